Context: an optimization exercise on an open-source flow, tuned for small area, a short achievable clock period and few clock cycles per item. The choices shown serve that exercise and are no tape-out recipe.
Where RTL was checked, it was by simulation tests only, not by an equivalence proof against the original.
Order is by start time. A run may have started before the one above it ended, and the first run may already hold edits.
The series may have gaps, and a smaller design here may also do less where the tests do not look.
Only the layout flow was run in runs 4 to 12, 25 and 26; the RTL was not checked for function there.

--- flow/config.mk ---
export PLATFORM = sky130hd
export DESIGN_NAME = invoke_id_remap_table_core
export DESIGN_NICKNAME = invoke_id_remap_table_core
export VERILOG_FILES = /design/flow/design.v
export SDC_FILE = /design/flow/constraint.sdc
export NUM_CORES = 4
export LEC_CHECK = 0
export CAP_MARGIN = 20
export CORE_MARGIN = 2
export CORE_UTILIZATION = 40
export SLEW_MARGIN = 20
--- flow/constraint.sdc ---
create_clock -name core_clock -period 5.0 [get_ports {clk}]
set_input_delay 1.0000 -clock core_clock [delete_from_list [all_inputs] [get_ports {clk}]]
set_output_delay 1.0000 -clock core_clock [all_outputs]
set_load 0.01 [all_outputs]
--- flow/design.v ---
package iirt_pkg;
    localparam int PORT_W  = 8;
    localparam int ORIG_W  = 16;
    localparam int GEN_W   = 15;
    localparam int TDATA_W = 40;
    typedef enum logic [1:0] {
        KIND_ASSIGNED = 2'd0,
        KIND_ROUTED   = 2'd1,
        KIND_NO_MATCH = 2'd2,
        KIND_FULL     = 2'd3
    } kind_t;
    typedef struct packed {
        logic [PORT_W-1:0] port;
        logic [ORIG_W-1:0] orig;
        logic [GEN_W-1:0]  gen;
    } entry_t;
    typedef struct packed {
        logic capture;     
        logic request;     
        logic scan_step;   
        logic finish;      
    } dp_cmd_t;
    typedef struct packed {
        logic out_free;    
        logic fill_zero;   
        logic match;       
        logic pend_valid;  
        logic scan_last;   
    } dp_stat_t;
endpackage
module iirt_ctrl (
    input  logic              clk,
    input  logic              rst_n,
    input  logic              in_valid,
    input  logic              in_op,
    output logic              in_ready,
    input  iirt_pkg::dp_stat_t stat,
    output iirt_pkg::dp_cmd_t  cmd
);
    typedef enum logic [2:0] {
        ST_IDLE,
        ST_REQ,
        ST_SCAN_RD,
        ST_SCAN_EV,
        ST_FINAL
    } state_t;
    state_t state_reg, state_next;
    logic   ready_reg;
    always_comb
    begin
        state_next = state_reg;
        cmd        = '0;
        unique case (state_reg)
            ST_IDLE:
            begin
                if (in_valid)
                begin
                    cmd.capture = 1'b1;
                    if (!in_op)
                        state_next = ST_REQ;
                    else if (stat.fill_zero)
                        state_next = ST_FINAL;
                    else
                        state_next = ST_SCAN_RD;
                end
            end
            ST_REQ:
            begin
                if (stat.out_free)
                begin
                    cmd.request = 1'b1;
                    state_next  = ST_IDLE;
                end
            end
            ST_SCAN_RD:
            begin
                state_next = ST_SCAN_EV;
            end
            ST_SCAN_EV:
            begin
                if (!(stat.match && stat.pend_valid && !stat.out_free))
                begin
                    cmd.scan_step = 1'b1;
                    state_next    = stat.scan_last ? ST_FINAL : ST_SCAN_RD;
                end
            end
            ST_FINAL:
            begin
                if (stat.out_free)
                begin
                    cmd.finish = 1'b1;
                    state_next = ST_IDLE;
                end
            end
            default:
            begin
                state_next = ST_IDLE;
            end
        endcase
    end
    always_ff @(posedge clk or negedge rst_n)
    begin
        if (!rst_n)
        begin
            state_reg <= ST_IDLE;
            ready_reg <= 1'b1;
        end
        else
        begin
            state_reg <= state_next;
            ready_reg <= (state_next == ST_IDLE);
        end
    end
    assign in_ready = ready_reg;
endmodule
module iirt_dpath #(
    parameter int unsigned TABLE_DEPTH = 16,
    parameter int unsigned ID_LIMIT    = 32767
) (
    input  logic                          clk,
    input  logic                          rst_n,
    input  logic [iirt_pkg::TDATA_W-1:0]  in_data,
    input  iirt_pkg::dp_cmd_t             cmd,
    output iirt_pkg::dp_stat_t            stat,
    output logic                          out_valid,
    input  logic                          out_ready,
    output logic [iirt_pkg::TDATA_W-1:0]  out_data,
    output logic [1:0]                    out_kind,
    output logic                          out_last
);
    localparam int IDX_W = (TABLE_DEPTH > 1) ? $clog2(TABLE_DEPTH) : 1;
    localparam int CNT_W = $clog2(TABLE_DEPTH + 1);
    localparam int PAD_W = iirt_pkg::TDATA_W - iirt_pkg::PORT_W - iirt_pkg::ORIG_W - iirt_pkg::GEN_W;
    localparam logic [iirt_pkg::GEN_W-1:0] GEN_ONE  = 1;
    localparam logic [PAD_W-1:0]           PAD_ZERO = '0;
    logic [iirt_pkg::PORT_W+iirt_pkg::ORIG_W+iirt_pkg::GEN_W-1:0] mem [0:TABLE_DEPTH-1];
    iirt_pkg::entry_t rdata_reg;
    logic [iirt_pkg::PORT_W-1:0] port_reg;
    logic [iirt_pkg::ORIG_W-1:0] orig_reg;
    logic [iirt_pkg::GEN_W-1:0]  gen_reg;
    logic [CNT_W-1:0]  fill_reg,  fill_next;
    logic [iirt_pkg::GEN_W-1:0]  id_reg,    id_next;
    logic [IDX_W-1:0]  rd_reg,    rd_next;
    logic [CNT_W-1:0]  keep_reg,  keep_next;
    logic              pend_reg,  pend_next;
    logic [iirt_pkg::PORT_W-1:0] pport_reg;
    logic [iirt_pkg::ORIG_W-1:0] porig_reg;
    logic              oval_reg,  oval_next;
    iirt_pkg::kind_t             okind_reg, okind_next;
    logic [iirt_pkg::PORT_W-1:0] oport_reg, oport_next;
    logic [iirt_pkg::ORIG_W-1:0] oorig_reg, oorig_next;
    logic [iirt_pkg::GEN_W-1:0]  ogen_reg,  ogen_next;
    logic              olast_reg, olast_next;
    logic              out_free, full, match, out_load;
    logic [iirt_pkg::GEN_W-1:0]  id_step;
    logic              wr_en;
    logic [IDX_W-1:0]  wr_addr;
    iirt_pkg::entry_t            wr_data;
    assign out_free = !oval_reg || out_ready;
    assign full     = (fill_reg == CNT_W'(TABLE_DEPTH));
    assign match    = (rdata_reg.gen == gen_reg);
    assign id_step  = ({1'b0, id_reg} == 16'(ID_LIMIT)) ? GEN_ONE : id_reg + GEN_ONE;
    assign stat.out_free   = out_free;
    assign stat.fill_zero  = (fill_reg == '0);
    assign stat.match      = match;
    assign stat.pend_valid = pend_reg;
    assign stat.scan_last  = ((CNT_W'(rd_reg) + CNT_W'(1)) == fill_reg);
    always_comb
    begin
        fill_next  = fill_reg;
        id_next    = id_reg;
        rd_next    = rd_reg;
        keep_next  = keep_reg;
        pend_next  = pend_reg;
        out_load   = 1'b0;
        okind_next = okind_reg;
        oport_next = oport_reg;
        oorig_next = oorig_reg;
        ogen_next  = ogen_reg;
        olast_next = olast_reg;
        wr_en      = 1'b0;
        wr_addr    = fill_reg[IDX_W-1:0];
        wr_data    = {port_reg, orig_reg, id_step};
        if (cmd.capture)
        begin
            rd_next   = '0;
            keep_next = '0;
            pend_next = 1'b0;
        end
        if (cmd.request)
        begin
            out_load   = 1'b1;
            oport_next = '0;
            oorig_next = '0;
            olast_next = 1'b1;
            if (full)
            begin
                okind_next = iirt_pkg::KIND_FULL;
                ogen_next  = '0;
            end
            else
            begin
                okind_next = iirt_pkg::KIND_ASSIGNED;
                ogen_next  = id_step;
                id_next    = id_step;
                fill_next  = fill_reg + CNT_W'(1);
                wr_en      = 1'b1;
            end
        end
        if (cmd.scan_step)
        begin
            rd_next = rd_reg + IDX_W'(1);
            if (match)
            begin
                if (pend_reg)
                begin
                    out_load   = 1'b1;
                    okind_next = iirt_pkg::KIND_ROUTED;
                    oport_next = pport_reg;
                    oorig_next = porig_reg;
                    ogen_next  = gen_reg;
                    olast_next = 1'b0;
                end
                pend_next = 1'b1;
            end
            else
            begin
                wr_en     = 1'b1;
                wr_addr   = keep_reg[IDX_W-1:0];
                wr_data   = rdata_reg;
                keep_next = keep_reg + CNT_W'(1);
            end
        end
        if (cmd.finish)
        begin
            out_load   = 1'b1;
            ogen_next  = gen_reg;
            olast_next = 1'b1;
            fill_next  = keep_reg;
            pend_next  = 1'b0;
            if (pend_reg)
            begin
                okind_next = iirt_pkg::KIND_ROUTED;
                oport_next = pport_reg;
                oorig_next = porig_reg;
            end
            else
            begin
                okind_next = iirt_pkg::KIND_NO_MATCH;
                oport_next = '0;
                oorig_next = '0;
            end
        end
        oval_next = out_load ? 1'b1 : (out_ready ? 1'b0 : oval_reg);
    end
    always_ff @(posedge clk or negedge rst_n)
    begin
        if (!rst_n)
        begin
            fill_reg <= '0;
            id_reg   <= '0;
            rd_reg   <= '0;
            keep_reg <= '0;
            pend_reg <= 1'b0;
            oval_reg <= 1'b0;
        end
        else
        begin
            fill_reg <= fill_next;
            id_reg   <= id_next;
            rd_reg   <= rd_next;
            keep_reg <= keep_next;
            pend_reg <= pend_next;
            oval_reg <= oval_next;
        end
    end
    always_ff @(posedge clk)
    begin
        if (cmd.capture)
        begin
            port_reg <= in_data[iirt_pkg::PORT_W-1:0];
            orig_reg <= in_data[iirt_pkg::PORT_W+iirt_pkg::ORIG_W-1:iirt_pkg::PORT_W];
            gen_reg  <= in_data[iirt_pkg::PORT_W+iirt_pkg::ORIG_W+iirt_pkg::GEN_W-1:iirt_pkg::PORT_W+iirt_pkg::ORIG_W];
        end
        if (cmd.scan_step && match)
        begin
            pport_reg <= rdata_reg.port;
            porig_reg <= rdata_reg.orig;
        end
        if (out_load)
        begin
            okind_reg <= okind_next;
            oport_reg <= oport_next;
            oorig_reg <= oorig_next;
            ogen_reg  <= ogen_next;
            olast_reg <= olast_next;
        end
    end
    always_ff @(posedge clk)
    begin
        if (wr_en)
            mem[wr_addr] <= wr_data;
        rdata_reg <= mem[rd_reg];
    end
    assign out_valid = oval_reg;
    assign out_kind  = okind_reg;
    assign out_last  = olast_reg;
    assign out_data  = {PAD_ZERO, ogen_reg, oorig_reg, oport_reg};
endmodule
module invoke_id_remap_table_core #(
    parameter int unsigned TABLE_DEPTH = 16,
    parameter int unsigned ID_LIMIT    = 32767
) (
    input  logic                         clk,
    input  logic                         rst_n,
    input  logic [iirt_pkg::TDATA_W-1:0] s_tdata,
    input  logic [0:0]                   s_tuser,
    input  logic                         s_tvalid,
    output logic                         s_tready,
    output logic [iirt_pkg::TDATA_W-1:0] m_tdata,
    output logic [1:0]                   m_tuser,
    output logic                         m_tlast,
    output logic                         m_tvalid,
    input  logic                         m_tready
);
    iirt_pkg::dp_cmd_t  cmd;
    iirt_pkg::dp_stat_t stat;
    iirt_ctrl u_ctrl (
        .clk      (clk),
        .rst_n    (rst_n),
        .in_valid (s_tvalid),
        .in_op    (s_tuser[0]),
        .in_ready (s_tready),
        .stat     (stat),
        .cmd      (cmd)
    );
    iirt_dpath #(
        .TABLE_DEPTH (TABLE_DEPTH),
        .ID_LIMIT    (ID_LIMIT)
    ) u_dpath (
        .clk       (clk),
        .rst_n     (rst_n),
        .in_data   (s_tdata),
        .cmd       (cmd),
        .stat      (stat),
        .out_valid (m_tvalid),
        .out_ready (m_tready),
        .out_data  (m_tdata),
        .out_kind  (m_tuser),
        .out_last  (m_tlast)
    );
endmodule
--- flow/run.sh ---
#!/bin/bash
# synth_recipe.tcl (not shown) runs the flow's synth.tcl, then flattens the netlist and writes it again
# the make line also repeats each setting of config.mk as NAME=value (left out here)
make -C /OpenROAD-flow-scripts/flow DESIGN_CONFIG=/design/flow/config.mk WORK_HOME=/design/flow/orfs CLKGATE_MAP_FILE= SYNTH_SCRIPT=/design/flow/synth_recipe.tcl finish
==> summary.md, run 1 <==
The largest individual stage delay along the critical path comes from the cell nor2_1. The simple-gate area share of the yosys netlist was 3.88%; the initial cell density of the core was 40.2%. The overall routed net length was 69300 um; the final-report hold violation count was 0.

The run gives 0 as the number of endpoints failing setup at the final stage. The synthesized area is 31100 um^2. After detailed routing, the wire length on met1 is 30800 um. In this design, the stage delay of the slowest critical-path cell is 0.69 ns. The post-synthesis sequential element count was 803. The die covers 79900 um^2. The worst setup path is launched from a flip-flop. The mux cell area share after synthesis is 14.8%, and the number of sinks on the clock net is 803. OpenSTA, run right after detailed placement, puts the worst setup slack at 1.06 ns.

Cells with a size suffix above 1 make up 25.4% of the layout. The number of max-slew violations in the final report came out at 0. Data on the critical path is required at its endpoint by 5.36 ns. In this run the remaining antenna-violating nets after routing total 0. The logs give 0 ns for the setup TNS and 0 for the count of maximum capacitance violations.

Derived from the worst setup path, the maximum achievable clock frequency is 275 MHz. Once routing completed, OpenROAD measured the worst setup slack at 1.36 ns. Synthesis produced 1509 cells.

For this run the aggregate overflow at the end of global routing stands at 0. The number of placed I/O pins is 90, and the die outline width is 283 um. Entering global routing, the biggest net connects 64 pins. The area growth from synthesis to layout is 17.8%. The final setup skew was 0.0245 ns; the post-layout net count was 1704.

The dominant combinational cell family by area after synthesis was multiplexers. Total number of vias: 15036. The pre-antenna-repair detailed-routing pass consisted of 5 iterations. After Yosys synthesis, XOR and XNOR cells account for 1.10% of the synthesized area.

The final critical path takes up 72.8% of the cycle. The via density per instance was 5.44. The run finished with no timing, DRC or antenna violations. The post-CTS resize count was 0. The maximum net fanout on the critical path was 31; the mean cell area of the mapped netlist was 20.6 um^2. The run gives 103000 um as the first-pass GRT wire length. The H-tree generated during clock tree synthesis spans 3 levels.

Clock-pin slew was measured on the worst setup and hold paths at 0.06 ns. Setup repair after global routing left no endpoint under its margin. The DRC marker count from the first detailed-route iteration is 1412, and the area used by multi-input combinational logic is 7260 um^2. For the via count of the first global-routing pass, the log shows 15441. The wire-length estimate of the detail-placed layout is 38800 um.

The initialized floorplan defines 102 standard-cell rows. The count of filler cells inserted in the layout is 6309, and the initial antenna violation count is 2. Buffers added to address setup during post-CTS repair amount to 0. The combined global-route utilization of all metal layers came out at 17.8%. In the synthesized netlist the dominant register cell turns out to be edfxtp_1. TritonCTS built the clock tree.

For the floorplan core area, the log shows 77200 um^2. The number of design rule violations left after detail routing is 0. The library cell used most frequently in the layout, excluding fill and tap cells, is edfxtp_1. For the source-to-sink clock delay at the later pin of the worst-skew pair, the log shows 0.63 ns. In this run, post-CTS hold repair placed 0 buffers. The type of element capturing the critical path was a flip-flop.

Headroom to the max-slew limit came out at 26.1%. The count of warnings emitted by yosys came out at 2. The count of flip-flops with a built-in enable after synthesis is 729.

The clock tree root buffer cell was clkbuf_16. Routability-driven placement finished with a final weighted congestion of 0.783. Buffers placed on the I/O ports in this run total 87. The logs give 75.8% for the sequential element share of the synthesized area and 23600 um^2 for the area occupied by registers. The number of nets in the synthesized netlist is 1559. Data arrives at the worst endpoint at 4.01 ns. Number of buffers between clock root and the deepest sink: 3.

The flip-flop count of the largest register, all copies and words added was 624. The library cells used most frequently in the layout, excluding fill and tap cells, are edfxtp_1, mux4_2, nand2_1. Clock tree synthesis inserted a total of 83 buffers.

The signal on the critical path passes through xnor2_1 > nand4_1 > nor2_1 > a21o_2 > buf_4 > buf_4 > nand2_1 > nand2_1. The category of the most critical setup path is flip-flop to flip-flop. The minimum period implied by the final worst setup slack came out at 3.64 ns. Detailed routing placed a total of 33400 um of wire on met2. After synthesis, the share of flip-flops with an asynchronous set or reset is 4.36%. The met3 wire length is 4100 um. Compound-gate portion of the synthesized area: 2.60%.

Measured along the y axis, the die boundary spans 283 um. The min-delay analysis places its worst path in the category flip-flop to flip-flop. The detailed router used layers up to and including met4.

The count of distinct cell types in the synthesized netlist was 69; the share of synthesized cell area in full adder, half adder and majority cells was 0.201%. The pin slew with the least headroom to its limit is 1.10 ns, and the wire length per cell is 25.1 um.
area by class of cell:
class,count,share of cell area [%]
multi-input combinational,618,19.9
inverter,10,0.103
sequential,803,64.4
timing repair buffer,138,4.15
antenna,1,0.00684
clock buffer,107,6.12
tap,1040,3.56
clock inverter,46,1.80
layer usage:
| layer | GRT usage (%) | vias up |
|---|---|---|
| li1 | - | 6461 |
| met1 | 26.0 | 8087 |
| met2 | 28.0 | 427 |
| met3 | 2.82 | 61 |
| met4 | 4.79 | 0 |
| met5 | 0 | - |
final timing paths:
| path | from | endpoint | slack, ns | depth (start not counted) |
|---|---|---|---|---|
| min in group asynchronous | rst_n | u_dpath.id_reg[11] | 0.48 | 1 |
| max | u_dpath.gen_reg[14] | u_dpath.mem[4][34] | 1.36 | 8 |
| min reg2reg | u_dpath.rdata_reg[38] | u_dpath.pport_reg[7] | 0.43 | 0 |
| max reg2reg | u_dpath.gen_reg[14] | u_dpath.mem[4][34] | 1.36 | 8 |
| max in group asynchronous | rst_n | u_dpath.rd_reg[2] | 3.89 | 1 |
| min | u_dpath.rdata_reg[38] | u_dpath.pport_reg[7] | 0.43 | 0 |
stage by stage:
stage	area (um^2)	cells	hold slack, ns	utilization, %
after detailed placement	33700	2608	0.416	43.6
final	36600	2763	0.428	47.4
after CTS	36600	2761	0.429	47.3
after global routing	36600	2762	0.435	47.4
after floorplan	31100	1509	0.408	-
after global placement	33700	2608	0.419	43.6
cells by family after synthesis:
| group | after synthesis |
|---|---|
| compound gates | 118 |
| xor+xnor | 39 |
| fa+ha+maj | 5 |
| buf+inv | 88 |
| flops | 803 |
| mux | 212 |
| other cells | 1 |
| simple gates | 243 |
critical path, delay by kind of cell (launching register included):
kind / cells / cell delay (ns)
flip-flops: 1 / 0.45
AO/OA/AOI/OAI: 1 / 0.29
buffers and inverters: 2 / 0.94
XOR/XNOR: 1 / 0.19
AND/OR/NAND/NOR: 4 / 1.47
cell usage after synthesis (all sizes together) (6+ instances only):
cell | instances | share of area, %
o31ai | 13 | 0.31
nand4 | 12 | 0.28
mux2 | 11 | 0.51
nand3 | 25 | 0.42
clkbuf | 35 | 0.42
dfxtp | 39 | 2.5
o21ai | 34 | 0.56
xor2 | 15 | 0.42
a22o | 27 | 0.76
a21oi | 17 | 0.29
nor2 | 32 | 0.42
nand2 | 130 | 1.6
o22ai | 9 | 0.18
buf | 43 | 1.0
nand2b | 8 | 0.19
xnor2 | 24 | 0.68
edfxtp | 729 | 70
mux4 | 195 | 14
mux2i | 6 | 0.19
inv | 10 | 0.12
dfrtp | 34 | 2.7
Testbench counts, summed over its fixed seeds: cycles 42,044, items 3,200.
Power of run 1 is not shown: the default activity estimate is doubtful for this run.
==> inputs of run 2 (changes only) <==
==> flow/design.v (replaced) <==
package iirt_pkg;
    localparam int PORT_W  = 8;
    localparam int ORIG_W  = 16;
    localparam int GEN_W   = 15;
    localparam int TDATA_W = 40;
    typedef enum logic [1:0] {
        KIND_ASSIGNED = 2'd0,
        KIND_ROUTED   = 2'd1,
        KIND_NO_MATCH = 2'd2,
        KIND_FULL     = 2'd3
    } kind_t;
    typedef struct packed {
        logic [PORT_W-1:0] port;
        logic [ORIG_W-1:0] orig;
        logic [GEN_W-1:0]  gen;
    } entry_t;
    typedef struct packed {
        logic capture;     
        logic request;     
        logic scan_step;   
        logic finish;      
    } dp_cmd_t;
    typedef struct packed {
        logic out_free;    
        logic fill_zero;   
        logic match;       
        logic pend_valid;  
        logic scan_last;   
    } dp_stat_t;
endpackage
module invoke_id_remap_table_core #(
    parameter int unsigned TABLE_DEPTH = 16,
    parameter int unsigned ID_LIMIT    = 32767
) (
    input  logic                         clk,
    input  logic                         rst_n,
    input  logic [iirt_pkg::TDATA_W-1:0] s_tdata,
    input  logic [0:0]                   s_tuser,
    input  logic                         s_tvalid,
    output logic                         s_tready,
    output logic [iirt_pkg::TDATA_W-1:0] m_tdata,
    output logic [1:0]                   m_tuser,
    output logic                         m_tlast,
    output logic                         m_tvalid,
    input  logic                         m_tready
);
    localparam int D   = TABLE_DEPTH;
    localparam int PW  = iirt_pkg::PORT_W;
    localparam int OW  = iirt_pkg::ORIG_W;
    localparam int GW  = iirt_pkg::GEN_W;
    localparam int PAD = iirt_pkg::TDATA_W - PW - OW - GW;
    localparam logic [GW-1:0] GEN_ONE = 1;
    localparam logic [GW-1:0] GEN_LIM = ID_LIMIT;
    logic          ir_v, ir_op;
    logic [PW-1:0] ir_port;
    logic [OW-1:0] ir_orig;
    logic [GW-1:0] ir_gen;
    logic [D-1:0]  v;
    logic [PW-1:0] t_port [0:D-1];
    logic [OW-1:0] t_orig [0:D-1];
    logic [GW-1:0] t_gen  [0:D-1];
    logic [GW-1:0] nid;      
    logic          busy;     
    logic          oval, olast;
    logic [1:0]    okind;
    logic [PW-1:0] oport;
    logic [OW-1:0] oorig;
    logic [GW-1:0] ogen;
    logic          out_free, adv, take, do_req, do_resp, full, any, more;
    logic [GW-1:0] key;
    logic [D-1:0]  m, sel, shl;
    logic [PW-1:0] sel_port;
    logic [OW-1:0] sel_orig;
    assign out_free = !oval || m_tready;
    assign adv      = out_free && !busy;
    assign s_tready = !ir_v || adv;
    assign take     = s_tvalid && s_tready;
    assign do_req   = ir_v && adv && !ir_op;
    assign do_resp  = (ir_v && adv && ir_op) || (busy && out_free);
    assign full     = &v;
    assign key      = busy ? ogen : ir_gen;
    always_comb
    begin
        logic seen;
        for (int i = 0; i < D; i++)
            m[i] = v[i] && (t_gen[i] == key);
        seen = 1'b0;
        more = 1'b0;
        for (int i = D - 1; i >= 0; i--)
        begin
            sel[i] = m[i] && !seen;
            more   = more || (m[i] && seen);
            seen   = seen || m[i];
        end
        any = seen;
        sel_port = '0;
        sel_orig = '0;
        for (int i = 0; i < D; i++)
        begin
            sel_port = sel_port | (t_port[i] & {PW{sel[i]}});
            sel_orig = sel_orig | (t_orig[i] & {OW{sel[i]}});
        end
        shl[0] = 1'b1;
        for (int i = 1; i < D; i++)
            shl[i] = shl[i-1] && v[i-1];
    end
    always_ff @(posedge clk or negedge rst_n)
    begin
        if (!rst_n)
        begin
            ir_v <= 1'b0;
            v    <= '0;
            nid  <= GEN_ONE;
            busy <= 1'b0;
            oval <= 1'b0;
        end
        else
        begin
            if (take)
                ir_v <= 1'b1;
            else if (adv)
                ir_v <= 1'b0;
            if (do_req && !full)
            begin
                for (int i = 0; i < D; i++)
                    if (shl[i])
                        v[i] <= (i == 0) ? 1'b1 : v[i-1];
                nid <= (nid == GEN_LIM) ? GEN_ONE : nid + GEN_ONE;
            end
            if (do_resp)
            begin
                v    <= v & ~sel;
                busy <= more;
            end
            if (do_req || do_resp)
                oval <= 1'b1;
            else if (m_tready)
                oval <= 1'b0;
        end
    end
    always_ff @(posedge clk)
    begin
        if (take)
        begin
            ir_op   <= s_tuser[0];
            ir_port <= s_tdata[PW-1:0];
            ir_orig <= s_tdata[PW+OW-1:PW];
            ir_gen  <= s_tdata[PW+OW+GW-1:PW+OW];
        end
    end
    always_ff @(posedge clk)
    begin
        if (do_req && !full)
        begin
            for (int i = 0; i < D; i++)
                if (shl[i])
                begin
                    if (i == 0)
                    begin
                        t_port[i] <= ir_port;
                        t_orig[i] <= ir_orig;
                        t_gen[i]  <= nid;
                    end
                    else
                    begin
                        t_port[i] <= t_port[i-1];
                        t_orig[i] <= t_orig[i-1];
                        t_gen[i]  <= t_gen[i-1];
                    end
                end
        end
    end
    always_ff @(posedge clk)
    begin
        if (out_free)
        begin
            if (!do_resp)
            begin
                okind <= full ? iirt_pkg::KIND_FULL : iirt_pkg::KIND_ASSIGNED;
                olast <= 1'b1;
                oport <= '0;
                oorig <= '0;
                ogen  <= full ? '0 : nid;
            end
            else
            begin
                okind <= any ? iirt_pkg::KIND_ROUTED : iirt_pkg::KIND_NO_MATCH;
                olast <= !more;
                oport <= sel_port;
                oorig <= sel_orig;
                ogen  <= key;
            end
        end
    end
    assign m_tvalid = oval;
    assign m_tuser  = okind;
    assign m_tlast  = olast;
    assign m_tdata  = {{PAD{1'b0}}, ogen, oorig, oport};
endmodule
==> run 2 against run 1 <==
Setup slack got worse by 0.82 ns. Highest routed layer unchanged. Die area fell by 5.3%. Critical path type unchanged. Sequential cell count fell by 63.
==> summary.md, run 2 <==
The flow ran to the end and the layout has no timing, DRC or antenna violations. The run gives 90 as the number of placed I/O pins. The worst slack after detailed placement was 0.506 ns; the final-report hold violation count was 0.

The critical path is of the flip-flop to flip-flop type. The synthesized design contains 740 register bits. In the layout the commonest cells are edfxtp_1, xor2_1, nand2_1.

Floorplan row count: 99. Data arrives at the worst endpoint at 4.81 ns. For this run, the total global-route usage over all layers was measured as 16.5%. STA classifies the critical path endpoint as a flip-flop. The via density per instance is 5.31, and the setup TNS is 0 ns. The count of port buffers added during placement is 87. Synthesis produced a netlist with a net count of 1790. Minimum period implied by the final worst setup slack: 4.46 ns.

The final route contains 15524 vias. The clock drives 740 sinks. The net count of the finished layout is 1950. The count of warnings emitted by yosys was 4. For the final design area excluding fillers, the log shows 34100 um^2. The first-pass GRT wire length was 95000 um.

The tools report the kind of launch point of the worst setup path as a flip-flop. Synthesized area: 29400 um^2. Setup repair after global routing left no endpoint under its margin.

Sequential elements use 75.0% of the synthesized area. Headroom to the max-slew limit came out at 32.5%. The clock slew at the register clock pins of the worst setup and hold paths works out to 0.06 ns. For the pin with the worst max-slew slack, the measured transition is 1.01 ns. The total congestion overflow after global routing is 0, and the CTS H-tree depth is 3. The placed instances occupy a cell area of 31700 um^2. After synthesis, the mean cell area works out to 16.9 um^2.

The biggest area contributor in the post-synthesis netlist is edfxtp_1. The initial antenna violation count was 0. The final setup slack of the worst path is 0.541 ns, and the fmax is 224 MHz. Most frequently used cell type in the post-synthesis netlist: edfxtp_1.

The register with the most flip-flops in the layout has 256 of them. Dividing the detail-routed wire length by the instance count gives 21.2 um. Post-CTS resize count: 0. The number of cells produced by synthesis was 1744; the number of buffers added for setup after CTS was 0. In this run the biggest area consumer among cell types represents 72.1% of the synthesized area. The synthesized design contains 706 enable-type register cells. The detailed router finished its first iteration with 1304 violations.

The final setup skew was 0.0166 ns; the die outline width was 275 um. The area added between synthesis and finish came out at 16.0%. The tree is rooted in a clkbuf_16. The post-route clock period utilization was 89.2%.

For this run, the leading register cell type out of synthesis is edfxtp_1. Counting flops per register, the top entry is t_orig. Counting instances in the post-synthesis netlist gives the leading cell types as edfxtp_1, xor2_1, nand2_1, xnor2_1, nand3_1. The number of hold buffers added after CTS was 0.

The routed design has 61900 um of wire. The final HPWL from detailed placement came out at 43500 um. Routability-driven placement finished with a final weighted congestion of 0.802. Via count of the first global-routing pass: 15968.

TritonCTS built the clock tree. Entering global routing, the biggest net connects 45 pins. The number of max-slew violations in the final report came out at 0. The post-route netlist has 13.6% of its cells at a drive strength greater than 1. For this configuration, the core starts out at a cell density of 40.4%. Clock latency on the worst-skew pair, taken at its later pin, is 0.62 ns. The async set-reset flop share out of synthesis is 4.59%.

The class of the tightest hold or removal check was flip-flop to flip-flop. The run gives 5.35 ns as the required time of the critical path. The core region is 72800 um^2. The run gives 0 as the number of design rule violations left after detail routing. In this run the worst path has a maximum fanout of 21. Counting along the longest clock path gives a buffer depth of 3. The count of nets left with antenna violations once routing finished came out at 0. The logs give 75700 um^2 for the total die area and 72 for the number of buffers created by CTS. In this run the vertical extent of the chip is 275 um. Leading cell type in the layout, fill and taps excluded: edfxtp_1. The logs give 0 for the count of maximum capacitance violations and 0 for the number of endpoints failing setup at the final stage. The logs give 76 for the count of distinct cell types in the synthesized netlist and 6 for the detailed-router iteration count before antenna repair. After synthesis, the cell types taking the most area are edfxtp_1, xor2_1, xnor2_1.
[run 2: cell count changes after synthesis, sizes merged, moves of 22 or more]
cell and change:
xor2 +129, edfxtp -23, nand3 +48, a2111oi +22
a221oi +39, dfxtp -39, a222oi +29, nor4 +29
o21ai -24, a22oi +28, a22o -25, mux4 -195
xnor2 +85, nand4 +41
[run 2: worst max-delay path, stage by stage (launching register included)]
cell and delay [ns]:
dfrtp_2 0.72, buf_12 0.25, mux2i_4 0.53, buf_4 0.30
xor2_1 0.18, nand4_1 0.16, nor4_2 0.37, buf_4 0.20
or2b_2 0.36, buf_4 0.22, a2111oi_0 0.08, a221oi_1 0.38
a41o_1 0.32, nand4_1 0.11
[run 2: routing by layer]
metal,GRT usage [%],wire length [um],vias up
li1,-,-,7175
met5,0,0,-
met3,2.39,2750,84
met1,22.9,28100,7844
met2,26.9,29800,421
met4,5.06,1250,0
[run 2: layout make-up]
cell class	count	area, um^2
well taps	959	1200
clock buffers	95	1950
diodes	2	5.00
fillers	6232	38700
clock inverters	39	407
multi-input cells	914	6860
repair buffers	170	1590
flip-flops and latches	740	22100
inverters	6	22.5
[run 2: stage by stage]
step | std cells | util, % | hold slack, ns
6_report | 2925 | 46.8 | 0.414
5_1_grt | 2923 | 46.8 | 0.426
4_1_cts | 2922 | 46.8 | 0.418
3_5_place_dp | 2788 | 43.5 | 0.405
3_3_place_gp | 2788 | 43.5 | 0.401
2_1_floorplan | 1744 | - | 0.400
[run 2: cells by family after synthesis]
| kind of cell | share of synthesized area, % |
|---|---|
| fa+ha+maj | 0.0766 |
| compound gates | 6.43 |
| simple gates | 7.90 |
| xor+xnor | 7.54 |
| other cells | 0.0128 |
| buf+inv | 1.88 |
| mux | 1.15 |
| flops | 75.0 |
[run 2: path summary, 6_finish.rpt]
kind / start / end / slack (ns) / cells after the start
worst max register to register: busy / oorig[6] / 0.54 / 13
min in group asynchronous: rst_n / v[3] / 0.52 / 1
worst min register to register: ir_orig[9] / t_orig[0][9] / 0.41 / 0
max in group asynchronous: rst_n / busy / 3.87 / 1
worst max-delay path: busy / oorig[6] / 0.54 / 13
worst min-delay path: ir_orig[9] / t_orig[0][9] / 0.41 / 0
Testbench counts for the RTL of run 2, summed over its fixed seeds: cycles 3,216, items 3,200.
Power of run 2 is not shown: the default activity estimate is doubtful for this run.
==> inputs of run 3 (changes only) <==
--- a/flow/design.v
+++ b/flow/design.v
@@ -61,44 +61,53 @@
     logic [GW-1:0] t_gen  [0:D-1];
     logic [GW-1:0] nid;      
     logic          busy;     
+    logic [D-1:0]  pend;     
     logic          oval, olast;
     logic [1:0]    okind;
     logic [PW-1:0] oport;
     logic [OW-1:0] oorig;
     logic [GW-1:0] ogen;
-    logic          out_free, adv, take, do_req, do_resp, full, any, more;
-    logic [GW-1:0] key;
-    logic [D-1:0]  m, sel, shl;
+    logic          out_free, adv, take, req_n, resp_n, do_app, full, any, more, plast;
+    logic [D-1:0]  vq, m, psel, pb, s, shl;
     logic [PW-1:0] sel_port;
     logic [OW-1:0] sel_orig;
     assign out_free = !oval || m_tready;
     assign adv      = out_free && !busy;
     assign s_tready = !ir_v || adv;
     assign take     = s_tvalid && s_tready;
-    assign do_req   = ir_v && adv && !ir_op;
-    assign do_resp  = (ir_v && adv && ir_op) || (busy && out_free);
+    assign req_n    = ir_v && !ir_op && !busy;    
+    assign resp_n   = ir_v &&  ir_op && !busy;    
     assign full     = &v;
-    assign key      = busy ? ogen : ir_gen;
+    assign do_app   = req_n && out_free && !full;
     always_comb
     begin
         logic seen;
+        vq = v & {D{resp_n}};
         for (int i = 0; i < D; i++)
-            m[i] = v[i] && (t_gen[i] == key);
+            m[i] = vq[i] && (t_gen[i] == ir_gen);
+        any  = |m;
+        more = 1'b0;
         seen = 1'b0;
-        more = 1'b0;
+        for (int i = 0; i < D; i++)
+        begin
+            more = more || (m[i] && seen);
+            seen = seen || m[i];
+        end
+        seen = 1'b0;
         for (int i = D - 1; i >= 0; i--)
         begin
-            sel[i] = m[i] && !seen;
-            more   = more || (m[i] && seen);
-            seen   = seen || m[i];
-        end
-        any = seen;
+            psel[i] = pend[i] && !seen;
+            seen    = seen || pend[i];
+        end
+        plast = ((pend & ~psel) == '0);
+        pb    = psel & {D{busy}};
+        s     = m | pb;
         sel_port = '0;
         sel_orig = '0;
         for (int i = 0; i < D; i++)
         begin
-            sel_port = sel_port | (t_port[i] & {PW{sel[i]}});
-            sel_orig = sel_orig | (t_orig[i] & {OW{sel[i]}});
+            sel_port = sel_port | (t_port[i] & {PW{s[i]}});
+            sel_orig = sel_orig | (t_orig[i] & {OW{s[i]}});
         end
         shl[0] = 1'b1;
         for (int i = 1; i < D; i++)
@@ -120,23 +129,26 @@
                 ir_v <= 1'b1;
             else if (adv)
                 ir_v <= 1'b0;
-            if (do_req && !full)
+            if (do_app)
             begin
                 for (int i = 0; i < D; i++)
                     if (shl[i])
                         v[i] <= (i == 0) ? 1'b1 : v[i-1];
                 nid <= (nid == GEN_LIM) ? GEN_ONE : nid + GEN_ONE;
             end
-            if (do_resp)
-            begin
-                v    <= v & ~sel;
-                busy <= more;
-            end
-            if (do_req || do_resp)
-                oval <= 1'b1;
-            else if (m_tready)
-                oval <= 1'b0;
-        end
+            else if (out_free)
+                v <= v & ~m;
+            if (out_free)
+            begin
+                busy <= busy ? !plast : (resp_n && more);
+                oval <= req_n || (resp_n && !more) || busy;
+            end
+        end
+    end
+    always_ff @(posedge clk)
+    begin
+        if (out_free)
+            pend <= busy ? (pend & ~psel) : m;
     end
     always_ff @(posedge clk)
     begin
@@ -150,7 +162,7 @@
     end
     always_ff @(posedge clk)
     begin
-        if (do_req && !full)
+        if (do_app)
         begin
             for (int i = 0; i < D; i++)
                 if (shl[i])
@@ -174,21 +186,24 @@
     begin
         if (out_free)
         begin
-            if (!do_resp)
+            oport <= sel_port;
+            oorig <= sel_orig;
+            if (busy)
+            begin
+                okind <= iirt_pkg::KIND_ROUTED;
+                olast <= plast;
+            end
+            else if (resp_n)
+            begin
+                okind <= any ? iirt_pkg::KIND_ROUTED : iirt_pkg::KIND_NO_MATCH;
+                olast <= 1'b1;
+                ogen  <= ir_gen;
+            end
+            else
             begin
                 okind <= full ? iirt_pkg::KIND_FULL : iirt_pkg::KIND_ASSIGNED;
                 olast <= 1'b1;
-                oport <= '0;
-                oorig <= '0;
                 ogen  <= full ? '0 : nid;
-            end
-            else
-            begin
-                okind <= any ? iirt_pkg::KIND_ROUTED : iirt_pkg::KIND_NO_MATCH;
-                olast <= !more;
-                oport <= sel_port;
-                oorig <= sel_orig;
-                ogen  <= key;
             end
         end
     end
==> run 3 against run 2 <==
Still clean on timing, DRC and antenna. Die area rose by 0.30%. Core utilization rose by 0.28 points. Final cell count rose by 0.89%. First-iteration DRC count rose by 30%. Clock skew rose by 0.0090 ns. Largest cell class unchanged.
==> summary.md, run 3 <==
The total area inside the core boundary comes to 73000 um^2. Detailed routing inserted a total of 16890 vias. 0 antenna diodes ended up in the layout. The pin slew with the least headroom to its limit was 1.15 ns.

Most frequently used cell type in the post-synthesis netlist: edfxtp_1. In this run the worst hold path is classified as flip-flop to flip-flop. The initial antenna violation count came out at 0. Detailed-router iteration count before antenna repair: 7. The required time of the critical path is 5.46 ns, and the count of nets left with antenna violations after detail routing is 0. For this run, the leading register cell type out of synthesis is edfxtp_1. STA classifies the critical path startpoint as a flip-flop.

Yosys printed 4 warnings. The number of cells produced by synthesis came out at 1777. TritonCTS built the clock tree. Clock tree root buffer cell: clkbuf_16.

The die is 276 um wide. The reg2reg setup slack came out at 1.10 ns. The post-layout net count is 1979, and the maximum net fanout on the critical path is 13. Summed over its instances, the top area cell type makes up 73.5% of the synthesized netlist area.

Including well taps, the total number of placed cells is 2815. The sequential element share of the synthesized area is 76.4%, and the buffer and inverter count on the worst path is 2. The initial utilization of the core area, before any placement, comes to 40.4%.

Synthesis inferred 756 register bits. Headroom to the max-slew limit came out at 23.4%. Of all flip-flops after synthesis, the portion carrying an async set or reset was 4.50%. The final layout contains routed wiring with a total length of 74800 um. The filler-free cell count of the finished design is 2951, and the count of flip-flops with a built-in enable after synthesis is 722.

Counting buffers and inverters, the worst setup path is 10 cells deep. For the number of buffers added for setup after CTS, the log shows 0. Entering global routing, the biggest net connects 50 pins. The number of max-slew violations in the final report is 0, and the number of endpoints failing setup at the final stage is 0. By count the netlist is led by edfxtp_1, xnor2_1, nand2_1, nand3_1, a22oi_1. In this run the tool buffered the top-level ports with 87 buffer cells. The run gives 0 as the final-report hold violation count. The cell count of the worst reg-to-reg path works out to 10.

The number of buffers created by CTS is 75, and the via density per instance is 5.72. The type of element capturing the critical path is a flip-flop. For the worst setup path, the data arrival time is 4.36 ns. The synthesized netlist occupies a cell area of 29500 um^2. Summed over all instances, the cell type with the most area after synthesis is edfxtp_1.

By area the synthesized netlist is led by edfxtp_1, xnor2_1, dfrtp_1. At the end of routability-driven placement, the weighted congestion stood at 0.839. The hold buffer count at cts was 0; the fmax was 256 MHz. In this run the number of H-tree levels came out at 3.

The number of sinks on the clock net came out at 756. The source-to-sink clock delay at the later pin of the worst-skew pair was 0.63 ns. In the layout the commonest cells are edfxtp_1, xnor2_1, nand2_1.

The category of the most critical setup path was flip-flop to flip-flop. In the routed design, unresolved DRC markers number 0. The run gives 75900 um^2 as the total die area. In this run the core area contains 99 standard-cell rows. The total congestion overflow after global routing is 0. Counting flops per register, the top entry is t_orig. Once the clock tree was built, the resizer swapped 0 gates to a different size. Detailed placement ended at an HPWL of 46900 um. After clock tree synthesis, the clock-pin slew on the worst setup and hold paths is 0.06 ns.

The minimum period implied by the final worst setup slack came out at 3.90 ns. Synthesis produced a netlist with a net count of 1823. Setup total negative slack on the finished layout was measured at 0 ns. The slowest stage of the critical path is the edfxtp_1 cell.

After the first detailed-routing iteration, the DRC count stood at 1689. The post-route clock period utilization was 78.0%. The register with the most flip-flops in the layout has 256 of them.

The count of distinct cell types in the synthesized netlist is 66. Cells fill 47.1% of the core in the end. The run finished with no timing, DRC or antenna violations. After detailed routing, the average wire length per cell comes to 25.3 um. The critical path goes through xor2_1 > or4_1 > nor4_1 > buf_4 > a21o_1 > buf_4 > a22oi_1 > nand3_1 > a21oi_1 > nand3_1. Measured along the y axis, the die boundary spans 276 um. Via count of the first global-routing pass: 17359.

The tools report the count of maximum capacitance violations as 0. Setup repair after global routing left no endpoint under its margin. The library cell used most frequently in the layout, excluding fill and tap cells, is edfxtp_1. 90 I/O pins were placed. The first global-routing pass estimated 110000 um of wire. The largest single stage delay on the critical path is 1.02 ns. The mean cell area of the mapped netlist came out at 16.6 um^2. Global routing used 19.6% of the available tracks across all layers. Clock skew on the completed layout was measured at 0.0256 ns. Among cell families on the critical path, the largest total delay comes from simple AND/OR/NAND/NOR gates. The area added between synthesis and finish was 16.5%; the count of cells along the worst hold path was 0. The number of buffers between clock root and the deepest sink was 3; the layout cell share with drive strength beyond 1 was 11.0%.
-- run 3: changes by cell type after synthesis, sizes merged, moves of 18 or more --
cell / change
a22oi: +54
nor2: -18
a22o: +30
xor2: -60
nand2: -31
a21oi: +18
o21ai: +26
xnor2: +60
a2111oi: -20
-- run 3: path summary, 6_finish.rpt --
check / from / endpoint
min in group asynchronous: rst_n / ir_v
hold / removal: ir_orig[9] / t_orig[0][9]
max in group asynchronous: rst_n / v[10]
setup / recovery: ir_gen[5] / oorig[15]
hold reg to reg: ir_orig[9] / t_orig[0][9]
setup reg to reg: ir_gen[5] / oorig[15]
-- run 3: cell type report --
cell class	count	area (um^2)
repair buffers	154	1370
well taps	959	1200
clock buffers	97	2020
fillers	6058	38600
multi-input cells	941	6720
clock inverters	39	488
flip-flops and latches	756	22500
inverters	5	20.0
-- run 3: metal layers --
layer,share of wire [%],GRT usage (%),wire (um)
met5,0,0,0
met4,2.6,6.40,1910
met3,7.5,3.37,5600
met2,49,32.8,36500
met1,41,26.1,30800
-- run 3: logic make-up after synthesis --
| kind of cell | synth area share [%] |
|---|---|
| AND/OR/NAND/NOR | 7.73 |
| flip-flops | 76.4 |
| AO/OA/AOI/OAI | 6.85 |
| other | 0.0127 |
| XOR/XNOR | 7.52 |
| buffers and inverters | 1.30 |
| adder cells (fa/ha/maj) | 0.178 |
-- run 3: stage by stage --
step	worst slack, ns	hold slack, ns	cell area (um^2)
2_1_floorplan	0.297	0.400	29500
4_1_cts	1.09	0.420	34400
3_3_place_gp	0.910	0.401	31800
5_1_grt	0.926	0.425	34400
3_5_place_dp	0.865	0.405	31800
6_report	1.10	0.420	34400
-- run 3: worst register-to-register path, delay by kind of cell, from the launching register on --
family                 cells  cell delay, ns
flip-flops                 1            1.02
AND/OR/NAND/NOR            4            1.29
AO/OA/AOI/OAI              3            0.70
XOR/XNOR                   1            0.21
buffers and inverters      2            0.54
Testbench counts for the RTL of run 3, summed over its fixed seeds: cycles 3,216, items 3,200.
Power of run 3 is not shown: the default activity estimate is doubtful for this run.
==> inputs of run 4 (changes only) <==
--- a/flow/design.v
+++ b/flow/design.v
@@ -62,16 +62,26 @@
     logic [GW-1:0] nid;      
     logic          busy;     
     logic [D-1:0]  pend;     
+    logic [GW-1:0] kgen;     
     logic          oval, olast;
     logic [1:0]    okind;
     logic [PW-1:0] oport;
     logic [OW-1:0] oorig;
     logic [GW-1:0] ogen;
+    logic          sval, slast;
+    logic [1:0]    skind;
+    logic [PW-1:0] sport;
+    logic [OW-1:0] sorig;
+    logic [GW-1:0] sgen;
+    logic          rval, rlast;
+    logic [1:0]    rkind;
+    logic [GW-1:0] rgen;
+    logic          opop, oload;
     logic          out_free, adv, take, req_n, resp_n, do_app, full, any, more, plast;
     logic [D-1:0]  vq, m, psel, pb, s, shl;
     logic [PW-1:0] sel_port;
     logic [OW-1:0] sel_orig;
-    assign out_free = !oval || m_tready;
+    assign out_free = !sval;               
     assign adv      = out_free && !busy;
     assign s_tready = !ir_v || adv;
     assign take     = s_tvalid && s_tready;
@@ -109,6 +119,25 @@
             sel_port = sel_port | (t_port[i] & {PW{s[i]}});
             sel_orig = sel_orig | (t_orig[i] & {OW{s[i]}});
         end
+        rval = out_free && (req_n || (resp_n && !more) || busy);
+        if (busy)
+        begin
+            rkind = iirt_pkg::KIND_ROUTED;
+            rlast = plast;
+            rgen  = kgen;
+        end
+        else if (resp_n)
+        begin
+            rkind = any ? iirt_pkg::KIND_ROUTED : iirt_pkg::KIND_NO_MATCH;
+            rlast = 1'b1;
+            rgen  = ir_gen;
+        end
+        else
+        begin
+            rkind = full ? iirt_pkg::KIND_FULL : iirt_pkg::KIND_ASSIGNED;
+            rlast = 1'b1;
+            rgen  = full ? '0 : nid;
+        end
         shl[0] = 1'b1;
         for (int i = 1; i < D; i++)
             shl[i] = shl[i-1] && v[i-1];
@@ -122,6 +151,7 @@
             nid  <= GEN_ONE;
             busy <= 1'b0;
             oval <= 1'b0;
+            sval <= 1'b0;
         end
         else
         begin
@@ -139,14 +169,19 @@
             else if (out_free)
                 v <= v & ~m;
             if (out_free)
-            begin
                 busy <= busy ? !plast : (resp_n && more);
-                oval <= req_n || (resp_n && !more) || busy;
-            end
-        end
-    end
-    always_ff @(posedge clk)
-    begin
+            if (oload)
+                oval <= sval || rval;
+            if (!oload && rval)
+                sval <= 1'b1;
+            else if (opop)
+                sval <= 1'b0;
+        end
+    end
+    always_ff @(posedge clk)
+    begin
+        if (!busy)
+            kgen <= ir_gen;
         if (out_free)
             pend <= busy ? (pend & ~psel) : m;
     end
@@ -182,29 +217,39 @@
                 end
         end
     end
-    always_ff @(posedge clk)
-    begin
-        if (out_free)
-        begin
-            oport <= sel_port;
-            oorig <= sel_orig;
-            if (busy)
+    assign opop  = oval && m_tready;
+    assign oload = !oval || m_tready;
+    always_ff @(posedge clk)
+    begin
+        if (oload)
+        begin
+            if (sval)
             begin
-                okind <= iirt_pkg::KIND_ROUTED;
-                olast <= plast;
-            end
-            else if (resp_n)
-            begin
-                okind <= any ? iirt_pkg::KIND_ROUTED : iirt_pkg::KIND_NO_MATCH;
-                olast <= 1'b1;
-                ogen  <= ir_gen;
+                okind <= skind;
+                olast <= slast;
+                oport <= sport;
+                oorig <= sorig;
+                ogen  <= sgen;
             end
             else
             begin
-                okind <= full ? iirt_pkg::KIND_FULL : iirt_pkg::KIND_ASSIGNED;
-                olast <= 1'b1;
-                ogen  <= full ? '0 : nid;
+                okind <= rkind;
+                olast <= rlast;
+                oport <= sel_port;
+                oorig <= sel_orig;
+                ogen  <= rgen;
             end
+        end
+    end
+    always_ff @(posedge clk)
+    begin
+        if (!sval)
+        begin
+            skind <= rkind;
+            slast <= rlast;
+            sport <= sel_port;
+            sorig <= sel_orig;
+            sgen  <= rgen;
         end
     end
     assign m_tvalid = oval;
--- a/flow/config.mk
+++ b/flow/config.mk
@@ -8,4 +8,5 @@
 export CAP_MARGIN = 20
 export CORE_MARGIN = 2
 export CORE_UTILIZATION = 40
+export SETUP_SLACK_MARGIN = 1.5
 export SLEW_MARGIN = 20
==> run 4 against run 3 <==
Register-to-register slack improved by 0.48 ns. Non-clock buffer count increased by 70. Setup slack improved by 0.48 ns. Critical path type unchanged. Die area increased by 5.2%. Final cell count up 10%.
==> summary.md, run 4 <==
The count of maximum capacitance violations was 0; the number of sinks on the clock net was 814. The first detailed-routing pass took 5 iterations. The share of the synthesized area in the top cell type was 71.3%; the count of flip-flops with a built-in enable after synthesis was 737.

The minimum period implied by the final worst setup slack works out to 3.43 ns. Across all layers, the routed design uses 17706 vias. Summing the areas of all compound-gate instances in the mapped netlist gives 6.85% of the synthesized area. t_orig holds more flip-flops than any other register. Of all nets on the critical path, the largest fanout is 18.

The run gives 1.57 ns as the final setup slack of the worst path. A synthesized cell averages 16.1 um^2. Hold repair after CTS inserted 0 buffers.

In this run, synthesis produced a sequential element count of 814. The register with the most flip-flops in the layout has 256 of them. Once detailed placement completed, the half-perimeter wirelength came to 49600 um.

The count of nets left with antenna violations after detail routing came out at 0. TritonCTS built the clock tree. STA classifies the critical path endpoint as a flip-flop.

During placement, the flow inserted port buffers numbering 87. In this run, CTS created clock tree buffers numbering 80. The number of max-slew violations in the final report is 0, and the height of the chip is 283 um.

The tools report the antenna diode instance count as 0. The final layout contains 2195 nets. Yosys instantiated no cell more often than edfxtp_1. Initial antenna violation count: 2. The tools report the number of cells produced by synthesis as 1929. The run finished with no timing, DRC or antenna violations. By area the synthesized netlist is led by edfxtp_1, xor2_1, xnor2_1. Category of the most critical setup path: flip-flop to flip-flop.

The tools report the number of design rule violations left after detail routing as 0. Class of the tightest hold or removal check: flip-flop to flip-flop. At the placement stage, the worst setup path has a slack of 1.06 ns. The top cell type by total area after synthesis is edfxtp_1.

The tools report the clock tree root buffer cell as clkbuf_16. The DRC marker count from the first detailed-route iteration was 1541; the final-report hold violation count was 0. Entering global routing, the biggest net connects 66 pins. The via count of the first global-routing pass is 18127, and the simple-gate area share of the yosys netlist is 7.62%.

The logs give 116000 um for the first-pass GRT wire length and 90 for the number of placed I/O pins. Relative to the synthesized area, the layout overhead comes to 19.3%. Of the cells placed in the final design, the portion with a size suffix greater than 1 is 14.2%. The relative slew slack was 33.5%. The count of distinct cell types in the synthesized netlist was 63; the number of buffers between clock root and the deepest sink was 3. The die covers 79900 um^2. The floorplan core area came out at 77200 um^2. After detailed routing, the number of vias per cell comes to 5.44. The pin slew with the least headroom to its limit was 0.997 ns.

The core occupancy in the finished layout came out at 48.0%. The die is 283 um wide. The async set-reset flop share out of synthesis came out at 4.30%. For the synthesized netlist net count, the log shows 1975.

Leading cell type in the layout, fill and taps excluded: edfxtp_1. In the final timing run, aggregate negative setup slack is 0 ns. Setup repair after global routing could not meet its margin everywhere. Data arrives at the worst endpoint at 3.89 ns. The floorplan row count is 102, and the clock slew at the register clock pins of the worst setup and hold paths is 0.06 ns. The share of synthesized cell area in full adder, half adder and majority cells is 0.137%. Summed over all layers, the routed wires come to 79500 um. Timing would allow up to 292 MHz. The filler cells instantiated in the layout total 6536. Clock skew on the completed layout was measured at 0.0220 ns. Global routing consumed, over all layers together, 19.9% of the routing resources.

The run gives 0 as the number of endpoints failing setup at the final stage. Sequential cells were found to cover 76.8% of the synthesized design area. Summed over all layers, the global routing overflow is 0.

STA classifies the critical path startpoint as a flip-flop. Clock latency on the worst-skew pair, taken at its later pin, is 0.62 ns. STA puts the critical path data required time at 5.46 ns. The H-tree generated during clock tree synthesis spans 3 levels. Count of warnings emitted by yosys: 4. The mapped netlist covers 31000 um^2. The top cell types in the final layout, fill and taps aside, are edfxtp_1, nand2_1, xor2_1. The synthesized netlist devotes 7.14% of its cell area to XOR and XNOR gates.

The top flip-flop cell by instance count after synthesis was edfxtp_1. After synthesis, the share of cell area in mux cells is 0%. For this configuration, the core starts out at a cell density of 40.2%.

After layout, the worst path uses 68.5% of the clock period. The wire length per cell was 24.4 um. The final weighted congestion in routability-driven placement came out at 0.830. For the worst slack on hold paths, the log shows 0.421 ns. Ranked by instance count, the synthesized netlist is headed by edfxtp_1, nand2_1, xor2_1, xnor2_1, a22oi_1.

Dominant combinational cell family by area after synthesis: simple AND/OR/NAND/NOR gates.
[run 4: area by class of cell]
cell class	count	area (um^2)	area share, %
Sequential cell	814	23900	64.4
Multi-Input combinational cell	1020	6950	18.8
Clock buffer	119	2400	6.49
Timing Repair Buffer	224	2190	5.92
Tap cell	1040	1300	3.51
Clock inverter	28	304	0.821
Inverter	9	38.8	0.105
[run 4: cells by family (layout without fill, tap and decap cells)]
family | count (synthesis) | count (layout)
AO/OA/AOI/OAI | 301 | 303
XOR/XNOR | 253 | 253
adder cells (fa/ha/maj) | 4 | 4
buffers and inverters | 97 | 380
flip-flops | 814 | 814
other | 1 | 1
AND/OR/NAND/NOR | 459 | 459
[run 4: per-stage QoR]
| stage | area (um^2) | instances |
|---|---|---|
| floorplan | 31100 | 1929 |
| global placement | 33500 | 3041 |
| detailed placement | 33500 | 3041 |
| CTS | 36700 | 3227 |
| global route | 37000 | 3254 |
| finish | 37000 | 3254 |
[run 4: timing repair]
action / CTS / global route
gates resized for setup: 13 / 25
pin swaps: 6 / 9
cloned: 1 / 1
setup endpoints to repair: 176 / 155
setup buffers: 38 / 26
[run 4: per-layer routing]
layer / up-vias / global-route usage (%) / wire (um) / part of all wire [%]
li1: 7887 / - / - / -
met1: 8992 / 25.6 / 32500 / 41
met2: 694 / 34.0 / 39600 / 50
met3: 133 / 3.60 / 5380 / 6.8
met4: 0 / 6.29 / 1990 / 2.5
met5: - / 0 / 0 / 0
[run 4: path summary, 6_finish.rpt]
check                      startpoint            to  slack (ns)  depth (start not counted)
setup / recovery                 busy          sval        1.57                         11
hold / removal             ir_orig[8]  t_orig[0][8]        0.42                          0
setup reg to reg                 busy          sval        1.57                         11
hold reg to reg            ir_orig[8]  t_orig[0][8]        0.42                          0
max in group asynchronous       rst_n          sval        3.84                          1
min in group asynchronous       rst_n       nid[12]        0.50                          1
[run 4: critical path, cell delays in order (launching register included)]
cell	delay [ns]
dfrtp_2	0.51
inv_1	0.10
and3_2	0.34
buf_6	0.24
nand4_1	0.23
or4_4	0.65
and4_1	0.24
a22oi_1	0.18
nor3_1	0.08
or3_1	0.30
nand4_1	0.23
a221oi_1	0.14
Power of run 4 is not shown: the default activity estimate is doubtful for this run.
==> inputs of run 5 (changes only) <==
--- a/flow/design.v
+++ b/flow/design.v
@@ -60,9 +60,9 @@
     logic [OW-1:0] t_orig [0:D-1];
     logic [GW-1:0] t_gen  [0:D-1];
     logic [GW-1:0] nid;      
-    logic          busy;     
-    logic [D-1:0]  pend;     
-    logic [GW-1:0] kgen;     
+    logic          b_v, b_op, b_full;
+    logic [GW-1:0] b_gen;
+    logic [D-1:0]  b_sel;    
     logic          oval, olast;
     logic [1:0]    okind;
     logic [PW-1:0] oport;
@@ -73,74 +73,44 @@
     logic [PW-1:0] sport;
     logic [OW-1:0] sorig;
     logic [GW-1:0] sgen;
-    logic          rval, rlast;
+    logic          take, a_go, b_free, b_emit, b_last, full, oload;
+    logic [D-1:0]  m, psel, brem, shl;
     logic [1:0]    rkind;
-    logic [GW-1:0] rgen;
-    logic          opop, oload;
-    logic          out_free, adv, take, req_n, resp_n, do_app, full, any, more, plast;
-    logic [D-1:0]  vq, m, psel, pb, s, shl;
-    logic [PW-1:0] sel_port;
-    logic [OW-1:0] sel_orig;
-    assign out_free = !sval;               
-    assign adv      = out_free && !busy;
-    assign s_tready = !ir_v || adv;
+    logic [PW-1:0] rport;
+    logic [OW-1:0] rorig;
+    assign b_emit   = b_v && !sval;
+    assign b_free   = !b_v || (b_emit && b_last);
+    assign a_go     = ir_v && b_free;
+    assign s_tready = !ir_v || b_free;
     assign take     = s_tvalid && s_tready;
-    assign req_n    = ir_v && !ir_op && !busy;    
-    assign resp_n   = ir_v &&  ir_op && !busy;    
     assign full     = &v;
-    assign do_app   = req_n && out_free && !full;
     always_comb
     begin
         logic seen;
-        vq = v & {D{resp_n}};
         for (int i = 0; i < D; i++)
-            m[i] = vq[i] && (t_gen[i] == ir_gen);
-        any  = |m;
-        more = 1'b0;
-        seen = 1'b0;
-        for (int i = 0; i < D; i++)
-        begin
-            more = more || (m[i] && seen);
-            seen = seen || m[i];
-        end
-        seen = 1'b0;
-        for (int i = D - 1; i >= 0; i--)
-        begin
-            psel[i] = pend[i] && !seen;
-            seen    = seen || pend[i];
-        end
-        plast = ((pend & ~psel) == '0);
-        pb    = psel & {D{busy}};
-        s     = m | pb;
-        sel_port = '0;
-        sel_orig = '0;
-        for (int i = 0; i < D; i++)
-        begin
-            sel_port = sel_port | (t_port[i] & {PW{s[i]}});
-            sel_orig = sel_orig | (t_orig[i] & {OW{s[i]}});
-        end
-        rval = out_free && (req_n || (resp_n && !more) || busy);
-        if (busy)
-        begin
-            rkind = iirt_pkg::KIND_ROUTED;
-            rlast = plast;
-            rgen  = kgen;
-        end
-        else if (resp_n)
-        begin
-            rkind = any ? iirt_pkg::KIND_ROUTED : iirt_pkg::KIND_NO_MATCH;
-            rlast = 1'b1;
-            rgen  = ir_gen;
-        end
-        else
-        begin
-            rkind = full ? iirt_pkg::KIND_FULL : iirt_pkg::KIND_ASSIGNED;
-            rlast = 1'b1;
-            rgen  = full ? '0 : nid;
-        end
+            m[i] = v[i] && ir_op && (t_gen[i] == ir_gen);
         shl[0] = 1'b1;
         for (int i = 1; i < D; i++)
             shl[i] = shl[i-1] && v[i-1];
+        seen = 1'b0;
+        for (int i = D - 1; i >= 0; i--)
+        begin
+            psel[i] = b_sel[i] && !seen;
+            seen    = seen || b_sel[i];
+        end
+        brem   = b_sel & ~psel;
+        b_last = !b_op || (brem == '0);
+        rport  = '0;
+        rorig  = '0;
+        for (int i = 0; i < D; i++)
+        begin
+            rport = rport | (t_port[i] & {PW{psel[i]}});
+            rorig = rorig | (t_orig[i] & {OW{psel[i]}});
+        end
+        if (b_op)
+            rkind = seen ? iirt_pkg::KIND_ROUTED : iirt_pkg::KIND_NO_MATCH;
+        else
+            rkind = b_full ? iirt_pkg::KIND_FULL : iirt_pkg::KIND_ASSIGNED;
     end
     always_ff @(posedge clk or negedge rst_n)
     begin
@@ -149,7 +119,7 @@
             ir_v <= 1'b0;
             v    <= '0;
             nid  <= GEN_ONE;
-            busy <= 1'b0;
+            b_v  <= 1'b0;
             oval <= 1'b0;
             sval <= 1'b0;
         end
@@ -157,33 +127,26 @@
         begin
             if (take)
                 ir_v <= 1'b1;
-            else if (adv)
+            else if (a_go)
                 ir_v <= 1'b0;
-            if (do_app)
+            if (a_go && !ir_op && !full)
             begin
                 for (int i = 0; i < D; i++)
                     if (shl[i])
                         v[i] <= (i == 0) ? 1'b1 : v[i-1];
                 nid <= (nid == GEN_LIM) ? GEN_ONE : nid + GEN_ONE;
             end
-            else if (out_free)
+            else if (a_go)
                 v <= v & ~m;
-            if (out_free)
-                busy <= busy ? !plast : (resp_n && more);
+            if (b_free)
+                b_v <= a_go;
             if (oload)
-                oval <= sval || rval;
-            if (!oload && rval)
+                oval <= sval || b_emit;
+            if (!oload && b_emit)
                 sval <= 1'b1;
-            else if (opop)
+            else if (oload)
                 sval <= 1'b0;
         end
-    end
-    always_ff @(posedge clk)
-    begin
-        if (!busy)
-            kgen <= ir_gen;
-        if (out_free)
-            pend <= busy ? (pend & ~psel) : m;
     end
     always_ff @(posedge clk)
     begin
@@ -197,7 +160,7 @@
     end
     always_ff @(posedge clk)
     begin
-        if (do_app)
+        if (a_go && !ir_op && !full)
         begin
             for (int i = 0; i < D; i++)
                 if (shl[i])
@@ -217,7 +180,18 @@
                 end
         end
     end
-    assign opop  = oval && m_tready;
+    always_ff @(posedge clk)
+    begin
+        if (b_free)
+        begin
+            b_op   <= ir_op;
+            b_full <= full;
+            b_gen  <= ir_op ? ir_gen : (full ? '0 : nid);
+            b_sel  <= m;
+        end
+        else if (b_emit)
+            b_sel <= brem;
+    end
     assign oload = !oval || m_tready;
     always_ff @(posedge clk)
     begin
@@ -234,10 +208,10 @@
             else
             begin
                 okind <= rkind;
-                olast <= rlast;
-                oport <= sel_port;
-                oorig <= sel_orig;
-                ogen  <= rgen;
+                olast <= b_last;
+                oport <= rport;
+                oorig <= rorig;
+                ogen  <= b_gen;
             end
         end
     end
@@ -246,10 +220,10 @@
         if (!sval)
         begin
             skind <= rkind;
-            slast <= rlast;
-            sport <= sel_port;
-            sorig <= sel_orig;
-            sgen  <= rgen;
+            slast <= b_last;
+            sport <= rport;
+            sorig <= rorig;
+            sgen  <= b_gen;
         end
     end
     assign m_tvalid = oval;
--- a/flow/config.mk
+++ b/flow/config.mk
@@ -8,5 +8,5 @@
 export CAP_MARGIN = 20
 export CORE_MARGIN = 2
 export CORE_UTILIZATION = 40
-export SETUP_SLACK_MARGIN = 1.5
+export SETUP_SLACK_MARGIN = 2.0
 export SLEW_MARGIN = 20
==> run 5 against run 4 <==
Final cell count increased by 1.9%. Core utilization rose by 4.3 points. Largest cell class unchanged. Maximum frequency fell by 11%. Via count is 3.2% higher. Highest routed layer unchanged. Still clean. Routed wire length grew 9.4%. Sequential share of layout area decreased by 5.1 points. Setup slack worse by 0.44 ns.
==> summary.md, run 5 <==
The flow ran to the end and the layout has no timing, DRC or antenna violations. The detailed router put a total of 34600 um of wire on met1. In this run the biggest area consumer among cell types represents 71.6% of the synthesized area.

Before antenna repair, the detailed router went through 6 iterations. The floorplan step set the die width to 282 um. Floorplan row count: 102.

In the final design database the tool counted 2255 nets. In this run the cell area measured after placement is 33400 um^2. The first global-routing pass estimated 121000 um of wire.

The register with the most flip-flops in the layout has 256 of them. Setup violations remaining at the end of the flow were counted as 0. Minimum period implied by the final worst setup slack: 3.86 ns. The tools report the DRC marker count from the first detailed-route iteration as 1859. The library cells used most frequently in the layout, excluding fill and tap cells, are edfxtp_1, xor2_1, nand2_1. For this run, the top clock speed supported by timing is 259 MHz. Dividing the detail-routed wire length by the instance count gives 26.2 um. The number of buffers created by CTS is 79. The synthesized design contains 739 enable-type register cells.

The count of maximum capacitance violations came out at 0. The total number of vias is 18274. TritonCTS built the clock tree. The final critical path takes up 77.2% of the cycle. The initial antenna violation count came out at 0.

The total area inside the core boundary comes to 77100 um^2. The area added between synthesis and finish works out to 30.1%. The share of the Yosys chip area taken by registers is 77.2%. In this run the remaining antenna-violating nets after routing total 0.

More flip-flops sit in one register than any other, and that register is t_orig. The final-report hold violation count is 0. From bottom edge to top edge, the die measures 282 um. 0 antenna diodes ended up in the layout. Setup repair after global routing could not meet its margin everywhere.

By area the synthesized netlist is led by edfxtp_1, xor2_1, dfrtp_1. Maximum net fanout on the critical path: 8. The setup path with the least slack is of type flip-flop to primary output. The final HPWL from detailed placement was 46900 um; the count of warnings emitted by yosys was 4. Total die area: 79700 um^2. By instance count, the leading cell after synthesis is edfxtp_1. No sink is reached through more buffers than the 3 on the longest clock path.

The tools report the number of design rule violations left after detail routing as 0. The min-delay analysis places its worst path in the category flip-flop to flip-flop. The final setup skew came out at 0.0348 ns.

The setup TNS came out at 0 ns. After synthesis, the share of flip-flops with an asynchronous set or reset is 4.29%. The number of placed I/O pins is 90, and the number of sinks on the clock net is 816. The post-route netlist has 22.2% of its cells at a drive strength greater than 1. The relative slew slack was 29.1%; the synthesized area was 31000 um^2. The run gives 0 as the total congestion overflow after global routing. The library cell used most frequently in the layout, excluding fill and tap cells, is edfxtp_1.

The initial utilization of the core area, before any placement, comes to 40.2%. Fill cells in the final layout number 6084. The source-to-sink clock delay at the later pin of the worst-skew pair was 0.64 ns; the combined global-route utilization of all metal layers was 20.9%. The post-synthesis sequential element count came out at 816. The filler-free cell count of the finished design is 3315.

The met2 routed wirelength was 42600 um; the required time of the critical path was 4.00 ns. After detailed routing, the total wire length is 87000 um. Input and output buffers added on the ports amount to 87.

At the worst endpoint, the arrival time is 2.86 ns. The tools report the final weighted congestion in routability-driven placement as 0.806. The number of cells produced by synthesis is 1893, and the largest net degree at the start of global routing is 53. The top flip-flop cell by instance count after synthesis is edfxtp_1. The number of max-slew violations in the final report was 0; the number of cells in the design after placement was 2971. The met3 wire length is 6190 um.

After routing the design area is 40300 um^2. After synthesis, the most frequently instantiated cells are edfxtp_1, xor2_1, nand2_1, clkbuf_1, xnor2_1. The tools report the synthesized netlist net count as 1939.

The tree is rooted in a clkbuf_16. The via count of the first global-routing pass came out at 18307. The worst slack on hold paths is 0.416 ns, and the pin slew with the least headroom to its limit is 1.06 ns. A synthesized cell averages 16.4 um^2.

STA classifies the critical path endpoint as a primary output. The CTS H-tree depth was 3; the via density per instance was 5.51. The top cell type by total area after synthesis is edfxtp_1. Routed signal wires occupy layers up through met4. The count of distinct cell types in the synthesized netlist was 62; the clock slew at the register clock pins of the worst setup and hold paths was 0.06 ns. The tools report the kind of launch point of the worst setup path as a flip-flop.
==> run 5: cell count changes in the layout (fill, tap and decap cells not counted), moves of 25 or more <==
cell	previous run	this run
a22oi_1	95	24
xor2_1	137	165
buf_4	104	57
nand4_1	64	21
xnor2_1	116	82
nand2_1	159	125
buf_12	19	75
inv_1	6	38
buf_16	0	44
a21oi_1	61	25
nor4_1	25	50
a221oi_2	0	29
==> run 5: cell families (layout without fill, tap and decap cells) <==
family | after synthesis | in the layout | share of synthesized area, %
buffers and inverters | 143 | 510 | 1.78
and+or+nand+nor | 356 | 371 | 5.60
DFF | 816 | 816 | 77.2
muxes | 16 | 16 | 0.582
AOI/OAI and AO/OA | 311 | 311 | 7.74
other | 1 | 1 | 0.0121
adders and majority gates | 3 | 3 | 0.109
xor gates and xnor gates | 247 | 247 | 6.98
==> run 5: worst max-delay path, stage by stage (launching register included) <==
cell and delay [ns]:
edfxtp_1 0.54, nor4_2 0.44, nand3_1 0.28, o211ai_1 0.32, nand2_2 0.10, o311a_4 0.34
nand2_4 0.10, buf_6 0.11
==> run 5: through the flow <==
stage / utilization [%] / worst slack (ns)
floorplan: - / 1.11
global placement: 43.3 / 0.994
detailed placement: 43.3 / 1.01
CTS: 50.6 / 1.18
global route: 52.3 / 1.00
finish: 52.3 / 1.14
==> run 5: worst paths after layout <==
path	start	endpoint	slack, ns	depth (start not counted)
setup / recovery	b_sel[9]	s_tready	1.14	7
hold / removal	ir_orig[14]	t_orig[0][14]	0.42	0
setup reg to reg	b_sel[9]	t_orig[15][8]	1.24	13
hold reg to reg	ir_orig[14]	t_orig[0][14]	0.42	0
max in group asynchronous	rst_n	sval	3.86	1
min in group asynchronous	rst_n	nid[11]	0.52	1
==> run 5: cell type report <==
cell class | instances | area (um^2) | share of cell area (%)
Timing Repair inverter | 5 | 37.5 | 0.0931
Multi-Input combinational cell | 949 | 7370 | 18.3
Tap cell | 1040 | 1300 | 3.23
Sequential cell | 816 | 23900 | 59.3
Clock inverter | 35 | 348 | 0.863
Timing Repair Buffer | 318 | 5000 | 12.4
Clock buffer | 112 | 2170 | 5.39
Inverter | 40 | 158 | 0.391
==> run 5: routing by layer <==
| metal | GRT usage [%] | vias up |
|---|---|---|
| met5 | 0 | - |
| met4 | 8.72 | 0 |
| met3 | 4.04 | 183 |
| met2 | 34.4 | 801 |
| met1 | 27.1 | 9250 |
| li1 | - | 8040 |
==> run 5: repair_timing <==
action / in CTS / in global routing
setup buffers: 86 / 22
gates resized for setup: 179 / 115
setup endpoints to repair: 756 / 757
hold endpoints to repair: 0 / 0
gates cloned: 64 / 25
pin swaps: 20 / 30
hold buffers: 0 / 0
Power of run 5 is not shown: the default activity estimate is doubtful for this run.
==> inputs of run 6 (changes only) <==
--- a/flow/design.v
+++ b/flow/design.v
@@ -51,16 +51,21 @@
     localparam int PAD = iirt_pkg::TDATA_W - PW - OW - GW;
     localparam logic [GW-1:0] GEN_ONE = 1;
     localparam logic [GW-1:0] GEN_LIM = ID_LIMIT;
-    logic          ir_v, ir_op;
+    logic          ir_op;
     logic [PW-1:0] ir_port;
     logic [OW-1:0] ir_orig;
     logic [GW-1:0] ir_gen;
+    assign ir_op   = s_tuser[0];
+    assign ir_port = s_tdata[PW-1:0];
+    assign ir_orig = s_tdata[PW+OW-1:PW];
+    assign ir_gen  = s_tdata[PW+OW+GW-1:PW+OW];
     logic [D-1:0]  v;
     logic [PW-1:0] t_port [0:D-1];
     logic [OW-1:0] t_orig [0:D-1];
     logic [GW-1:0] t_gen  [0:D-1];
     logic [GW-1:0] nid;      
     logic          b_v, b_op, b_full;
+    logic          b_multi;  
     logic [GW-1:0] b_gen;
     logic [D-1:0]  b_sel;    
     logic          oval, olast;
@@ -73,16 +78,16 @@
     logic [PW-1:0] sport;
     logic [OW-1:0] sorig;
     logic [GW-1:0] sgen;
-    logic          take, a_go, b_free, b_emit, b_last, full, oload;
+    logic          a_go, b_free, b_emit, b_last, full, oload;
+    logic          m_multi, r_multi;
     logic [D-1:0]  m, psel, brem, shl;
     logic [1:0]    rkind;
     logic [PW-1:0] rport;
     logic [OW-1:0] rorig;
     assign b_emit   = b_v && !sval;
-    assign b_free   = !b_v || (b_emit && b_last);
-    assign a_go     = ir_v && b_free;
-    assign s_tready = !ir_v || b_free;
-    assign take     = s_tvalid && s_tready;
+    assign b_free   = !b_v || (b_emit && !b_multi);
+    assign s_tready = b_free;
+    assign a_go     = s_tvalid && b_free;
     assign full     = &v;
     always_comb
     begin
@@ -99,7 +104,21 @@
             seen    = seen || b_sel[i];
         end
         brem   = b_sel & ~psel;
-        b_last = !b_op || (brem == '0);
+        b_last = !b_multi;
+        m_multi = 1'b0;
+        seen    = 1'b0;
+        for (int i = 0; i < D; i++)
+        begin
+            m_multi = m_multi || (m[i] && seen);
+            seen    = seen || m[i];
+        end
+        r_multi = 1'b0;
+        seen    = 1'b0;
+        for (int i = 0; i < D; i++)
+        begin
+            r_multi = r_multi || (brem[i] && seen);
+            seen    = seen || brem[i];
+        end
         rport  = '0;
         rorig  = '0;
         for (int i = 0; i < D; i++)
@@ -108,7 +127,7 @@
             rorig = rorig | (t_orig[i] & {OW{psel[i]}});
         end
         if (b_op)
-            rkind = seen ? iirt_pkg::KIND_ROUTED : iirt_pkg::KIND_NO_MATCH;
+            rkind = (b_sel != '0) ? iirt_pkg::KIND_ROUTED : iirt_pkg::KIND_NO_MATCH;
         else
             rkind = b_full ? iirt_pkg::KIND_FULL : iirt_pkg::KIND_ASSIGNED;
     end
@@ -116,7 +135,6 @@
     begin
         if (!rst_n)
         begin
-            ir_v <= 1'b0;
             v    <= '0;
             nid  <= GEN_ONE;
             b_v  <= 1'b0;
@@ -125,10 +143,6 @@
         end
         else
         begin
-            if (take)
-                ir_v <= 1'b1;
-            else if (a_go)
-                ir_v <= 1'b0;
             if (a_go && !ir_op && !full)
             begin
                 for (int i = 0; i < D; i++)
@@ -150,16 +164,6 @@
     end
     always_ff @(posedge clk)
     begin
-        if (take)
-        begin
-            ir_op   <= s_tuser[0];
-            ir_port <= s_tdata[PW-1:0];
-            ir_orig <= s_tdata[PW+OW-1:PW];
-            ir_gen  <= s_tdata[PW+OW+GW-1:PW+OW];
-        end
-    end
-    always_ff @(posedge clk)
-    begin
         if (a_go && !ir_op && !full)
         begin
             for (int i = 0; i < D; i++)
@@ -192,6 +196,15 @@
         else if (b_emit)
             b_sel <= brem;
     end
+    always_ff @(posedge clk or negedge rst_n)
+    begin
+        if (!rst_n)
+            b_multi <= 1'b0;
+        else if (b_free)
+            b_multi <= a_go && m_multi;
+        else if (b_emit)
+            b_multi <= r_multi;
+    end
     assign oload = !oval || m_tready;
     always_ff @(posedge clk)
     begin
--- a/flow/config.mk
+++ b/flow/config.mk
@@ -8,5 +8,4 @@
 export CAP_MARGIN = 20
 export CORE_MARGIN = 2
 export CORE_UTILIZATION = 40
-export SETUP_SLACK_MARGIN = 2.0
 export SLEW_MARGIN = 20
==> run 6 against run 5 <==
Cell area shrank 14%. Sequential cell count down 40. Non-clock buffer count is 162 lower. Critical endpoint is now oorig[0]. Still clean on timing, DRC and antenna. Clock skew fell by 0.019 ns. Count of clock-buffer cells in the layout shrank 1. Area after synthesis decreased by 3.3%.
==> summary.md, run 6 <==
The total congestion overflow after global routing was 0. Synthesis produced a netlist whose cell count is 1833. The H-tree generated during clock tree synthesis spans 3 levels.

From left edge to right edge, the die measures 278 um. Port buffering added 87 buffers. The repair_antennas step left the layout with diodes totalling 0.

The first global-routing pass estimated 107000 um of wire. The count of warnings emitted by yosys was 4. Largest register by flop count: t_orig.

The slowest stage of the critical path is the edfxtp_1 cell. The finished cells cover 34800 um^2. After detailed routing, the average wire length per cell comes to 23.7 um.

Walking the worst path, the cells encountered are or4_4 > nor2_4 > nand2_1 > nor3b_4 > buf_4 > a221oi_1 > a32oi_1. In the final timing run, aggregate negative setup slack is 0 ns. STA classifies the critical path endpoint as a flip-flop.

Summing every instance area after synthesis gives 30000 um^2. The logs give 0 for the count of nets left with antenna violations after detail routing and 2014 for the post-layout net count. The critical path starts at b_sel[15]. The cell count of the worst reg-to-reg path works out to 7. STA classifies the critical path startpoint as a flip-flop. Most frequently used cell type in the post-synthesis netlist: edfxtp_1.

By area the synthesized netlist is led by edfxtp_1, xor2_1, dfrtp_1. The startpoint identified for the worst hold timing path is t_orig[5][6]. Gates resized during post-CTS repair numbered 0. The hold buffer count at cts is 0, and the post-synthesis sequential element count is 776. After detailed routing, the number of remaining DRC violations is 0.

The category of the most critical setup path is flip-flop to flip-flop. Summed over all instances, the cell type with the most area after synthesis is edfxtp_1. For the number of sinks on the clock net, the log shows 776. Destination of the critical timing path: oorig[0]. Combined global-route utilization of all metal layers: 18.3%. The final setup skew was 0.0154 ns; the sequential element share of the synthesized area was 75.8%. Measured on the finished design, the core utilization comes to 46.8%. The biggest cell delay along the critical path was 0.81 ns; the height of the chip was 278 um.

In this run the worst path has a maximum fanout of 22. The filler cells instantiated in the layout total 6312. The congestion estimate from routability-driven global placement came to 0.811.

Counting distinct cell types in the post-synthesis netlist gives 71. The tree is rooted in a clkbuf_16. For the worst setup path, the data arrival time is 4.24 ns. In the final layout, the share of cells above drive strength 1 is 11.9%. The post-route clock period utilization is 77.8%, and the reg2reg setup slack is 1.11 ns.

The run gives 7 as the detailed-router iteration count before antenna repair. The run gives 0 as the final-report hold violation count. The mean cell area of the mapped netlist is 16.3 um^2. Setup repair after global routing left no endpoint under its margin. The run gives 0.61 ns as the source-to-sink clock delay at the later pin of the worst-skew pair. The flow ran to the end and the layout has no timing, DRC or antenna violations. The area added between synthesis and finish is 16.2%, and the final setup slack of the worst path is 1.11 ns.

The commonest cells after synthesis are edfxtp_1, xor2_1, nand2_1, a22oi_1, nor4_1. The worst register-to-register path ends at oorig[0]. The run gives 257 MHz as the fmax. The via count of the first global-routing pass is 17272. The floorplan row count came out at 100. The synthesized design devotes to its leading area cell type 70.1% of total area. Worst slack after detailed placement: 0.621 ns. For the total die area, the log shows 77100 um^2. Post-CTS timing repair inserted 0 buffers for setup. The run gives 77 as the number of buffers created by CTS.

The area after detailed placement was 32300 um^2; the DRC marker count from the first detailed-route iteration was 1645. Setup violations remaining at the end of the flow were counted as 0. Yosys mapped a number of flops with a built-in enable equal to 699. The initial antenna violation count was 1; the count of maximum capacitance violations was 0. For the pin with the worst max-slew slack, the measured transition is 1.05 ns. The number of logic stages on the critical path including buffering works out to 7. The run gives 74300 um^2 as the floorplan core area. The minimum period implied by the final worst setup slack is 3.89 ns. The largest net degree at the start of global routing was 73; the overall routed net length was 71100 um. The number of max-slew violations in the final report came out at 0. Critical register-to-register path startpoint: b_sel[15]. The synthesized netlist net count is 1879.

The initial utilization of the core area, before any placement, comes to 40.3%. The top flip-flop cell by instance count after synthesis is edfxtp_1. The register with the most flip-flops in the layout has 256 of them. In this run the count of I/O pins placed on the die edge is 90. Leaving out fill and tap cells, the most frequent cell in the layout is edfxtp_1.

The buffer and inverter count on the worst path was 1. After clock tree synthesis, the clock-pin slew on the worst setup and hold paths is 0.06 ns. In this run the worst hold path is classified as flip-flop to flip-flop. The via density per instance works out to 5.55.

In the layout the commonest cells are edfxtp_1, xor2_1, nand2_1. TritonCTS built the clock tree. Broken down by cell family, the worst path's largest delay share belongs to simple AND/OR/NAND/NOR gates. The final HPWL from detailed placement was 45400 um; the relative slew slack was 30.2%.

The number of buffers between clock root and the deepest sink was 3. Of all flip-flops after synthesis, the portion carrying an async set or reset was 4.51%. Required time of the critical path: 5.35 ns. The routed layout has 16624 vias.
==> run 6: worst register-to-register path: stages (launching register included) <==
cell      delay (ns)
edfxtp_1        0.81
or4_4           0.73
nor2_4          0.17
nand2_1         0.15
nor3b_4         0.71
buf_4           0.43
a221oi_1        0.16
a32oi_1         0.46
==> run 6: stage by stage <==
| stage | hold slack, ns | instances |
|---|---|---|
| after detailed placement | 0.432 | 2858 |
| after floorplan | 0.418 | 1833 |
| after CTS | 0.447 | 2996 |
| after global placement | 0.429 | 2858 |
| final | 0.444 | 2996 |
| after global routing | 0.457 | 2996 |
==> run 6: cell type report <==
cell class	instances	area, um^2	share of cell area [%]
Tap cell	969	1210	3.48
Timing Repair Buffer	156	1470	4.23
Clock inverter	27	273	0.784
Multi-Input combinational cell	920	6750	19.4
Clock buffer	111	2240	6.44
Sequential cell	776	22700	65.3
Inverter	37	139	0.399
==> run 6: logic make-up (layout without fill, tap and decap cells) <==
group / count (synthesis) / in the layout / share of synthesized area (%)
adders and majority gates: 7 / 7 / 0.246
AOI/OAI and AO/OA: 266 / 266 / 7.00
xor gates and xnor gates: 253 / 253 / 7.40
other: 1 / 1 / 0.0125
DFF: 776 / 776 / 75.8
and+or+nand+nor: 377 / 377 / 6.97
buffers and inverters: 137 / 331 / 1.98
muxes: 16 / 16 / 0.601
==> run 6: worst min-delay path by stage <==
stage / end / slack (ns) / cells past startpoint
2_1_floorplan: sorig[0] / 0.42 / 2
3_3_place_gp: t_port[3][5] / 0.43 / 0
3_5_place_dp: t_port[12][2] / 0.43 / 0
4_1_cts: t_orig[6][6] / 0.45 / 0
5_1_grt: t_orig[7][0] / 0.46 / 0
6_report: t_orig[6][6] / 0.44 / 0
==> run 6: layer usage <==
layer  GRT usage [%]  vias up  routed length, um
li1                -     7399                  -
met1            24.8     8510              30600
met2            30.3      615              34300
met3            3.18      100               4630
met4            5.77        0               1580
met5               0        -                  0
Power of run 6 is not shown: the default activity estimate is doubtful for this run.
==> inputs of run 7 (changes only) <==
--- a/flow/config.mk
+++ b/flow/config.mk
@@ -8,4 +8,5 @@
 export CAP_MARGIN = 20
 export CORE_MARGIN = 2
 export CORE_UTILIZATION = 40
+export SETUP_SLACK_MARGIN = 1.5
 export SLEW_MARGIN = 20
==> run 7 against run 6 <==
Hold slack got worse by 0.0011 ns. Maximum frequency rose by 7.2%. Via count is 0.82% higher. Still clean. Register-to-register slack better by 0.58 ns. Final cell count is 0.20% higher. Routed wire length is 1.8% higher. Largest cell class unchanged.
==> summary.md, run 7 <==
The run finished with no timing, DRC or antenna violations. The tools report the number of buffers created by CTS as 77. Between clock sinks in the finished design, the worst skew comes to 0.0183 ns. For the worst setup path, the data required time is 5.52 ns. The run gives 77100 um^2 as the total die area. The initial antenna violation count was 0; the hold buffer count at cts was 0. Category of the most critical setup path: input port to flip-flop.

Via density per instance: 5.58. Top cell type by total area after synthesis: edfxtp_1. The area added between synthesis and finish is 15.9%.

STA classifies the critical path startpoint as an input port. The post-synthesis sequential element count was 776. The clock tree root buffer cell was clkbuf_16. The minimum period implied by the final worst setup slack came out at 3.63 ns. The via count of the first global-routing pass came out at 17280.

The tools report the startpoint of the worst hold path as t_orig[6][10]. The synthesized design contains 699 enable-type register cells. The clock slew at the register clock pins of the worst setup and hold paths was 0.06 ns; the number of max-slew violations in the final report was 0. The count of distinct cell types in the synthesized netlist is 71, and the number of design rule violations left after detail routing is 0. After synthesis, the cell types taking the most area are edfxtp_1, xor2_1, dfrtp_1. For the number of endpoints failing setup at the final stage, the log shows 0. In the final layout, the share of cells above drive strength 1 is 12.1%. Setup repair after global routing could not meet its margin everywhere. The final-report hold violation count was 0; the count of port buffers added during placement was 87.

The setup TNS came out at 0 ns. The run gives 2016 as the post-layout net count. For the worst setup path, the data arrival time is 4.15 ns.

TritonCTS built the clock tree. For this block, the initial DRC count from the detailed router was 1738. After global routing the overflow that remains totals 0. Along the worst path, the maximum fanout reaches 6. The HPWL after detailed placement is 45700 um.

CTS saw 776 sinks. The floorplan step set the die width to 278 um. The class of the tightest hold or removal check was flip-flop to flip-flop. The most frequently used cell type in the post-synthesis netlist is edfxtp_1. The core region is 74300 um^2.

More flip-flops sit in one register than any other, and that register is t_orig. Counting every net in the synthesized netlist gives 1879. After detailed routing, the total wire length is 72400 um. The source-to-sink clock delay at the later pin of the worst-skew pair was 0.61 ns; the largest net degree at the start of global routing was 45. At the pin with the least slew margin, the transition time is 0.911 ns. 0 antenna diodes ended up in the layout. The register with the most flip-flops in the layout has 256 of them. The fmax came out at 275 MHz.

The critical register-to-register path startpoint is b_sel[9]. The clock passes through at most 3 buffers. After detailed routing, the average wire length per cell comes to 24.1 um.

Summing over every cut layer, the via total after detailed routing is 16760. The CTS H-tree depth was 3; the mean cell area of the mapped netlist was 16.3 um^2. Counting every instance in the synthesized netlist gives 1833. The floorplan has 100 rows. The sequential element share of the synthesized area was 75.8%. For the first-pass GRT wire length, the log shows 107000 um. Type of element capturing the critical path: a flip-flop. Once detail routing completed, the nets flagged for antenna violations numbered 0. The post-route clock period utilization came out at 72.6%. The tools report the count of maximum capacitance violations as 0. The number of placed I/O pins is 90. The share of the synthesized area in the top cell type was 70.1%. The leading cell type in the layout, fill and taps excluded was edfxtp_1. Timing startpoint of the critical path: s_tdata[36]. The congestion estimate from routability-driven global placement came to 0.807.

The commonest cells after synthesis are edfxtp_1, xor2_1, nand2_1, a22oi_1, nor4_1. The initial cell density of the core was 40.3%; the relative slew slack was 39.3%. The count of filler cells inserted in the layout was 6370.

Among all flip-flop cells after synthesis, the most frequent one is edfxtp_1. The run gives 10 as the detailed-router iteration count before antenna repair. For this run, asynchronously set or reset flops after synthesis account for 4.51%.

The Yosys step of the flow raised 4 warnings. In the layout the commonest cells are edfxtp_1, xor2_1, nand2_1. For the combined global-route utilization of all metal layers, the log shows 18.6%. The synthesized area is 30000 um^2, and the height of the chip is 278 um.
## run 7: worst max-delay path, stage by stage
cell and delay (ns):
clkdlybuf4s50_1 0.70, xor2_1 0.29, nor4_1 0.43, nand4_1 0.41
and4_1 0.39, and4_1 0.21, maj3_1 0.35, nand3_1 0.09
nor3_1 0.06, a211oi_2 0.20
## run 7: metrics by stage
stage	setup slack, ns	utilization [%]	hold slack (ns)	instances	area [um^2]
2_1_floorplan	1.07	-	0.418	1833	30100
3_5_place_dp	0.576	43.4	0.432	2856	32300
5_1_grt	1.27	46.7	0.447	3002	34700
6_report	1.37	46.7	0.443	3002	34700
3_3_place_gp	0.617	43.4	0.429	2856	32300
4_1_cts	1.41	46.7	0.434	3001	34700
## run 7: final timing paths
path,endpoint,slack [ns],depth (start not counted)
min,t_orig[7][10],0.44,0
max,b_multi,1.37,10
max in group asynchronous,sval,3.84,1
min in group asynchronous,nid[13],0.53,1
min reg2reg,t_orig[7][10],0.44,0
max reg2reg,oorig[0],1.69,8
## run 7: final cells by class
cell class                 count  area, um^2  area share [%]
timing repair inverter         1        7.51          0.0216
timing repair buffer         156        1450            4.17
tap                          969        1210            3.49
inverter                      37         150           0.432
sequential                   776       22700            65.4
multi-input combinational    921        6790            19.6
clock buffer                 110        2220            6.38
clock inverter                32         193           0.555
## run 7: metal layers
layer | part of all wire (%) | GRT usage [%] | vias up
li1 | - | - | 7424
met1 | 42 | 25.0 | 8500
met2 | 47 | 30.0 | 686
met3 | 6.7 | 3.27 | 150
met4 | 3.4 | 7.46 | 0
met5 | 0 | 0 | -
## run 7: repair_timing
item                       in CTS  in global routing
setup buffers                   2                  0
gates resized for setup         5                  6
pin swaps                       1                  0
setup endpoints to repair     133                 99
cloned                          1                  1
## run 7: logic make-up after synthesis
group | after synthesis | share of synthesized area [%]
other cells | 1 | 0.0125
fa+ha+maj | 7 | 0.246
simple gates | 377 | 6.97
mux | 16 | 0.601
xor+xnor | 253 | 7.40
flops | 776 | 75.8
compound gates | 266 | 7.00
buf+inv | 137 | 1.98
Power of run 7 is not shown: the default activity estimate is doubtful for this run.
==> inputs of run 8 (changes only) <==
--- a/flow/design.v
+++ b/flow/design.v
@@ -51,14 +51,10 @@
     localparam int PAD = iirt_pkg::TDATA_W - PW - OW - GW;
     localparam logic [GW-1:0] GEN_ONE = 1;
     localparam logic [GW-1:0] GEN_LIM = ID_LIMIT;
-    logic          ir_op;
+    logic          ir_v, ir_op;
     logic [PW-1:0] ir_port;
     logic [OW-1:0] ir_orig;
     logic [GW-1:0] ir_gen;
-    assign ir_op   = s_tuser[0];
-    assign ir_port = s_tdata[PW-1:0];
-    assign ir_orig = s_tdata[PW+OW-1:PW];
-    assign ir_gen  = s_tdata[PW+OW+GW-1:PW+OW];
     logic [D-1:0]  v;
     logic [PW-1:0] t_port [0:D-1];
     logic [OW-1:0] t_orig [0:D-1];
@@ -78,16 +74,38 @@
     logic [PW-1:0] sport;
     logic [OW-1:0] sorig;
     logic [GW-1:0] sgen;
-    logic          a_go, b_free, b_emit, b_last, full, oload;
+    logic          take, a_go, b_free, b_emit, b_last, full, oload;
     logic          m_multi, r_multi;
     logic [D-1:0]  m, psel, brem, shl;
     logic [1:0]    rkind;
     logic [PW-1:0] rport;
     logic [OW-1:0] rorig;
+    function automatic logic multi(input logic [15:0] x);
+        logic [7:0] a1, t1;
+        logic [3:0] a2, t2;
+        logic [1:0] a3, t3;
+        for (int i = 0; i < 8; i++)
+        begin
+            a1[i] = x[2*i] || x[2*i+1];
+            t1[i] = x[2*i] && x[2*i+1];
+        end
+        for (int i = 0; i < 4; i++)
+        begin
+            a2[i] = a1[2*i] || a1[2*i+1];
+            t2[i] = t1[2*i] || t1[2*i+1] || (a1[2*i] && a1[2*i+1]);
+        end
+        for (int i = 0; i < 2; i++)
+        begin
+            a3[i] = a2[2*i] || a2[2*i+1];
+            t3[i] = t2[2*i] || t2[2*i+1] || (a2[2*i] && a2[2*i+1]);
+        end
+        multi = t3[0] || t3[1] || (a3[0] && a3[1]);
+    endfunction
     assign b_emit   = b_v && !sval;
     assign b_free   = !b_v || (b_emit && !b_multi);
-    assign s_tready = b_free;
-    assign a_go     = s_tvalid && b_free;
+    assign a_go     = ir_v && b_free;
+    assign s_tready = !ir_v || b_free;
+    assign take     = s_tvalid && s_tready;
     assign full     = &v;
     always_comb
     begin
@@ -103,22 +121,10 @@
             psel[i] = b_sel[i] && !seen;
             seen    = seen || b_sel[i];
         end
-        brem   = b_sel & ~psel;
-        b_last = !b_multi;
-        m_multi = 1'b0;
-        seen    = 1'b0;
-        for (int i = 0; i < D; i++)
-        begin
-            m_multi = m_multi || (m[i] && seen);
-            seen    = seen || m[i];
-        end
-        r_multi = 1'b0;
-        seen    = 1'b0;
-        for (int i = 0; i < D; i++)
-        begin
-            r_multi = r_multi || (brem[i] && seen);
-            seen    = seen || brem[i];
-        end
+        brem    = b_sel & ~psel;
+        b_last  = !b_multi;
+        m_multi = multi(m);
+        r_multi = multi(brem);
         rport  = '0;
         rorig  = '0;
         for (int i = 0; i < D; i++)
@@ -135,6 +141,7 @@
     begin
         if (!rst_n)
         begin
+            ir_v <= 1'b0;
             v    <= '0;
             nid  <= GEN_ONE;
             b_v  <= 1'b0;
@@ -143,6 +150,10 @@
         end
         else
         begin
+            if (take)
+                ir_v <= 1'b1;
+            else if (a_go)
+                ir_v <= 1'b0;
             if (a_go && !ir_op && !full)
             begin
                 for (int i = 0; i < D; i++)
@@ -164,6 +175,16 @@
     end
     always_ff @(posedge clk)
     begin
+        if (take)
+        begin
+            ir_op   <= s_tuser[0];
+            ir_port <= s_tdata[PW-1:0];
+            ir_orig <= s_tdata[PW+OW-1:PW];
+            ir_gen  <= s_tdata[PW+OW+GW-1:PW+OW];
+        end
+    end
+    always_ff @(posedge clk)
+    begin
         if (a_go && !ir_op && !full)
         begin
             for (int i = 0; i < D; i++)
--- a/flow/config.mk
+++ b/flow/config.mk
@@ -8,5 +8,5 @@
 export CAP_MARGIN = 20
 export CORE_MARGIN = 2
 export CORE_UTILIZATION = 40
-export SETUP_SLACK_MARGIN = 1.5
+export SETUP_SLACK_MARGIN = 2.0
 export SLEW_MARGIN = 20
==> run 8 against run 7 <==
Hold slack got worse by 0.024 ns. Routed wire length decreased by 3.6%. Synthesized cell count rose by 0.27%. Non-clock buffer count rose by 21. Critical path type is now flip-flop to flip-flop. Via count increased by 0.66%. Die area rose by 3.2%. Cell area increased by 4.8%. Final cell count up 3.4%. Clock skew up 0.0015 ns. Critical endpoint unchanged.
==> summary.md, run 8 <==
The later pin in the worst-skew pair is clocked with a latency of 0.63 ns. The layout cell share with drive strength beyond 1 was 13.6%. Setup repair after global routing could not meet its margin everywhere. The count of flip-flops with a built-in enable after synthesis was 739. Destination of the critical timing path: b_multi.

The tools report the combined global-route utilization of all metal layers as 17.3%. Fill cells in the final layout number 6486. Clock tree synthesis inserted a total of 81 buffers. For this run, the number of Yosys warnings is 4. The run gives 2.03 ns as the final setup slack of the worst path. The fmax was 337 MHz; the floorplan row count was 101. Measured against its own limit, the worst slew margin works out to 24.2%. The post-route clock period utilization came out at 59.3%.

The mean cell area of the mapped netlist is 16.8 um^2, and the clock slew at the register clock pins of the worst setup and hold paths is 0.06 ns. The first global-routing pass estimated 104000 um of wire. The total area inside the core boundary comes to 76300 um^2. The cell count after synthesis came out at 1838. The routed layout has 16870 vias. For this run, design rule violations remaining after detail routing come to 0.

The worst slack after detailed placement was 1.38 ns; the area added between synthesis and finish was 17.6%. The tools report the area used by multi-input combinational logic as 6760 um^2. For the finished layout, the period the worst path requires is 2.97 ns. The tools report the type of element capturing the critical path as a flip-flop.

The number of nets in the synthesized netlist is 1884. By count the netlist is led by edfxtp_1, xor2_1, a22oi_1, clkbuf_1, nor4_1. The wire length per cell was 22.5 um; the post-layout net count was 2053. For this run, the leading register cell type out of synthesis is edfxtp_1.

The detailed-router iteration count before antenna repair is 9, and the count of nets left with antenna violations after detail routing is 0. In the routed layout, each cell is associated on average with a via count of 5.44. The longest clock path from root to sink contains 3 buffers. The overall routed net length was 69800 um. The top cell types in the final layout, fill and taps aside, are edfxtp_1, xor2_1, clkbuf_16, clkdlybuf4s50_1, a22oi_1. Leaving out fill and tap cells, the most frequent cell in the layout is edfxtp_1. For the required time of the critical path, the log shows 5.51 ns. The first routing iteration left 1636 violations. The clock tree root buffer cell is clkbuf_16. The floorplan step set the die height to 282 um. The worst register-to-register path ends at b_multi.

Final setup skew: 0.0199 ns. For the CTS H-tree depth, the log shows 3. The signal arrival time at the worst endpoint is 3.47 ns. The worst register-to-register path begins at b_sel[15].

The share of the Yosys chip area taken by registers is 77.3%. The logs give 3103 for the filler-free cell count of the finished design and 30900 um^2 for the synthesized area. Category of the most critical setup path: flip-flop to flip-flop. For flop-to-flop paths, the worst setup slack is 2.03 ns.

The count of buffers added on input and output ports is 87. STA classifies the critical path startpoint as a flip-flop. Top cell type by total area after synthesis: edfxtp_1.

The logs give 0 for the initial antenna violation count and 17181 for the via count of the first global-routing pass. The total die area is 79600 um^2. The sequential cells in the finished layout cover a total of 23900 um^2. The class of the tightest hold or removal check is flip-flop to flip-flop. The tools report the count of distinct cell types in the synthesized netlist as 57. The tools report the final HPWL from detailed placement as 43500 um. For the final routed database, the setup TNS stands at 0 ns.

From left edge to right edge, the die measures 282 um. The largest net degree at the start of global routing came out at 48. In this run the count of I/O pins placed on the die edge is 90. The number of placed instances, taps included, is 2898.

The most frequently used cell type in the post-synthesis netlist was edfxtp_1. The pin slew with the least headroom to its limit came out at 1.14 ns. The cell count of the worst reg-to-reg path was 8; the final weighted congestion in routability-driven placement was 0.829.

The tools report the total congestion overflow after global routing as 0. For the final-report hold violation count, the log shows 0. The tree built by TritonCTS fans out to 817 sinks.

The tools report the count of maximum capacitance violations as 0. Once the floorplan was initialized, standard cells occupied 40.5% of the core. Largest register by flop count: t_orig. TritonCTS built the clock tree.

Of all nets on the critical path, the largest fanout is 5. The timing startpoint of the critical path is b_sel[15]. The register with the most flip-flops in the layout has 256 of them. The antenna diode instance count is 0, and the number of max-slew violations in the final report is 0. The async set-reset flop share out of synthesis came out at 4.41%. After synthesis the netlist holds a flip-flop and latch count of 817. In the post-synthesis netlist, the biggest area contributors are edfxtp_1, xor2_1, dfrtp_1. Number of endpoints failing setup at the final stage: 0. The run finished with no timing, DRC or antenna violations. The share of the synthesized area in the top cell type was 71.7%.
[run 8: critical path, cell delays in order (launching register included)]
cell and delay [ns]:
edfxtp_1 0.44, buf_12 0.16, or4_4 0.59, a2111oi_4 0.36, o31ai_2 0.19, o21a_1 0.16
o22a_1 0.18, or4_4 0.49, a32o_1 0.27
[run 8: worst min path at each step]
stage | from | to | depth (start not counted)
finish | ir_orig[15] | t_orig[0][15] | 0
global route | ir_orig[10] | t_orig[0][10] | 0
CTS | ir_orig[3] | t_orig[0][3] | 0
detailed placement | ir_orig[3] | t_orig[0][3] | 0
global placement | ir_port[4] | t_port[0][4] | 0
floorplan | ir_orig[0] | t_orig[0][0] | 0
[run 8: routing by layer]
layer	global-route usage, %	wire [um]
met4	5.77	1770
met5	0	0
met3	2.57	4170
met1	23.2	29600
met2	28.9	34200
[run 8: logic make-up after synthesis]
logic type	synth area share (%)
AO/OA/AOI/OAI	7.68
XOR/XNOR	7.10
adder cells (fa/ha/maj)	0.170
buffers and inverters	1.73
flip-flops	77.3
multiplexers	0.578
other	0.0121
AND/OR/NAND/NOR	5.38
[run 8: stage by stage]
step,util [%],hold slack [ns],area [um^2]
after floorplan,-,0.400,31000
after global placement,43.4,0.403,33100
after detailed placement,43.4,0.406,33100
after CTS,47.0,0.421,35900
after global routing,47.7,0.428,36400
final,47.7,0.419,36400
[run 8: timing repair]
action / CTS / global route
hold buffers: 0 / 0
gates cloned: 6 / 5
resized for setup: 22 / 31
setup endpoints to repair: 482 / 92
setup buffers: 8 / 37
pin swaps: 4 / 20
[run 8: final cells by class]
type | instances | share of cell area (%)
Clock buffer | 104 | 6.04
Clock inverter | 45 | 1.08
Inverter | 34 | 0.371
Multi-Input combinational cell | 895 | 18.6
Sequential cell | 817 | 65.7
Tap cell | 1030 | 3.54
Timing Repair Buffer | 177 | 4.64
Timing Repair inverter | 1 | 0.0137
Power of run 8 is not shown: the default activity estimate is doubtful for this run.
==> inputs of run 9 (changes only) <==
--- a/flow/config.mk
+++ b/flow/config.mk
@@ -8,5 +8,5 @@
 export CAP_MARGIN = 20
 export CORE_MARGIN = 2
 export CORE_UTILIZATION = 40
-export SETUP_SLACK_MARGIN = 2.0
+export SETUP_SLACK_MARGIN = 1.0
 export SLEW_MARGIN = 20
==> run 9 against run 8 <==
Cell area fell by 1.8%. Area after synthesis did not move. Synthesized cell count did not move. Critical endpoint is now t_orig[15][13]. Largest cell class unchanged. Highest routed layer unchanged.
==> summary.md, run 9 <==
After detailed routing, the average wire length per cell comes to 21.2 um. In this design, the stage delay of the slowest critical-path cell is 0.86 ns. The die covers 79600 um^2. The count of nets left with antenna violations after detail routing was 0; the number of placed I/O pins was 90. The layout cell share with drive strength beyond 1 was 10.3%. For this configuration, the core starts out at a cell density of 40.5%.

In the synthesized netlist the async set-or-reset flop fraction comes to 4.41%. The longest clock path from root to sink contains 3 buffers. The pin slew with the least headroom to its limit works out to 1.09 ns. The logs give 6550 um^2 for the area used by multi-input combinational logic and 0 for the initial antenna violation count. From synthesis to final layout, the design area changed by 15.6%. Yosys mapped the design onto 57 distinct sky130hd cell types. The run gives 817 as the number of sinks on the clock net. The flow ran to the end and the layout has no timing, DRC or antenna violations.

The die is 282 um wide. For the worst setup path, the data arrival time is 3.67 ns. Along the worst path, the maximum fanout reaches 40.

For this block, the via count after detailed routing is 16430. Summed over all layers, the global routing overflow is 0. The critical path contains buffers and inverters numbering 0 combined. The tree is rooted in a clkbuf_16. Dividing the synthesized area by the synthesized cell count gives 16.8 um^2. The logs give 0 for the antenna diode instance count and 16647 for the via count of the first global-routing pass. In this run the tightest slew margin relative to its limit is 27.6%. CTS built an H-tree with a depth of 3. Counting the buffers created by CTS gives 80. The detailed-router iteration count before antenna repair is 7, and the minimum period implied by the final worst setup slack is 3.44 ns.

Data on the critical path is required at its endpoint by 5.23 ns. For the post-CTS resize count, the log shows 0. For the setup TNS, the log shows 0 ns.

Synthesis produced a netlist whose cell count is 1838. The slowest stage of the critical path belongs to the cell and3_2. The top flip-flop cell by instance count after synthesis was edfxtp_1. The largest register by flop count was t_orig. The run gives 0.0295 ns as the final setup skew.

The height of the chip works out to 282 um. In this run the standard cell core region covers 76300 um^2. In the post-synthesis netlist, the cell with the most instances is edfxtp_1. Global routing used 16.4% of the available tracks across all layers. The final weighted congestion in routability-driven placement was 0.791. The first routing iteration left 1567 violations.

In this run the post-CTS setup repair buffer count came out at 0. In the layout the commonest cells are edfxtp_1, xor2_1, clkdlybuf4s50_1. Traced cell by cell, the critical path runs through and3_1 > nand4_1 > o211ai_1 > nor2_4 > and4_4 > and3_2.

The first global-routing pass estimated 99700 um of wire. After filler insertion, the fill cell instance count of the layout stands at 6526. Hold buffer count at cts: 0. The number of design rule violations left after detail routing is 0, and the share of the synthesized area in the top cell type is 71.7%. The tools report the final-report hold violation count as 0. The biggest area contributor in the post-synthesis netlist is edfxtp_1. Setup repair after global routing left no endpoint under its margin.

The floorplan row count is 101. For the area occupied by registers, the log shows 23900 um^2. For this block, the routed nets add up to 64600 um of wire. By area the synthesized netlist is led by edfxtp_1, xor2_1, dfrtp_1.

TritonCTS built the clock tree. The clock slew at the register clock pins of the worst setup and hold paths was 0.06 ns. Entering global routing, the biggest net connects 49 pins.

The via density per instance is 5.40. The number of endpoints failing setup at the final stage is 0, and the post-synthesis sequential element count is 817. By count the netlist is led by edfxtp_1, xor2_1, a22oi_1, clkbuf_1, nor4_1.

Static timing analysis puts the maximum clock frequency at 290 MHz. The count of warnings emitted by yosys is 4. Leaving out fill and tap cells, the most frequent cell in the layout is edfxtp_1. The tightest min-delay check is of the flip-flop to flip-flop type. The category of the most critical setup path was flip-flop to flip-flop.

Once detailed placement completed, the half-perimeter wirelength came to 43600 um. Max-cap violations in this run came to 0. Type of element capturing the critical path: a flip-flop. Once placement finished, the instance area stood at 33100 um^2. The share of the Yosys chip area taken by registers is 77.3%. The tools report the synthesized netlist net count as 1884. STA classifies the critical path startpoint as a flip-flop. The final design area excluding fillers is 35800 um^2, and the count of flip-flops with a built-in enable after synthesis is 739.

The register with the most flip-flops in the layout has 256 of them. The cell family contributing the most delay on the critical path is simple AND/OR/NAND/NOR gates. The source-to-sink clock delay at the later pin of the worst-skew pair came out at 0.63 ns. The number of max-slew violations in the final report came out at 0. After synthesis the cells add up to 30900 um^2. During placement, the flow inserted port buffers numbering 87.

After layout, the worst path uses 68.9% of the clock period. The net count of the finished layout is 2002.
==> run 9: cell counts after synthesis <==
No cell type changed its count.
==> run 9: through the flow <==
stage / util [%] / std cells / worst slack [ns] / hold slack [ns]
floorplan: - / 1838 / 1.11 / 0.400
global placement: 43.4 / 2901 / 1.30 / 0.403
detailed placement: 43.4 / 2901 / 1.14 / 0.405
CTS: 46.8 / 3042 / 1.12 / 0.416
global route: 46.8 / 3045 / 1.29 / 0.424
finish: 46.8 / 3045 / 1.56 / 0.420
==> run 9: worst paths after layout <==
| check | from | endpoint | slack (ns) | cells after the start |
|---|---|---|---|---|
| setup / recovery | v[0] | t_orig[15][13] | 1.56 | 6 |
| hold / removal | ir_orig[0] | t_orig[0][0] | 0.42 | 0 |
| setup reg to reg | v[0] | t_orig[15][13] | 1.56 | 6 |
| hold reg to reg | ir_orig[0] | t_orig[0][0] | 0.42 | 0 |
| max in group asynchronous | rst_n | sval | 3.88 | 1 |
| min in group asynchronous | rst_n | nid[4] | 0.51 | 1 |
==> run 9: kinds of logic (layout without fill, tap and decap cells) <==
| kind of cell | Yosys count | in the layout | synth area share (%) |
|---|---|---|---|
| buf+inv | 132 | 309 | 1.73 |
| other cells | 1 | 1 | 0.0121 |
| xor+xnor | 251 | 251 | 7.10 |
| mux | 16 | 16 | 0.578 |
| simple gates | 297 | 297 | 5.38 |
| compound gates | 319 | 319 | 7.68 |
| flops | 817 | 817 | 77.3 |
| fa+ha+maj | 5 | 5 | 0.170 |
==> run 9: routing by layer <==
| layer | vias to the layer above | share of wire, % | track usage [%] |
|---|---|---|---|
| li1 | 7485 | - | - |
| met1 | 8310 | 44 | 22.1 |
| met2 | 544 | 48 | 27.0 |
| met3 | 91 | 5.8 | 2.79 |
| met4 | 0 | 2.3 | 5.33 |
| met5 | - | 0 | 0 |
==> run 9: layout make-up <==
type	instances	area share, %
multi-input cells	889	18.3
flip-flops and latches	817	66.9
clock buffers	107	6.11
clock inverters	34	1.25
inverters	34	0.357
repair buffers	134	3.43
well taps	1030	3.60
Power of run 9 is not shown: the default activity estimate is doubtful for this run.
==> inputs of run 10 (changes only) <==
--- a/flow/config.mk
+++ b/flow/config.mk
@@ -8,5 +8,5 @@
 export CAP_MARGIN = 20
 export CORE_MARGIN = 2
 export CORE_UTILIZATION = 40
-export SETUP_SLACK_MARGIN = 1.0
+export SETUP_SLACK_MARGIN = 2.5
 export SLEW_MARGIN = 20
==> run 10 against run 9 <==
Routed wire length grew 26%. Clock skew shrank 0.0099 ns. Hold slack lost 0.0025 ns. Setup slack gained 0.42 ns. Synthesized cell count is the same. Non-clock buffer count grew 87. Area after synthesis is the same. Still clean. Sequential cell count is the same. Critical path depth grew 2. Via count grew 10%. Final cell count grew 5.3%. Count of clock-buffer cells in the layout shrank 1. Highest routed layer unchanged.
==> summary.md, run 10 <==
The flow ran to the end and the layout has no timing, DRC or antenna violations. The Yosys step of the flow raised 4 warnings. The count of distinct cell types in the synthesized netlist came out at 57. Buffers placed on the I/O ports in this run total 87. For this run, the leading register cell type out of synthesis is edfxtp_1.

The core region is 76300 um^2. Setup violations remaining at the end of the flow were counted as 0. The tools report the final HPWL from detailed placement as 44400 um. TritonCTS built the clock tree. Post-route clock period utilization: 60.5%.

The final setup skew is 0.0196 ns. The congestion estimate from routability-driven global placement came to 0.819. In this run the deepest clock path goes through 3 buffers. For the detailed-router iteration count before antenna repair, the log shows 6.

The post-layout net count was 2149; the number of design rule violations left after detail routing was 0. The category of the most critical setup path is flip-flop to flip-flop. For the final routed database, the setup TNS stands at 0 ns.

The library cell used most frequently in the layout, excluding fill and tap cells, is edfxtp_1. Clock latency on the worst-skew pair, taken at its later pin, is 0.63 ns. Once detail routing completed, the nets flagged for antenna violations numbered 0.

After synthesis, the cell types taking the most area are edfxtp_1, xor2_1, dfrtp_1. The tools report the number of sinks on the clock net as 817. The initial antenna violation count was 0. t_orig holds more flip-flops than any other register. The floorplan step set the die height to 282 um. Setup repair after global routing could not meet its margin everywhere. The synthesized design contains 739 enable-type register cells. For the worst setup path, the data required time is 5.52 ns.

The min-delay analysis places its worst path in the category flip-flop to flip-flop. The final-report hold violation count is 0, and the via count of the first global-routing pass is 18277. The share of the synthesized area in the top cell type was 71.7%; the signal arrival time at the worst endpoint was 3.55 ns. Entering global routing, the biggest net connects 48 pins. Summed over all layers, the routed wires come to 81700 um. The register with the most flip-flops in the layout has 256 of them.

The filler cells instantiated in the layout total 6349. The tools report the critical register-to-register path startpoint as b_sel[12]. The initial cell density of the core was 40.5%. After clock tree synthesis, the clock-pin slew on the worst setup and hold paths is 0.06 ns.

The die is 282 um wide. The synthesized area is 30900 um^2. The worst hold path begins at ir_orig[7]. The path with the worst hold slack has its endpoint at t_orig[0][7]. The pin slew with the least headroom to its limit came out at 0.944 ns. Leaving out fill and tap cells, the most frequent cells in the layout are edfxtp_1, xor2_1, buf_4. The tools report the hold buffer count at cts as 0.

The run gives 3 as the CTS H-tree depth. Along the worst hold path, the cell count comes to 0. Counting instances in the post-synthesis netlist gives the leading cell types as edfxtp_1, xor2_1, a22oi_1, clkbuf_1, nor4_1. The maximum net fanout on the critical path came out at 5. Counting flops and latches in the post-synthesis netlist gives 817. For the sequential element share of the synthesized area, the log shows 77.3%.

Yosys instantiated no cell more often than edfxtp_1. The kind of launch point of the worst setup path is a flip-flop. Number of max-slew violations in the final report: 0.

The type of element capturing the critical path was a flip-flop. The number of buffers created by CTS is 82, and the first-pass GRT wire length is 118000 um. The mean cell area of the mapped netlist works out to 16.8 um^2. The area growth from synthesis to layout is 23.4%. The run gives 330 MHz as the fmax. The count of maximum capacitance violations was 0.

For flop-to-flop paths, the worst setup slack is 1.97 ns. The wire length per cell works out to 25.5 um. The reg-to-reg endpoint was b_multi. The filler-free cell count of the finished design was 3206; the floorplan row count was 101. The combined global-route utilization of all metal layers was 20.2%. 90 I/O pins were placed. The total congestion overflow after global routing was 0. In this run, placement finished with an instance count of 2897. Using the TritonRoute via totals, the vias-per-cell ratio works out to 5.66. Top cell type by total area after synthesis: edfxtp_1.

The minimum period implied by the final worst setup slack came out at 3.03 ns. Of all flip-flops after synthesis, the portion carrying an async set or reset was 4.41%. Headroom to the max-slew limit came out at 37.1%.

The total number of vias was 18146; the layout cell share with drive strength beyond 1 was 22.1%. Measured in cells, the most critical reg-to-reg path has a length of 8. The tools report the clock tree root buffer cell as clkbuf_16.

The number of cells produced by synthesis was 1838; the total die area was 79600 um^2. The synthesized netlist net count is 1884. The run gives 2104 as the DRC marker count from the first detailed-route iteration.
==> run 10: cell counts after synthesis <==
Identical to the previous run, type by type.
==> run 10: per-stage QoR <==
stage,utilization (%),cell area [um^2],hold slack (ns),worst slack [ns]
4_1_cts,49.4,37700,0.419,2.07
6_report,50.0,38200,0.418,1.97
3_5_place_dp,43.6,33300,0.405,1.11
3_3_place_gp,43.5,33200,0.404,1.18
5_1_grt,50.0,38200,0.427,1.91
2_1_floorplan,-,31200,0.400,1.44
==> run 10: cell type report <==
type                            instances  area (um^2)  area share (%)
Timing Repair Buffer                  221         2350            6.15
Clock buffer                          106         2220            5.82
Clock inverter                         47          418            1.09
Tap cell                             1030         1290            3.37
Antenna cell                            4         10.0          0.0262
Inverter                               34          151           0.396
Sequential cell                       817        23900            62.7
Timing Repair inverter                  1         7.51          0.0197
Multi-Input combinational cell        946         7800            20.4
==> run 10: critical path, cell delays in order (launching register included) <==
cell	delay (ns)
edfxtp_1	0.49
buf_4	0.19
or4_4	0.57
or4_4	0.45
a31oi_2	0.20
o2111a_1	0.20
nand4_1	0.10
or4_4	0.45
a32o_1	0.28
==> run 10: what timing repair did <==
action                                  CTS  global route
setup buffers                            64            23
resized for setup                       238            42
hold endpoints to repair                  0             0
pin swaps                                65            39
endpoints found under the setup margin  746           483
gates cloned                             58             7
==> run 10: cells by family after synthesis <==
logic type / synth area share, %
other: 0.0121
buffers and inverters: 1.73
and+or+nand+nor: 5.38
AOI/OAI and AO/OA: 7.68
adders and majority gates: 0.170
DFF: 77.3
xor gates and xnor gates: 7.10
muxes: 0.578
==> run 10: how the worst max path moves through the flow <==
stage	from	to	slack, ns
CTS	b_sel[12]	b_multi	2.07
finish	b_sel[12]	b_multi	1.97
global placement	sval	t_orig[5][12]	1.18
global route	b_sel[15]	b_multi	1.91
detailed placement	sval	t_orig[5][5]	1.11
floorplan	sval	t_gen[15][0]	1.44
==> run 10: per-layer routing <==
layer / vias to the layer above / global-route usage [%] / routed length [um]
li1: 7894 / - / -
met1: 9290 / 26.4 / 32700
met2: 804 / 34.4 / 40900
met3: 158 / 3.25 / 5750
met4: 0 / 6.78 / 2370
met5: - / 0 / 0
Power of run 10 is not shown: the default activity estimate is doubtful for this run.
==> inputs of run 11 (changes only) <==
--- a/flow/config.mk
+++ b/flow/config.mk
@@ -8,5 +8,6 @@
 export CAP_MARGIN = 20
 export CORE_MARGIN = 2
 export CORE_UTILIZATION = 40
-export SETUP_SLACK_MARGIN = 2.5
+export CTS_BUF_LIST = sky130_fd_sc_hd__clkbuf_4 sky130_fd_sc_hd__clkbuf_8
+export SETUP_SLACK_MARGIN = 2.0
 export SLEW_MARGIN = 20
==> run 11 against run 10 <==
Still clean. Sequential cell count is the same. Sequential share of layout area grew 3.1 points. Clock skew grew 0.0095 ns. Register-to-register slack improved by 0.03 ns. Routed wire length decreased by 14%.
==> summary.md, run 11 <==
The run finished with no timing, DRC or antenna violations. After global routing, the most crowded layer is met2. Synthesis produced a netlist with a net count of 1884. Total die area: 79600 um^2. Yosys attributes the largest share of cell area to edfxtp_1, xor2_1, dfrtp_1.

By count the netlist is led by edfxtp_1, xor2_1, a22oi_1, clkbuf_1, nor4_1. The most common cell in the synthesized netlist is edfxtp_1. Global routing used 29.6% of the available met2 tracks. Final design area excluding fillers: 36400 um^2. The worst setup path is launched from a flip-flop. For this block, the initial DRC count from the detailed router was 1707. The H-tree generated during clock tree synthesis spans 4 levels. TritonCTS built the clock tree. For the final-report hold violation count, the log shows 0. 90 I/O pins were placed.

For this run, design rule violations remaining after detail routing come to 0. In this run the vertical extent of the chip is 282 um. In this run the mean area of a mapped cell was 16.8 um^2. The maximum net fanout on the critical path is 7, and the simple-gate area share of the yosys netlist is 5.38%. Summing the areas of all xor and xnor instances in the mapped netlist gives 7.10% of the synthesized area.

Port buffering added 87 buffers. Clock skew on the completed layout was measured at 0.0291 ns. Cell with the largest stage delay on the worst path: or4_4.

The wire length per cell was 22.1 um; the number of sinks on the clock net was 817. At the worst endpoint, the required time is 5.66 ns. Summing all multi-input logic gate instances after layout gives 6710 um^2. Headroom to the max-slew limit came out at 23.2%. The first global-routing pass estimated 106000 um of wire. The compound-gate portion of the synthesized area came out at 7.68%. The dominant combinational cell family by area after synthesis is compound AO/OA/AOI/OAI gates. The post-layout net count is 2104, and the mux cell area share after synthesis is 0.578%.

The source-to-sink clock delay at the later pin of the worst-skew pair came out at 0.77 ns. The share of synthesized cell area in full adder, half adder and majority cells was 0.170%; the count of filler cells inserted in the layout was 6498. Counting the buffers created by CTS gives 131.

The via density per instance works out to 5.40. The post-synthesis sequential element count works out to 817. On the worst path, the slowest cell contributes a delay of 0.54 ns. Category of the most critical setup path: flip-flop to flip-flop. The minimum period implied by the final worst setup slack was 2.99 ns. The register with the most flip-flops in the layout has 256 of them.

The post-route clock period utilization is 59.9%. Detailed placement ended at an HPWL of 43500 um. The count of nets left with antenna violations after detail routing is 0, and the area added between synthesis and finish is 17.6%. The post-route netlist has 17.5% of its cells at a drive strength greater than 1.

The final weighted congestion in routability-driven placement came out at 0.829. For the via count of the first global-routing pass, the log shows 17785. The clock tree root buffer cell was clkbuf_8. Counting flops with a built-in enable in the synthesized netlist gives 739. Across the run, the number of max-cap violations was 0. The initial antenna violation count was 1. For met1 alone, demand over resource in global routing was 23.0%. For this run, global-route usage on met3 was measured as 3.92%. The critical path goes through buf_12 > or4_4 > buf_6 > or4_4 > a31oi_1 > o2111a_1 > nand4_1 > or4_4 > a32o_1. Setup violations remaining at the end of the flow were counted as 0. Setup TNS: 0 ns. For the number of cells produced by synthesis, the log shows 1838.

The run gives 23900 um^2 as the area occupied by registers. Entering global routing, the biggest net connects 48 pins. The largest register by flop count was t_orig. In this run the cell area measured after placement is 33100 um^2. Once the floorplan was initialized, standard cells occupied 40.5% of the core. Setup repair after global routing could not meet its margin everywhere.

The total number of vias came out at 17216. The top cell type by total area after synthesis was edfxtp_1. The synthesized area is 30900 um^2. After synthesis, the largest area contributor takes up 71.7% of total cell area. Leaving out fill and tap cells, the most frequent cell in the layout is edfxtp_1. The floorplan row count was 101; the clock slew at the register clock pins of the worst setup and hold paths was 0.06 ns. Die outline width: 282 um.

The most critical setup path has its startpoint at b_sel[15]. After global routing the overflow that remains totals 0. Leaving out fill and tap cells, the most frequent cells in the layout are edfxtp_1, xor2_1, clkbuf_8.

The core region is 76300 um^2. The longest clock path from root to sink contains 3 buffers. The number of cells on the worst reg-to-reg path is 9. Of the synthesized area, sequential elements account for 77.3%. The tools report the count of warnings emitted by yosys as 4. For this run, asynchronously set or reset flops after synthesis account for 4.41%. Data arrives at the worst endpoint at 3.65 ns. The overall routed net length came out at 70600 um. Cell type with the highest occurrence count on the critical path: or4_4. Pin slew with the least headroom to its limit: 1.15 ns. In this run the critical register-to-register path is launched from b_sel[15]. For the number of max-slew violations in the final report, the log shows 0. The class of the tightest hold or removal check is input port to async pin. The run gives 57 as the count of distinct cell types in the synthesized netlist.

The run gives 334 MHz as the fmax. Once layout is complete, the utilization of the core stands at 47.7%. The type of element capturing the critical path was a flip-flop. For this run, the total global-route usage over all layers was measured as 17.8%.

The first detailed-routing pass took 7 iterations. The top flip-flop cell by instance count after synthesis was edfxtp_1.
[run 11: kinds of logic after synthesis]
family,count (synthesis)
AOI/OAI and AO/OA,319
xor gates and xnor gates,251
adders and majority gates,5
buffers and inverters,132
DFF,817
muxes,16
other,1
and+or+nand+nor,297
[run 11: layout make-up]
cell class              instances  share of cell area (%)
repair buffers                178                    4.68
diodes                          1                 0.00688
well taps                    1030                    3.54
inverters                      34                   0.371
repair inverters                1                  0.0138
clock inverters                45                   0.770
clock buffers                 190                    6.38
multi-input cells             895                    18.5
flip-flops and latches        817                    65.8
[run 11: critical path, delay by kind of cell (launching register included)]
kind,cells,cell delay [ns]
and+or+nand+nor,4,1.48
buffers and inverters,2,0.32
AOI/OAI and AO/OA,3,0.64
DFF,1,0.45
[run 11: routing by layer]
layer / part of all wire [%] / routed length, um
met1: 42 / 29600
met2: 49 / 34900
met3: 6.3 / 4480
met4: 2.3 / 1650
met5: 0 / 0
[run 11: path summary, 6_finish.rpt]
kind / slack (ns) / endpoint
max in group asynchronous: 3.98 / sval
hold / removal: 0.38 / nid[6]
setup reg to reg: 2.01 / b_multi
min in group core_clock: 0.41 / t_orig[0][5]
setup / recovery: 2.01 / b_multi
hold reg to reg: 0.41 / t_orig[0][5]
[run 11: repair_timing]
| action | in CTS | in global routing |
|---|---|---|
| hold buffers | 0 | 0 |
| cloned | 8 | 3 |
| setup buffers | 13 | 33 |
| endpoints found under the setup margin | 480 | 316 |
| pin swaps | 10 | 7 |
| gates resized for setup | 29 | 15 |
[run 11: stage by stage]
step	instances	setup WS, ns	hold WS (ns)
2_1_floorplan	1838	1.44	0.400
3_3_place_gp	2897	1.42	0.403
3_5_place_dp	2898	1.38	0.406
4_1_cts	3154	1.98	0.336
5_1_grt	3191	1.90	0.397
6_report	3191	2.01	0.378
Power of run 11 is not shown: the default activity estimate is doubtful for this run.
==> inputs of run 12 (changes only) <==
--- a/flow/design.v
+++ b/flow/design.v
@@ -51,10 +51,14 @@
     localparam int PAD = iirt_pkg::TDATA_W - PW - OW - GW;
     localparam logic [GW-1:0] GEN_ONE = 1;
     localparam logic [GW-1:0] GEN_LIM = ID_LIMIT;
-    logic          ir_v, ir_op;
+    logic          ir_op;
     logic [PW-1:0] ir_port;
     logic [OW-1:0] ir_orig;
     logic [GW-1:0] ir_gen;
+    assign ir_op   = s_tuser[0];
+    assign ir_port = s_tdata[PW-1:0];
+    assign ir_orig = s_tdata[PW+OW-1:PW];
+    assign ir_gen  = s_tdata[PW+OW+GW-1:PW+OW];
     logic [D-1:0]  v;
     logic [PW-1:0] t_port [0:D-1];
     logic [OW-1:0] t_orig [0:D-1];
@@ -74,7 +78,7 @@
     logic [PW-1:0] sport;
     logic [OW-1:0] sorig;
     logic [GW-1:0] sgen;
-    logic          take, a_go, b_free, b_emit, b_last, full, oload;
+    logic          a_go, b_free, b_emit, b_last, full, oload;
     logic          m_multi, r_multi;
     logic [D-1:0]  m, psel, brem, shl;
     logic [1:0]    rkind;
@@ -103,9 +107,8 @@
     endfunction
     assign b_emit   = b_v && !sval;
     assign b_free   = !b_v || (b_emit && !b_multi);
-    assign a_go     = ir_v && b_free;
-    assign s_tready = !ir_v || b_free;
-    assign take     = s_tvalid && s_tready;
+    assign s_tready = b_free;
+    assign a_go     = s_tvalid && b_free;
     assign full     = &v;
     always_comb
     begin
@@ -141,7 +144,6 @@
     begin
         if (!rst_n)
         begin
-            ir_v <= 1'b0;
             v    <= '0;
             nid  <= GEN_ONE;
             b_v  <= 1'b0;
@@ -150,10 +152,6 @@
         end
         else
         begin
-            if (take)
-                ir_v <= 1'b1;
-            else if (a_go)
-                ir_v <= 1'b0;
             if (a_go && !ir_op && !full)
             begin
                 for (int i = 0; i < D; i++)
@@ -175,16 +173,6 @@
     end
     always_ff @(posedge clk)
     begin
-        if (take)
-        begin
-            ir_op   <= s_tuser[0];
-            ir_port <= s_tdata[PW-1:0];
-            ir_orig <= s_tdata[PW+OW-1:PW];
-            ir_gen  <= s_tdata[PW+OW+GW-1:PW+OW];
-        end
-    end
-    always_ff @(posedge clk)
-    begin
         if (a_go && !ir_op && !full)
         begin
             for (int i = 0; i < D; i++)
==> flow/flow/run.sh (new file) <==
#!/bin/bash
# Layout flow: the standard flow (standard.sh) with two changes after
# synthesis, which itself runs unchanged:
#  - the input and output ports are buffered with buf_4 cells instead of the
#    default port buffer cell
#  - timing repair may resize a cell to any cell of the same function, not only
#    to one of the same footprint (MATCH_CELL_FOOTPRINT 0)
# Each step's full output goes to a log file of its own in this folder.
set -euo pipefail
EXTRA="'BUFFER_PORTS_ARGS=-buffer_cell sky130_fd_sc_hd__buf_4' MATCH_CELL_FOOTPRINT=0"
sed "s|\"\${@:-finish}\"|$EXTRA \"\${@:-finish}\"|" standard.sh > standard_extra.sh
grep -q "MATCH_CELL_FOOTPRINT=0" standard_extra.sh
bash standard.sh synth > synth.log 2>&1
bash standard_extra.sh finish > layout.log 2>&1
test -s out/final.def
==> flow/standard.sh (new file) <==
#!/bin/bash
# synth_recipe.tcl (not shown) runs the flow's synth.tcl, then flattens the netlist and writes it again
# the make line also repeats each setting of config.mk as NAME=value (left out here)
make -C /OpenROAD-flow-scripts/flow DESIGN_CONFIG=/design/flow/config.mk WORK_HOME=/design/flow/orfs CLKGATE_MAP_FILE= SYNTH_SCRIPT=/design/flow/synth_recipe.tcl "${@:-finish}"
--- a/flow/config.mk
+++ b/flow/config.mk
@@ -8,6 +8,5 @@
 export CAP_MARGIN = 20
 export CORE_MARGIN = 2
 export CORE_UTILIZATION = 40
-export CTS_BUF_LIST = sky130_fd_sc_hd__clkbuf_4 sky130_fd_sc_hd__clkbuf_8
-export SETUP_SLACK_MARGIN = 2.0
+export SETUP_SLACK_MARGIN = 2.3
 export SLEW_MARGIN = 20
removed: flow/run.sh
==> run 12 against run 11 <==
Synthesized cell count fell by 1.8%. Sequential cell count is 41 lower. Cell area is 3.7% lower. Critical path type unchanged.
==> summary.md, run 12 <==
In the synthesized netlist, the cells that appear most often are edfxtp_1, xor2_1, nand2_1, clkbuf_1, nor4_1. Critical register-to-register path startpoint: b_sel[15]. The tools report the total congestion overflow after global routing as 0. The register with the most flip-flops in the layout has 256 of them.

The number of nets handed over by synthesis was 1851. Relative to the synthesized area, the layout overhead comes to 18.0%. The run gives 0.63 ns as the source-to-sink clock delay at the later pin of the worst-skew pair. In the finished design, the share of the clock period the worst path needs comes to 55.2%. The layout cell share with drive strength beyond 1 was 18.7%; the count of filler cells inserted in the layout was 6071.

The share of the synthesized area in the top cell type came out at 70.6%. Setup repair after global routing could not meet its margin everywhere. The first global-routing pass estimated 111000 um of wire. Top cell type by total area after synthesis: edfxtp_1.

The number of cells produced by synthesis is 1805. Clock tree root buffer cell: clkbuf_16. For this run, design rule violations remaining after detail routing come to 0. The slowest stage of the critical path belongs to the cell or3_4. The top flip-flop cell by instance count after synthesis was edfxtp_1. For the count of nets left with antenna violations after detail routing, the log shows 0. Reg-to-reg endpoint: oport[5].

In this design, the largest share of critical-path delay is due to simple AND/OR/NAND/NOR gates. The run gives 0 as the antenna diode instance count. The category of the most critical setup path was flip-flop to flip-flop. For the final database, setup skew stands at 0.0237 ns. The die is 277 um tall. The worst setup path is captured at a flip-flop.

The cell that appears most often on the critical path is buf_6. The via density per instance was 5.64. The count of flip-flops with a built-in enable after synthesis was 699. By area the synthesized netlist is led by edfxtp_1, xor2_1, dfrtp_1. The clock slew at the register clock pins of the worst setup and hold paths is 0.06 ns. For this configuration, the core starts out at a cell density of 40.6%. Summed over all nets, the half-perimeter wirelength after detailed placement is 41800 um. The tools report the sequential element share of the synthesized area as 76.4%. In this run the horizontal extent of the chip is 277 um. After floorplanning, the core was divided into 99 placement rows. For the final routed database, the setup TNS stands at 0 ns. The die covers 76500 um^2. Most frequently used cell type in the post-synthesis netlist: edfxtp_1. The post-synthesis sequential element count was 776.

The Yosys step of the flow raised 4 warnings. In the synthesized netlist the async set-or-reset flop fraction comes to 4.51%. After layout, the minimum clock period comes to 2.76 ns. The buffer and inverter count on the worst path works out to 4. On the worst path, the slowest cell contributes a delay of 0.46 ns.

Detailed-router iteration count before antenna repair: 6. The H-tree was split into 3 levels. A synthesized cell averages 16.5 um^2. The via count of the first global-routing pass is 17451, and the reg2reg setup slack is 2.24 ns. For the count of distinct cell types in the synthesized netlist, the log shows 66. Clock tree synthesis found a total of 776 sinks. Synthesized area: 29700 um^2. The core region is 73200 um^2. The final-report hold violation count was 0. The library cells used most frequently in the layout, excluding fill and tap cells, are edfxtp_1, xor2_1, buf_4. After detailed routing, the average wire length per cell comes to 25.3 um.

In this run, the number of DRC markers left after iteration 0 of detailed routing was 1923. For this design the top-level I/O count stands at 90. The tools report the initial antenna violation count as 0. The logs give 0 for the number of endpoints failing setup at the final stage and 76100 um for the overall routed net length. The flow ran to the end and the layout has no timing, DRC or antenna violations. The final weighted congestion in routability-driven placement was 0.775; the total number of vias was 16985. The pin slew with the least headroom to its limit is 1.00 ns, and the relative slew slack is 33.2%.

The critical path goes through buf_6 > nor4_4 > buf_4 > nand4_1 > or3_4 > nor3b_4 > buf_6 > clkbuf_16 > nand2_4 > a32oi_2. The number of buffers between clock root and the deepest sink was 3; the signal arrival time at the worst endpoint was 3.21 ns. Entering global routing, the biggest net connects 72 pins.

The tools report the number of buffers created by CTS as 79. TritonCTS built the clock tree. For this run, the top clock speed supported by timing is 362 MHz. t_orig holds more flip-flops than any other register. The required time of the critical path is 5.45 ns. Counting cells, the worst reg-to-reg path comes to 10. The leading cell type in the layout, fill and taps excluded was edfxtp_1. The post-layout net count was 2036.

In this run the worst hold path is classified as input port to async pin. The logs give 0 for the number of max-slew violations in the final report and 19.3% for the combined global-route utilization of all metal layers. The tool flagged a number of max-cap violations equal to 0. In this run the tool buffered the top-level ports with 87 buffer cells. The maximum net fanout on the critical path came out at 6. The worst setup path is launched from a flip-flop.
## run 12: cell types whose count changed after synthesis, moves of 22 or more
cell,change
nand3_1,-24
a221o_1,+24
and3_1,-28
a22oi_1,-50
edfxtp_1,-40
a221oi_1,+22
nand2_1,+90
nand4b_1,+24
## run 12: worst register-to-register path: cells and delay by family (launching register included)
| family | cells | cell delay [ns] |
|---|---|---|
| AO/OA/AOI/OAI | 1 | 0.22 |
| AND/OR/NAND/NOR | 5 | 1.25 |
| flip-flops | 1 | 0.43 |
| buffers and inverters | 4 | 0.69 |
## run 12: layout make-up
| class | instances | area (um^2) | share of cell area [%] |
|---|---|---|---|
| repair inverters | 2 | 17.5 | 0.0500 |
| clock buffers | 120 | 2230 | 6.37 |
| well taps | 959 | 1200 | 3.42 |
| multi-input cells | 911 | 6860 | 19.6 |
| inverters | 37 | 163 | 0.464 |
| repair buffers | 183 | 1650 | 4.70 |
| flip-flops and latches | 776 | 22700 | 64.8 |
| clock inverters | 24 | 213 | 0.607 |
## run 12: worst max-delay path by stage
stage                     cells past startpoint              to  startpoint
final                                        10        oport[5]   b_sel[15]
after detailed placement                      9  t_orig[11][14]    s_tvalid
after CTS                                    11           v[11]        v[0]
after global routing                         10       oorig[14]   b_sel[15]
after global placement                        9  t_orig[11][14]    s_tvalid
after floorplan                               9           v[11]        v[1]
## run 12: what timing repair did
action                     4_1_cts  5_1_grt
hold buffers                     0        0
gates cloned                    16        9
setup endpoints to repair      548      278
pin swaps                       20       18
setup buffers                   44       12
resized for setup               52       37
## run 12: cells by family (layout without fill, tap and decap cells)
family / after synthesis / after routing / synth area share [%]
AO/OA/AOI/OAI: 274 / 274 / 7.30
AND/OR/NAND/NOR: 348 / 362 / 6.21
adder cells (fa/ha/maj): 6 / 6 / 0.215
buffers and inverters: 132 / 366 / 1.79
flip-flops: 776 / 776 / 76.4
XOR/XNOR: 251 / 251 / 7.40
multiplexers: 17 / 17 / 0.640
other: 1 / 1 / 0.0126
## run 12: per-layer routing
metal  global-route usage [%]  vias up  wire length, um
met5                        0        -                0
met4                     7.13        0             2420
met3                     3.71      128             5310
met2                     33.2      682            38000
met1                     24.1     8728            30400
li1                         -     7447                -
## run 12: through the flow
stage	cells	utilization (%)	hold WS, ns	area [um^2]	setup slack [ns]
floorplan	1805	-	0.418	29800	1.35
global placement	2787	43.1	0.428	31500	1.07
detailed placement	2787	43.1	0.433	31500	1.02
CTS	2991	47.3	0.319	34600	2.28
global route	3012	47.9	0.349	35000	2.13
finish	3012	47.9	0.337	35000	2.24
Power of run 12 is not shown: the default activity estimate is doubtful for this run.
==> inputs of run 13 (changes only) <==
--- a/flow/design.v
+++ b/flow/design.v
@@ -51,14 +51,10 @@
     localparam int PAD = iirt_pkg::TDATA_W - PW - OW - GW;
     localparam logic [GW-1:0] GEN_ONE = 1;
     localparam logic [GW-1:0] GEN_LIM = ID_LIMIT;
-    logic          ir_op;
+    logic          ir_v, ir_op;
     logic [PW-1:0] ir_port;
     logic [OW-1:0] ir_orig;
     logic [GW-1:0] ir_gen;
-    assign ir_op   = s_tuser[0];
-    assign ir_port = s_tdata[PW-1:0];
-    assign ir_orig = s_tdata[PW+OW-1:PW];
-    assign ir_gen  = s_tdata[PW+OW+GW-1:PW+OW];
     logic [D-1:0]  v;
     logic [PW-1:0] t_port [0:D-1];
     logic [OW-1:0] t_orig [0:D-1];
@@ -66,6 +62,8 @@
     logic [GW-1:0] nid;      
     logic          b_v, b_op, b_full;
     logic          b_multi;  
+    logic          b_rdy;    
+    logic [D-1:0]  b_ps;
     logic [GW-1:0] b_gen;
     logic [D-1:0]  b_sel;    
     logic          oval, olast;
@@ -78,9 +76,9 @@
     logic [PW-1:0] sport;
     logic [OW-1:0] sorig;
     logic [GW-1:0] sgen;
-    logic          a_go, b_free, b_emit, b_last, full, oload;
+    logic          take, a_go, b_free, b_emit, b_last, full, oload;
     logic          m_multi, r_multi;
-    logic [D-1:0]  m, psel, brem, shl;
+    logic [D-1:0]  m, psel, pnext, brem, shl;
     logic [1:0]    rkind;
     logic [PW-1:0] rport;
     logic [OW-1:0] rorig;
@@ -105,10 +103,25 @@
         end
         multi = t3[0] || t3[1] || (a3[0] && a3[1]);
     endfunction
-    assign b_emit   = b_v && !sval;
+    function automatic logic multi3(input logic [15:0] x);
+        logic [15:0] a, t, h;
+        a = x;
+        t = '0;
+        h = '0;
+        for (int w = 8; w >= 1; w = w / 2)
+            for (int i = 0; i < w; i++)
+            begin
+                h[i] = h[2*i] || h[2*i+1] || (t[2*i] && a[2*i+1]) || (a[2*i] && t[2*i+1]);
+                t[i] = t[2*i] || t[2*i+1] || (a[2*i] && a[2*i+1]);
+                a[i] = a[2*i] || a[2*i+1];
+            end
+        multi3 = h[0];
+    endfunction
+    assign b_emit   = b_v && !sval && (!b_multi || b_rdy);
     assign b_free   = !b_v || (b_emit && !b_multi);
-    assign s_tready = b_free;
-    assign a_go     = s_tvalid && b_free;
+    assign a_go     = ir_v && b_free;
+    assign s_tready = !ir_v || b_free;
+    assign take     = s_tvalid && s_tready;
     assign full     = &v;
     always_comb
     begin
@@ -118,16 +131,20 @@
         shl[0] = 1'b1;
         for (int i = 1; i < D; i++)
             shl[i] = shl[i-1] && v[i-1];
-        seen = 1'b0;
-        for (int i = D - 1; i >= 0; i--)
-        begin
-            psel[i] = b_sel[i] && !seen;
-            seen    = seen || b_sel[i];
-        end
-        brem    = b_sel & ~psel;
+        psel    = b_multi ? b_ps : b_sel;
+        brem    = b_sel & ~b_ps;
         b_last  = !b_multi;
         m_multi = multi(m);
-        r_multi = multi(brem);
+        r_multi = multi3(b_sel);
+        pnext = b_rdy ? brem : b_sel;
+        seen  = 1'b0;
+        for (int i = D - 1; i >= 0; i--)
+        begin
+            logic p;
+            p        = pnext[i];
+            pnext[i] = p && !seen;
+            seen     = seen || p;
+        end
         rport  = '0;
         rorig  = '0;
         for (int i = 0; i < D; i++)
@@ -144,6 +161,7 @@
     begin
         if (!rst_n)
         begin
+            ir_v <= 1'b0;
             v    <= '0;
             nid  <= GEN_ONE;
             b_v  <= 1'b0;
@@ -152,6 +170,10 @@
         end
         else
         begin
+            if (take)
+                ir_v <= 1'b1;
+            else if (a_go)
+                ir_v <= 1'b0;
             if (a_go && !ir_op && !full)
             begin
                 for (int i = 0; i < D; i++)
@@ -173,6 +195,16 @@
     end
     always_ff @(posedge clk)
     begin
+        if (take)
+        begin
+            ir_op   <= s_tuser[0];
+            ir_port <= s_tdata[PW-1:0];
+            ir_orig <= s_tdata[PW+OW-1:PW];
+            ir_gen  <= s_tdata[PW+OW+GW-1:PW+OW];
+        end
+    end
+    always_ff @(posedge clk)
+    begin
         if (a_go && !ir_op && !full)
         begin
             for (int i = 0; i < D; i++)
@@ -202,17 +234,30 @@
             b_gen  <= ir_op ? ir_gen : (full ? '0 : nid);
             b_sel  <= m;
         end
-        else if (b_emit)
+        else if (b_emit && b_multi)
             b_sel <= brem;
+        if (!b_rdy || b_emit)
+            b_ps <= pnext;
     end
     always_ff @(posedge clk or negedge rst_n)
     begin
         if (!rst_n)
+        begin
             b_multi <= 1'b0;
+            b_rdy   <= 1'b0;
+        end
         else if (b_free)
+        begin
             b_multi <= a_go && m_multi;
-        else if (b_emit)
-            b_multi <= r_multi;
+            b_rdy   <= 1'b0;
+        end
+        else
+        begin
+            if (b_emit)
+                b_multi <= r_multi;
+            if (b_multi)
+                b_rdy <= 1'b1;
+        end
     end
     assign oload = !oval || m_tready;
     always_ff @(posedge clk)
==> flow/run.sh (new file) <==
#!/bin/bash
# synth_recipe.tcl (not shown) runs the flow's synth.tcl, then flattens the netlist and writes it again
# the make line also repeats each setting of config.mk as NAME=value (left out here)
make -C /OpenROAD-flow-scripts/flow DESIGN_CONFIG=/design/flow/config.mk WORK_HOME=/design/flow/orfs CLKGATE_MAP_FILE= SYNTH_SCRIPT=/design/flow/synth_recipe.tcl finish
--- a/flow/config.mk
+++ b/flow/config.mk
@@ -8,5 +8,5 @@
 export CAP_MARGIN = 20
 export CORE_MARGIN = 2
 export CORE_UTILIZATION = 40
-export SETUP_SLACK_MARGIN = 2.3
+export SETUP_SLACK_MARGIN = 2.2
 export SLEW_MARGIN = 20
removed: flow/flow/run.sh
removed: flow/standard.sh
==> run 13 against run 12 <==
Maximum frequency down 0.43%. Core utilization down 0.28 points. Still clean. Sequential share of layout area up 0.22 points. Highest routed layer unchanged.
==> summary.md, run 13 <==
Count of nets left with antenna violations after detail routing: 0. Global routing finished with a remaining overflow of 0. The top flip-flop cell by instance count after synthesis is edfxtp_1. During synthesis, Yosys emitted a total of 4 warnings.

The synthesized netlist occupies a cell area of 31900 um^2. After synthesis, the share of flip-flops with an asynchronous set or reset is 4.44%. The tools report the antenna diode instance count as 0. Setup repair after global routing could not meet its margin everywhere.

The top cell type by total area after synthesis was edfxtp_1. The type of element capturing the critical path is a primary output. After routing the design area is 37600 um^2.

The H-tree was split into 3 levels. The initial antenna violation count was 0. Once detailed placement completed, the half-perimeter wirelength came to 47300 um. By area the synthesized netlist is led by edfxtp_1, xor2_1, a22o_1. The clock slew at the register clock pins of the worst setup and hold paths was 0.06 ns. Leaving out fill and tap cells, the most frequent cell in the layout is edfxtp_1. The share of synthesized area in the top cell type comes to 71.0%.

Clock tree synthesis inserted a total of 87 buffers. Most frequently used cell type in the post-synthesis netlist: edfxtp_1. After detailed routing, the number of vias per cell comes to 5.81. Number of design rule violations left after detail routing: 0.

TritonCTS built the clock tree. Clock skew on the completed layout was measured at 0.0221 ns. Combined global-route utilization of all metal layers: 19.9%. After the first detailed-routing iteration, the DRC count stood at 2168. The category of the most critical setup path is flip-flop to primary output.

After synthesis the netlist holds a flip-flop and latch count of 834. The buffer and inverter count on the worst path works out to 1. Row generation in the floorplan step produced 103 rows. Count of port buffers added during placement: 87.

The first global-routing pass estimated 121000 um of wire. The biggest cell delay along the critical path is 0.61 ns. In this run, placement finished with an instance count of 2930.

Pin placement for this block handled 90 I/O pins. The run gives 18353 as the via count of the first global-routing pass. Among cell families on the critical path, the largest total delay comes from buffers and inverters.

Count of flip-flops with a built-in enable after synthesis: 755. Post-route clock period utilization: 55.5%. The setup TNS was 0 ns; the final-report hold violation count was 0. The largest register by flop count is t_orig. The height of the chip works out to 286 um.

Traced cell by cell, the critical path runs through clkdlybuf4s50_1. Based on the critical path, the design can be clocked at up to 361 MHz. The class of the tightest hold or removal check was flip-flop to flip-flop. The mean cell area of the mapped netlist was 17.3 um^2; the final weighted congestion in routability-driven placement was 0.833. The number of endpoints failing setup at the final stage came out at 0.

The run gives 3 as the number of buffers between clock root and the deepest sink. CTS saw 834 sinks. Leaving out fill and tap cells, the most frequent cells in the layout are edfxtp_1, xor2_1, a22o_1.

The run finished with no timing, DRC or antenna violations. The tools report the sequential element share of the synthesized area as 76.6%. The net count of the finished layout is 2048. After detailed routing, the average wire length per cell comes to 27.1 um. The relative slew slack came out at 35.6%. The number of max-slew violations in the final report is 0, and the overall routed net length is 84800 um. The source-to-sink clock delay at the later pin of the worst-skew pair was 0.64 ns; the required time of the critical path was 4.00 ns.

The filler cells instantiated in the layout total 6629. The initial utilization of the core area, before any placement, comes to 40.4%. The tool flagged a number of max-cap violations equal to 0. The total number of vias was 18155; the pin slew with the least headroom to its limit was 0.966 ns. After technology mapping, the gate count stands at 1844.

From synthesis to final layout, the design area changed by 17.8%. Once layout is complete, the cells apart from fillers number 3127. The clock period could shrink to 2.77 ns. The detailed-router iteration count before antenna repair came out at 5. The tools report the total die area as 82100 um^2. The maximum net fanout on the critical path was 1. For the synthesized netlist net count, the log shows 1890.

The largest net degree at the start of global routing is 49. The kind of launch point of the worst setup path was a flip-flop. The run gives 65 as the count of distinct cell types in the synthesized netlist. The register with the most flip-flops in the layout has 256 of them. Cells with a size suffix above 1 make up 15.0% of the layout. The placed instances occupy a cell area of 34100 um^2. Data on the critical path arrives at its endpoint at 1.77 ns. The run gives 79000 um^2 as the floorplan core area. In this run the clock root is driven by a clkbuf_16. The largest individual stage delay along the critical path comes from the cell clkdlybuf4s50_1. The die outline width came out at 286 um.

The worst slack on hold paths was 0.409 ns. The commonest cells after synthesis are edfxtp_1, xor2_1, a22o_1, a221oi_1, nor4_1.
==> run 13: cell types whose count changed after synthesis, sizes merged, moves of 26 or more <==
| cell | before | now |
|---|---|---|
| nand2 | 136 | 57 |
| buf | 23 | 49 |
| a221oi | 24 | 96 |
| a22o | 17 | 111 |
| mux2 | 16 | 55 |
| a222oi | 48 | 0 |
| inv | 37 | 4 |
| edfxtp | 699 | 755 |
| nand4 | 27 | 54 |
| clkbuf | 72 | 39 |
==> run 13: path summary, 6_finish.rpt <==
path	cells after the start	slack (ns)	endpoint	from
max in group asynchronous	1	3.82	b_multi	rst_n
hold reg to reg	0	0.41	t_orig[0][5]	ir_orig[5]
setup reg to reg	6	2.23	oport[2]	b_multi
hold / removal	0	0.41	t_orig[0][5]	ir_orig[5]
min in group asynchronous	1	0.49	nid[6]	rst_n
setup / recovery	1	2.23	m_tdata[7]	oport[7]
==> run 13: per-layer routing <==
metal	global-route usage [%]	vias to the layer above	part of all wire (%)
li1	-	7657	-
met1	27.0	9353	41
met2	32.9	980	48
met3	3.22	165	8.0
met4	6.13	0	2.9
met5	0	-	0
==> run 13: area by class of cell <==
cell class / instances / area, um^2 / area share [%]
Multi-Input combinational cell: 927 / 7310 / 19.4
Inverter: 4 / 17.5 / 0.0466
Tap cell: 1050 / 1310 / 3.49
Clock buffer: 116 / 2410 / 6.40
Sequential cell: 834 / 24400 / 65.0
Timing Repair Buffer: 148 / 1560 / 4.14
Clock inverter: 48 / 548 / 1.46
==> run 13: timing repair <==
item,CTS,global route
setup endpoints to repair,681,410
gates resized for setup,32,27
hold buffers,0,0
gates cloned,1,10
pin swaps,1,4
setup buffers,14,8
==> run 13: through the flow <==
step	util [%]	setup slack (ns)
after floorplan	-	0.718
after global placement	43.1	1.15
after detailed placement	43.1	1.16
after CTS	47.2	2.10
after global routing	47.6	2.16
final	47.6	2.23
==> run 13: logic make-up after synthesis <==
kind of cell	Yosys count	synth area share, %
fa+ha+maj	5	0.165
flops	834	76.6
xor+xnor	249	6.83
mux	56	1.97
buf+inv	92	1.43
compound gates	308	7.67
simple gates	299	5.35
other cells	1	0.0117
Testbench counts for the RTL of run 13, summed over its fixed seeds: cycles 3,224, items 3,200.
Power of run 13 is not shown: the default activity estimate is doubtful for this run.
==> inputs of run 14 (changes only) <==
--- a/flow/config.mk
+++ b/flow/config.mk
@@ -8,5 +8,7 @@
 export CAP_MARGIN = 20
 export CORE_MARGIN = 2
 export CORE_UTILIZATION = 40
+export CTS_CLUSTER_DIAMETER = 60
+export CTS_CLUSTER_SIZE = 26
 export SETUP_SLACK_MARGIN = 2.2
 export SLEW_MARGIN = 20
==> run 14 against run 13 <==
Routed wire length decreased by 0.26%. Still clean. First-iteration DRC count decreased by 1.3%. Setup slack got worse by 0.074 ns. Sequential cell count unchanged. Largest cell class unchanged. Final cell count decreased by 1.3%. Non-clock buffer count increased by 9. Cell area decreased by 1.8%.
==> summary.md, run 14 <==
Area after detailed placement: 34100 um^2. The number of max-slew violations in the final report is 0, and the number of buffers created by CTS is 60. Sorting the synthesized cells by area gives the leading types as edfxtp_1, xor2_1, a22o_1. Setup repair after global routing could not meet its margin everywhere. The number of cells produced by synthesis is 1844. The H-tree was split into 2 levels. The final-report hold violation count came out at 0. The minimum period implied by the final worst setup slack was 2.85 ns.

Clock tree root buffer cell: clkbuf_16. The tool flagged a number of max-cap violations equal to 0. Global routing finished with a remaining overflow of 0.

Entering global routing, the biggest net connects 49 pins. Summed over its instances, the top area cell type makes up 71.0% of the synthesized netlist area. The setup check on the worst reg-to-reg path leaves a slack of 2.15 ns. The tools report the number of endpoints failing setup at the final stage as 0. The type of element capturing the critical path was a flip-flop. The worst hold path passes through 0 cells. Dividing the detail-routed wire length by the instance count gives 27.4 um. The run gives 3.23 ns as the signal arrival time at the worst endpoint. The floorplan row count is 103, and the fmax is 351 MHz. The tools report the synthesized netlist net count as 1890. A synthesized cell averages 17.3 um^2.

Pin slew with the least headroom to its limit: 1.03 ns. The count of port buffers added during placement works out to 87. Counting flops with a built-in enable in the synthesized netlist gives 755.

The detailed router placed 18012 vias in this run. The tools report the critical register-to-register path startpoint as b_multi. At the worst endpoint, the required time is 5.38 ns.

The library cell used most frequently in the layout, excluding fill and tap cells, is edfxtp_1. The count of filler cells inserted in the layout is 6659. TritonCTS built the clock tree.

The logs give 79000 um^2 for the floorplan core area and 0.384 ns for the worst slack on hold paths. The routed design has 84600 um of wire. The number of design rule violations left after detail routing is 0. For the final setup skew, the log shows 0.0512 ns.

The worst hold path belongs to the class flip-flop to flip-flop. The HPWL after detailed placement is 47300 um. The register with the most flip-flops in the final layout is t_orig. The repair_antennas step left the layout with diodes totalling 0. The critical path goes through buf_4 > mux2_2 > a22o_1 > a221oi_1 > nand4_1 > mux2_2. Counting cells, the worst reg-to-reg path comes to 6.

The clock drives 834 sinks. In this run the worst path has a maximum fanout of 24. The setup TNS came out at 0 ns. The worst hold path begins at ir_orig[13]. The post-synthesis sequential element count came out at 834. The top flip-flop cell by instance count after synthesis is edfxtp_1. Reg-to-reg endpoint: oorig[5]. The height of the chip came out at 286 um. For the combined global-route utilization of all metal layers, the log shows 19.8%. Clock slew at the register clock pins of the worst setup and hold paths: 0.10 ns. The run gives 120000 um as the first-pass GRT wire length. The layout cell share with drive strength beyond 1 is 14.5%, and the die outline width is 286 um. After detailed placement, the design holds a cell count of 2930. Sink of the worst hold path: t_orig[0][13]. After the flow finishes, the layout carries non-filler instances totaling 3086. The run finished with no timing, DRC or antenna violations.

For this run, the register share of the synthesized area comes to 76.6%. The count of distinct cell types in the synthesized netlist came out at 65. For the detailed-router iteration count before antenna repair, the log shows 5. The tools report the count of nets left with antenna violations after detail routing as 0. By instance count, the cell type seen most on the critical path is mux2_2.

Cell with the largest stage delay on the worst path: mux2_2. The worst setup path is launched from a flip-flop. For this run, asynchronously set or reset flops after synthesis account for 4.44%. The run gives 40.4% as the initial cell density of the core. In this run the deepest clock path goes through 3 buffers. Final weighted congestion in routability-driven placement: 0.833. The worst setup path is of the flip-flop to flip-flop kind. The library cells used most frequently in the layout, excluding fill and tap cells, are edfxtp_1, xor2_1, a22o_1. The count of warnings emitted by yosys is 4. The finished cells cover 36900 um^2. The clock reaches the later pin of the worst-skew pair after 0.67 ns. Dividing the final minimum period by the clock period gives 56.9%.

For this block, the initial DRC count from the detailed router was 2139. The most frequently used cell type in the post-synthesis netlist is edfxtp_1. The top cell type by total area after synthesis is edfxtp_1. The register with the most flip-flops in the layout has 256 of them.

The cell area that synthesis handed to floorplanning was 31900 um^2. The die covers 82100 um^2. By count the netlist is led by edfxtp_1, xor2_1, a22o_1, a221oi_1, nor4_1. On the worst path, the slowest cell contributes a delay of 0.71 ns. 90 I/O pins were placed.

The post-layout net count is 2030. The tools report the initial antenna violation count as 0. The via count of the first global-routing pass came out at 18031. The area added between synthesis and finish is 15.7%. Via density per instance: 5.84. The relative slew slack was 31.3%.
run 14: cell counts after synthesis:
Identical to the previous run, type by type.
run 14: routing by layer:
layer  part of all wire, %  up-vias  global-route usage (%)  wire [um]
met5                     0        -                       0          0
met4                   2.6        0                    5.51       2200
met3                   7.8      131                    2.71       6560
met2                    48      889                    32.9      40600
met1                    42     9377                    27.3      35200
li1                      -     7615                       -          -
run 14: final cells by class:
cell class / count / area [um^2] / share of cell area [%]
Clock inverter: 50 / 679 / 1.84
Inverter: 4 / 20.0 / 0.0542
Tap cell: 1050 / 1310 / 3.56
Timing Repair Buffer: 157 / 1640 / 4.44
Sequential cell: 834 / 24400 / 66.2
Clock buffer: 64 / 1540 / 4.16
Multi-Input combinational cell: 927 / 7300 / 19.8
run 14: logic make-up after synthesis:
| logic type | Yosys count | share of synthesized area (%) |
|---|---|---|
| xor+xnor | 249 | 6.83 |
| other cells | 1 | 0.0117 |
| compound gates | 308 | 7.67 |
| fa+ha+maj | 5 | 0.165 |
| flops | 834 | 76.6 |
| mux | 56 | 1.97 |
| buf+inv | 92 | 1.43 |
| simple gates | 299 | 5.35 |
run 14: worst max-delay path by stage:
stage                 start           end  slack (ns)  cells past startpoint
floorplan              v[1]  t_gen[15][0]        0.72                      7
global route           v[1]  t_gen[15][6]        2.13                      7
detailed placement  b_multi  t_orig[2][2]        1.16                      9
finish              b_multi      oorig[5]        2.15                      6
global placement    b_multi  t_orig[2][2]        1.15                      9
CTS                    v[1]  t_gen[15][9]        2.05                      7
run 14: through the flow:
stage	util, %	setup slack (ns)
final	46.8	2.15
after global routing	46.8	2.13
after CTS	46.3	2.05
after detailed placement	43.1	1.16
after global placement	43.1	1.15
after floorplan	-	0.718
run 14: repair_timing:
action / 4_1_cts / 5_1_grt
setup buffers: 13 / 16
endpoints found under the setup margin: 683 / 404
resized for setup: 37 / 22
pin swaps: 3 / 4
hold buffers: 0 / 0
cloned: 2 / 11
run 14: critical path: cells and delay by family, from the launching register on:
family,cells,cell delay (ns)
buffers and inverters,1,0.22
flip-flops,1,0.44
multiplexers,2,1.01
AO/OA/AOI/OAI,2,0.72
AND/OR/NAND/NOR,1,0.16
Power of run 14 is not shown: the default activity estimate is doubtful for this run.
==> inputs of run 15 (changes only) <==
--- a/flow/design.v
+++ b/flow/design.v
@@ -51,10 +51,14 @@
     localparam int PAD = iirt_pkg::TDATA_W - PW - OW - GW;
     localparam logic [GW-1:0] GEN_ONE = 1;
     localparam logic [GW-1:0] GEN_LIM = ID_LIMIT;
-    logic          ir_v, ir_op;
+    logic          ir_op;
     logic [PW-1:0] ir_port;
     logic [OW-1:0] ir_orig;
     logic [GW-1:0] ir_gen;
+    assign ir_op   = s_tuser[0];
+    assign ir_port = s_tdata[PW-1:0];
+    assign ir_orig = s_tdata[PW+OW-1:PW];
+    assign ir_gen  = s_tdata[PW+OW+GW-1:PW+OW];
     logic [D-1:0]  v;
     logic [PW-1:0] t_port [0:D-1];
     logic [OW-1:0] t_orig [0:D-1];
@@ -76,7 +80,7 @@
     logic [PW-1:0] sport;
     logic [OW-1:0] sorig;
     logic [GW-1:0] sgen;
-    logic          take, a_go, b_free, b_emit, b_last, full, oload;
+    logic          a_go, b_free, b_emit, b_last, full, oload;
     logic          m_multi, r_multi;
     logic [D-1:0]  m, psel, pnext, brem, shl;
     logic [1:0]    rkind;
@@ -119,9 +123,8 @@
     endfunction
     assign b_emit   = b_v && !sval && (!b_multi || b_rdy);
     assign b_free   = !b_v || (b_emit && !b_multi);
-    assign a_go     = ir_v && b_free;
-    assign s_tready = !ir_v || b_free;
-    assign take     = s_tvalid && s_tready;
+    assign s_tready = b_free;
+    assign a_go     = s_tvalid && b_free;
     assign full     = &v;
     always_comb
     begin
@@ -161,7 +164,6 @@
     begin
         if (!rst_n)
         begin
-            ir_v <= 1'b0;
             v    <= '0;
             nid  <= GEN_ONE;
             b_v  <= 1'b0;
@@ -170,10 +172,6 @@
         end
         else
         begin
-            if (take)
-                ir_v <= 1'b1;
-            else if (a_go)
-                ir_v <= 1'b0;
             if (a_go && !ir_op && !full)
             begin
                 for (int i = 0; i < D; i++)
@@ -191,16 +189,6 @@
                 sval <= 1'b1;
             else if (oload)
                 sval <= 1'b0;
-        end
-    end
-    always_ff @(posedge clk)
-    begin
-        if (take)
-        begin
-            ir_op   <= s_tuser[0];
-            ir_port <= s_tdata[PW-1:0];
-            ir_orig <= s_tdata[PW+OW-1:PW];
-            ir_gen  <= s_tdata[PW+OW+GW-1:PW+OW];
         end
     end
     always_ff @(posedge clk)
==> flow/flow/run.sh (new file) <==
#!/bin/bash
# Layout flow: the standard flow (standard.sh) with two changes after
# synthesis, which itself runs unchanged:
#  - the input and output ports are buffered with buf_4 cells instead of the
#    default port buffer cell
#  - timing repair may resize a cell to any cell of the same function, not only
#    to one of the same footprint (MATCH_CELL_FOOTPRINT 0)
# Each step's full output goes to a log file of its own in this folder.
set -euo pipefail
EXTRA="'BUFFER_PORTS_ARGS=-buffer_cell sky130_fd_sc_hd__buf_4' MATCH_CELL_FOOTPRINT=0"
sed "s|\"\${@:-finish}\"|$EXTRA \"\${@:-finish}\"|" standard.sh > standard_extra.sh
grep -q "MATCH_CELL_FOOTPRINT=0" standard_extra.sh
bash standard.sh synth > synth.log 2>&1
bash standard_extra.sh finish > layout.log 2>&1
test -s out/final.def
==> flow/standard.sh (new file) <==
#!/bin/bash
# synth_recipe.tcl (not shown) runs the flow's synth.tcl, then flattens the netlist and writes it again
# the make line also repeats each setting of config.mk as NAME=value (left out here)
make -C /OpenROAD-flow-scripts/flow DESIGN_CONFIG=/design/flow/config.mk WORK_HOME=/design/flow/orfs CLKGATE_MAP_FILE= SYNTH_SCRIPT=/design/flow/synth_recipe.tcl "${@:-finish}"
--- a/flow/config.mk
+++ b/flow/config.mk
@@ -8,7 +8,5 @@
 export CAP_MARGIN = 20
 export CORE_MARGIN = 2
 export CORE_UTILIZATION = 40
-export CTS_CLUSTER_DIAMETER = 60
-export CTS_CLUSTER_SIZE = 26
-export SETUP_SLACK_MARGIN = 2.2
+export SETUP_SLACK_MARGIN = 2.5
 export SLEW_MARGIN = 20
removed: flow/run.sh
==> run 15 against run 14 <==
Still clean on timing, DRC and antenna. Count of clock-buffer cells in the layout up 51. Sequential share of layout area down 4.3 points. Via count up 5.4%. Setup slack better by 0.20 ns. Hold slack worse by 0.049 ns. Cell area up 1.6%. Die area down 3.7%. Area after synthesis down 3.8%. Non-clock buffer count up 63. Highest routed layer is now met5.
==> summary.md, run 15 <==
TritonCTS built the clock tree. The async set-reset flop share out of synthesis was 4.54%; the mean cell area of the mapped netlist was 16.6 um^2. The final-report hold violation count came out at 0.

Entering global routing, the biggest net connects 50 pins. TritonCTS created 82 clock buffers. Before antenna repair, the detailed router went through 6 iterations. Setup violations remaining at the end of the flow were counted as 0. The die is 281 um wide.

After the last flow step, the layout net total stands at 2138. The clock passes through at most 3 buffers. The repair_antennas step left the layout with diodes totalling 0. The top cell types in the final layout, fill and taps aside, are edfxtp_1, xor2_1, buf_4. Synthesis produced a netlist with a net count of 1892. At the later pin of the worst-skew pair, clock insertion delay measures 0.64 ns. The final weighted congestion in routability-driven placement was 0.819. The category of the most critical setup path was flip-flop to flip-flop. The number of cells produced by synthesis was 1846.

Grouping stages by cell kind, the critical path spends the most delay in multiplexers. The layout cell share with drive strength beyond 1 was 22.4%; the total number of vias was 18986. Of all cell types, the one taking the most synthesized area is edfxtp_1. For the number of max-slew violations in the final report, the log shows 0.

The number of hold buffers added after CTS was 0. The initial utilization of the core area, before any placement, comes to 40.5%. The initial antenna violation count was 1; the count of filler cells inserted in the layout was 6203.

The top flip-flop cell by instance count after synthesis was edfxtp_1. The final layout contains routed wiring with a total length of 93000 um. In this run the number of cells on the critical path is 6. The tool flagged a number of max-cap violations equal to 0. The tools report the type of element capturing the critical path as a flip-flop. Global routing finished with a remaining overflow of 0. Row generation in the floorplan step produced 101 rows. Count of nets left with antenna violations after detail routing: 0. The worst slack on hold paths is 0.336 ns, and the relative slew slack is 37.1%. The floorplan step defined a die boundary enclosing 79000 um^2. The worst register-to-register path has a depth of 6. On the worst path, the slowest cell contributes a delay of 0.52 ns.

At the pin with the least slew margin, the transition time is 0.943 ns. The buffer and inverter count on the worst path came out at 1. The signal on the critical path passes through buf_4 > mux2_8 > a22o_1 > a221oi_1 > nand4_1 > mux2_2.

The DRC marker count from the first detailed-route iteration was 2871; the via density per instance was 5.95. The share of the synthesized area in the top cell type is 69.9%, and the via count of the first global-routing pass is 18202. Synthesis inferred 793 register bits. The count of distinct cell types in the synthesized netlist was 56; the clock slew at the register clock pins of the worst setup and hold paths was 0.06 ns.

The setup TNS came out at 0 ns. For the number of sinks on the clock net, the log shows 793. The library cell used most frequently in the layout, excluding fill and tap cells, is edfxtp_1. The count of flip-flops with a built-in enable after synthesis is 715.

From synthesis to final layout, the design area changed by 22.2%. The most common cell in the synthesized netlist is edfxtp_1. The largest register by flop count is t_orig. The synthesized netlist occupies a cell area of 30700 um^2.

The run finished with no timing, DRC or antenna violations. For the reg2reg setup slack, the log shows 2.35 ns. The cell with the largest stage delay on the worst path is mux2_8. Setup repair after global routing could not meet its margin everywhere. The first global-routing pass estimated 123000 um of wire. The logs give 378 MHz for the fmax and 5.38 ns for the required time of the critical path. The minimum period implied by the final worst setup slack was 2.65 ns; the maximum net fanout on the critical path was 24. Clock skew on the completed layout was measured at 0.0272 ns. The tools report the clock tree root buffer cell as clkbuf_16. In the synthesized netlist, the cells that appear most often are edfxtp_1, xor2_1, a22o_1, a221oi_1, nand2_1. Flip-flop count of the largest register, all copies and words added: 256. The CTS H-tree depth was 3.

Pin placement for this block handled 90 I/O pins. The count of buffers added on input and output ports is 87. The Yosys step of the flow raised 4 warnings.

The core region is 75900 um^2. The tools report the kind of launch point of the worst setup path as a flip-flop. The die is 281 um tall.

After layout, the worst path uses 53.0% of the clock period. The wire-length estimate of the detail-placed layout is 46000 um. After synthesis, flip-flops and latches occupy 75.6% of the total area. The class of the tightest hold or removal check was input port to async pin. For the number of design rule violations left after detail routing, the log shows 0. The wire length per cell came out at 29.1 um. For the worst setup path, the data arrival time is 3.02 ns. Global routing used 21.4% of the available tracks.

By area the synthesized netlist is led by edfxtp_1, xor2_1, dfrtp_1.
==> run 15: cell types whose count changed in the layout (fill, tap and decap cells not counted), sizes merged, moves of 5 or more <==
| cell | change |
|---|---|
| o21ai | +21 |
| nand3 | +6 |
| nand2 | +25 |
| and3 | +22 |
| edfxtp | -40 |
| inv | -15 |
| a21bo | -6 |
| clkbuf | +62 |
| a22o | -14 |
| clkinvlp | -5 |
| clkinv | +14 |
| clkdlybuf4s50 | -84 |
| buf | +138 |
==> run 15: cell type report <==
cell class | count | area (um^2) | share of cell area [%]
clock buffer | 115 | 2270 | 6.04
timing repair inverter | 2 | 32.5 | 0.0867
multi-input combinational | 983 | 7790 | 20.8
inverter | 10 | 53.8 | 0.143
sequential | 793 | 23200 | 61.9
tap | 1030 | 1290 | 3.43
clock inverter | 39 | 405 | 1.08
timing repair buffer | 220 | 2460 | 6.56
==> run 15: kinds of logic (layout without fill, tap and decap cells) <==
group,after synthesis,after routing,share of synthesized area (%)
and+or+nand+nor,328,359,5.90
buffers and inverters,103,386,1.46
adders and majority gates,6,6,0.204
xor gates and xnor gates,249,249,7.10
DFF,793,793,75.6
muxes,56,58,2.05
other,1,1,0.0122
AOI/OAI and AO/OA,310,310,7.71
==> run 15: stage by stage <==
stage                     instances  instance area [um^2]  setup WS [ns]  utilization [%]
after floorplan                1846                 30900           1.85                -
after global routing           3192                 37500           2.30             49.4
after global placement         2885                 32500           1.15             42.8
after detailed placement       2885                 32500           1.13             42.8
final                          3192                 37500           2.35             49.4
after CTS                      3104                 36100           2.35             47.5
==> run 15: worst paths after layout <==
kind,startpoint,end
min in group core_clock,t_orig[5][8],t_orig[6][8]
hold / removal,rst_n,nid[13]
max in group asynchronous,rst_n,v[9]
hold reg to reg,t_orig[5][8],t_orig[6][8]
setup / recovery,b_multi,oport[5]
setup reg to reg,b_multi,oport[5]
==> run 15: per-layer routing <==
metal  global-route usage, %  share of wire (%)  wire length, um
met1                    28.5                 39            36400
met2                    36.1                 48            44400
met3                    3.66                 10             9710
met5                       0             0.0086                8
met4                    5.62                2.7             2530
==> run 15: repair_timing <==
action | 4_1_cts | 5_1_grt
cloned | 22 | 36
setup endpoints to repair | 693 | 496
pin swaps | 19 | 19
setup buffers | 43 | 52
endpoints found under the hold margin | 0 | 0
gates resized for setup | 80 | 76
Testbench counts for the RTL of run 15, summed over its fixed seeds: cycles 3,216, items 3,200.
Power of run 15 is not shown: the default activity estimate is doubtful for this run.
==> inputs of run 16 (changes only) <==
--- a/flow/config.mk
+++ b/flow/config.mk
@@ -8,5 +8,7 @@
 export CAP_MARGIN = 20
 export CORE_MARGIN = 2
 export CORE_UTILIZATION = 40
+export CTS_CLUSTER_DIAMETER = 60
+export CTS_CLUSTER_SIZE = 26
 export SETUP_SLACK_MARGIN = 2.5
 export SLEW_MARGIN = 20
==> run 16 against run 15 <==
Still clean on timing, DRC and antenna. Setup slack improved by 0.0044 ns. Count of clock-buffer cells in the layout fell by 61. Core utilization fell by 1.6 points. Die area did not move.
==> summary.md, run 16 <==
The flow ran to the end and the layout has no timing, DRC or antenna violations. Category of the most critical setup path: flip-flop to flip-flop. The total area inside the core boundary comes to 75900 um^2. Global routing used 21.9% of the available tracks. The overall routed net length is 89700 um. By instance count, the leading cell after synthesis is edfxtp_1.

The top flip-flop cell by instance count after synthesis was edfxtp_1. The post-route clock period utilization came out at 52.9%. Data on the critical path is required at its endpoint by 5.38 ns. In the final timing run, aggregate negative setup slack is 0 ns. The run gives 0 as the number of endpoints failing setup at the final stage.

Data on the critical path arrives at its endpoint at 3.03 ns. The share of synthesized area in the top cell type comes to 69.9%. Top cell type by total area after synthesis: edfxtp_1.

The net count of the finished layout is 2088. The number of clock buffers added by TritonCTS is 47. The area added between synthesis and finish is 18.2%, and the sequential element share of the synthesized area is 75.6%.

The number of max-slew violations in the final report is 0. Traced cell by cell, the critical path runs through buf_4 > buf_12 > mux2_8 > a22o_1 > a221oi_2 > nand4_1 > mux2_2. The mean cell area of the mapped netlist was 16.6 um^2; the source-to-sink clock delay at the later pin of the worst-skew pair was 0.65 ns. Max-cap violations in this run came to 0. Counting flops with a built-in enable in the synthesized netlist gives 715. The mapped netlist covers 30700 um^2.

The clock passes through at most 3 buffers. The congestion estimate from routability-driven global placement came to 0.819. STA classifies the critical path endpoint as a flip-flop.

The number of placed I/O pins was 90; the count of filler cells inserted in the layout was 6355. At the pin with the least slew margin, the transition time is 0.899 ns. The layout cell share with drive strength beyond 1 was 21.3%; the height of the chip was 281 um. The run gives 2 as the initial antenna violation count.

The number of sinks on the clock net is 793, and the relative slew slack is 40.1%. In this run the worst path has a maximum fanout of 24. The first global-routing pass estimated 125000 um of wire. The logs give 50 for the largest net degree at the start of global routing and 0 for the number of design rule violations left after detail routing. The via count of the first global-routing pass is 18103.

The total number of vias is 18511. The tools report the kind of launch point of the worst setup path as a flip-flop. For the finished layout, the period the worst path requires is 2.64 ns.

TritonCTS built the clock tree. Among all stages on the critical path, the largest delay is contributed by dfrtp_4. The tools report the fmax as 378 MHz.

Ranked by instance count, the synthesized netlist is headed by edfxtp_1, xor2_1, a22o_1, a221oi_1, nand2_1. The detailed-router iteration count before antenna repair came out at 5. The flip-flop count of the largest register, all copies and words added came out at 256. Sorting the synthesized cells by area gives the leading types as edfxtp_1, xor2_1, dfrtp_1. The CTS H-tree depth is 2, and the total congestion overflow after global routing is 0. The library cell used most frequently in the layout, excluding fill and tap cells, is edfxtp_1. CTS placed an instance of clkbuf_16 at the clock tree root. The register with the most flip-flops in the final layout is t_orig. The tools report the floorplan row count as 101. For this run, the number of Yosys warnings is 4. Dividing the detail-routed wire length by the instance count gives 28.8 um. The tightest min-delay check is of the input port to async pin type.

The worst slack on hold paths is 0.322 ns, and the die outline width is 281 um. On the worst path, the slowest cell contributes a delay of 0.51 ns. The post-synthesis sequential element count is 793, and the via density per instance is 5.95. The count of nets left with antenna violations after detail routing was 0. Between clock sinks in the finished design, the worst skew comes to 0.0542 ns. The clock slew at the register clock pins of the worst setup and hold paths is 0.10 ns, and the async set-reset flop share out of synthesis is 4.54%. The tools report the final-report hold violation count as 0.

Port buffering added 87 buffers. The cell count after synthesis came out at 1846. The initial cell density of the core came out at 40.5%. Setup repair after global routing could not meet its margin everywhere.

In the layout the commonest cells are edfxtp_1, xor2_1, buf_4. For this block, the initial DRC count from the detailed router was 2445. The synthesized netlist net count came out at 1892. Detailed placement ended at an HPWL of 46000 um. The floorplan step defined a die boundary enclosing 79000 um^2. The netlist uses 56 different library cells.
-- run 16: cell types whose count changed in the layout (fill, tap and decap cells not counted), moves of 4 or more --
cell / delta
clkinv_1: -11
inv_8: +7
clkbuf_8: -8
a221oi_1: -11
buf_16: -4
a221oi_2: +11
clkbuf_16: -43
clkinv_2: -12
inv_12: +4
clkbuf_1: -20
-- run 16: worst paths after layout --
kind / startpoint / end / slack (ns) / cells past startpoint
min: rst_n / nid[13] / 0.32 / 1
min in group core_clock: t_orig[5][8] / t_orig[6][8] / 0.40 / 0
max: b_multi / oport[5] / 2.36 / 7
min reg2reg: t_orig[5][8] / t_orig[6][8] / 0.40 / 0
max reg2reg: b_multi / oport[5] / 2.36 / 7
max in group asynchronous: rst_n / v[13] / 4.25 / 1
-- run 16: worst max-delay path: cells and delay by family (launching register included) --
family / cells / cell delay, ns
multiplexers: 2 / 0.79
AO/OA/AOI/OAI: 2 / 0.53
flip-flops: 1 / 0.51
buffers and inverters: 2 / 0.31
AND/OR/NAND/NOR: 1 / 0.23
-- run 16: cell families (layout without fill, tap and decap cells) --
logic type	after synthesis	count (layout)	share of synthesized area (%)
AO/OA/AOI/OAI	310	310	7.71
XOR/XNOR	249	249	7.10
adder cells (fa/ha/maj)	6	6	0.204
buffers and inverters	103	305	1.46
flip-flops	793	793	75.6
multiplexers	56	59	2.05
other	1	2	0.0122
AND/OR/NAND/NOR	328	357	5.90
-- run 16: per-stage QoR --
step	std cells	utilization [%]	setup WS, ns	cell area [um^2]
floorplan	1846	-	1.85	30900
global placement	2885	42.8	1.15	32500
detailed placement	2885	42.8	1.13	32500
CTS	3064	46.8	2.33	35600
global route	3110	47.8	2.30	36300
finish	3111	47.8	2.36	36300
-- run 16: per-layer routing --
layer  routed length, um  track usage, %
met3                8300            3.62
met1               35300            29.6
met5                   0               0
met2               43500            36.8
met4                2580            6.03
-- run 16: final cells by class --
cell class / instances / area [um^2] / share of cell area, %
antenna: 1 / 2.50 / 0.00689
tap: 1030 / 1290 / 3.55
inverter: 10 / 67.6 / 0.186
timing repair buffer: 206 / 2110 / 5.80
timing repair inverter: 2 / 25.0 / 0.0689
multi-input combinational: 982 / 7890 / 21.7
clock inverter: 33 / 438 / 1.21
sequential: 793 / 23200 / 64.0
clock buffer: 54 / 1250 / 3.46
-- run 16: timing repair --
action / in CTS / in global routing
gates resized for setup: 102 / 55
pin swaps: 25 / 20
setup endpoints to repair: 699 / 400
setup buffers: 62 / 38
cloned: 30 / 8
endpoints found under the hold margin: 0 / 0
hold buffers: 0 / 0
Power of run 16 is not shown: the default activity estimate is doubtful for this run.
==> inputs of run 17 (changes only) <==
--- a/flow/design.v
+++ b/flow/design.v
@@ -67,7 +67,8 @@
     logic          b_v, b_op, b_full;
     logic          b_multi;  
     logic          b_rdy;    
-    logic [D-1:0]  b_ps;
+    logic [D-1:0]  b_pick;   
+    logic          rdy_q;    
     logic [GW-1:0] b_gen;
     logic [D-1:0]  b_sel;    
     logic          oval, olast;
@@ -81,8 +82,9 @@
     logic [OW-1:0] sorig;
     logic [GW-1:0] sgen;
     logic          a_go, b_free, b_emit, b_last, full, oload;
+    logic          b_v_n, b_multi_n, sval_n;
     logic          m_multi, r_multi;
-    logic [D-1:0]  m, psel, pnext, brem, shl;
+    logic [D-1:0]  m, pnext, brem, shl;
     logic [1:0]    rkind;
     logic [PW-1:0] rport;
     logic [OW-1:0] rorig;
@@ -122,7 +124,7 @@
         multi3 = h[0];
     endfunction
     assign b_emit   = b_v && !sval && (!b_multi || b_rdy);
-    assign b_free   = !b_v || (b_emit && !b_multi);
+    assign b_free   = rdy_q;     
     assign s_tready = b_free;
     assign a_go     = s_tvalid && b_free;
     assign full     = &v;
@@ -134,8 +136,7 @@
         shl[0] = 1'b1;
         for (int i = 1; i < D; i++)
             shl[i] = shl[i-1] && v[i-1];
-        psel    = b_multi ? b_ps : b_sel;
-        brem    = b_sel & ~b_ps;
+        brem    = b_sel & ~b_pick;
         b_last  = !b_multi;
         m_multi = multi(m);
         r_multi = multi3(b_sel);
@@ -152,8 +153,8 @@
         rorig  = '0;
         for (int i = 0; i < D; i++)
         begin
-            rport = rport | (t_port[i] & {PW{psel[i]}});
-            rorig = rorig | (t_orig[i] & {OW{psel[i]}});
+            rport = rport | (t_port[i] & {PW{b_pick[i]}});
+            rorig = rorig | (t_orig[i] & {OW{b_pick[i]}});
         end
         if (b_op)
             rkind = (b_sel != '0) ? iirt_pkg::KIND_ROUTED : iirt_pkg::KIND_NO_MATCH;
@@ -221,11 +222,14 @@
             b_full <= full;
             b_gen  <= ir_op ? ir_gen : (full ? '0 : nid);
             b_sel  <= m;
-        end
-        else if (b_emit && b_multi)
-            b_sel <= brem;
-        if (!b_rdy || b_emit)
-            b_ps <= pnext;
+            b_pick <= m;
+        end
+        else if (b_multi && (!b_rdy || b_emit))
+        begin
+            if (b_emit)
+                b_sel <= brem;
+            b_pick <= pnext;
+        end
     end
     always_ff @(posedge clk or negedge rst_n)
     begin
@@ -246,6 +250,19 @@
             if (b_multi)
                 b_rdy <= 1'b1;
         end
+    end
+    always_comb
+    begin
+        b_v_n     = b_free ? a_go : b_v;
+        b_multi_n = b_free ? (a_go && m_multi) : (b_emit ? r_multi : b_multi);
+        sval_n    = oload ? 1'b0 : (b_emit ? 1'b1 : sval);
+    end
+    always_ff @(posedge clk or negedge rst_n)
+    begin
+        if (!rst_n)
+            rdy_q <= 1'b1;
+        else
+            rdy_q <= !b_v_n || (!sval_n && !b_multi_n);
     end
     assign oload = !oval || m_tready;
     always_ff @(posedge clk)
--- a/flow/config.mk
+++ b/flow/config.mk
@@ -10,5 +10,5 @@
 export CORE_UTILIZATION = 40
 export CTS_CLUSTER_DIAMETER = 60
 export CTS_CLUSTER_SIZE = 26
-export SETUP_SLACK_MARGIN = 2.5
+export SETUP_SLACK_MARGIN = 2.8
 export SLEW_MARGIN = 20
==> run 17 against run 16 <==
Sequential share of layout area fell by 0.78 points. Setup slack improved by 0.25 ns. Final cell count is 3.7% higher. Non-clock buffer count rose by 54. Global-route usage increased by 0.10 points. Cell area is 1.4% higher. Hold slack improved by 0.027 ns. Synthesized cell count up 4.4%. Sequential cell count grew 1. Critical path type is now flip-flop to primary output.
==> summary.md, run 17 <==
Leaving out fill and tap cells, the most frequent cells in the layout are edfxtp_1, xor2_1, buf_4. CTS built an H-tree with a depth of 2. The first global-routing pass estimated 127000 um of wire.

The pin slew with the least headroom to its limit came out at 1.09 ns. The area added between synthesis and finish came out at 19.4%. After layout, the worst path uses 47.9% of the clock period. The layout cell share with drive strength beyond 1 is 22.3%.

The count of warnings emitted by yosys was 4. The pre-antenna-repair detailed-routing pass consisted of 6 iterations. The sequential cells in the finished layout cover a total of 23300 um^2. The minimum period implied by the final worst setup slack is 2.39 ns, and the synthesized netlist net count is 1974. Yosys instantiated no cell more often than edfxtp_1. In this run the tightest slew margin relative to its limit is 27.3%. For the number of max-slew violations in the final report, the log shows 0.

The leading cell type in the layout, fill and taps excluded is edfxtp_1. The number of cells produced by synthesis is 1928, and the number of placed I/O pins is 90. The count of maximum capacitance violations is 0. The share of the Yosys chip area taken by registers is 75.4%. The total overflow left after global routing is 0.

The final layout contains routed wiring with a total length of 89700 um. In this run the standard cell core region covers 76100 um^2. Dividing the detail-routed via count by the number of cells gives 5.92.

The final HPWL from detailed placement was 47300 um. In this run the clock root is driven by a clkbuf_16. The logs give 0.0476 ns for the final setup skew and 0 for the number of design rule violations left after detail routing. The final layout contains 2204 nets.

Measured along the y axis, the die boundary spans 282 um. For this configuration, the core starts out at a cell density of 40.5%. In this run the register-to-register setup slack is 2.65 ns. The mean cell area of the mapped netlist is 16.0 um^2. For the worst-skew pair, the clock arrives at the later sink with an insertion delay of 0.66 ns. TritonCTS built the clock tree. By area the synthesized netlist is led by edfxtp_1, xor2_1, a22oi_1. The multi-input combinational cells in the finished layout cover a total of 7690 um^2. The largest total area in the synthesized netlist belongs to edfxtp_1.

STA classifies the critical path startpoint as a flip-flop. The wire length per cell works out to 27.8 um. The flow ran to the end and the layout has no timing, DRC or antenna violations.

The die covers 79300 um^2. STA classifies the critical path endpoint as a primary output. The die is 282 um wide.

The run gives 18867 as the via count of the first global-routing pass. The number of clock buffers added by TritonCTS is 47. Of all nets on the critical path, the largest fanout is 2. Global routing used 22.0% of the available tracks. The synthesized design contains 715 enable-type register cells. Final-report hold violation count: 0. Setup repair after global routing could not meet its margin everywhere.

For this run, the top clock speed supported by timing is 418 MHz. The startpoint identified for the worst register-to-register timing path is b_sel[13]. STA puts the critical path data required time at 4.00 ns. Setup violations remaining at the end of the flow were counted as 0. For the count of nets left with antenna violations after detail routing, the log shows 0. Counting cells, the worst reg-to-reg path comes to 8. The netlist uses 70 different library cells. The tools report the reg-to-reg endpoint as b_multi.

The top flip-flop cell by instance count after synthesis was edfxtp_1. The synthesized area was 30800 um^2. Counting flops per register, the top entry is t_orig. Clock slew at the register clock pins of the worst setup and hold paths: 0.10 ns. The final weighted congestion in routability-driven placement is 0.854.

After routing, the total negative slack on setup checks comes to 0 ns. Once placement completed, the tool counted placed cells totaling 2967. Excluding fillers, the count of instances in the completed layout stands at 3225. The critical path in this run is classified as flip-flop to primary output.

The async set-reset flop share out of synthesis is 4.66%, and the largest net degree at the start of global routing is 66. Summing over every cut layer, the via total after detailed routing is 19081. In this run the biggest area consumer among cell types represents 69.7% of the synthesized area.

The register with the most flip-flops in the layout has 256 of them. The layout has 6472 filler cells. The commonest cells after synthesis are edfxtp_1, xor2_1, a22oi_1, nand2_1, nor4_1. In this run the core area contains 101 standard-cell rows. The synthesized design contains 794 register bits. The run gives 2483 as the DRC marker count from the first detailed-route iteration. CTS saw 794 sinks. The tightest min-delay check is of the input port to async pin type. The initial antenna violation count was 1. The clock passes through at most 3 buffers. The count of port buffers added during placement was 87. The run gives 1.39 ns as the signal arrival time at the worst endpoint.
run 17: how the worst max path moves through the flow:
stage                     startpoint       endpoint  slack [ns]  cells after the start
after floorplan             s_tvalid    t_gen[8][0]        1.32                      7
after detailed placement  s_tuser[0]  t_orig[8][13]        1.26                      7
after global routing           b_rdy      b_pick[0]        2.55                      7
after CTS                      rdy_q       s_tready        2.57                      2
after global placement    s_tuser[0]  t_orig[8][13]        1.28                      7
final                          rdy_q       s_tready        2.61                      2
run 17: cells by family after synthesis:
family,Yosys count,synth area share (%)
mux,23,0.824
compound gates,338,7.90
buf+inv,134,1.92
simple gates,384,6.68
flops,794,75.4
fa+ha+maj,4,0.138
xor+xnor,250,7.11
other cells,1,0.0122
run 17: repair_timing:
item	4_1_cts	5_1_grt
setup buffers	105	16
hold buffers	0	0
cloned	38	13
endpoints found under the setup margin	747	397
pin swaps	51	17
gates resized for setup	132	73
run 17: per-stage QoR:
step | worst slack (ns) | util [%] | hold WS (ns) | instance area [um^2]
CTS | 2.57 | 47.5 | 0.337 | 36100
floorplan | 1.32 | - | 0.408 | 30900
finish | 2.61 | 48.4 | 0.349 | 36800
global route | 2.55 | 48.4 | 0.364 | 36800
detailed placement | 1.26 | 42.9 | 0.434 | 32600
global placement | 1.28 | 42.9 | 0.424 | 32600
run 17: routing by layer:
metal / share of wire [%] / vias to the layer above / track usage (%)
li1: - / 7975 / -
met1: 38 / 9683 / 29.2
met2: 47 / 1217 / 35.5
met3: 11 / 204 / 5.04
met4: 3.8 / 2 / 8.13
met5: 0.022 / - / 0
run 17: worst max-delay path, stage by stage, from the launching register on:
cell     delay, ns
dfstp_2       0.56
buf_12        0.12
buf_6         0.09
run 17: cell type report:
cell class                 count  share of cell area, %
timing repair buffer         260                   7.64
sequential                   794                   63.2
antenna                        1                0.00680
timing repair inverter         1                 0.0238
multi-input combinational   1028                   20.9
inverter                      26                  0.309
tap                         1030                   3.50
clock buffer                  49                   3.27
clock inverter                36                   1.14
Testbench counts for the RTL of run 17, summed over its fixed seeds: cycles 3,216, items 3,200.
Power of run 17 is not shown: the default activity estimate is doubtful for this run.
==> inputs of run 18 (changes only) <==
--- a/flow/config.mk
+++ b/flow/config.mk
@@ -10,5 +10,5 @@
 export CORE_UTILIZATION = 40
 export CTS_CLUSTER_DIAMETER = 60
 export CTS_CLUSTER_SIZE = 26
-export SETUP_SLACK_MARGIN = 2.8
+export SETUP_SLACK_MARGIN = 2.5
 export SLEW_MARGIN = 20
==> run 18 against run 17 <==
Setup slack worse by 0.071 ns. Critical path depth up 6. Global-route usage down 1.7 points. First-iteration DRC count down 16%. Still clean on timing, DRC and antenna. Final cell count down 2.9%.
==> summary.md, run 18 <==
Prior to clock tree synthesis, the placed netlist has a worst setup slack of 1.26 ns. For the synthesized netlist net count, the log shows 1974. The largest register by flop count is t_orig.

Category of the most critical setup path: flip-flop to flip-flop. The cell area that synthesis handed to floorplanning was 30800 um^2. STA classifies the critical path startpoint as a flip-flop.

After detailed routing, the number of remaining DRC violations is 0. The run gives 75.4% as the sequential element share of the synthesized area. Post-route clock period utilization: 49.3%. The layout cell share with drive strength beyond 1 was 17.0%; the number of placed I/O pins was 90. Static timing analysis puts the maximum clock frequency at 405 MHz. The minimum period implied by the final worst setup slack came out at 2.47 ns.

The run finished with no timing, DRC or antenna violations. The run gives 4 as the count of warnings emitted by yosys. The tools report the largest net degree at the start of global routing as 49.

The core occupancy in the finished layout was 46.1%. Detailed placement finished with a half-perimeter wire length of 47300 um. The tools report the required time of the critical path as 5.51 ns. The tree is rooted in a clkbuf_16. The tightest min-delay check is of the input port to async pin type. The H-tree generated during clock tree synthesis spans 2 levels. After synthesis the netlist holds a flip-flop and latch count of 794.

The overall routed net length came out at 82200 um. Routability-driven placement finished with a final weighted congestion of 0.856. The logs give 18066 for the via count of the first global-routing pass and 40.5% for the initial cell density of the core. Setup slack closes at 2.53 ns.

The run gives 6564 as the count of filler cells inserted in the layout. In this design, the stage delay of the slowest critical-path cell is 0.42 ns. In this run the core area contains 101 standard-cell rows.

The post-layout net count came out at 2110. The count of distinct cell types in the synthesized netlist came out at 70. After global routing the overflow that remains totals 0.

The run gives 0 as the antenna diode instance count. No sink is reached through more buffers than the 3 on the longest clock path. In the post-synthesis netlist, the cell with the most instances is edfxtp_1.

Top flip-flop cell by instance count after synthesis: edfxtp_1. The count of buffers added on input and output ports is 87. For the final-report hold violation count, the log shows 0.

The commonest cells after synthesis are edfxtp_1, xor2_1, a22oi_1, nand2_1, nor4_1. Yosys mapped a number of flops with a built-in enable equal to 715. By area the synthesized netlist is led by edfxtp_1, xor2_1, a22oi_1.

Clock skew on the completed layout was measured at 0.0419 ns. The floorplan core area is 76100 um^2. Setup repair after global routing could not meet its margin everywhere. The largest total area in the synthesized netlist belongs to edfxtp_1. Once detail routing completed, the nets flagged for antenna violations numbered 0.

The hold buffer count at cts was 0; the detailed-router iteration count before antenna repair was 5. For this run, the total global-route usage over all layers was measured as 20.3%. Of the post-synthesis cell area, the dominant cell type holds 69.7%.

The slowest stage of the critical path is the dfrtp_1 cell. Counting every sink on the clock net gives 794. Across the run, the number of max-cap violations was 0. Setup violations remaining at the end of the flow were counted as 0. For the total number of vias, the log shows 18235. In this run the critical register-to-register path is launched from v[3]. The area occupied by registers is 23300 um^2, and the wire length per cell is 26.3 um.

TritonCTS built the clock tree. The floorplan step set the die height to 282 um. The setup TNS is 0 ns, and the number of cells produced by synthesis is 1928.

The DRC marker count from the first detailed-route iteration came out at 2077. The area added between synthesis and finish was 13.9%. The library cells used most frequently in the layout, excluding fill and tap cells, are edfxtp_1, xor2_1, buf_4. Across all hold checks on the routed design, the worst slack comes to 0.360 ns. Timing startpoint of the critical path: v[3]. Leaving out fill and tap cells, the most frequent cell in the layout is edfxtp_1.

After detailed routing, the number of vias per cell comes to 5.83. After clock tree synthesis, the clock-pin slew on the worst setup and hold paths is 0.10 ns. For the pin with the worst max-slew slack, the measured transition is 0.780 ns. Headroom to the max-slew limit came out at 48.0%. The maximum net fanout on the critical path was 10. The flip-flop count of the largest register, all copies and words added was 256; the initial antenna violation count was 0. The area used by multi-input combinational logic is 7220 um^2, and the async set-reset flop share out of synthesis is 4.66%. The die outline width is 282 um, and the number of buffers created by CTS is 45.

For the total die area, the log shows 79300 um^2. The signal arrival time at the worst endpoint is 2.97 ns. The signal on the critical path passes through nand4_1 > or3_4 > o211ai_4 > buf_4 > nor2_4 > and3_4 > and2_4 > o22a_1. Number of max-slew violations in the final report: 0. The source-to-sink clock delay at the later pin of the worst-skew pair was 0.63 ns; the mean cell area of the mapped netlist was 16.0 um^2. STA classifies the critical path endpoint as a flip-flop. The first global-routing pass estimated 119000 um of wire.
[run 18: critical path, delay by kind of cell, from the launching register on]
| kind | cells | cell delay, ns |
|---|---|---|
| buffers and inverters | 1 | 0.21 |
| AND/OR/NAND/NOR | 5 | 1.18 |
| AO/OA/AOI/OAI | 2 | 0.53 |
| flip-flops | 1 | 0.42 |
[run 18: worst paths after layout]
path / to / slack (ns) / cells after the start
hold reg to reg: t_orig[10][8] / 0.44 / 0
hold / removal: b_multi / 0.36 / 1
setup reg to reg: v[15] / 2.53 / 8
max in group asynchronous: sval / 4.22 / 1
min in group core_clock: t_orig[10][8] / 0.44 / 0
setup / recovery: v[15] / 2.53 / 8
[run 18: layout make-up]
class	count	share of cell area, %
Clock buffer	51	3.39
Inverter	26	0.296
Tap cell	1030	3.67
Clock inverter	32	1.11
Timing Repair Buffer	192	4.68
Sequential cell	794	66.3
Multi-Input combinational cell	1005	20.6
[run 18: repair_timing]
action                     4_1_cts  5_1_grt
cloned                           7        2
resized for setup               40       26
pin swaps                       24       11
setup endpoints to repair      677      276
setup buffers                   48       23
[run 18: per-stage QoR]
stage	cell area, um^2	cells
after detailed placement	32600	2967
after CTS	34800	3105
after floorplan	30900	1928
final	35100	3130
after global routing	35100	3130
after global placement	32600	2967
[run 18: logic make-up (layout without fill, tap and decap cells)]
logic type               after synthesis  count (layout)  share of synthesized area, %
AO/OA/AOI/OAI                        338             338                          7.90
other                                  1               1                        0.0122
adder cells (fa/ha/maj)                4               4                         0.138
buffers and inverters                134             301                          1.92
AND/OR/NAND/NOR                      384             389                          6.68
flip-flops                           794             794                          75.4
multiplexers                          23              23                         0.824
XOR/XNOR                             250             250                          7.11
[run 18: per-layer routing]
layer / vias to the layer above / part of all wire [%] / GRT usage [%] / wire length, um
li1: 7766 / - / - / -
met1: 9259 / 41 / 28.7 / 33500
met2: 1063 / 46 / 32.3 / 38100
met3: 147 / 9.9 / 3.34 / 8170
met4: 0 / 2.9 / 6.12 / 2420
met5: - / 0 / 0 / 0
Power of run 18 is not shown: the default activity estimate is doubtful for this run.
==> inputs of run 19 (changes only) <==
--- a/flow/config.mk
+++ b/flow/config.mk
@@ -7,8 +7,8 @@
 export LEC_CHECK = 0
 export CAP_MARGIN = 20
 export CORE_MARGIN = 2
-export CORE_UTILIZATION = 40
+export CORE_UTILIZATION = 55
 export CTS_CLUSTER_DIAMETER = 60
 export CTS_CLUSTER_SIZE = 26
-export SETUP_SLACK_MARGIN = 2.5
+export SETUP_SLACK_MARGIN = 2.6
 export SLEW_MARGIN = 20
==> run 19 against run 18 <==
Via count grew 1.7%. Critical path depth grew 1. Setup slack gained 0.025 ns. Count of clock-buffer cells in the layout grew 4. Routed wire length grew 4.1%. Cell area grew 1.3%. Sequential cell count is the same. Core utilization grew 18 points. Critical endpoint is now b_multi. Highest routed layer is now met5.
==> summary.md, run 19 <==
The run finished with no timing, DRC or antenna violations. The CTS H-tree depth was 2; the number of endpoints failing setup at the final stage was 0. For this block, the routed nets add up to 85600 um of wire. The logs give 0 for the number of max-slew violations in the final report and 49 for the largest net degree at the start of global routing. Leading cell type in the layout, fill and taps excluded: edfxtp_1.

The total die area was 57900 um^2. The worst setup path is captured at a flip-flop. Synthesis produced a netlist with a net count of 1974. The count of flip-flops with a built-in enable after synthesis came out at 715. The number of sinks on the clock net was 794.

The synthesized netlist occupies a cell area of 30800 um^2. TritonCTS built the clock tree. The run gives 0.831 as the final weighted congestion in routability-driven placement. In the final layout, the share of cells above drive strength 1 is 19.4%.

After synthesis the netlist holds a flip-flop and latch count of 794. The detail route stage leaves a number of antenna-violating nets equal to 0. The logs give 0.0463 ns for the final setup skew and 90 for the number of placed I/O pins.

The number of cells produced by synthesis was 1928. By count the netlist is led by edfxtp_1, xor2_1, a22oi_1, nand2_1, nor4_1. Summed over all failing endpoints, the final setup total negative slack is 0 ns.

The floorplan has 86 rows. The library cells used most frequently in the layout, excluding fill and tap cells, are edfxtp_1, xor2_1, buf_4. The height of the chip is 241 um. Cells fill 64.4% of the core in the end. The share of the Yosys chip area taken by registers is 75.4%. The post-layout net count is 2150, and the area added between synthesis and finish is 15.3%. The source-to-sink clock delay at the later pin of the worst-skew pair was 0.64 ns. The mean cell area of the mapped netlist works out to 16.0 um^2. The cell count of the worst reg-to-reg path came out at 7. Measured along the x axis, the die boundary spans 241 um. STA classifies the critical path startpoint as an input port. The first-pass GRT wire length was 121000 um; the via density per instance was 6.41. Clock-pin slew was measured on the worst setup and hold paths at 0.10 ns. Total congestion overflow after global routing: 0.

Buffers inserted during clock tree synthesis total 50. Floorplan core area: 55200 um^2. The category of the most critical setup path was input port to flip-flop. The class of the tightest hold or removal check is input port to async pin. The run gives 3 as the number of buffers between clock root and the deepest sink. Global routing used 29.3% of the available tracks. For the count of maximum capacitance violations, the log shows 0. By area the synthesized netlist is led by edfxtp_1, xor2_1, a22oi_1. Dividing the detail-routed wire length by the instance count gives 29.6 um.

Of the post-synthesis cell area, the dominant cell type holds 69.7%. For the total number of vias, the log shows 18551. The count of buffers added on input and output ports is 87. The met1 track demand over resource in global routing is 39.1%, and the final HPWL from detailed placement is 46800 um.

The number of antenna diodes in the final layout is 0. Global routing used 48.5% of the available met2 tracks. During synthesis, Yosys emitted a total of 4 warnings. The area after detailed placement was 32200 um^2; the count of distinct cell types in the synthesized netlist was 70. The layer flagged by global routing as most heavily used is met2. Global routing consumed, on the met3 layer, 6.36% of the routing resources. The clock period could shrink to 2.44 ns.

Setup repair after global routing could not meet its margin everywhere. Summing all non-filler instances in the final layout gives an area of 35500 um^2. For the pin with the worst max-slew slack, the measured transition is 0.670 ns.

For this run, the leading register cell type out of synthesis is edfxtp_1. The logs give 0 for the final-report hold violation count and 410 MHz for the fmax. The cell sitting at the root of the clock tree is a clkbuf_16. The flip-flop count of the largest register, all copies and words added is 256. The most frequently used cell type in the post-synthesis netlist is edfxtp_1. The largest register by flop count is t_orig. The run gives 0 as the number of design rule violations left after detail routing. Detailed-router iteration count before antenna repair: 7.

The worst path uses 48.8% of the clock period. The tightest hold path in the finished design has a slack of 0.338 ns. The top cell type by total area after synthesis is edfxtp_1. The tools report the relative slew slack as 54.9%.

The initial antenna violation count was 1. In the synthesized netlist the async set-or-reset flop fraction comes to 4.66%. The initial utilization of the core area, before any placement, comes to 55.8%. In this run the worst path has a maximum fanout of 17.

For the via count of the first global-routing pass, the log shows 17898. Signal arrival time at the worst endpoint: 3.01 ns. The detailed router finished its first iteration with 2222 violations. STA puts the critical path data required time at 5.57 ns.
run 19: cell families (layout without fill, tap and decap cells):
family                   Yosys count  in the layout  share of synthesized area, %
adder cells (fa/ha/maj)            4              4                         0.138
buffers and inverters            134            336                          1.92
flip-flops                       794            794                          75.4
AND/OR/NAND/NOR                  384            399                          6.68
multiplexers                      23             23                         0.824
other                              1              1                        0.0122
XOR/XNOR                         250            250                          7.11
AO/OA/AOI/OAI                    338            338                          7.90
run 19: metrics by stage:
step	setup WS, ns	instances
3_3_place_gp	1.09	2688
4_1_cts	2.47	2867
3_5_place_dp	1.03	2688
6_report	2.56	2893
2_1_floorplan	1.32	1928
5_1_grt	2.53	2893
run 19: layer usage:
metal	up-vias	share of wire [%]
li1	7865	-
met1	9499	39
met2	1013	48
met3	172	9.3
met4	2	3.1
met5	-	0.015
run 19: timing repair:
item                                    4_1_cts  5_1_grt
gates resized for setup                      61       51
hold buffers                                  0        0
gates cloned                                 18        3
setup buffers                                68       23
pin swaps                                    37       14
endpoints found under the setup margin      680      314
run 19: worst paths after layout:
| kind | start | to | slack [ns] |
|---|---|---|---|
| worst max-delay path | s_tdata[24] | b_multi | 2.56 |
| worst min-delay path | rst_n | nid[5] | 0.34 |
| worst max register to register | b_sel[8] | b_multi | 2.60 |
| worst min register to register | t_orig[3][1] | t_orig[4][1] | 0.43 |
| max in group asynchronous | rst_n | v[9] | 4.25 |
| min in group core_clock | t_orig[3][1] | t_orig[4][1] | 0.43 |
run 19: worst max-delay path: stages:
cell and delay [ns]:
buf_4 0.32, xor2_1 0.12, nor4_1 0.51, nand4_1 0.15
buf_4 0.20, nand4_1 0.12, a22oi_1 0.11, a41oi_1 0.32
or2_1 0.14
run 19: final cells by class:
| cell class | instances | area, um^2 |
|---|---|---|
| Clock buffer | 55 | 1360 |
| Clock inverter | 38 | 504 |
| Fill cell | 4036 | 19700 |
| Inverter | 26 | 109 |
| Multi-Input combinational cell | 1015 | 7370 |
| Sequential cell | 794 | 23200 |
| Tap cell | 748 | 936 |
| Timing Repair Buffer | 217 | 2010 |
Power of run 19 is not shown: the default activity estimate is doubtful for this run.
==> inputs of run 20 (changes only) <==
==> flow/flow/run.sh (replaced) <==
#!/bin/bash
# Layout flow: the standard flow (standard.sh) with two changes after
# synthesis, which itself runs unchanged:
#  - the input and output ports are buffered with buf_2 cells instead of the
#    default port buffer cell
#  - timing repair may resize a cell to any cell of the same function, not only
#    to one of the same footprint (MATCH_CELL_FOOTPRINT 0)
# Each step's full output goes to a log file of its own in this folder.
set -euo pipefail
EXTRA="'BUFFER_PORTS_ARGS=-buffer_cell sky130_fd_sc_hd__buf_2' MATCH_CELL_FOOTPRINT=0"
sed "s|\"\${@:-finish}\"|$EXTRA \"\${@:-finish}\"|" standard.sh > standard_extra.sh
grep -q "MATCH_CELL_FOOTPRINT=0" standard_extra.sh
bash standard.sh synth > synth.log 2>&1
bash standard_extra.sh finish > layout.log 2>&1
test -s out/final.def
--- a/flow/config.mk
+++ b/flow/config.mk
@@ -7,8 +7,8 @@
 export LEC_CHECK = 0
 export CAP_MARGIN = 20
 export CORE_MARGIN = 2
-export CORE_UTILIZATION = 55
-export CTS_CLUSTER_DIAMETER = 60
-export CTS_CLUSTER_SIZE = 26
+export CORE_UTILIZATION = 40
+export CTS_CLUSTER_DIAMETER = 70
+export CTS_CLUSTER_SIZE = 30
 export SETUP_SLACK_MARGIN = 2.6
 export SLEW_MARGIN = 20
==> run 20 against run 19 <==
Final cell count increased by 9.8%. Clock skew increased by 0.0090 ns. Setup slack got worse by 0.052 ns. Sequential share of layout area fell by 0.15 points. Synthesized cell count unchanged. Maximum frequency fell by 2.1%. Register-to-register slack got worse by 0.02 ns. Hold slack improved by 0.094 ns. Cell area up 0.25%. Via count increased by 0.85%. Largest cell class unchanged.
==> summary.md, run 20 <==
The run finished with no timing, DRC or antenna violations. Dividing the detail-routed wire length by the instance count gives 27.3 um. By area the synthesized netlist is led by edfxtp_1, xor2_1, a22oi_1. The H-tree was split into 2 levels. The tools report the required time of the critical path as 4.00 ns. TritonCTS built the clock tree. The library cell used most frequently in the layout, excluding fill and tap cells, is edfxtp_1.

Across all layers, the routed design uses 18708 vias. The worst register-to-register path has a depth of 8. The clock slew at the register clock pins of the worst setup and hold paths is 0.10 ns, and the maximum net fanout on the critical path is 3.

Of all flip-flops after synthesis, the portion carrying an async set or reset was 4.66%. The first detailed-routing pass took 6 iterations. From synthesis to final layout, the design area changed by 15.6%. The signal arrival time at the worst endpoint is 1.49 ns, and the DRC marker count from the first detailed-route iteration is 2387. After synthesis, the most frequently instantiated cells are edfxtp_1, xor2_1, a22oi_1, nand2_1, nor4_1. Entering global routing, the biggest net connects 66 pins. The number of placed I/O pins came out at 90.

The portion of synthesized area spent on multiplexers is 0.824%. The post-synthesis sequential element count is 794, and the total die area is 79300 um^2. Height of the chip: 282 um. The tools report the fmax as 401 MHz. The run gives 30800 um^2 as the synthesized area. In this run the clock root is driven by a clkbuf_16.

Post-route clock period utilization: 49.9%. Among all cell types in the netlist, the one instantiated most often is edfxtp_1. The die outline width was 282 um. Critical register-to-register path startpoint: rdy_q. The tools report the initial antenna violation count as 2. In this run the most critical hold path is launched from t_orig[14][12]. The dominant combinational cell family by area after synthesis is compound AO/OA/AOI/OAI gates.

The top flip-flop cell by instance count after synthesis is edfxtp_1. For the finished layout, the period the worst path requires is 2.49 ns. The count of flip-flops with a built-in enable after synthesis came out at 715. The register with the most flip-flops in the layout has 256 of them. Initial cell density of the core: 40.5%.

After detailed routing, the number of remaining DRC violations is 0. The average instance in the mapped netlist occupies 16.0 um^2. The tool flagged a number of max-cap violations equal to 0.

The worst hold path belongs to the class flip-flop to flip-flop. For the number of max-slew violations in the final report, the log shows 0. Setup violations remaining at the end of the flow were counted as 0.

Setup repair after global routing could not meet its margin everywhere. The count of nets left with antenna violations after detail routing was 0; the count of warnings emitted by yosys was 4. The sequential element share of the synthesized area was 75.4%; the combined global-route utilization of all metal layers was 21.3%. Simple-gate area share of the yosys netlist: 6.68%. The worst hold path terminates at t_orig[15][12]. The synthesized netlist net count is 1974, and the floorplan row count is 101.

Using the TritonRoute via totals, the vias-per-cell ratio works out to 5.89. The kind of launch point of the worst setup path is a flip-flop. The largest total area in the synthesized netlist belongs to edfxtp_1. The pin slew with the least headroom to its limit works out to 1.06 ns.

Of the total synthesized cell area, the portion taken by XOR and XNOR cells is 7.11%. The post-route netlist has 20.0% of its cells at a drive strength greater than 1. The setup TNS was 0 ns. The first-pass GRT wire length came out at 123000 um. Across all register-to-register paths, the minimum setup slack is 2.58 ns. After global routing the overflow that remains totals 0.

The tools report the type of element capturing the critical path as a primary output. The tools report the reg-to-reg endpoint as b_pick[2]. Headroom to the max-slew limit came out at 29.4%.

The final weighted congestion in routability-driven placement was 0.823. The count of cells along the worst hold path was 0; the overall routed net length was 86800 um. Including well taps, the total number of placed cells is 2973. The final-report hold violation count was 0; the share of the synthesized area in the top cell type was 69.7%. After the flow finishes, the layout carries non-filler instances totaling 3177. Summed over all nets, the half-perimeter wirelength after detailed placement is 47900 um. The synthesized netlist devotes 0.138% of its cell area to adder and majority cells.

The category of the most critical setup path is flip-flop to primary output. The compound-gate portion of the synthesized area is 7.90%. For the number of sinks on the clock net, the log shows 794.

At the end of the flow, the number of nets in the layout was 2159. The largest register by flop count was t_orig. Buffers inserted during clock tree synthesis total 41. Synthesis handed over a netlist of 1928 instances.

The final design area excluding fillers came out at 35600 um^2. The via count of the first global-routing pass came out at 18469. The final setup skew came out at 0.0554 ns.

No sink is reached through more buffers than the 3 on the longest clock path. The tools report the core occupancy in the finished layout as 46.8%. Floorplan core area: 76100 um^2. The logs give 70 for the count of distinct cell types in the synthesized netlist and 0.64 ns for the source-to-sink clock delay at the later pin of the worst-skew pair.

The top cell types in the final layout, fill and taps aside, are edfxtp_1, xor2_1, a22oi_1. The count of port buffers added during placement was 87; the area after detailed placement was 32400 um^2.
[run 20: cell families (layout without fill, tap and decap cells)]
logic type,Yosys count,count (layout)
buf+inv,134,336
flops,794,794
simple gates,384,400
compound gates,338,338
fa+ha+maj,4,4
other cells,1,2
xor+xnor,250,250
mux,23,23
[run 20: per-stage QoR]
| stage | hold slack (ns) | setup WS (ns) |
|---|---|---|
| 5_1_grt | 0.429 | 2.48 |
| 2_1_floorplan | 0.408 | 1.32 |
| 4_1_cts | 0.426 | 2.48 |
| 6_report | 0.432 | 2.51 |
| 3_3_place_gp | 0.425 | 1.35 |
| 3_5_place_dp | 0.435 | 1.29 |
[run 20: layer usage]
metal	track usage (%)	wire [um]
met1	29.0	34600
met2	35.3	41600
met3	3.89	8280
met4	5.77	2350
met5	0	13
[run 20: cell type report]
type	instances	area [um^2]
inverter	26	109
multi-input combinational	1016	7480
clock buffer	48	1110
tap	1030	1290
clock inverter	28	360
antenna	1	2.50
timing repair buffer	234	2010
sequential	794	23300
fill	6559	40500
[run 20: how the worst max path moves through the flow]
stage	slack, ns	start	endpoint	cells past startpoint
2_1_floorplan	1.32	s_tvalid	t_gen[8][0]	7
3_3_place_gp	1.35	s_tdata[33]	b_multi	8
3_5_place_dp	1.29	s_tdata[37]	b_multi	8
4_1_cts	2.48	rdy_q	s_tready	2
5_1_grt	2.48	rdy_q	s_tready	2
6_report	2.51	rdy_q	s_tready	2
[run 20: worst max-delay path, stage by stage (launching register included)]
cell and delay, ns:
dfstp_4 0.67, buf_12 0.11, buf_6 0.09
[run 20: what timing repair did]
action,CTS,global route
setup buffers,77,26
endpoints found under the setup margin,724,423
hold buffers,0,0
gates cloned,21,3
hold endpoints to repair,0,0
gates resized for setup,94,55
pin swaps,41,18
Power of run 20 is not shown: the default activity estimate is doubtful for this run.
==> inputs of run 21 (changes only) <==
==> flow/flow/run.sh (replaced) <==
#!/bin/bash
# Layout flow: the standard flow (standard.sh) with two changes after
# synthesis, which itself runs unchanged:
#  - the input and output ports are buffered with buf_4 cells instead of the
#    default port buffer cell
#  - timing repair may resize a cell to any cell of the same function, not only
#    to one of the same footprint (MATCH_CELL_FOOTPRINT 0)
# Each step's full output goes to a log file of its own in this folder.
set -euo pipefail
EXTRA="'BUFFER_PORTS_ARGS=-buffer_cell sky130_fd_sc_hd__buf_4' MATCH_CELL_FOOTPRINT=0"
sed "s|\"\${@:-finish}\"|$EXTRA \"\${@:-finish}\"|" standard.sh > standard_extra.sh
grep -q "MATCH_CELL_FOOTPRINT=0" standard_extra.sh
bash standard.sh synth > synth.log 2>&1
bash standard_extra.sh finish > layout.log 2>&1
test -s out/final.def
--- a/flow/config.mk
+++ b/flow/config.mk
@@ -8,7 +8,8 @@
 export CAP_MARGIN = 20
 export CORE_MARGIN = 2
 export CORE_UTILIZATION = 40
-export CTS_CLUSTER_DIAMETER = 70
-export CTS_CLUSTER_SIZE = 30
+export CTS_CLUSTER_DIAMETER = 60
+export CTS_CLUSTER_SIZE = 26
+export PLACE_DENSITY = 0.7
 export SETUP_SLACK_MARGIN = 2.6
 export SLEW_MARGIN = 20
==> run 21 against run 20 <==
Sequential cell count did not move. Die area did not move. Area after synthesis did not move. Hold slack got worse by 0.091 ns. Count of clock-buffer cells in the layout rose by 6. Core utilization fell by 0.11 points. Clock skew fell by 0.012 ns. Critical path depth rose by 7. Register-to-register slack got worse by 0.04 ns.
==> summary.md, run 21 <==
The via density per instance works out to 6.00. In this run the remaining antenna-violating nets after routing total 0. The HPWL after detailed placement is 46700 um. Summing the areas of all xor and xnor instances in the mapped netlist gives 7.11% of the synthesized area.

In this run the tightest slew margin relative to its limit is 32.1%. At the worst endpoint, the required time is 5.51 ns. The total die area came out at 79300 um^2. The logs give 0 for the hold buffer count at cts and 794 for the number of sinks on the clock net.

After layout, the worst setup slack is 2.54 ns. The die outline width is 282 um, and the synthesized netlist net count is 1974. Reg2reg setup slack: 2.54 ns. Sorting the synthesized cells by area gives the leading types as edfxtp_1, xor2_1, a22oi_1.

The library cell used most frequently in the layout, excluding fill and tap cells, is edfxtp_1. Counting I/O delays and the setup requirement, the final critical path takes 2.46 ns. After global routing the overflow that remains totals 0. The detailed router finished its first iteration with 2744 violations. The run finished with no timing, DRC or antenna violations.

The post-synthesis sequential element count came out at 794. The wire length per cell is 27.3 um, and the initial antenna violation count is 0. The CTS H-tree depth is 2, and the overall routed net length is 86500 um. Total number of vias: 18971. The net count of the finished layout is 2147.

Global routing used 21.1% of the available tracks across all layers. The run gives 0 ns as the setup TNS. The category of the most critical setup path is flip-flop to flip-flop. The share of synthesized cell area in full adder, half adder and majority cells was 0.138%. Setup repair after global routing could not meet its margin everywhere.

The clock reaches the later pin of the worst-skew pair after 0.64 ns. The top flip-flop cell by instance count after synthesis is edfxtp_1. For the number of design rule violations left after detail routing, the log shows 0. The tool flagged a number of max-cap violations equal to 0.

Buffers inserted during clock tree synthesis total 43. Clock skew on the completed layout was measured at 0.0435 ns. The antenna diode instance count is 0. The flip-flop count of the largest register, all copies and words added works out to 256.

Counting instances in the post-synthesis netlist gives the leading cell types as edfxtp_1, xor2_1, a22oi_1, nand2_1, nor4_1. The synthesized netlist devotes 6.68% of its cell area to simple gates. The clock slew at the register clock pins of the worst setup and hold paths is 0.10 ns. The clock passes through at most 3 buffers.

The worst register-to-register path ends at v[10]. TritonCTS built the clock tree. For the count of warnings emitted by yosys, the log shows 4. The tools report the number of max-slew violations in the final report as 0.

The mean cell area of the mapped netlist was 16.0 um^2; the final weighted congestion in routability-driven placement was 0.826. For the pin with the worst max-slew slack, the measured transition is 1.02 ns. CTS placed an instance of clkbuf_16 at the clock tree root. t_orig holds more flip-flops than any other register. In the finished design, the share of the clock period the worst path needs comes to 49.1%.

By instance count, the leading cell after synthesis is edfxtp_1. Setup violations remaining at the end of the flow were counted as 0. The count of distinct cell types in the synthesized netlist came out at 70.

Area added between synthesis and finish: 15.3%. Final-report hold violation count: 0. In this run the cell area of the synthesized design comes to 30800 um^2. The first global-routing pass estimated 122000 um of wire. The post-route netlist has 18.7% of its cells at a drive strength greater than 1. The critical path starts at v[2].

By area, the combinational part of the netlist is dominated by compound AO/OA/AOI/OAI gates. For the largest net degree at the start of global routing, the log shows 66. The destination of the critical timing path is v[10]. Once the floorplan was initialized, standard cells occupied 40.5% of the core.

In this run the vertical extent of the chip is 282 um. STA puts the critical path data arrival time at 2.97 ns. For this run, the detailed router's first-pass iteration total came to 6.

The number of cells produced by synthesis came out at 1928. The top cell type by total area after synthesis was edfxtp_1. The count of port buffers added during placement is 87. For this run, the top clock speed supported by timing is 407 MHz.

The kind of launch point of the worst setup path was a flip-flop. The library cells used most frequently in the layout, excluding fill and tap cells, are edfxtp_1, xor2_1, buf_4. Summed over its instances, the top area cell type makes up 69.7% of the synthesized netlist area. The startpoint identified for the worst register-to-register timing path is v[2].

The core region is 76100 um^2. The worst setup path is captured at a flip-flop. The synthesized netlist devotes 7.90% of its cell area to compound gates.

In this run the worst path has a maximum fanout of 10. The sequential element share of the synthesized area was 75.4%. 90 I/O pins were placed. The run gives 1.25 ns as the worst slack after detailed placement.

In this run the worst hold path is classified as input port to async pin. Via count of the first global-routing pass: 18963. Yosys mapped a number of flops with a built-in enable equal to 715. The portion of synthesized area spent on multiplexers is 0.824%. In the synthesized netlist the async set-or-reset flop fraction comes to 4.66%.

The floorplan row count is 101, and the cell count of the worst reg-to-reg path is 9.
run 21: metrics by stage:
step                util (%)  hold slack, ns  std cells  cell area [um^2]
floorplan                  -           0.408       1928             30900
global placement        42.8           0.425       2971             32600
detailed placement      42.8           0.428       2971             32600
CTS                     46.1           0.332       3135             35100
global route            46.7           0.363       3164             35500
finish                  46.7           0.341       3164             35500
run 21: cell families after synthesis:
kind of cell / count (synthesis)
fa+ha+maj: 4
mux: 23
buf+inv: 134
flops: 794
compound gates: 338
simple gates: 384
other cells: 1
xor+xnor: 250
run 21: final cells by class:
type | count | area (um^2)
Clock buffer | 54 | 1140
Clock inverter | 24 | 313
Fill cell | 6474 | 40500
Inverter | 26 | 106
Multi-Input combinational cell | 1015 | 7380
Sequential cell | 794 | 23300
Tap cell | 1030 | 1290
Timing Repair Buffer | 221 | 2060
run 21: worst min path at each step:
| stage | startpoint | end | slack (ns) |
|---|---|---|---|
| 3_5_place_dp | skind[0] | skind[0] | 0.43 |
| 4_1_cts | rst_n | oval | 0.33 |
| 5_1_grt | rst_n | oval | 0.36 |
| 2_1_floorplan | skind[0] | skind[0] | 0.41 |
| 3_3_place_gp | skind[0] | skind[0] | 0.42 |
| 6_report | rst_n | nid[14] | 0.34 |
run 21: routing by layer:
metal / global-route usage [%] / vias to the layer above / routed length, um
met3: 4.38 / 273 / 9670
met2: 34.8 / 1324 / 40900
li1: - / 7827 / -
met4: 8.55 / 0 / 4110
met1: 27.1 / 9547 / 31800
met5: 0 / - / 0
run 21: worst max-delay path: stages, from the launching register on:
cell and delay [ns]:
dfrtp_1 0.40, nand4_1 0.21, or3_4 0.48, o211ai_4 0.21, buf_6 0.15, buf_4 0.12, nor2_4 0.05, buf_12 0.12
and2_2 0.36, nand2b_1 0.22
run 21: repair_timing:
item,in CTS,in global routing
setup buffers,67,21
setup endpoints to repair,678,371
resized for setup,69,52
pin swaps,33,19
cloned,19,8
Power of run 21 is not shown: the default activity estimate is doubtful for this run.
==> inputs of run 22 (changes only) <==
--- a/flow/config.mk
+++ b/flow/config.mk
@@ -7,9 +7,8 @@
 export LEC_CHECK = 0
 export CAP_MARGIN = 20
 export CORE_MARGIN = 2
-export CORE_UTILIZATION = 40
+export CORE_UTILIZATION = 45
 export CTS_CLUSTER_DIAMETER = 60
 export CTS_CLUSTER_SIZE = 26
-export PLACE_DENSITY = 0.7
-export SETUP_SLACK_MARGIN = 2.6
+export SETUP_SLACK_MARGIN = 2.7
 export SLEW_MARGIN = 20
==> run 22 against run 21 <==
Core utilization rose by 6.5 points. Critical path type is now flip-flop to primary output. Cell area rose by 1.1%. Sequential cell count did not move. Non-clock buffer count rose by 1. Critical endpoint is now s_tready. Hold slack got worse by 0.016 ns. Highest routed layer unchanged.
==> summary.md, run 22 <==
The first-pass GRT wire length was 123000 um. Initial cell density of the core: 45.6%. Clock tree synthesis inserted a total of 50 buffers. The flip-flop count of the largest register, all copies and words added came out at 256.

The die outline width was 266 um. Derived from the worst setup path, the maximum achievable clock frequency is 411 MHz. The final layout contains 2161 nets. Before antenna repair, the detailed router went through 5 iterations.

The area added between synthesis and finish works out to 16.6%. After clock tree synthesis, the clock-pin slew on the worst setup and hold paths is 0.09 ns. Global routing finished with a remaining overflow of 0. For this design, the sink count on the clock tree is 794.

The worst setup path is launched from a flip-flop. Final weighted congestion in routability-driven placement: 0.864. The synthesized netlist net count is 1974, and the final setup skew is 0.0516 ns. Of all cell types, the one taking the most synthesized area is edfxtp_1. The antenna diode instance count was 0. The logs give 67500 um^2 for the floorplan core area and 2 for the CTS H-tree depth.

The tightest min-delay check is of the input port to async pin type. TritonCTS built the clock tree. Entering global routing, the biggest net connects 66 pins. The tools report the via count of the first global-routing pass as 18494. In this run the tightest slew margin relative to its limit is 30.4%. The maximum net fanout on the critical path is 3, and the final design area excluding fillers is 35900 um^2. The logs give 0 for the final-report hold violation count and 23.8% for the combined global-route utilization of all metal layers. Layout cell share with drive strength beyond 1: 20.5%. The DRC marker count from the first detailed-route iteration is 2101, and the share of the synthesized area in the top cell type is 69.7%. The logs give 0 ns for the setup TNS and 1928 for the number of cells produced by synthesis. The top flip-flop cell by instance count after synthesis was edfxtp_1.

Area after detailed placement: 32400 um^2. At the later pin of the worst-skew pair, clock insertion delay measures 0.66 ns. STA classifies the critical path endpoint as a primary output. For the overall routed net length, the log shows 85600 um. Ranked by total cell area, the synthesized netlist is headed by edfxtp_1, xor2_1, a22oi_1.

The run finished with no timing, DRC or antenna violations. Counting flops and latches in the post-synthesis netlist gives 794. The wire-length estimate of the detail-placed layout is 46300 um.

The initial antenna violation count was 0; the count of flip-flops with a built-in enable after synthesis was 715. In the layout the commonest cells are edfxtp_1, xor2_1, buf_4. Category of the most critical setup path: flip-flop to primary output.

The total die area was 70600 um^2; the via density per instance was 6.12. The post-route clock period utilization is 48.6%. edfxtp_1 is the most common cell in the netlist. The worst register-to-register path has a setup slack of 2.66 ns. The clock tree root buffer cell is clkbuf_16. During I/O placement, the number of pins put on the boundary was 90.

Ranked by instance count, the synthesized netlist is headed by edfxtp_1, xor2_1, a22oi_1, nand2_1, nor4_1. In the routed design, unresolved DRC markers number 0. The tools report the hold buffer count at cts as 0. The synthesized netlist occupies a cell area of 30800 um^2. For this run, the number of Yosys warnings is 4. The share of the Yosys chip area taken by registers is 75.4%. Counting flops with an async set or reset pin after synthesis yields a share of 4.66%. The number of endpoints failing setup at the final stage was 0; the worst slack after detailed placement was 1.28 ns. Dividing the synthesized area by the synthesized cell count gives 16.0 um^2. The smallest clock period supported by the final layout is computed as 2.43 ns. For the worst slack on hold paths, the log shows 0.324 ns. The count of maximum capacitance violations was 0. In the post-route analysis, the smallest setup slack over all paths is 2.57 ns.

Synthesis instantiated 70 different standard cells from the library. The detail route stage leaves a number of antenna-violating nets equal to 0. Setup repair after global routing could not meet its margin everywhere. For the worst setup path, the data required time is 4.00 ns. The detailed router placed 18541 vias in this run. The floorplan step set the die height to 266 um. The signal arrival time at the worst endpoint is 1.43 ns, and the number of max-slew violations in the final report is 0.

The leading cell type in the layout, fill and taps excluded was edfxtp_1. The count of port buffers added during placement is 87, and the number of buffers between clock root and the deepest sink is 3. Row generation in the floorplan step produced 95 rows.

The largest register by flop count is t_orig. For the pin with the worst max-slew slack, the measured transition is 1.04 ns. After detailed routing, the average wire length per cell comes to 28.3 um.
## run 22: cell counts after synthesis
No cell type changed its count.
## run 22: area by class of cell
class / instances / area (um^2)
Clock buffer: 55 / 1310
Clock inverter: 39 / 528
Fill cell: 5431 / 31600
Inverter: 26 / 106
Multi-Input combinational cell: 1021 / 7550
Sequential cell: 794 / 23300
Tap cell: 873 / 1090
Timing Repair Buffer: 222 / 2100
## run 22: cells by family (layout without fill, tap and decap cells)
kind of cell | count (synthesis) | after routing | synth area share, %
flops | 794 | 794 | 75.4
fa+ha+maj | 4 | 4 | 0.138
mux | 23 | 23 | 0.824
simple gates | 384 | 405 | 6.68
buf+inv | 134 | 342 | 1.92
xor+xnor | 250 | 250 | 7.11
compound gates | 338 | 338 | 7.90
other cells | 1 | 1 | 0.0122
## run 22: worst max-delay path: stages, from the launching register on
cell     delay (ns)
dfstp_2        0.57
buf_12         0.12
buf_6          0.10
## run 22: path summary, 6_finish.rpt
check	cells after the start	from	end
worst max-delay path	2	rdy_q	s_tready
worst min-delay path	1	rst_n	nid[4]
worst max register to register	8	b_rdy	b_pick[2]
worst min register to register	0	t_orig[8][8]	t_orig[9][8]
max in group asynchronous	1	rst_n	v[14]
min in group core_clock	0	t_orig[8][8]	t_orig[9][8]
## run 22: through the flow
step / utilization [%] / cells
2_1_floorplan: - / 1928
3_3_place_gp: 47.9 / 2810
3_5_place_dp: 47.9 / 2810
4_1_cts: 52.7 / 3012
5_1_grt: 53.2 / 3030
6_report: 53.2 / 3030
## run 22: what timing repair did
action / CTS / global route
pin swaps: 48 / 18
cloned: 24 / 5
gates resized for setup: 104 / 51
setup buffers: 84 / 13
setup endpoints to repair: 716 / 366
## run 22: metal layers
layer	part of all wire, %	track usage, %
met4	3.2	7.01
met2	48	39.0
met3	9.3	4.88
met5	0	0
met1	40	32.3
Power of run 22 is not shown: the default activity estimate is doubtful for this run.
==> inputs of run 23 (changes only) <==
==> flow/config.mk (replaced) <==
export PLATFORM = sky130hd
export DESIGN_NAME = invoke_id_remap_table_core
export DESIGN_NICKNAME = invoke_id_remap_table_core
export VERILOG_FILES = /design/flow/design.v
export SDC_FILE = /design/flow/constraint.sdc
export NUM_CORES = 4
export LEC_CHECK = 0
export CAP_MARGIN = 5
export CORE_MARGIN = 2
export CORE_UTILIZATION = 40
export CTS_CLUSTER_DIAMETER = 60
export CTS_CLUSTER_SIZE = 26
export SETUP_SLACK_MARGIN = 2.6
export SLEW_MARGIN = 5
==> run 23 against run 22 <==
Die area grew 12%. Hold slack gained 0.028 ns. Maximum frequency grew 0.33%.
==> summary.md, run 23 <==
The run finished with no timing, DRC or antenna violations. Counting the fill cells in the layout gives 6591. TritonCTS built the clock tree. The category of the most critical setup path is flip-flop to flip-flop.

By area the synthesized netlist is led by edfxtp_1, xor2_1, a22oi_1. In the routed layout, each cell is associated on average with a via count of 5.88. The tool flagged a number of max-cap violations equal to 0. For the initial antenna violation count, the log shows 1. The mean cell area of the mapped netlist came out at 16.0 um^2. The leading cell type in the layout, fill and taps excluded is edfxtp_1. The count of flip-flops with a built-in enable after synthesis works out to 715. At the pin with the least slew margin, the transition time is 1.06 ns.

The via count of the first global-routing pass was 18495. For this run, the post-layout net count is 2137. The layout cell share with drive strength beyond 1 works out to 18.8%. The total overflow left after global routing is 0. Of the post-synthesis cell area, the dominant cell type holds 69.7%.

For flop-to-flop paths, the worst setup slack is 2.58 ns. The top cell types in the final layout, fill and taps aside, are edfxtp_1, xor2_1, buf_4. After floorplanning, the core was divided into 101 placement rows.

Data on the critical path is required at its endpoint by 5.31 ns. Type of element capturing the critical path: a flip-flop. Combined global-route utilization of all metal layers: 21.2%. The tools report the number of buffers between clock root and the deepest sink as 3.

Count of warnings emitted by yosys: 4. In this run the tightest slew margin relative to its limit is 29.2%. The count of port buffers added during placement is 87, and the hold buffer count at cts is 0. Clock-pin slew was measured on the worst setup and hold paths at 0.10 ns.

The final weighted congestion in routability-driven placement is 0.854. The floorplan step set the die height to 282 um. Across the routed clock network, the largest skew measured is 0.0546 ns. Clock latency on the worst-skew pair, taken at its later pin, is 0.66 ns. The first global-routing pass estimated 123000 um of wire.

The logs give 0 for the number of endpoints failing setup at the final stage and 47300 um for the final HPWL from detailed placement. The count of distinct cell types in the synthesized netlist is 70. The synthesized netlist occupies a cell area of 30800 um^2.

The most frequently used cell type in the post-synthesis netlist was edfxtp_1. The share of the Yosys chip area taken by registers is 75.4%. STA classifies the critical path startpoint as a flip-flop. The DRC marker count from the first detailed-route iteration is 2249, and the maximum net fanout on the critical path is 20. Entering global routing, the biggest net connects 66 pins.

Synthesis handed over a netlist of 1928 instances. The detailed-router iteration count before antenna repair was 7. The post-synthesis sequential element count came out at 794.

Area added between synthesis and finish: 15.4%. The number of placed I/O pins was 90. Dividing the final minimum period by the clock period gives 48.5%. The total area inside the core boundary comes to 76100 um^2.

Wire length per cell: 27.3 um. The critical register-to-register path startpoint is v[0]. In the post-route analysis, the smallest setup slack over all paths is 2.58 ns. Overall routed net length: 86100 um.

Among all flip-flop cells after synthesis, the most frequent one is edfxtp_1. t_orig holds more flip-flops than any other register. Buffers inserted during clock tree synthesis total 47. Derived from the worst setup path, the maximum achievable clock frequency is 412 MHz. The logs give 1.26 ns for the worst slack after detailed placement and 18561 for the total number of vias. The clock tree root buffer cell is clkbuf_16.

For the final-report hold violation count, the log shows 0. The top cell type by total area after synthesis was edfxtp_1. Tracing the worst setup path back leads to its startpoint at v[0]. After detailed routing, the number of remaining DRC violations is 0. The count of nets left with antenna violations once routing finished came out at 0. The H-tree was split into 2 levels. Clock tree synthesis found a total of 794 sinks. The class of the tightest hold or removal check is input port to async pin.

At the worst endpoint, the arrival time is 2.73 ns. The flip-flop count of the largest register, all copies and words added works out to 256. Counting instances in the post-synthesis netlist gives the leading cell types as edfxtp_1, xor2_1, a22oi_1, nand2_1, nor4_1.

The number of nets in the synthesized netlist is 1974. In the synthesized netlist the async set-or-reset flop fraction comes to 4.66%. Setup repair after global routing could not meet its margin everywhere. Summed over all failing endpoints, the final setup total negative slack is 0 ns.

The run gives 0 as the number of max-slew violations in the final report. The run gives 79300 um^2 as the total die area. The initial cell density of the core is 40.5%, and the minimum period implied by the final worst setup slack is 2.42 ns. From left edge to right edge, the die measures 282 um.
==> run 23: cell types whose count changed in the layout (fill, tap and decap cells not counted), sizes merged, moves of 2 or more <==
cell	before	now
and2	29	26
clkinvlp	1	3
inv	42	39
buf	216	201
bufinv	3	1
clkbuf	61	51
==> run 23: worst max-delay path, cell delays in order (launching register included) <==
cell and delay (ns):
dfrtp_2 0.40, nand4_1 0.20, buf_4 0.22, nor3_2 0.26, nand3_2 0.17, nor2_4 0.26
and3_4 0.35, buf_16 0.24
==> run 23: timing repair <==
item                       4_1_cts  5_1_grt
setup buffers                   61       22
cloned                          18        4
resized for setup               66       45
setup endpoints to repair      688      418
pin swaps                       36       19
==> run 23: per-stage QoR <==
stage / hold slack (ns) / util, % / instances / instance area, um^2
4_1_cts: 0.337 / 46.2 / 3131 / 35100
5_1_grt: 0.360 / 46.7 / 3158 / 35600
6_report: 0.352 / 46.7 / 3158 / 35600
3_3_place_gp: 0.424 / 42.9 / 2967 / 32600
2_1_floorplan: 0.408 / - / 1928 / 30900
3_5_place_dp: 0.434 / 42.9 / 2967 / 32600
==> run 23: logic make-up (layout without fill, tap and decap cells) <==
logic type	Yosys count	in the layout	synth area share, %
adders and majority gates	4	4	0.138
muxes	23	23	0.824
AOI/OAI and AO/OA	338	338	7.90
buffers and inverters	134	315	1.92
DFF	794	794	75.4
xor gates and xnor gates	250	250	7.11
other	1	2	0.0122
and+or+nand+nor	384	402	6.68
==> run 23: path summary, 6_finish.rpt <==
check,cells after the start,to
setup / recovery,7,t_gen[14][13]
min in group core_clock,0,t_orig[4][8]
setup reg to reg,7,t_gen[14][13]
hold / removal,1,b_rdy
max in group asynchronous,1,b_rdy
hold reg to reg,0,t_orig[4][8]
==> run 23: metal layers <==
metal | GRT usage (%) | up-vias | share of wire [%]
met3 | 4.08 | 160 | 9.8
met2 | 34.7 | 1065 | 47
li1 | - | 7822 | -
met1 | 28.6 | 9514 | 40
met4 | 6.97 | 0 | 3.1
met5 | 0 | - | 0
==> run 23: cell type report <==
type,count,area (um^2),area share (%)
antenna,1,2.50,0.00704
clock buffer,49,1200,3.39
clock inverter,36,420,1.18
inverter,26,114,0.320
multi-input combinational,1018,7450,20.9
sequential,794,23300,65.4
tap,1030,1290,3.62
timing repair buffer,203,1820,5.12
timing repair inverter,1,8.76,0.0246
Power of run 23 is not shown: the default activity estimate is doubtful for this run.
==> inputs of run 24 (changes only) <==
--- a/flow/config.mk
+++ b/flow/config.mk
@@ -7,8 +7,8 @@
 export LEC_CHECK = 0
 export CAP_MARGIN = 5
 export CORE_MARGIN = 2
-export CORE_UTILIZATION = 40
+export CORE_UTILIZATION = 45
 export CTS_CLUSTER_DIAMETER = 60
 export CTS_CLUSTER_SIZE = 26
-export SETUP_SLACK_MARGIN = 2.6
+export SETUP_SLACK_MARGIN = 2.7
 export SLEW_MARGIN = 5
==> run 24 against run 23 <==
Still clean. Global-route usage grew 2.6 points. First-iteration DRC count shrank 6.6%. Setup slack lost 0.0080 ns. Final cell count shrank 4.1%. Via count shrank 0.11%. Maximum frequency shrank 0.33%. Register-to-register slack gained 0.08 ns. Sequential share of layout area shrank 0.69 points. Hold slack lost 0.028 ns. Largest cell class unchanged.
==> summary.md, run 24 <==
The number of nets handed over by synthesis was 1974. Sorting the synthesized cells by area gives the leading types as edfxtp_1, xor2_1, a22oi_1. The tools report the final weighted congestion in routability-driven placement as 0.864. The worst slack after detailed placement is 1.28 ns, and the area used by multi-input combinational logic is 7550 um^2. From left edge to right edge, the die measures 266 um. The post-layout net count was 2161.

Critical register-to-register path startpoint: b_rdy. The count of filler cells inserted in the layout is 5431, and the number of endpoints failing setup at the final stage is 0. TritonCTS created 50 clock buffers. The critical path goes through buf_12 > buf_6. The minimum period implied by the final worst setup slack works out to 2.43 ns. Final setup skew: 0.0516 ns.

The run finished with no timing, DRC or antenna violations. The fmax is 411 MHz, and the final setup slack of the worst path is 2.57 ns. Global routing used 23.8% of the available tracks across all layers. At the pin with the least slew margin, the transition time is 1.04 ns. The clock slew at the register clock pins of the worst setup and hold paths is 0.09 ns.

The DRC marker count from the first detailed-route iteration was 2101; the setup TNS was 0 ns. For this run, the slowest stage of the critical path takes 0.57 ns. The endpoint identified for the worst register-to-register timing path is b_pick[2]. Along the worst path, the maximum fanout reaches 3. TritonCTS built the clock tree. The total die area is 70600 um^2, and the detailed-route wire length on metal 1 is 34100 um. Number of sinks on the clock net: 794.

For this run, asynchronously set or reset flops after synthesis account for 4.66%. Summing every instance area after synthesis gives 30800 um^2. The tools report the CTS H-tree depth as 2.

The reg2reg setup slack came out at 2.66 ns. The met3 wire length is 8000 um, and the total congestion overflow after global routing is 0. The count of distinct cell types in the synthesized netlist is 70. The tree is rooted in a clkbuf_16. The largest total area in the synthesized netlist belongs to edfxtp_1. The via density per instance is 6.12. The top cell types in the final layout, fill and taps aside, are edfxtp_1, xor2_1, buf_4. After legalization and detailed placement, the total HPWL measured 46300 um.

The number of design rule violations left after detail routing is 0. Total number of vias: 18541. The post-route netlist has 20.5% of its cells at a drive strength greater than 1. The count of buffers added on input and output ports is 87.

Measured against its own limit, the worst slew margin works out to 30.4%. STA classifies the critical path endpoint as a primary output. The repair_antennas step left the layout with diodes totalling 0. Routed signal wires occupy layers up through met4. The height of the chip works out to 266 um. The via count of the first global-routing pass is 18494, and the area added between synthesis and finish is 16.6%. The run gives 0 as the final-report hold violation count. The slowest stage of the critical path is the dfstp_2 cell. The class of the tightest hold or removal check was input port to async pin. Number of max-slew violations in the final report: 0. Setup repair after global routing could not meet its margin everywhere.

The number of cells produced by synthesis is 1928. Yosys printed 4 warnings. Entering global routing, the biggest net connects 66 pins. The total area inside the core boundary comes to 67500 um^2. The worst setup path is launched from a flip-flop. Number of placed I/O pins: 90. Dividing the detail-routed wire length by the instance count gives 28.3 um. Number of buffers between clock root and the deepest sink: 3. The library cell used most frequently in the layout, excluding fill and tap cells, is edfxtp_1. The overall routed net length came out at 85600 um. For this configuration, the core starts out at a cell density of 45.6%. The floorplan row count is 95, and the count of flip-flops with a built-in enable after synthesis is 715. Counting flops and latches in the post-synthesis netlist gives 794. The share of synthesized area in the top cell type comes to 69.7%.

The first global-routing pass estimated 123000 um of wire. For the worst setup path, the data arrival time is 1.43 ns. The area after detailed placement came out at 32400 um^2. The later pin in the worst-skew pair is clocked with a latency of 0.66 ns.

The area occupied by registers is 23300 um^2, and the count of maximum capacitance violations is 0. In the detailed route, the total length drawn on met2 is 40800 um. The top flip-flop cell by instance count after synthesis was edfxtp_1.

After synthesis, flip-flops and latches occupy 75.4% of the total area. Of the available clock period, the critical path in the final layout requires 48.6%. For the worst flop-to-flop path, the logic depth is 8. The worst setup path is of the flip-flop to primary output kind. The finished cells cover 35900 um^2.

The mean cell area of the mapped netlist was 16.0 um^2. The commonest cells after synthesis are edfxtp_1, xor2_1, a22oi_1, nand2_1, nor4_1. The register with the most flip-flops in the layout has 256 of them.

The register with the most flip-flops in the final layout is t_orig. Following the worst setup path forward leads to its endpoint at s_tready. The first TritonRoute pass finished after 5 iterations.

The timing startpoint of the critical path was rdy_q. Most frequently used cell type in the post-synthesis netlist: edfxtp_1. Once detail routing completed, the nets flagged for antenna violations numbered 0. The initial antenna violation count is 0, and the required time of the critical path is 4.00 ns.
[run 24: changes by cell type in the layout (fill, tap and decap cells not counted), sizes merged]
cell      change
and2          +3
clkinvlp      -2
clkbuf       +10
bufinv        +2
inv           +3
buf          +15
clkinv        -1
diode         -1
[run 24: area by class of cell]
type                    count  share of cell area [%]
multi-input cells        1021                    21.0
clock inverters            39                    1.47
inverters                  26                   0.296
clock buffers              55                    3.65
well taps                 873                    3.04
flip-flops and latches    794                    64.7
repair buffers            222                    5.84
[run 24: logic make-up after synthesis]
| family | count (synthesis) | synth area share [%] |
|---|---|---|
| AOI/OAI and AO/OA | 338 | 7.90 |
| muxes | 23 | 0.824 |
| DFF | 794 | 75.4 |
| xor gates and xnor gates | 250 | 7.11 |
| and+or+nand+nor | 384 | 6.68 |
| other | 1 | 0.0122 |
| adders and majority gates | 4 | 0.138 |
| buffers and inverters | 134 | 1.92 |
[run 24: how the worst min path moves through the flow]
stage,start,to,slack [ns],cells past startpoint
2_1_floorplan,skind[0],skind[0],0.41,2
3_3_place_gp,skind[0],skind[0],0.43,2
3_5_place_dp,t_orig[9][7],t_orig[10][7],0.43,0
4_1_cts,rst_n,nid[4],0.31,1
5_1_grt,rst_n,nid[4],0.34,1
6_report,rst_n,nid[4],0.32,1
[run 24: what timing repair did]
item	in CTS	in global routing
gates resized for setup	104	51
hold buffers	0	0
pin swaps	48	18
setup endpoints to repair	716	366
setup buffers	84	13
cloned	24	5
[run 24: worst max-delay path: cells and delay by family, from the launching register on]
kind                   cells  cell delay, ns
flip-flops                 1            0.57
buffers and inverters      2            0.22
[run 24: through the flow]
step	util [%]	hold slack [ns]	instances
2_1_floorplan	-	0.408	1928
3_3_place_gp	47.9	0.427	2810
3_5_place_dp	47.9	0.434	2810
4_1_cts	52.7	0.311	3012
5_1_grt	53.2	0.337	3030
6_report	53.2	0.324	3030
[run 24: metal layers]
metal  up-vias  track usage (%)
met3       149             4.88
met5         -                0
met4         0             7.01
met1      9498             32.3
met2      1009             39.0
li1       7885                -
Power of run 24 is not shown: the default activity estimate is doubtful for this run.
==> inputs of run 25 (changes only) <==
--- a/flow/design.v
+++ b/flow/design.v
@@ -68,7 +68,7 @@
     logic          b_multi;  
     logic          b_rdy;    
     logic [D-1:0]  b_pick;   
-    logic          rdy_q;    
+    logic          busy_q;   
     logic [GW-1:0] b_gen;
     logic [D-1:0]  b_sel;    
     logic          oval, olast;
@@ -124,7 +124,7 @@
         multi3 = h[0];
     endfunction
     assign b_emit   = b_v && !sval && (!b_multi || b_rdy);
-    assign b_free   = rdy_q;     
+    assign b_free   = !busy_q;   
     assign s_tready = b_free;
     assign a_go     = s_tvalid && b_free;
     assign full     = &v;
@@ -260,9 +260,9 @@
     always_ff @(posedge clk or negedge rst_n)
     begin
         if (!rst_n)
-            rdy_q <= 1'b1;
+            busy_q <= 1'b0;
         else
-            rdy_q <= !b_v_n || (!sval_n && !b_multi_n);
+            busy_q <= b_v_n && (sval_n || b_multi_n);
     end
     assign oload = !oval || m_tready;
     always_ff @(posedge clk)
--- a/flow/config.mk
+++ b/flow/config.mk
@@ -7,8 +7,8 @@
 export LEC_CHECK = 0
 export CAP_MARGIN = 5
 export CORE_MARGIN = 2
-export CORE_UTILIZATION = 45
+export CORE_UTILIZATION = 40
 export CTS_CLUSTER_DIAMETER = 60
 export CTS_CLUSTER_SIZE = 26
-export SETUP_SLACK_MARGIN = 2.7
+export SETUP_SLACK_MARGIN = 2.8
 export SLEW_MARGIN = 5
==> run 25 against run 24 <==
Cell area increased by 4.0%. Final cell count increased by 6.0%. Non-clock buffer count increased by 42. Largest cell class unchanged. Critical path depth increased by 2. Register-to-register slack about the same.
==> summary.md, run 25 <==
The flow ran to the end and the layout has no timing, DRC or antenna violations. The cell count of the worst reg-to-reg path came out at 8. After synthesis, the mean cell area works out to 16.1 um^2. The tools report the signal arrival time at the worst endpoint as 1.49 ns. Buffers inserted to repair hold after CTS numbered 0.

For this run, the top clock speed supported by timing is 402 MHz. During synthesis, Yosys emitted a total of 4 warnings. The initialized floorplan defines 101 standard-cell rows. The flip-flop count of the largest register, all copies and words added is 256. In the routed design, unresolved DRC markers number 0. Setup repair after global routing could not meet its margin everywhere.

Dividing the detail-routed via count by the number of cells gives 5.88. For this configuration, the core starts out at a cell density of 40.5%. Of all nets on the critical path, the largest fanout is 2. Destination of the critical timing path: s_tready. The routed design has 90600 um of wire. The final HPWL from detailed placement is 46100 um, and the total die area is 79200 um^2.

For the initial antenna violation count, the log shows 0. The run gives 0 ns as the setup TNS. The worst setup path is launched from a flip-flop.

Across the routed clock network, the largest skew measured is 0.0242 ns. The first detailed-routing pass took 6 iterations. Synthesis produced 1916 cells.

The logs give 21.8% for the combined global-route utilization of all metal layers and 2193 for the post-layout net count. STA classifies the critical path endpoint as a primary output. For the pin with the worst max-slew slack, the measured transition is 0.804 ns. Counting flops with a built-in enable in the synthesized netlist gives 715.

The count of maximum capacitance violations is 0. For this run, global-route usage on met1 was measured as 29.9%. Clock latency on the worst-skew pair, taken at its later pin, is 0.62 ns. After detailed placement, the design holds a cell count of 2960. For the via count of the first global-routing pass, the log shows 18764. Critical register-to-register path startpoint: b_sel[7]. The tools report the count of distinct cell types in the synthesized netlist as 60. Height of the chip: 281 um.

The filler-free cell count of the finished design was 3212. The final-report hold violation count came out at 0. The worst path needs 2.49 ns of the cycle, external delays included. The endpoint identified for the worst register-to-register timing path is busy_q. The number of placed I/O pins was 90. The clock passes through at most 3 buffers. After synthesis the netlist holds a flip-flop and latch count of 794.

Entering global routing, the biggest net connects 50 pins. After the first detailed-routing iteration, the DRC count stood at 2352. Across all setup checks in the final design, the least slack found is 2.51 ns.

The number of sinks on the clock net came out at 794. The number of endpoints failing setup at the final stage was 0. Yosys attributes the largest share of cell area to edfxtp_1, xor2_1, dfrtp_1.

The category of the most critical setup path was flip-flop to primary output. Routability-driven placement finished with a final weighted congestion of 0.810. After filler insertion, the fill cell instance count of the layout stands at 6333. TritonCTS built the clock tree. Buffers inserted during clock tree synthesis total 45.

After synthesis, the most frequently instantiated cells are edfxtp_1, xor2_1, nand2_1, a22oi_1, nor4_1. The clock slew at the register clock pins of the worst setup and hold paths works out to 0.11 ns. Ranked by flip-flop count, first place goes to t_orig. Timing analysis after detailed placement gives a worst setup slack of 0.756 ns.

The logs give 0 for the antenna diode instance count and 1962 for the synthesized netlist net count. The library cell used most frequently in the layout, excluding fill and tap cells, is edfxtp_1. For this run, the register share of the synthesized area comes to 75.5%.

Top cell type by total area after synthesis: edfxtp_1. For this run, global-route usage on met2 was measured as 34.8%. The total congestion overflow after global routing was 0; the required time of the critical path was 4.00 ns. Among all flip-flop cells after synthesis, the most frequent one is edfxtp_1. Cells with a size suffix above 1 make up 24.6% of the layout.

The async set-reset flop share out of synthesis works out to 4.66%. The CTS H-tree depth was 2; the first-pass GRT wire length was 126000 um. The setup check on the worst reg-to-reg path leaves a slack of 2.67 ns.

In the global route stage, met3 resource usage came out at 4.63%. Wire length per cell: 28.2 um. The area added between synthesis and finish works out to 21.3%. From left edge to right edge, the die measures 281 um.

The number of max-slew violations in the final report is 0. The library cells used most frequently in the layout, excluding fill and tap cells, are edfxtp_1, buf_4, xor2_1. Most heavily used metal layer in global routing: met2. The worst pin sits at a relative slew slack of 46.3%. The floorplan core area was 76100 um^2.

The mapped netlist covers 30800 um^2. The share of the synthesized area in the top cell type is 69.7%. The post-route clock period utilization was 49.7%. Count of port buffers added during placement: 87.

The detail route stage leaves a number of antenna-violating nets equal to 0. Detailed routing inserted a total of 18890 vias. The min-delay analysis places its worst path in the category input port to async pin.

Yosys instantiated no cell more often than edfxtp_1. Clock tree root buffer cell: clkbuf_16. The tools report the timing startpoint of the critical path as busy_q.

Final hold analysis gives a worst-case slack of 0.364 ns.
[run 25: stage by stage]
step | utilization (%) | instance area [um^2]
after floorplan | - | 30900
final | 49.1 | 37400
after global placement | 42.7 | 32500
after detailed placement | 42.7 | 32500
after global routing | 49.1 | 37400
after CTS | 47.6 | 36200
[run 25: kinds of logic (layout without fill, tap and decap cells)]
logic type / count (synthesis) / count (layout) / share of synthesized area (%)
buf+inv: 129 / 372 / 2.18
xor+xnor: 250 / 250 / 7.11
fa+ha+maj: 3 / 3 / 0.110
mux: 26 / 26 / 0.943
simple gates: 383 / 406 / 6.47
other cells: 1 / 1 / 0.0122
flops: 794 / 794 / 75.5
compound gates: 330 / 330 / 7.71
[run 25: per-layer routing]
metal	up-vias	share of wire, %
met2	1144	47
met4	0	3.0
met5	-	0
met3	172	10
li1	7849	-
met1	9725	40
[run 25: final cells by class]
class / instances / area, um^2 / share of cell area, %
flip-flops and latches: 794 / 23300 / 62.2
multi-input cells: 1016 / 8000 / 21.4
repair buffers: 264 / 3100 / 8.29
well taps: 1030 / 1290 / 3.45
clock buffers: 52 / 1220 / 3.25
clock inverters: 30 / 365 / 0.978
inverters: 24 / 120 / 0.321
repair inverters: 2 / 22.5 / 0.0603
[run 25: how the worst min path moves through the flow]
stage                          end  slack (ns)  cells past startpoint            from
floorplan                 skind[0]        0.43                      2        skind[0]
global placement     t_orig[11][8]        0.43                      0   t_orig[10][8]
detailed placement  t_orig[13][11]        0.44                      0  t_orig[12][11]
CTS                        nid[11]        0.37                      1           rst_n
global route                  v[6]        0.38                      1           rst_n
finish                        v[5]        0.36                      1           rst_n
[run 25: critical path: stages, from the launching register on]
cell and delay (ns):
dfrtp_2 0.44, buf_12 0.13, clkinvlp_4 0.08, buf_12 0.12, buf_6 0.10
[run 25: what timing repair did]
item / CTS / global route
gates resized for setup: 173 / 111
setup buffers: 101 / 28
endpoints found under the setup margin: 700 / 436
cloned: 29 / 12
pin swaps: 37 / 21
Power of run 25 is not shown: the default activity estimate is doubtful for this run.
==> inputs of run 26 (changes only) <==
--- a/flow/config.mk
+++ b/flow/config.mk
@@ -10,5 +10,5 @@
 export CORE_UTILIZATION = 40
 export CTS_CLUSTER_DIAMETER = 60
 export CTS_CLUSTER_SIZE = 26
-export SETUP_SLACK_MARGIN = 2.8
+export SETUP_SLACK_MARGIN = 2.6
 export SLEW_MARGIN = 5
==> run 26 against run 25 <==
Largest cell class unchanged. Register-to-register slack lost 0.04 ns. Count of clock-buffer cells in the layout is the same. Sequential cell count is the same. Global-route usage shrank 0.54 points. Synthesized cell count is the same. First-iteration DRC count shrank 11%. Die area is the same. Still clean. Routed wire length shrank 5.7%.
==> summary.md, run 26 <==
The flow ran to the end and the layout has no timing, DRC or antenna violations. The die outline width was 281 um. The first detailed-routing pass ran for 6 iterations. Clock tree synthesis found a total of 794 sinks. For this run, the post-layout net count is 2137. The combined global-route utilization of all metal layers was 21.2%. The filler cells instantiated in the layout total 6574. The clock tree root buffer cell is clkbuf_16. The synthesized netlist net count came out at 1962. The setup TNS was 0 ns; the maximum net fanout on the critical path was 2.

In the synthesized netlist, the number of instances is 1916. The simple-gate area share of the yosys netlist is 6.47%, and the required time of the critical path is 4.00 ns. The via count of the first global-routing pass came out at 18424. The run gives 50 as the largest net degree at the start of global routing.

The tools report the final weighted congestion in routability-driven placement as 0.810. The global routing stage identified its most utilized layer as met2. After detailed routing, the number of remaining DRC violations is 0. The worst setup path is of the flip-flop to primary output kind. Global routing consumed, on the met1 layer, 29.0% of the routing resources. In this run the tightest slew margin relative to its limit is 46.3%. The tools report the CTS H-tree depth as 2. The tools report the count of warnings emitted by yosys as 4. The biggest cell delay along the critical path is 0.41 ns.

The tools report the final-report hold violation count as 0. The tools report the sequential element share of the synthesized area as 75.5%. The class of the tightest hold or removal check was input port to async pin. The synthesized area was 30800 um^2. Traced cell by cell, the critical path runs through buf_12 > clkinvlp_4 > buf_12 > buf_6. The top flip-flop cell by instance count after synthesis was edfxtp_1. The mux cell area share after synthesis is 0.943%, and the flip-flop count of the largest register, all copies and words added is 256. The logs give 4.88% for the met3 usage in global routing and 0 for the count of nets left with antenna violations after detail routing.

By instance count, the cell type seen most on the critical path is buf_12. The signal arrival time at the worst endpoint is 1.50 ns, and the via density per instance is 5.82. Summed over all layers, the routed wires come to 85400 um. Most frequently used cell type in the post-synthesis netlist: edfxtp_1.

Grouping stages by cell kind, the critical path spends the most delay in buffers and inverters. The post-route clock period utilization works out to 50.0%. STA classifies the critical path startpoint as a flip-flop.

In this run the core area contains 101 standard-cell rows. The logs give 122000 um for the first-pass GRT wire length and 18371 for the total number of vias. The count of port buffers added during placement works out to 87. By area, the combinational part of the netlist is dominated by compound AO/OA/AOI/OAI gates. The share of synthesized cell area in full adder, half adder and majority cells is 0.110%. Pin placement for this block handled 90 I/O pins. Setup repair after global routing could not meet its margin everywhere. For the number of endpoints failing setup at the final stage, the log shows 0. The top cell types in the final layout, fill and taps aside, are edfxtp_1, xor2_1, buf_4. After clock tree synthesis, the clock-pin slew on the worst setup and hold paths is 0.10 ns. Clock tree synthesis inserted a total of 45 buffers.

Number of max-slew violations in the final report: 0. The critical path contains buffers and inverters numbering 4 combined. The library cell used most frequently in the layout, excluding fill and tap cells, is edfxtp_1. The compound-gate portion of the synthesized area works out to 7.71%.

Dividing the detail-routed wire length by the instance count gives 27.1 um. The met2 usage in global routing is 33.6%. For this run, asynchronously set or reset flops after synthesis account for 4.66%. The run gives 76100 um^2 as the floorplan core area. The initial antenna violation count was 0; the xor/xnor cell area share of the yosys netlist was 7.11%.

Compared with the post-synthesis result, the final layout area differs by 15.6%. The worst path in the final design needs a cycle of 2.50 ns, including I/O delays and setup. Of the cells placed in the final design, the portion with a size suffix greater than 1 is 18.6%. The run gives 79200 um^2 as the total die area.

In the synthesized netlist, the cells that appear most often are edfxtp_1, xor2_1, nand2_1, a22oi_1, nor4_1. TritonCTS built the clock tree. The cell with the largest stage delay on the worst path was dfrtp_2.

After clock tree synthesis, the flow added hold-fix buffers numbering 0. Counting distinct cell types in the post-synthesis netlist gives 60. At the later pin of the worst-skew pair, clock insertion delay measures 0.62 ns. The pin slew with the least headroom to its limit is 0.803 ns, and the post-synthesis sequential element count is 794. For this configuration, the core starts out at a cell density of 40.5%. The repair_antennas step left the layout with diodes totalling 0. The height of the chip is 281 um. The synthesized design devotes to its leading area cell type 69.7% of total area. The count of maximum capacitance violations is 0, and the number of buffers between clock root and the deepest sink is 3. Top cell type by total area after synthesis: edfxtp_1. The clock arrives with 0.0287 ns of skew. By area the synthesized netlist is led by edfxtp_1, xor2_1, dfrtp_1. The synthesized design contains 715 enable-type register cells.

The mean cell area of the mapped netlist came out at 16.1 um^2. Final HPWL from detailed placement: 46100 um. The type of element capturing the critical path was a primary output.

For the fmax, the log shows 400 MHz. The run gives 0 as the total congestion overflow after global routing. The largest register by flop count is t_orig. DRC marker count from the first detailed-route iteration: 2086.
[run 26: kinds of logic after synthesis]
family	after synthesis
flops	794
simple gates	383
compound gates	330
xor+xnor	250
buf+inv	129
mux	26
fa+ha+maj	3
other cells	1
[run 26: per-stage QoR]
stage	instances	cell area (um^2)	setup WS, ns	util, %	hold WS, ns
after detailed placement	2960	32500	0.756	42.7	0.436
after global placement	2960	32500	0.835	42.7	0.431
after floorplan	1916	30900	1.51	-	0.427
after global routing	3156	35600	2.46	46.8	0.382
final	3156	35600	2.50	46.8	0.362
after CTS	3139	35400	2.51	46.5	0.366
[run 26: per-layer routing]
layer / routed length, um / share of wire (%) / vias to the layer above
li1: - / - / 7770
met2: 39500 / 46 / 1038
met5: 86 / 0.10 / -
met4: 2740 / 3.2 / 2
met1: 34500 / 40 / 9395
met3: 8610 / 10 / 166
[run 26: worst paths after layout]
| check | from | to | slack (ns) | depth (start not counted) |
|---|---|---|---|---|
| max | busy_q | s_tready | 2.50 | 4 |
| min | rst_n | v[5] | 0.36 | 1 |
| max reg2reg | v[1] | t_port[14][6] | 2.63 | 9 |
| min reg2reg | t_orig[3][4] | t_orig[4][4] | 0.45 | 0 |
| max in group asynchronous | rst_n | b_rdy | 4.20 | 1 |
| min in group core_clock | t_orig[3][4] | t_orig[4][4] | 0.45 | 0 |
[run 26: repair_timing]
action | in CTS | in global routing
pin swaps | 25 | 4
resized for setup | 89 | 19
setup endpoints to repair | 670 | 183
gates cloned | 23 | 0
setup buffers | 74 | 17
[run 26: area by class of cell]
type,instances,area (um^2),share of cell area (%)
tap,1030,1290,3.62
clock inverter,30,365,1.03
timing repair buffer,215,2060,5.80
clock buffer,52,1220,3.42
sequential,794,23300,65.3
multi-input combinational,1011,7290,20.5
inverter,24,110,0.309
Power of run 26 is not shown: the default activity estimate is doubtful for this run.

[port drivers added, routing unchanged]
Ports are ideal in the flow. The routed layouts listed here were re-timed in OpenROAD.
Step 1, drivers: a clkbuf_16 drives clk and a buf_2 each remaining input, both assumed.
Step 2 times the ports against the registers' clock, not the clock port: input delays grow and output delays shrink by t, the midpoint of the rising clock arrivals with the driver on.
Slacks: ideal ports / drivers / drivers and shift; pairs: ideal ports / drivers.
| run | t, ns | slack for setup (ns) | hold slack, ns | latest minus earliest clock arrival (ns) | worst slew at a driven data input, ns |
|---|---|---|---|---|---|
| run 1 | 0.682 | 1.359 / 1.359 / 1.069 | 0.428 / 0.428 / 0.428 | 0.026 / 0.026 | 0.05 |
| run 2 | 0.667 | 0.541 / 0.541 / 0.541 | 0.414 / 0.414 / 0.414 | 0.017 / 0.017 | 0.08 |
| run 3 | 0.678 | 1.099 / 1.096 / 0.885 | 0.420 / 0.420 / 0.420 | 0.027 / 0.027 | 0.05 |
| run 4 | 0.673 | 1.575 / 1.575 / 1.575 | 0.421 / 0.421 / 0.421 | 0.023 / 0.023 | 0.08 |
| run 5 | 0.686 | 1.140 / 1.077 / 1.240 | 0.416 / 0.416 / 0.416 | 0.037 / 0.037 | 0.09 |
| run 6 | 0.663 | 1.108 / 1.108 / 0.661 | 0.444 / 0.444 / 0.444 | 0.019 / 0.019 | 0.04 |
| run 7 | 0.665 | 1.370 / 1.400 / 0.734 | 0.443 / 0.443 / 0.443 | 0.019 / 0.019 | 0.04 |
| run 8 | 0.679 | 2.033 / 2.033 / 2.033 | 0.419 / 0.419 / 0.419 | 0.023 / 0.023 | 0.07 |
| run 9 | 0.674 | 1.556 / 1.556 / 1.556 | 0.420 / 0.420 / 0.420 | 0.030 / 0.029 | 0.08 |
| run 10 | 0.680 | 1.974 / 1.974 / 1.974 | 0.418 / 0.418 / 0.418 | 0.020 / 0.020 | 0.06 |
| run 11 | 0.809 | 2.007 / 2.007 / 2.007 | 0.378 / 0.345 / 0.413 | 0.029 / 0.030 | 0.08 |
| run 12 | 0.676 | 2.239 / 2.239 / 1.667 | 0.337 / 0.321 / 0.441 | 0.026 / 0.026 | 0.07 |
| run 13 | 0.686 | 2.227 / 2.170 / 1.985 | 0.409 / 0.409 / 0.409 | 0.027 / 0.027 | 0.06 |
| run 14 | 0.705 | 2.153 / 2.153 / 2.019 | 0.384 / 0.384 / 0.384 | 0.055 / 0.055 | 0.06 |
| run 15 | 0.695 | 2.351 / 2.317 / 1.832 | 0.336 / 0.297 / 0.433 | 0.032 / 0.032 | 0.07 |
| run 16 | 0.683 | 2.356 / 2.296 / 1.860 | 0.322 / 0.286 / 0.403 | 0.058 / 0.058 | 0.07 |
| run 17 | 0.692 | 2.605 / 2.545 / 2.018 | 0.349 / 0.312 / 0.434 | 0.056 / 0.055 | 0.11 |
| run 18 | 0.678 | 2.534 / 2.478 / 1.957 | 0.360 / 0.321 / 0.436 | 0.044 / 0.043 | 0.07 |
| run 19 | 0.679 | 2.559 / 2.503 / 1.904 | 0.338 / 0.305 / 0.434 | 0.048 / 0.047 | 0.07 |
| run 20 | 0.672 | 2.507 / 2.445 / 1.993 | 0.432 / 0.432 / 0.432 | 0.068 / 0.067 | 0.09 |
| run 21 | 0.674 | 2.543 / 2.521 / 1.901 | 0.341 / 0.309 / 0.427 | 0.047 / 0.047 | 0.11 |
| run 22 | 0.698 | 2.568 / 2.505 / 2.012 | 0.324 / 0.291 / 0.415 | 0.055 / 0.056 | 0.07 |
| run 23 | 0.693 | 2.576 / 2.532 / 1.961 | 0.352 / 0.315 / 0.428 | 0.063 / 0.064 | 0.10 |
| run 24 | 0.698 | 2.568 / 2.505 / 2.012 | 0.324 / 0.291 / 0.415 | 0.055 / 0.056 | 0.07 |
| run 25 | 0.674 | 2.514 / 2.453 / 1.952 | 0.364 / 0.325 / 0.448 | 0.032 / 0.032 | 0.27 |
| run 26 | 0.671 | 2.500 / 2.441 / 1.927 | 0.362 / 0.326 / 0.449 | 0.034 / 0.035 | 0.08 |
After both steps setup and hold are still met in every run listed. The setup slack of run 19, which loses most, moves by -0.056 ns with the drivers and by -0.655 ns with both steps.
